Context: an optimization exercise on an open-source flow, tuned for small area, a short achievable clock period and few clock cycles per item. The choices shown serve that exercise and are no tape-out recipe.
Function was checked by simulation only, so behaviour that the tests miss may differ from the original.
The runs stand in the order in which they began. Some may have run side by side, so a run need not build on the results above it, and the first need not be the original design.
The series may have gaps, and a smaller design here may also do less where the tests do not look.
Power and IR drop assume default switching activity.

==> flow/design.v <==
`timescale 1ns/1ps
package dp_imm_pkg;
  typedef logic [64-1:0] word_t;
  typedef logic [31:0] inst_t;
  typedef logic [$clog2(32)-1:0] prn_t;   
  typedef logic [6-1:0] inst_id_t;   
  typedef enum logic [1:0] {
    IDLE,
    READ,
    EXEC,
    WRITE
  } issue_state_e;
endpackage
`timescale 1ns/1ps
module issue_fsm (
  input  logic                  fu,
  input  logic                  rst,
  input  logic                  issue,
  input  dp_imm_pkg::inst_t     inst,
  input  dp_imm_pkg::word_t     pc,
  input  dp_imm_pkg::prn_t      src_prn,
  input  dp_imm_pkg::prn_t      dst_prn,
  output logic                  ready,
  output logic                  accept,
  output logic                  rf_rd_en,
  output dp_imm_pkg::prn_t      rf_rd_prn,
  output logic                  fu_start,
  output logic                  wr_en,
  output dp_imm_pkg::inst_t     held_inst,
  output dp_imm_pkg::word_t     held_pc,
  output dp_imm_pkg::prn_t      held_dst
);
  dp_imm_pkg::issue_state_e state;
  always_ff @(posedge fu) begin
    if (rst) begin
      state <= dp_imm_pkg::IDLE;
    end else begin
      case (state)
        dp_imm_pkg::IDLE:    if (accept) state <= dp_imm_pkg::READ;
        dp_imm_pkg::READ:    state <= dp_imm_pkg::EXEC;   
        dp_imm_pkg::EXEC:    state <= dp_imm_pkg::WRITE;
        dp_imm_pkg::WRITE:   state <= dp_imm_pkg::IDLE;
        default: state <= dp_imm_pkg::IDLE;
      endcase
    end
  end
  always_ff @(posedge fu) begin
    if (accept) begin
      held_inst <= inst;
      held_pc   <= pc;
      held_dst  <= dst_prn;
      rf_rd_prn <= src_prn;
    end
  end
  assign ready    = (state == dp_imm_pkg::IDLE);
  assign accept   = issue && ready;
  assign rf_rd_en = (state == dp_imm_pkg::READ);
  assign fu_start = (state == dp_imm_pkg::EXEC);
  assign wr_en    = (state == dp_imm_pkg::WRITE);   
endmodule
`timescale 1ns/1ps
module inst_id_counter (
  input  logic                  fu,
  input  logic                  rst,
  input  logic                  accept,
  input  logic                  done,
  output dp_imm_pkg::inst_id_t  next_id,
  output logic [15:0]           retired
);
  always_ff @(posedge fu) begin
    if (rst) begin
      next_id <= '0;
      retired <= '0;
    end else if (done) begin
      next_id <= next_id + 1'b1;   
      if (retired != '1)
        retired <= retired + 1'b1;   
    end
  end
endmodule
`timescale 1ns/1ps
module phys_reg_file (
  input  logic                  fu,
  input  logic                  rst,
  input  logic                  rd_en,
  input  dp_imm_pkg::prn_t      rd_prn,
  output dp_imm_pkg::word_t     rd_data,
  input  logic                  wr_en,
  input  dp_imm_pkg::prn_t      wr_prn,
  input  dp_imm_pkg::word_t     wr_data
);
  dp_imm_pkg::word_t regs [32];
  always_ff @(posedge fu) begin
    if (rst) begin
      for (int i = 0; i < 32; i++) begin
        regs[i] <= '0;
      end
    end else if (wr_en) begin
      regs[wr_prn] <= wr_data;
    end
  end
  always_ff @(posedge fu) begin
    if (rst) begin
      rd_data <= '0;
    end else if (rd_en) begin
      rd_data <= regs[rd_prn];
    end
  end
endmodule
`timescale 1ns/1ps
module dp_imm_fu (
  input  logic                  fu,
  input  logic                  rst,
  input  logic                  start,
  input  dp_imm_pkg::inst_t     inst,
  input  dp_imm_pkg::word_t     pc,
  input  dp_imm_pkg::inst_id_t  id,
  input  dp_imm_pkg::prn_t      dst,
  input  dp_imm_pkg::word_t     src_data,
  output logic                  done,
  output dp_imm_pkg::inst_id_t  done_id,
  output dp_imm_pkg::prn_t      done_prn,
  output logic                  done_we,
  output dp_imm_pkg::word_t     done_data
);
  localparam logic [8:0] MOVK_OP = 9'b111100101;   
  localparam logic [8:0] MOVZ_OP = 9'b110100101;
  localparam logic [4:0] ADR_OP  = 5'b10000;       
  logic [1:0]  hw;
  logic [15:0] imm16;
  logic [20:0] imm21;
  dp_imm_pkg::word_t       adr_off;
  dp_imm_pkg::word_t       result;
  logic        valid_op;
  assign hw    = inst[22:21];
  assign imm16 = inst[20:5];
  assign imm21 = {inst[23:5], inst[30:29]};   
  assign adr_off = {{(64-21){imm21[20]}}, imm21};
  always_comb begin
    result   = '0;
    valid_op = 1'b0;
    if (inst[31:23] == MOVK_OP) begin
      result = src_data;   
      result[{hw, 4'b0000} +: 16] = imm16;
      valid_op = 1'b1;
    end else if (inst[31:23] == MOVZ_OP) begin
      result[{hw, 4'b0000} +: 16] = imm16;
      valid_op = 1'b1;
    end else if (inst[28:24] == ADR_OP) begin
      if (inst[31]) begin
        result = {pc[64-1:12], 12'b0} + (adr_off << 12);
      end else begin
        result = pc + adr_off;
      end
      valid_op = 1'b1;
    end
  end
  always_ff @(posedge fu) begin
    if (rst) begin
      done    <= 1'b0;
      done_we <= 1'b0;
    end else begin
      done <= start;   
      if (start)
        done_we <= valid_op;   
    end
  end
  always_ff @(posedge fu) begin
    if (start) begin
      done_id   <= id;
      done_prn  <= dst;
      done_data <= result;
    end
  end
endmodule
`timescale 1ns/1ps
module dp_imm_slice (
  input  logic                  fu,
  input  logic                  rst,
  input  logic                  issue,
  input  dp_imm_pkg::inst_t     inst,
  input  dp_imm_pkg::word_t     pc,
  input  dp_imm_pkg::prn_t      src_prn,
  input  dp_imm_pkg::prn_t      dst_prn,
  output logic                  ready,
  output logic                  done,
  output dp_imm_pkg::inst_id_t  done_id,
  output dp_imm_pkg::prn_t      done_prn,
  output logic                  done_we,
  output dp_imm_pkg::word_t     done_data,
  output logic [15:0]           retired
);
  logic     accept;
  logic     rf_rd_en;
  dp_imm_pkg::prn_t     rf_rd_prn;
  logic     fu_start;
  logic     wr_en;
  dp_imm_pkg::inst_t    held_inst;
  dp_imm_pkg::word_t    held_pc;
  dp_imm_pkg::prn_t     held_dst;
  dp_imm_pkg::word_t    rd_data;
  dp_imm_pkg::inst_id_t next_id;
  issue_fsm issue_fsm_inst (
    .fu(fu), .rst(rst), .issue(issue), .inst(inst), .pc(pc),
    .src_prn(src_prn), .dst_prn(dst_prn), .ready(ready), .accept(accept),
    .rf_rd_en(rf_rd_en), .rf_rd_prn(rf_rd_prn), .fu_start(fu_start),
    .wr_en(wr_en), .held_inst(held_inst), .held_pc(held_pc),
    .held_dst(held_dst)
  );
  inst_id_counter inst_id_counter_inst (
    .fu(fu), .rst(rst), .accept(accept), .done(done),
    .next_id(next_id), .retired(retired)
  );
  phys_reg_file phys_reg_file_inst (
    .fu(fu), .rst(rst), .rd_en(rf_rd_en), .rd_prn(rf_rd_prn),
    .rd_data(rd_data), .wr_en(wr_en && done_we), .wr_prn(done_prn),
    .wr_data(done_data)
  );
  dp_imm_fu dp_imm_fu_inst (
    .fu(fu), .rst(rst), .start(fu_start), .inst(held_inst), .pc(held_pc),
    .id(next_id), .dst(held_dst), .src_data(rd_data), .done(done),
    .done_id(done_id), .done_prn(done_prn), .done_we(done_we),
    .done_data(done_data)
  );
endmodule
==> flow/run.sh <==
#!/bin/bash
# synth_recipe.tcl (not shown) runs the flow's synth.tcl, then flattens the netlist and writes it again
# the make line also repeats each setting of config.mk as NAME=value (left out here)
make -C /OpenROAD-flow-scripts/flow DESIGN_CONFIG=/design/flow/config.mk WORK_HOME=/design/flow/orfs CLKGATE_MAP_FILE= SYNTH_SCRIPT=/design/flow/synth_recipe.tcl finish
==> flow/config.mk <==
export PLATFORM = sky130hd
export DESIGN_NAME = dp_imm_slice
export DESIGN_NICKNAME = dp_imm_slice
export VERILOG_FILES = /design/flow/design.v
export SDC_FILE = /design/flow/constraint.sdc
export NUM_CORES = 4
export LEC_CHECK = 0
export CAP_MARGIN = 20
export CORE_MARGIN = 2
export CORE_UTILIZATION = 45
export SLEW_MARGIN = 20
==> flow/constraint.sdc <==
create_clock -name core_clock -period 5.0 [get_ports {fu}]
set_input_delay 1.0000 -clock core_clock [delete_from_list [all_inputs] [get_ports {fu}]]
set_output_delay 1.0000 -clock core_clock [all_outputs]
set_load 0.01 [all_outputs]
==> out/metrics.cfg, run 1 <==
[outcome]
status = finished clean

[place]
gp_congestion = 0.945
port_buffers = 197
hpwl_mm = 198

[finish]
layout.nets = 7228
syn_to_final_growth_pct = 13.5
drive_above_1_share = 0.181

[clock_network]
clk_pin_slew_worst_paths_ps = 60
cts_sinks = 2314
root_buffer = clkbuf_16
cts_buffer_depth = 3
cts_resized = 0
hold_buffers = 0
cts_tree = done
cts_setup_buffers = 0
clkLatencyLatePin_ps = 930
cts.htree.levels = 4
cts_buffers = 239

[detailed_routing]
drc = 0
dr.first_iter.drc_count = 7222
ant_nets = 0
routed_wirelength_mm = 338
vias_per_cell = 5.96
wire_per_inst_um = 32.5
drtPass1Iterations = 7
vias = 62000

[power_and_ir_drop]
p_leak_nw = 43.3
power_density_nw_per_um2 = 377
ir_drop_mv = 0.325

[grt]
grt_pass1_vias = 62700
grt_remaining_overflow = 0
antenna_found_initial = 14
grt_max_degree = 70
grtUsageTotal = 0.278
grt_pass1_wl_mm = 476

[yosys]
synth_top_cell_by_area = edfxtp_1
ys_ff_latch = 2314
synth-edff-count = 2224
synth_cell_types = 80
synthCells = 7003
synthesis.nets = 7207
yosys_warnings = 4
syn_area_um2 = 107000
synthTopCellsByCount = 2,224 x edfxtp_1, 2,055 x and2_1, 640 x mux4_2
async_flop_share = 0
synth_top_cells_by_area = edfxtp_1 62%, mux4_2 13%, and2_1 12%
ys_seq_area_frac = 0.640
synth_most_common_cell = edfxtp_1
synth_ff_type = edfxtp_1
yosysTopAreaCellShare = 0.624
synth.avg_cell_area_um2 = 15.3

[critical_path]
end_kind = register
slowest_stage = edfxtp_1
required_ps = 5610
critical_path_arrival_ps = 4840
cp_max_fo = 5
path_cells = ha_1, o21ai_0, o21ai_1, a21oi_1, o21ai_1, a21oi_1, a211oi_2, a31oi_1, o311ai_1, xnor2_1, o22ai_1
slowest_delay_ps = 630
path_class = register to register
startpoint_type = register

[min_path]
hold_path_class = register to register

[die]
initial_core_util = 0.452
die-area_um2 = 242000
rows = 179
die_height_um = 492
die_w_um = 492
core_um2 = 237000
ioPinCount = 203

[timing]
final_max_slew_viol_count = 0
slew_headroom = 0.189
rsz0062_at_grt = no
worst_pin_slew_ps = 1220
min_period_ps = 4230
finalClockSkew_ps = 51.0
fmax_mhz = 236
setup_viol = 0
finalSetupTns_ps = 0
finalCritPeriodShare = 0.847
hold_slack_ps = 419
final_hold_viol_count = 0

[flow_run]
max-cap-violations = 0

[area by class of cell]
cell class              instances  area [um^2]
diodes                          6         15.0
clock buffers                 317         6450
clock inverters               130         1160
fillers                     19500       116000
inverters                      35          136
multi-input cells            3991        36300
flip-flops and latches       2314        68600
well taps                    3167         3960
repair buffers                443         4960
[cells in the final DEF, fill, tap and decap left out, types with 13 or more instances in the layout]
| cell type | synthesis | final |
|---|---|---|
| edfxtp_1 | 2224 | 2224 |
| and2_1 | 2055 | 2055 |
| mux4_2 | 640 | 640 |
| clkbuf_16 | 0 | 241 |
| clkdlybuf4s50_1 | 0 | 196 |
| nor2_1 | 208 | 176 |
| a21oi_1 | 158 | 158 |
| buf_4 | 0 | 153 |
| nand2_1 | 107 | 106 |
| ha_1 | 93 | 91 |
| dfxtp_1 | 90 | 90 |
| buf_12 | 0 | 90 |
| a211oi_1 | 74 | 74 |
| mux2i_1 | 69 | 69 |
| o21ai_0 | 64 | 64 |
| clkbuf_1 | 605 | 63 |
| clkinv_1 | 1 | 59 |
| xnor2_1 | 49 | 49 |
| xor2_1 | 41 | 41 |
| a22oi_1 | 38 | 38 |
| clkinv_2 | 0 | 35 |
| inv_1 | 34 | 33 |
| o22ai_1 | 32 | 32 |
| nor2_4 | 0 | 32 |
| or2_4 | 0 | 32 |
| nand4_1 | 31 | 31 |
| a21o_1 | 27 | 27 |
| a221oi_1 | 24 | 24 |
| nand3_1 | 23 | 23 |
| o21bai_1 | 21 | 21 |
| a31oi_1 | 20 | 20 |
| and3_1 | 16 | 16 |
| nor3_1 | 17 | 15 |
| o21a_1 | 15 | 15 |
| clkbuf_8 | 0 | 13 |
[worst max-delay path: cells and delay by family (launching register included)]
family                   cells  cell delay, ps
AO/OA/AOI/OAI                9            2640
flip-flops                   1             630
adder cells (fa/ha/maj)      1             470
XOR/XNOR                     1             200
[final timing paths]
path                                     from  cells after the start                           end  slack [ps]
hold / removal     issue_fsm_inst.held_dst[1]                      0    dp_imm_fu_inst.done_prn[1]         420
setup / recovery  issue_fsm_inst.held_inst[6]                     11  dp_imm_fu_inst.done_data[58]         770
hold reg to reg    issue_fsm_inst.held_dst[1]                      0    dp_imm_fu_inst.done_prn[1]         420
setup reg to reg  issue_fsm_inst.held_inst[6]                     11  dp_imm_fu_inst.done_data[58]         770
[through the flow]
stage / instances / area, um^2 / utilization / power, mW / setup slack, ps
after floorplan: 7003 / 107000 / - / 26.3 / 1390
after global placement: 9948 / 114000 / 0.480 / 28.7 / 920
after detailed placement: 9948 / 114000 / 0.480 / 28.7 / 927
after CTS: 10400 / 121000 / 0.512 / 46.0 / 904
after global routing: 10400 / 122000 / 0.512 / 47.1 / 646
final: 10400 / 122000 / 0.512 / 45.8 / 766
[metal layers]
layer	part of all wire	vias to the layer above	global-route usage
met1	0.40	32800	0.377
met2	0.49	2590	0.456
met5	0	-	0
met3	0.068	531	0.0370
li1	-	26100	-
met4	0.043	0	0.111
[report_power, final]
group	leakage [nW]	switching (mW)	internal [mW]
registers	23.6	0.491	22.0
logic	16.1	3.47	2.33
clock network	3.70	7.80	9.69
total	43.3	11.8	34.0
[sequential cells by signal (all words and copies together), names as in the netlist, 6 cells and up]
register,cells
phys_reg_file_inst.regs,2048
dp_imm_fu_inst.done_data,64
issue_fsm_inst.held_pc,64
phys_reg_file_inst.rd_data,64
issue_fsm_inst.held_inst,27
inst_id_counter_inst.retired,16
dp_imm_fu_inst.done_id,6
inst_id_counter_inst.next_id,6
[cell families (layout without fill, tap and decap cells)]
kind of cell	count (synthesis)	in the layout	synth area share
AND/OR/NAND/NOR	2540	2540	0.141
flip-flops	2314	2314	0.640
multiplexers	709	709	0.141
buffers and inverters	698	925	0.0245
AO/OA/AOI/OAI	557	557	0.0345
adder cells (fa/ha/maj)	95	95	0.0112
XOR/XNOR	90	90	0.00736
other	0	6	0
Testbench counts, summed over its fixed seeds: cycles 48,000, items 12,000.
==> inputs of run 2 (changes only) <==
==> flow/design.v (replaced) <==
`timescale 1ns/1ps
package dp_imm_pkg;
  typedef logic [64-1:0] word_t;
  typedef logic [31:0] inst_t;
  typedef logic [$clog2(32)-1:0] prn_t;   
  typedef logic [6-1:0] inst_id_t;   
endpackage
`timescale 1ns/1ps
module issue_fsm (
  input  logic                     fu,
  input  logic                     rst,
  input  logic                     issue,
  input  dp_imm_pkg::inst_t        inst,
  input  dp_imm_pkg::word_t        pc,
  input  dp_imm_pkg::prn_t         src_prn,
  input  dp_imm_pkg::prn_t         dst_prn,
  output logic                     ready,
  input  logic [32-1:0]   rf_valid_nxt,   
  output logic                     x_vld,
  output logic                     x_we,
  output dp_imm_pkg::prn_t         x_dst,
  output logic [3:0]               x_hs,      
  output logic [15:0]              x_imm,
  output logic                     x_fwd,     
  output logic                     x_adr,     
  output logic [32-1:0]   x_sel,     
  output dp_imm_pkg::word_t        x_pc,
  output logic [32:0]              x_off
);
  localparam logic [8:0] MOVK_OP = 9'b111100101;   
  localparam logic [8:0] MOVZ_OP = 9'b110100101;
  localparam logic [4:0] ADR_OP  = 5'b10000;       
  logic        accept;
  logic        is_movk, is_movz, is_adr, is_adrp;
  logic [20:0] imm21;
  logic        fwd;
  assign ready  = 1'b1;
  assign accept = issue && !rst;
  assign is_movk = (inst[31:23] == MOVK_OP);
  assign is_movz = (inst[31:23] == MOVZ_OP);
  assign is_adr  = (inst[28:24] == ADR_OP);
  assign is_adrp = is_adr && inst[31];
  assign imm21   = {inst[23:5], inst[30:29]};
  assign fwd = is_movk && x_vld && x_we && (src_prn == x_dst);
  always_ff @(posedge fu) begin
    if (rst)
      x_vld <= 1'b0;
    else
      x_vld <= accept;
  end
  always_ff @(posedge fu) begin
    if (accept) begin
      x_we  <= is_movk || is_movz || is_adr;
      x_dst <= dst_prn;
      x_hs  <= (is_movk || is_movz) ? (4'b0001 << inst[22:21]) : 4'b0000;
      x_imm <= inst[20:5];
      x_fwd <= fwd;
      x_adr <= is_adr;
      x_pc  <= is_adrp ? {pc[64-1:12], 12'b0} : pc;
      x_off <= is_adrp ? {imm21, 12'b0} : {{12{imm21[20]}}, imm21};
      for (int i = 0; i < 32; i++)
        x_sel[i] <= is_movk && !fwd && (src_prn == i) && rf_valid_nxt[i];
    end
  end
endmodule
`timescale 1ns/1ps
module inst_id_counter (
  input  logic                  fu,
  input  logic                  rst,
  input  logic                  done,
  output dp_imm_pkg::inst_id_t  done_id,
  output logic [15:0]           retired
);
  always_ff @(posedge fu) begin
    if (rst) begin
      done_id <= '0;
      retired <= '0;
    end else if (done) begin
      done_id <= done_id + 1'b1;   
      if (retired != '1)
        retired <= retired + 1'b1;   
    end
  end
endmodule
`timescale 1ns/1ps
module phys_reg_file (
  input  logic                     fu,
  input  logic                     rst,
  input  logic [32-1:0]   rd_sel,
  output dp_imm_pkg::word_t        rd_data,
  input  logic                     wr_en,
  input  dp_imm_pkg::prn_t         wr_prn,
  input  dp_imm_pkg::word_t        wr_data,
  output logic [32-1:0]   valid_nxt
);
  logic [32-1:0][64-1:0] regs;
  logic [32-1:0]               valid;
  logic [32-1:0]               wen;
  always_comb begin
    for (int i = 0; i < 32; i++)
      wen[i] = wr_en && (wr_prn == i);
  end
  assign valid_nxt = valid | wen;
  always_ff @(posedge fu) begin
    if (rst)
      valid <= '0;
    else
      valid <= valid_nxt;
  end
  always_ff @(posedge fu) begin
    for (int i = 0; i < 32; i++)
      if (wen[i])
        regs[i] <= wr_data;
  end
  always_comb begin
    rd_data = '0;
    for (int i = 0; i < 32; i++)
      rd_data = rd_data | ({64{rd_sel[i]}} & regs[i]);
  end
endmodule
`timescale 1ns/1ps
module dp_imm_fu (
  input  logic                     fu,
  input  logic                     rst,
  input  logic                     x_vld,
  input  logic                     x_we,
  input  dp_imm_pkg::prn_t         x_dst,
  input  logic [3:0]               x_hs,
  input  logic [15:0]              x_imm,
  input  logic                     x_fwd,
  input  logic                     x_adr,
  input  dp_imm_pkg::word_t        x_pc,
  input  logic [32:0]              x_off,
  input  dp_imm_pkg::word_t        rf_data,    
  output logic                     done,
  output dp_imm_pkg::prn_t         done_prn,
  output logic                     done_we,
  output dp_imm_pkg::word_t        done_data
);
  dp_imm_pkg::word_t sum;
  dp_imm_pkg::word_t opnd;
  dp_imm_pkg::word_t result;
  assign sum  = x_pc + {{(64-33){x_off[32]}}, x_off};
  assign opnd = rf_data | ({64{x_fwd}} & done_data) | ({64{x_adr}} & sum);
  always_comb begin
    for (int h = 0; h < 4; h++)
      result[16*h +: 16] = x_hs[h] ? x_imm : opnd[16*h +: 16];
  end
  always_ff @(posedge fu) begin
    if (rst)
      done <= 1'b0;
    else
      done <= x_vld;
  end
  always_ff @(posedge fu) begin
    if (x_vld) begin
      done_prn  <= x_dst;
      done_we   <= x_we;
      done_data <= result;
    end
  end
endmodule
`timescale 1ns/1ps
module dp_imm_slice (
  input  logic                  fu,
  input  logic                  rst,
  input  logic                  issue,
  input  dp_imm_pkg::inst_t     inst,
  input  dp_imm_pkg::word_t     pc,
  input  dp_imm_pkg::prn_t      src_prn,
  input  dp_imm_pkg::prn_t      dst_prn,
  output logic                  ready,
  output logic                  done,
  output dp_imm_pkg::inst_id_t  done_id,
  output dp_imm_pkg::prn_t      done_prn,
  output logic                  done_we,
  output dp_imm_pkg::word_t     done_data,
  output logic [15:0]           retired
);
  logic                    x_vld;
  logic                    x_we;
  dp_imm_pkg::prn_t        x_dst;
  logic [3:0]              x_hs;
  logic [15:0]             x_imm;
  logic                    x_fwd;
  logic                    x_adr;
  logic [32-1:0]  x_sel;
  dp_imm_pkg::word_t       x_pc;
  logic [32:0]             x_off;
  logic [32-1:0]  rf_valid_nxt;
  dp_imm_pkg::word_t       rf_data;
  issue_fsm issue_fsm_inst (
    .fu(fu), .rst(rst), .issue(issue), .inst(inst), .pc(pc),
    .src_prn(src_prn), .dst_prn(dst_prn), .ready(ready),
    .rf_valid_nxt(rf_valid_nxt),
    .x_vld(x_vld), .x_we(x_we), .x_dst(x_dst), .x_hs(x_hs), .x_imm(x_imm),
    .x_fwd(x_fwd), .x_adr(x_adr), .x_sel(x_sel), .x_pc(x_pc), .x_off(x_off)
  );
  phys_reg_file phys_reg_file_inst (
    .fu(fu), .rst(rst), .rd_sel(x_sel), .rd_data(rf_data),
    .wr_en(done && done_we), .wr_prn(done_prn), .wr_data(done_data),
    .valid_nxt(rf_valid_nxt)
  );
  dp_imm_fu dp_imm_fu_inst (
    .fu(fu), .rst(rst), .x_vld(x_vld), .x_we(x_we), .x_dst(x_dst),
    .x_hs(x_hs), .x_imm(x_imm), .x_fwd(x_fwd), .x_adr(x_adr), .x_pc(x_pc),
    .x_off(x_off), .rf_data(rf_data), .done(done), .done_prn(done_prn),
    .done_we(done_we), .done_data(done_data)
  );
  inst_id_counter inst_id_counter_inst (
    .fu(fu), .rst(rst), .done(done), .done_id(done_id), .retired(retired)
  );
endmodule
==> run 2 against run 1 <==
Still clean on timing, DRC and antenna. Final cell count shrank 22%. Total power is 11% lower. Count of clock-buffer cells in the layout shrank 38. Global-route usage is 4.0 points higher. First-iteration DRC count grew 39%. Critical path depth did not move. Cell area decreased by 17%. Via count fell by 10%. Hold slack better by 35 ps. Sequential share of layout area rose by 12 points. Synthesized cell count down 28%. Die area decreased by 18%. Critical path type unchanged. Critical endpoint is now dp_imm_fu_inst.done_data[62].
==> out/metrics.cfg, run 2 <==
[timing]
final_max_slew_viol_count = 0  ; unchanged
final_hold_viol_count = 0  ; unchanged
worst_pin_slew_ps = 1300  ; +81.5 ps
finalSetupTns_ps = 0  ; unchanged
hold_slack_ps = 454  ; +35.0 ps
min_period_ps = 4040  ; -192 ps
finalClockSkew_ps = 82.0  ; +31.0 ps
fmax_mhz = 247  ; +4.8%
fin_ws_ps = 959  ; +192 ps
rsz0062_at_grt = no
finalCritPeriodShare = 0.808  ; -0.0384
setup_viol = 0  ; unchanged
slew_headroom = 0.132  ; -0.0564

[clock_network]
cts_setup_buffers = 0  ; unchanged
clk_pin_slew_worst_paths_ps = 60  ; about the same
cts_tree = done
cts_buffer_depth = 3  ; unchanged
clkLatencyLatePin_ps = 890  ; -40 ps
root_buffer = clkbuf_16
cts_resized = 0  ; unchanged
cts.htree.levels = 4  ; unchanged
hold_buffers = 0  ; unchanged
cts_sinks = 2331  ; +0.73%
cts_buffers = 225  ; -5.9%

[finish]
layout.nets = 5587  ; -23%
top_register = phys_reg_file_inst.regs
reg_top3 = phys_reg_file_inst.regs: 2048 flops, dp_imm_fu_inst.done_data: 64 flops, issue_fsm_inst.x_pc: 64 flops
layout.cells.non_filler = 8129  ; -22%
final_cell_area_um2 = 101000  ; -17%
drive_above_1_share = 0.115  ; -0.0663
final_common_cell = edfxtp_1
largest_reg_flops = 2048  ; unchanged
syn_to_final_growth_pct = 16.3
fin_util = 0.527  ; +0.0143
final_cell_mix = 2,275 x edfxtp_1, 501 x a22oi_1, 264 x a221oi_1
fill_cells = 15400  ; -21%

[power_and_ir_drop]
ir_drop_mv = 0.398  ; +22%
p_comb_frac = 0.061  ; -0.066
p_leak_nw = 32.4  ; -25%
power.total_mw = 40.9  ; -11%
p_sw_mw = 9.48  ; -19%
intPower_mw = 31.5  ; -7.6%
power_density_nw_per_um2 = 404  ; +7.1%
power_frac_seq = 0.530  ; +0.039
p_clk_frac = 0.408  ; +0.026
switching_share = 0.232  ; -0.0254

[critical_path]
cp_max_fo = 8  ; +3
rr_endpoint = dp_imm_fu_inst.done_data[62]
critPathBufInv = 0  ; unchanged
end_kind = register
path_cells = ha_1, nand4_1, nor2_1, nand4b_1, o32ai_2, o21bai_2, o221ai_2, a31oi_1, xnor2_1, a21oi_1, a21oi_1
reg2reg_from = issue_fsm_inst.x_off[32]
slowest_delay_ps = 870  ; +240 ps
rr_worst_depth = 11  ; unchanged
slowest_stage = xnor2_1
startpoint_type = register
required_ps = 5750  ; +140 ps
path_delay_family = compound AO/OA/AOI/OAI gates
r2r_setup_slack_ps = 960  ; +190 ps
path_common_cell = a21oi_1
critical_path_arrival_ps = 4790  ; -50 ps
path_class = register to register

[place]
hpwl_mm = 176  ; -11%
gp_congestion = 0.879  ; -7.0%
place_inst = 7704  ; -23%
preCtsSetupSlack_ps = 1020  ; +90.2 ps
port_buffers = 196  ; -0.51%
placed_area_um2 = 94200  ; -17%

[die]
core_um2 = 193000  ; -19%
initial_core_util = 0.453  ; +0.00126
die_height_um = 444  ; -9.7%
die-area_um2 = 197000  ; -18%
ioPinCount = 203  ; unchanged
die_w_um = 444  ; -9.7%
rows = 161  ; -10%

[detailed_routing]
wire_per_inst_um = 39.5  ; +22%
ant_nets = 0  ; unchanged
vias = 55800  ; -10%
routed_wirelength_mm = 321  ; -4.9%
vias_per_cell = 6.86  ; +15%
dr.first_iter.drc_count = 10000  ; +39%
drc = 0  ; unchanged
drtPass1Iterations = 6  ; -1

[yosys]
synth_most_common_cell = edfxtp_1
yosysTopAreaCellShare = 0.783  ; +0.160
synth_compound_area_frac = 0.127  ; +0.0927
synthesis.nets = 5202  ; -28%
synth.avg_cell_area_um2 = 17.3  ; +13%
synth_cell_types = 90  ; +13%
synthMuxAreaShare = 0.000244  ; -0.141
synthCells = 5027  ; -28%
synthSimpleGateAreaFrac = 0.0441  ; -0.0968
synth-edff-count = 2275  ; +2.3%
ys_seq_area_frac = 0.796  ; +0.156
syn_area_um2 = 87200  ; -19%
async_flop_share = 0  ; unchanged
synth_fa_ha_area_frac = 0.00956  ; -0.00168
synth_comb_area_leader = compound AO/OA/AOI/OAI gates
synth_top_cells_by_area = edfxtp_1 78%, a22oi_1 4.3%, a221oi_1 2.7%
synthTopCellsByCount = 2,275 x edfxtp_1, 501 x a22oi_1, 264 x a221oi_1
synth_ff_type = edfxtp_1
ys_ff_latch = 2331  ; +0.73%
synth_top_cell_by_area = edfxtp_1
yosys_warnings = 4  ; unchanged
synth_xor_area_frac = 0.00723  ; -0.000129

[grt]
antenna_found_initial = 15  ; +1
grtUsageTotal = 0.318  ; +0.0404
grt_pass1_wl_mm = 432  ; -9.3%
grt_max_degree = 93  ; +33%
grt_remaining_overflow = 0  ; unchanged
grt_pass1_vias = 51800  ; -17%

[outcome]
status = finished clean

[min_path]
hp-start = phys_reg_file_inst.valid[4]
holdPathEnd = phys_reg_file_inst.valid[4]
hold_depth = 2  ; +2
hold_path_class = register to register

[flow_run]
max-cap-violations = 0  ; unchanged

## run 2: cell count changes after synthesis, moves of 56 or more
cell,before,now
a22oi_1,38,501
a211oi_1,74,9
a22o_1,1,263
mux4_2,640,0
nand3_1,23,123
and2_1,2055,31
nand4_1,31,169
a221oi_1,24,264
nor3_1,17,100
clkbuf_1,605,203
mux2i_1,69,1
a21oi_1,158,214
## run 2: worst max-delay path by stage
stage                              endpoint  cells after the start  slack (ps)                        start
6_report       dp_imm_fu_inst.done_data[62]                     11         960     issue_fsm_inst.x_off[32]
5_1_grt        dp_imm_fu_inst.done_data[62]                     11         740     issue_fsm_inst.x_off[32]
4_1_cts                        done_data[1]                      1        1050  dp_imm_fu_inst.done_data[1]
3_5_place_dp        issue_fsm_inst.x_sel[1]                      7        1020                     inst[24]
3_3_place_gp       issue_fsm_inst.x_sel[26]                      8        1030                     inst[24]
2_1_floorplan      issue_fsm_inst.x_sel[31]                      6         680          dp_imm_fu_inst.done
## run 2: power by group through the flow
stage               Sequential, mW  Clock [mW]  Combinational (mW)
floorplan                     22.1           0               0.989
global placement              22.1           0                2.37
detailed placement            22.1           0                2.38
CTS                           21.7        16.8                2.40
global route                  21.7        17.5                2.57
finish                        21.7        16.7                2.51
## run 2: routing by layer
layer  GRT usage  vias to the layer above  wire [um]
met3      0.0939                      693      46200
li1            -                    21700          -
met4       0.121                       22      14100
met5           0                        -        182
met1       0.436                    28900     117000
met2       0.482                     4408     144000
## run 2: area by class of cell
type	count	area [um^2]	share of cell area
Sequential cell	2331	69400	0.685
Timing Repair Buffer	463	4810	0.0475
Tap cell	2526	3160	0.0312
Clock inverter	137	1280	0.0126
Antenna cell	2	5.00	0.0000493
Multi-Input combinational cell	2358	16700	0.165
Inverter	33	124	0.00122
Clock buffer	279	5860	0.0578
## run 2: kinds of logic (layout without fill, tap and decap cells)
group,count (synthesis),after routing
simple gates,762,762
buf+inv,338,912
other cells,1,3
compound gates,1455,1455
mux,2,2
flops,2331,2331
fa+ha+maj,66,66
xor+xnor,72,72
## run 2: tightest hold or removal path: cells and delay by family (launching register included)
kind	cells	cell delay (ps)
and+or+nand+nor	2	120
DFF	1	310
Testbench counts for the RTL of run 2, summed over its fixed seeds: cycles 12,016, items 12,000.
==> inputs of run 3 (changes only) <==
--- a/flow/design.v
+++ b/flow/design.v
@@ -22,3 +22,2 @@
   output logic [3:0]               x_hs,      
-  output logic [15:0]              x_imm,
   output logic                     x_fwd,     
@@ -27,3 +26,3 @@
   output dp_imm_pkg::word_t        x_pc,
-  output logic [32:0]              x_off
+  output logic [32:0]              x_off      
 );
@@ -51,3 +50,3 @@
   always_ff @(posedge fu) begin
-    if (accept) begin
+    begin
       x_we  <= is_movk || is_movz || is_adr;
@@ -55,3 +54,2 @@
       x_hs  <= (is_movk || is_movz) ? (4'b0001 << inst[22:21]) : 4'b0000;
-      x_imm <= inst[20:5];
       x_fwd <= fwd;
@@ -128,3 +126,2 @@
   input  logic [3:0]               x_hs,
-  input  logic [15:0]              x_imm,
   input  logic                     x_fwd,
@@ -146,3 +143,3 @@
     for (int h = 0; h < 4; h++)
-      result[16*h +: 16] = x_hs[h] ? x_imm : opnd[16*h +: 16];
+      result[16*h +: 16] = x_hs[h] ? x_off[17:2] : opnd[16*h +: 16];
   end
@@ -155,3 +152,3 @@
   always_ff @(posedge fu) begin
-    if (x_vld) begin
+    begin
       done_prn  <= x_dst;
@@ -183,3 +180,2 @@
   logic [3:0]              x_hs;
-  logic [15:0]             x_imm;
   logic                    x_fwd;
@@ -195,3 +191,3 @@
     .rf_valid_nxt(rf_valid_nxt),
-    .x_vld(x_vld), .x_we(x_we), .x_dst(x_dst), .x_hs(x_hs), .x_imm(x_imm),
+    .x_vld(x_vld), .x_we(x_we), .x_dst(x_dst), .x_hs(x_hs),
     .x_fwd(x_fwd), .x_adr(x_adr), .x_sel(x_sel), .x_pc(x_pc), .x_off(x_off)
@@ -205,3 +201,3 @@
     .fu(fu), .rst(rst), .x_vld(x_vld), .x_we(x_we), .x_dst(x_dst),
-    .x_hs(x_hs), .x_imm(x_imm), .x_fwd(x_fwd), .x_adr(x_adr), .x_pc(x_pc),
+    .x_hs(x_hs), .x_fwd(x_fwd), .x_adr(x_adr), .x_pc(x_pc),
     .x_off(x_off), .rf_data(rf_data), .done(done), .done_prn(done_prn),
--- a/flow/config.mk
+++ b/flow/config.mk
@@ -9,3 +9,4 @@
 export CORE_MARGIN = 2
-export CORE_UTILIZATION = 45
+export CORE_UTILIZATION = 65
+export SETUP_SLACK_MARGIN = 2.6
 export SLEW_MARGIN = 20
==> run 3 against run 2 <==
Setup slack improved by 900 ps. Synthesized cell count up 0.12%. Clock skew decreased by 49 ps. Non-clock buffer count grew 292. Sequential share of layout area shrank 3.6 points. Critical path depth unchanged. Hold slack worse by 98 ps. Still clean on timing, DRC and antenna. Global-route usage grew 18 points. Largest cell class unchanged. Count of clock-buffer cells in the layout down 12. Final cell count fell by 5.8%. Utilization up 27 points. Total power fell by 5.4%. Critical endpoint is now dp_imm_fu_inst.done_data[63].
==> out/metrics.cfg, run 3 <==
[outcome]
status = finished clean

[finish]
largest_reg_flops = 2048  ; unchanged
drive_above_1_share = 0.232  ; +0.117
fill_cells = 6863  ; -55%
final_cell_mix = 2,048 x edfxtp_1, 515 x a22oi_1, 370 x buf_4
layout.cells.non_filler = 7655  ; -5.8%
reg_top3 = phys_reg_file_inst.regs: 2048 flops, dp_imm_fu_inst.done_data: 64 flops, issue_fsm_inst.x_pc: 64 flops
layout.nets = 5889  ; +5.4%
final_common_cell = edfxtp_1
syn_to_final_growth_pct = 22.7
top_register = phys_reg_file_inst.regs
regArea_um2 = 67300  ; -3.1%
multi_input_area_um2 = 18500  ; +11%
fin_util = 0.801  ; +0.275

[timing]
setup_viol = 0  ; unchanged
final_max_slew_viol_count = 0  ; unchanged
slew_headroom = 0.201  ; +0.0686
min_period_ps = 3140  ; -897 ps
fmax_mhz = 318  ; +29%
final_hold_viol_count = 0  ; unchanged
finalCritPeriodShare = 0.629  ; -0.179
worst_pin_slew_ps = 1200  ; -99.8 ps
finalClockSkew_ps = 33.1  ; -48.9 ps
rsz0062_at_grt = yes
finalSetupTns_ps = 0  ; unchanged

[clock_network]
hold_buffers = 0  ; unchanged
clk_pin_slew_worst_paths_ps = 70  ; about the same
clkLatencyLatePin_ps = 850  ; -40 ps
cts_tree = done
cts_buffers = 216  ; -4.0%
cts_buffer_depth = 3  ; unchanged
root_buffer = clkbuf_16
cts_sinks = 2315  ; -0.69%
cts.htree.levels = 4  ; unchanged

[detailed_routing]
dr.first_iter.drc_count = 12900  ; +28%
vias = 58800  ; +5.5%
wire_per_inst_um = 43.1  ; +9.0%
drc = 0  ; unchanged
routed_wirelength_mm = 330  ; +2.6%
drtPass1Iterations = 9  ; +3
vias_per_cell = 7.69  ; +12%
ant_nets = 0  ; unchanged

[critical_path]
critPathBufInv = 0  ; unchanged
slowest_stage = or4b_4
path_class = register to register
slowest_delay_ps = 560  ; -310 ps
path_cells = ha_4, nand2_2, o31ai_2, nand2_1, o31a_1, a31o_4, o311ai_4, o21ai_2, or4b_4, and3_4, nor3_2
end_kind = register
cp_max_fo = 4  ; -4
critical_path_arrival_ps = 3920  ; -870 ps
startpoint_type = register
required_ps = 5770  ; +20 ps
path_delay_family = compound AO/OA/AOI/OAI gates

[yosys]
async_flop_share = 0  ; unchanged
ys_ff_latch = 2315  ; -0.69%
yosysTopAreaCellShare = 0.728  ; -0.0553
yosys_warnings = 4  ; unchanged
ys_seq_area_frac = 0.791  ; -0.00491
synthCells = 5033  ; +0.12%
synth-edff-count = 2048  ; -10%
synth_cell_types = 68  ; -24%
synth_top_cells_by_area = edfxtp_1 73%, dfxtp_1 6.3%, a22oi_1 4.6%
syn_area_um2 = 84500  ; -3.1%
synth_most_common_cell = edfxtp_1
synthesis.nets = 5208  ; +0.12%
synth.avg_cell_area_um2 = 16.8  ; -3.3%
synth_top_cell_by_area = edfxtp_1
synthTopCellsByCount = 2,048 x edfxtp_1, 518 x a22oi_1, 267 x dfxtp_1
synth_ff_type = edfxtp_1

[grt]
grtUsageTotal = 0.495  ; +0.176
antenna_found_initial = 19  ; +4
grt_pass1_vias = 54800  ; +5.9%
grt_pass1_wl_mm = 442  ; +2.2%
grt_max_degree = 66  ; -29%
grt_remaining_overflow = 0  ; unchanged

[die]
core_um2 = 129000  ; -33%
die_height_um = 364  ; -18%
die_w_um = 364  ; -18%
rows = 132  ; -18%
die-area_um2 = 133000  ; -33%
ioPinCount = 203  ; unchanged
initial_core_util = 0.653  ; +0.200

[place]
gp_congestion = 0.937  ; +6.6%
place_inst = 6917  ; -10%
hpwl_mm = 170  ; -3.2%
port_buffers = 196  ; unchanged

[flow_run]
max-cap-violations = 0  ; unchanged

[power_and_ir_drop]
power_density_nw_per_um2 = 374  ; -7.4%
p_leak_nw = 39.2  ; +21%
ir_drop_mv = 0.412  ; +3.6%

[min_path]
hold_path_class = register to register

[run 3: logic make-up (layout without fill, tap and decap cells)]
kind of cell / count (synthesis) / in the layout / synth area share
xor+xnor: 66 / 66 / 0.00684
simple gates: 785 / 785 / 0.0471
other cells: 1 / 13 / 0.0000444
mux: 4 / 4 / 0.000474
buf+inv: 328 / 1196 / 0.0147
compound gates: 1468 / 1468 / 0.130
fa+ha+maj: 66 / 66 / 0.00987
flops: 2315 / 2315 / 0.791
[run 3: routing by layer]
layer | vias up | track usage | share of wire
li1 | 22100 | - | -
met1 | 28900 | 0.637 | 0.31
met2 | 6388 | 0.705 | 0.43
met3 | 1385 | 0.172 | 0.17
met4 | 24 | 0.359 | 0.087
met5 | - | 0 | 0.00062
[run 3: timing repair]
action                                  in CTS  in global routing
endpoints found under the setup margin    1271                147
setup buffers                              232                 49
gates resized for setup                    980                110
gates cloned                                40                  0
pin swaps                                   83                 73
[run 3: per-stage QoR]
step / area, um^2 / hold slack [ps] / total power [mW] / setup slack, ps
after CTS: 103000 / 348 / 38.4 / 1870
after global routing: 104000 / 358 / 39.4 / 1770
after floorplan: 85100 / 331 / 21.9 / 2300
after detailed placement: 90500 / 343 / 22.5 / 1290
after global placement: 90400 / 338 / 22.5 / 1320
final: 104000 / 356 / 38.7 / 1860
[run 3: worst paths after layout]
kind / slack [ps] / cells past startpoint / from / end
worst max-delay path: 1860 / 11 / issue_fsm_inst.x_off[17] / dp_imm_fu_inst.done_data[63]
worst min-delay path: 360 / 0 / issue_fsm_inst.x_dst[1] / dp_imm_fu_inst.done_prn[1]
worst max register to register: 1860 / 11 / issue_fsm_inst.x_off[17] / dp_imm_fu_inst.done_data[63]
worst min register to register: 360 / 0 / issue_fsm_inst.x_dst[1] / dp_imm_fu_inst.done_prn[1]
[run 3: report_power, final]
group | internal (mW) | total, mW | switching [mW]
combinational | 0.668 | 1.72 | 1.05
clock | 9.00 | 16.2 | 7.15
sequential | 20.8 | 20.9 | 0.0506
total | 30.5 | 38.7 | 8.26
[run 3: cell type report]
class,instances,share of cell area
Sequential cell,2315,0.649
Multi-Input combinational cell,2390,0.179
Timing Repair Buffer,755,0.0835
Clock buffer,267,0.0555
Tap cell,1742,0.0210
Clock inverter,138,0.0109
Inverter,36,0.00134
Antenna cell,12,0.000290
Testbench counts for the RTL of run 3, summed over its fixed seeds: cycles 12,016, items 12,000.
==> inputs of run 4 (changes only) <==
--- a/flow/config.mk
+++ b/flow/config.mk
@@ -9,3 +9,3 @@
 export CORE_MARGIN = 2
-export CORE_UTILIZATION = 65
+export CORE_UTILIZATION = 45
 export SETUP_SLACK_MARGIN = 2.6
==> run 4 against run 3 <==
Clock power is 4% higher. Setup slack lost 120 ps. Sequential power hardly changed. Register-to-register slack got worse by 120 ps. Final cell count rose by 10%. Synthesized cell count is the same. Count of clock-buffer cells in the layout grew 32. Via count is 1.4% lower. Utilization down 23 points. Global-route usage fell by 14 points. Wire length up 4.8%. Highest routed layer unchanged.
==> out/metrics.cfg, run 4 <==
[place]
gp_congestion = 0.891  ; -4.9%
placed_area_um2 = 91400  ; +1.0%
port_buffers = 196  ; unchanged
place_inst = 7660  ; +11%
preCtsSetupSlack_ps = 1450  ; +162 ps
hpwl_mm = 178  ; +4.9%

[yosys]
synth_cell_types = 68  ; unchanged
synth_top_cell_by_area = edfxtp_1
synthTopCellsByCount = 2,048 x edfxtp_1, 518 x a22oi_1, 267 x dfxtp_1
synthSimpleGateAreaFrac = 0.0471  ; unchanged
synthesis.nets = 5208  ; unchanged
ys_ff_latch = 2315  ; unchanged
synth.avg_cell_area_um2 = 16.8  ; unchanged
synth_top_cells_by_area = edfxtp_1 73%, dfxtp_1 6.3%, a22oi_1 4.6%
synth_compound_area_frac = 0.130  ; unchanged
async_flop_share = 0  ; unchanged
ys_seq_area_frac = 0.791  ; unchanged
synth_ff_type = edfxtp_1
synth_most_common_cell = edfxtp_1
syn_area_um2 = 84500  ; unchanged
synth_xor_area_frac = 0.00684  ; unchanged
synthCells = 5033  ; unchanged
yosysTopAreaCellShare = 0.728  ; unchanged
synth_fa_ha_area_frac = 0.00987  ; unchanged
synth_comb_area_leader = compound AO/OA/AOI/OAI gates
synth-edff-count = 2048  ; unchanged
yosys_warnings = 4  ; unchanged
synthMuxAreaShare = 0.000474  ; unchanged

[detailed_routing]
routed_wirelength_mm = 346  ; +4.8%
dr.first_iter.drc_count = 11700  ; -8.6%
vias_per_cell = 6.87  ; -11%
wire_per_inst_um = 40.9  ; -5.1%
drc = 0  ; unchanged
ant_nets = 0  ; unchanged
vias = 58000  ; -1.4%
drtPass1Iterations = 9  ; unchanged

[timing]
fmax_mhz = 307  ; -3.6%
rsz0062_at_grt = yes
finalSetupTns_ps = 0  ; unchanged
final_hold_viol_count = 0  ; unchanged
fin_ws_ps = 1740  ; -116 ps
setup_viol = 0  ; unchanged
finalCritPeriodShare = 0.652  ; +0.0232
final_max_slew_viol_count = 0  ; unchanged
hold_slack_ps = 360  ; +4.21 ps
finalClockSkew_ps = 46.5  ; +13.4 ps
slew_headroom = 0.309  ; +0.108
min_period_ps = 3260  ; +116 ps
worst_pin_slew_ps = 1040  ; -162 ps

[power_and_ir_drop]
ir_drop_mv = 0.333  ; -19%
power_density_nw_per_um2 = 372  ; -0.47%
power.total_mw = 39.5  ; +2.0%
p_leak_nw = 39.8  ; +1.5%

[finish]
reg_top3 = phys_reg_file_inst.regs: 2048 flops, dp_imm_fu_inst.done_data: 64 flops, issue_fsm_inst.x_pc: 64 flops
syn_to_final_growth_pct = 25.7
final_cell_area_um2 = 106000  ; +2.5%
final_cell_mix = 2,048 x edfxtp_1, 516 x a22oi_1, 366 x buf_4
drive_above_1_share = 0.247  ; +0.0146
layout.cells.non_filler = 8448  ; +10%
top_register = phys_reg_file_inst.regs
final_common_cell = edfxtp_1
largest_reg_flops = 2048  ; unchanged
fin_util = 0.567  ; -0.234
layout.nets = 5921  ; +0.54%

[critical_path]
end_kind = register
path_class = register to register
critical_path_arrival_ps = 4030  ; +110 ps
slowest_delay_ps = 520  ; -40 ps
critPathBufInv = 0  ; unchanged
path_cells = ha_1, nand4_1, or3_4, a211oi_4, o211ai_1, a21oi_1, nor3_1, nand3b_1, a22oi_2
cp_max_fo = 6  ; +2
path_delay_family = simple AND/OR/NAND/NOR gates
slowest_stage = nand3b_1
required_ps = 5770  ; about the same
startpoint_type = register

[die]
initial_core_util = 0.451  ; -0.202
rows = 159  ; +20%
die-area_um2 = 191000  ; +44%
ioPinCount = 203  ; unchanged
die_w_um = 437  ; +20%
core_um2 = 187000  ; +45%
die_height_um = 437  ; +20%

[clock_network]
cts_buffer_depth = 3  ; unchanged
cts_tree = done
hold_buffers = 0  ; unchanged
cts.htree.levels = 4  ; unchanged
cts_sinks = 2315  ; unchanged
clk_pin_slew_worst_paths_ps = 60  ; about the same
root_buffer = clkbuf_16
clkLatencyLatePin_ps = 900  ; +50 ps
cts_buffers = 223  ; +3.2%

[grt]
grt_max_degree = 66  ; unchanged
grt_pass1_wl_mm = 458  ; +3.7%
grtUsageTotal = 0.351  ; -0.144
grt_remaining_overflow = 0  ; unchanged
grt_pass1_vias = 53800  ; -1.8%
antenna_found_initial = 19  ; unchanged

[flow_run]
max-cap-violations = 0  ; unchanged

[min_path]
hold_path_class = register to register

[outcome]
status = finished clean

-- run 4: final cells by class --
class / count / area (um^2)
Sequential cell: 2315 / 67300
Inverter: 36 / 139
Clock buffer: 299 / 6100
Multi-Input combinational cell: 2390 / 18900
Tap cell: 2495 / 3120
Timing Repair Buffer: 780 / 9460
Fill cell: 14300 / 81000
Antenna cell: 8 / 20.0
Clock inverter: 125 / 1200
-- run 4: worst register-to-register path, cell delays in order, from the launching register on --
cell	delay, ps
dfxtp_1	300
ha_1	460
nand4_1	230
or3_4	450
a211oi_4	400
o211ai_1	190
a21oi_1	250
nor3_1	70
nand3b_1	520
a22oi_2	280
-- run 4: cells by family (layout without fill, tap and decap cells) --
group | after synthesis | in the layout
XOR/XNOR | 66 | 66
flip-flops | 2315 | 2315
buffers and inverters | 328 | 1240
AND/OR/NAND/NOR | 785 | 785
multiplexers | 4 | 4
AO/OA/AOI/OAI | 1468 | 1468
other | 1 | 9
adder cells (fa/ha/maj) | 66 | 66
-- run 4: repair_timing --
action | 4_1_cts | 5_1_grt
setup endpoints to repair | 993 | 171
cloned | 48 | 2
setup buffers | 238 | 68
gates resized for setup | 1139 | 127
pin swaps | 126 | 69
-- run 4: per-layer routing --
| layer | wire length (um) | vias up | GRT usage |
|---|---|---|---|
| li1 | - | 22200 | - |
| met2 | 153000 | 5091 | 0.527 |
| met1 | 121000 | 29800 | 0.464 |
| met4 | 22100 | 26 | 0.199 |
| met5 | 162 | - | 0 |
| met3 | 48800 | 950 | 0.0918 |
-- run 4: power by group --
part	leakage (nW)	total, mW	internal (mW)	switching [mW]
clock	3.58	16.9	9.29	7.58
sequential	25.3	20.9	20.8	0.0598
combinational	10.8	1.77	0.713	1.05
total	39.8	39.5	30.8	8.69
-- run 4: final timing paths --
path,startpoint,endpoint,depth (start not counted),slack (ps)
setup / recovery,issue_fsm_inst.x_off[21],dp_imm_fu_inst.done_data[48],9,1740
hold reg to reg,issue_fsm_inst.x_dst[2],dp_imm_fu_inst.done_prn[2],0,360
hold / removal,issue_fsm_inst.x_dst[2],dp_imm_fu_inst.done_prn[2],0,360
setup reg to reg,issue_fsm_inst.x_off[21],dp_imm_fu_inst.done_data[48],9,1740
==> inputs of run 5 (changes only) <==
--- a/flow/design.v
+++ b/flow/design.v
@@ -25,4 +25,4 @@
   output logic [32-1:0]   x_sel,     
-  output dp_imm_pkg::word_t        x_pc,
-  output logic [32:0]              x_off      
+  output logic [15:0]              x_imm,
+  output dp_imm_pkg::word_t        x_sum      
 );
@@ -35,2 +35,5 @@
   logic        fwd;
+  dp_imm_pkg::word_t base;
+  logic [32:0] off;
+  dp_imm_pkg::word_t sum;
   assign ready  = 1'b1;
@@ -42,2 +45,7 @@
   assign imm21   = {inst[23:5], inst[30:29]};
+  assign base = is_adrp ? {pc[64-1:12], 12'b0} : pc;
+  assign off  = is_adrp ? {imm21, 12'b0} : {{12{imm21[20]}}, imm21};
+  prefix_add64 adder (
+    .a(base), .b({{(64-33){off[32]}}, off}), .s(sum)
+  );
   assign fwd = is_movk && x_vld && x_we && (src_prn == x_dst);
@@ -56,4 +64,4 @@
       x_adr <= is_adr;
-      x_pc  <= is_adrp ? {pc[64-1:12], 12'b0} : pc;
-      x_off <= is_adrp ? {imm21, 12'b0} : {{12{imm21[20]}}, imm21};
+      x_imm <= inst[20:5];
+      x_sum <= sum;
       for (int i = 0; i < 32; i++)
@@ -62,2 +70,24 @@
   end
+endmodule
+module prefix_add64 (
+  input  logic [63:0] a,
+  input  logic [63:0] b,
+  output logic [63:0] s
+);
+  logic [63:0] g [7];
+  logic [63:0] p [7];
+  assign g[0] = a & b;
+  assign p[0] = a ^ b;
+  for (genvar k = 0; k < 6; k++) begin : level
+    for (genvar i = 0; i < 64; i++) begin : bit_
+      if (i >= (1 << k)) begin : merge
+        assign g[k+1][i] = g[k][i] | (p[k][i] & g[k][i - (1 << k)]);
+        assign p[k+1][i] = p[k][i] & p[k][i - (1 << k)];
+      end else begin : pass
+        assign g[k+1][i] = g[k][i];
+        assign p[k+1][i] = p[k][i];
+      end
+    end
+  end
+  assign s = p[0] ^ {g[6][62:0], 1'b0};
 endmodule
@@ -128,4 +158,4 @@
   input  logic                     x_adr,
-  input  dp_imm_pkg::word_t        x_pc,
-  input  logic [32:0]              x_off,
+  input  logic [15:0]              x_imm,
+  input  dp_imm_pkg::word_t        x_sum,
   input  dp_imm_pkg::word_t        rf_data,    
@@ -136,10 +166,8 @@
 );
-  dp_imm_pkg::word_t sum;
   dp_imm_pkg::word_t opnd;
   dp_imm_pkg::word_t result;
-  assign sum  = x_pc + {{(64-33){x_off[32]}}, x_off};
-  assign opnd = rf_data | ({64{x_fwd}} & done_data) | ({64{x_adr}} & sum);
+  assign opnd = rf_data | ({64{x_fwd}} & done_data) | ({64{x_adr}} & x_sum);
   always_comb begin
     for (int h = 0; h < 4; h++)
-      result[16*h +: 16] = x_hs[h] ? x_off[17:2] : opnd[16*h +: 16];
+      result[16*h +: 16] = x_hs[h] ? x_imm : opnd[16*h +: 16];
   end
@@ -183,4 +211,4 @@
   logic [32-1:0]  x_sel;
-  dp_imm_pkg::word_t       x_pc;
-  logic [32:0]             x_off;
+  logic [15:0]             x_imm;
+  dp_imm_pkg::word_t       x_sum;
   logic [32-1:0]  rf_valid_nxt;
@@ -192,3 +220,3 @@
     .x_vld(x_vld), .x_we(x_we), .x_dst(x_dst), .x_hs(x_hs),
-    .x_fwd(x_fwd), .x_adr(x_adr), .x_sel(x_sel), .x_pc(x_pc), .x_off(x_off)
+    .x_fwd(x_fwd), .x_adr(x_adr), .x_sel(x_sel), .x_imm(x_imm), .x_sum(x_sum)
   );
@@ -201,4 +229,4 @@
     .fu(fu), .rst(rst), .x_vld(x_vld), .x_we(x_we), .x_dst(x_dst),
-    .x_hs(x_hs), .x_fwd(x_fwd), .x_adr(x_adr), .x_pc(x_pc),
-    .x_off(x_off), .rf_data(rf_data), .done(done), .done_prn(done_prn),
+    .x_hs(x_hs), .x_fwd(x_fwd), .x_adr(x_adr), .x_imm(x_imm),
+    .x_sum(x_sum), .rf_data(rf_data), .done(done), .done_prn(done_prn),
     .done_we(done_we), .done_data(done_data)
--- a/flow/config.mk
+++ b/flow/config.mk
@@ -9,4 +9,4 @@
 export CORE_MARGIN = 2
-export CORE_UTILIZATION = 45
-export SETUP_SLACK_MARGIN = 2.6
+export CORE_UTILIZATION = 60
+export SETUP_SLACK_MARGIN = 2.5
 export SLEW_MARGIN = 20
==> run 5 against run 4 <==
Still clean. Sequential share of layout area up 2.7 points. Critical path depth is 9 higher. Hold slack lost 5.1 ps. Final cell count decreased by 11%. Count of clock-buffer cells in the layout increased by 23. Sequential power is essentially flat. Largest power group unchanged. Combinational power down 16%. Synthesized cell count down 3.9%. Critical path type is now input port to register. First-iteration DRC count decreased by 9.8%. Area after synthesis fell by 0.98%.
==> out/metrics.cfg, run 5 <==
[finish]
fin_util = 0.728  ; +0.161
drive_above_1_share = 0.217  ; -0.0301
fill_cells = 8652  ; -39%
top_register = phys_reg_file_inst.regs
final_common_cell = edfxtp_1
largest_reg_flops = 2048  ; unchanged
syn_to_final_growth_pct = 21.0
final_cell_area_um2 = 101000  ; -4.7%
final_cell_mix = 2,048 x edfxtp_1, 349 x buf_4, 320 x a22oi_1, 320 x a22o_1, 320 x a221oi_1
reg_top3 = phys_reg_file_inst.regs: 2048 flops, dp_imm_fu_inst.done_data: 64 flops, issue_fsm_inst.x_sum: 64 flops
layout.nets = 5631  ; -4.9%

[yosys]
synth_top_cell_by_area = edfxtp_1
synth_cell_types = 62  ; -8.8%
yosysTopAreaCellShare = 0.735  ; +0.00719
synth.avg_cell_area_um2 = 17.3  ; +3.0%
synth_most_common_cell = edfxtp_1
synth_ff_type = edfxtp_1
synthTopCellsByCount = 2,048 x edfxtp_1, 321 x a221oi_1, 320 x a22o_1, 320 x a22oi_1, 250 x dfxtp_1
synthesis.nets = 5014  ; -3.7%
synthCells = 4839  ; -3.9%
yosys_warnings = 7  ; +3
ys_ff_latch = 2298  ; -0.73%
synth-edff-count = 2048  ; unchanged
async_flop_share = 0  ; unchanged
ys_seq_area_frac = 0.795  ; +0.00374
synth_top_cells_by_area = edfxtp_1 74%, dfxtp_1 6.0%, a221oi_1 3.4%
syn_area_um2 = 83600  ; -0.98%

[grt]
grt_pass1_wl_mm = 420  ; -8.2%
grtUsageTotal = 0.436  ; +0.0849
antenna_found_initial = 17  ; -2
grt_max_degree = 66  ; unchanged
grt_remaining_overflow = 0  ; unchanged
grt_pass1_vias = 52600  ; -2.4%

[clock_network]
cts_buffers = 217  ; -2.7%
root_buffer = clkbuf_16
clkLatencyLatePin_ps = 860  ; -40 ps
clk_pin_slew_worst_paths_ps = 60  ; about the same
cts_tree = done
cts.htree.levels = 4  ; unchanged
cts_sinks = 2298  ; -0.73%
cts_buffer_depth = 3  ; unchanged

[die]
die_w_um = 377  ; -14%
ioPinCount = 203  ; unchanged
initial_core_util = 0.602  ; +0.150
die_height_um = 377  ; -14%
core_um2 = 139000  ; -26%
rows = 137  ; -14%
die-area_um2 = 142000  ; -26%

[timing]
finalClockSkew_ps = 30.3  ; -16.3 ps
worst_pin_slew_ps = 1260  ; +219 ps
rsz0062_at_grt = yes
final_max_slew_viol_count = 0  ; unchanged
finalCritPeriodShare = 0.774  ; +0.122
hold_slack_ps = 355  ; -5.11 ps
min_period_ps = 3870  ; +611 ps
slew_headroom = 0.163  ; -0.146
setup_viol = 0  ; unchanged
fmax_mhz = 258  ; -16%
final_hold_viol_count = 0  ; unchanged
fin_ws_ps = 1130  ; -611 ps

[power_and_ir_drop]
p_leak_nw = 38.1  ; -4.2%
ir_drop_mv = 0.334  ; +0.51%
p_comb_frac = 0.038  ; -0.007
p_sw_mw = 8.37  ; -3.7%
intPower_mw = 30.7  ; -0.29%
switching_share = 0.214  ; -0.00598
power_frac_seq = 0.541  ; +0.013
power.total_mw = 39.1  ; -1.1%
power_density_nw_per_um2 = 386  ; +3.8%
p_clk_frac = 0.422  ; -0.005

[place]
placed_area_um2 = 90300  ; -1.2%
preCtsSetupSlack_ps = -355  ; -1800 ps
port_buffers = 196  ; unchanged
hpwl_mm = 154  ; -13%
gp_congestion = 0.893  ; +0.27%

[critical_path]
startpoint_type = input port
cp_max_fo = 6  ; unchanged
required_ps = 5720  ; -50 ps
path_class = input port to register
end_kind = register
critical_path_arrival_ps = 4590  ; +560 ps

[detailed_routing]
dr.first_iter.drc_count = 10600  ; -9.8%
ant_nets = 0  ; unchanged
vias = 56100  ; -3.3%
routed_wirelength_mm = 313  ; -9.4%
vias_per_cell = 7.44  ; +8.3%
drc = 0  ; unchanged
drtPass1Iterations = 9  ; unchanged
wire_per_inst_um = 41.6  ; +1.6%

[min_path]
hold_path_class = register to register

[flow_run]
max-cap-violations = 0  ; unchanged

[outcome]
status = finished clean

## run 5: cell type report
class / count / area, um^2 / share of cell area
inverters: 36 / 135 / 0.00133
repair buffers: 690 / 7410 / 0.0732
clock inverters: 91 / 977 / 0.00965
diodes: 11 / 27.5 / 0.000272
well taps: 1876 / 2350 / 0.0232
clock buffers: 322 / 6210 / 0.0613
flip-flops and latches: 2298 / 66800 / 0.660
multi-input cells: 2213 / 17300 / 0.171
## run 5: through the flow
step / cells / TNS [ps]
after floorplan: 4839 / 0
after global placement: 6915 / -2090
after detailed placement: 6918 / -2280
after CTS: 7504 / 0
after global routing: 7526 / 0
final: 7537 / 0
## run 5: logic make-up (layout without fill, tap and decap cells)
logic type	count (synthesis)	in the layout	synth area share
other	1	12	0.0000448
AND/OR/NAND/NOR	660	664	0.0407
buffers and inverters	332	1139	0.0150
adder cells (fa/ha/maj)	66	66	0.00996
XOR/XNOR	83	83	0.00869
AO/OA/AOI/OAI	1397	1397	0.130
multiplexers	2	2	0.000239
flip-flops	2298	2298	0.795
## run 5: worst paths after layout
kind	from	endpoint	slack [ps]	depth (start not counted)
max	inst[27]	issue_fsm_inst.x_sum[60]	1130	18
min	issue_fsm_inst.x_dst[4]	dp_imm_fu_inst.done_prn[4]	360	0
max reg2reg	issue_fsm_inst.x_sel[15]	dp_imm_fu_inst.done_data[58]	2410	6
min reg2reg	issue_fsm_inst.x_dst[4]	dp_imm_fu_inst.done_prn[4]	360	0
## run 5: timing repair
action	in CTS	in global routing
hold buffers	0	0
setup endpoints to repair	1099	140
cloned	32	1
pin swaps	103	68
resized for setup	737	90
setup buffers	141	21
## run 5: critical path, cell delays in order
cell      delay (ps)
buf_6             90
nor4b_4          280
nand2_2          110
or2_4            290
and2_4           190
a21o_1           190
ha_4             220
and3_1           190
and4_4           200
and2_1           160
a221oi_2         230
nand2_1           80
a41o_1           290
a21o_1           230
a31o_4           250
a221oi_4         270
o41ai_2          130
xor2_1           180
## run 5: power by group through the flow
stage | logic (mW) | registers [mW] | clock network, mW
detailed placement | 1.12 | 21.5 | 0
global route | 1.55 | 21.1 | 17.2
CTS | 1.34 | 21.1 | 16.4
finish | 1.48 | 21.1 | 16.5
global placement | 1.11 | 21.5 | 0
floorplan | 0.529 | 21.3 | 0
## run 5: per-layer routing
layer	vias to the layer above	GRT usage	part of all wire
li1	21500	-	-
met3	885	0.132	0.16
met4	22	0.190	0.051
met1	28500	0.606	0.35
met2	5205	0.642	0.44
met5	-	0	0.00050
Testbench counts for the RTL of run 5, summed over its fixed seeds: cycles 12,016, items 12,000.
==> inputs of run 6 (changes only) <==
--- a/flow/config.mk
+++ b/flow/config.mk
@@ -10,2 +10,4 @@
 export CORE_UTILIZATION = 60
+export CTS_CLUSTER_DIAMETER = 100
+export CTS_CLUSTER_SIZE = 30
 export SETUP_SLACK_MARGIN = 2.5
==> run 6 against run 5 <==
Highest routed layer unchanged. Setup slack worse by 79 ps. Total power down 19%. Clock power down 45%. Sequential power about the same. Register-to-register slack better by 30 ps. Die area unchanged.
==> out/metrics.cfg, run 6 <==
[detailed_routing]
dr.first_iter.drc_count = 10800  ; +2.4%
wire_per_inst_um = 42.4  ; +2.0%
routed_wirelength_mm = 308  ; -1.7%
vias_per_cell = 7.55  ; +1.4%
vias = 54800  ; -2.3%
ant_nets = 0  ; unchanged
drc = 0  ; unchanged
drtPass1Iterations = 8  ; -1

[timing]
finalSetupTns_ps = 0  ; unchanged
setup_viol = 0  ; unchanged
fmax_mhz = 253  ; -2.0%
final_hold_viol_count = 0  ; unchanged
rsz0062_at_grt = yes
finalCritPeriodShare = 0.790  ; +0.0158
slew_headroom = 0.181  ; +0.0184
min_period_ps = 3950  ; +78.8 ps
finalClockSkew_ps = 38.7  ; +8.47 ps
final_max_slew_viol_count = 0  ; unchanged
worst_pin_slew_ps = 1230  ; -27.7 ps

[die]
die-area_um2 = 142000  ; unchanged
ioPinCount = 203  ; unchanged
die_height_um = 377  ; unchanged
core_um2 = 139000  ; unchanged
die_w_um = 377  ; unchanged
rows = 137  ; unchanged
initial_core_util = 0.602  ; unchanged

[clock_network]
cts.htree.levels = 3  ; -1
clk_pin_slew_worst_paths_ps = 110  ; +50 ps
cts_sinks = 2298  ; unchanged
cts_tree = done
cts_buffers = 86  ; -60%
hold_buffers = 0  ; unchanged
cts_buffer_depth = 3  ; unchanged
root_buffer = clkbuf_16
clkLatencyLatePin_ps = 770  ; -90 ps

[critical_path]
end_kind = register
reg2reg_from = issue_fsm_inst.x_sel[15]
required_ps = 5630  ; -90 ps
path_cells = buf_6, nor4b_4, nand2_2, or2_4, buf_12, and2_4, ha_4, inv_2, fa_2, nor2b_2, o21ai_2, a211oi_4, o31ai_4, nand2b_1, a41o_1, a21o_1, a31o_4, a221oi_4, o41ai_2, xor2_1
rr_worst_depth = 5  ; -1
startpoint_type = input port
path_class = input port to register
slowest_stage = a41o_1
r2r_setup_slack_ps = 2440  ; +30 ps
slowest_delay_ps = 310  ; +20 ps
critical_path_arrival_ps = 4570  ; -20 ps
cp_max_fo = 4  ; -2
rr_endpoint = dp_imm_fu_inst.done_data[36]

[yosys]
async_flop_share = 0  ; unchanged
yosysTopAreaCellShare = 0.735  ; unchanged
synthCells = 4839  ; unchanged
synthesis.nets = 5014  ; unchanged
synth.avg_cell_area_um2 = 17.3  ; unchanged
ys_seq_area_frac = 0.795  ; unchanged
yosys_warnings = 7  ; unchanged
synth_cell_types = 62  ; unchanged
synthTopCellsByCount = 2,048 x edfxtp_1, 321 x a221oi_1, 320 x a22o_1, 320 x a22oi_1, 250 x dfxtp_1
synth_ff_type = edfxtp_1
syn_area_um2 = 83600  ; unchanged
synth_most_common_cell = edfxtp_1
synth_top_cells_by_area = edfxtp_1 74%, dfxtp_1 6.0%, a221oi_1 3.4%
synth-edff-count = 2048  ; unchanged
synth_top_cell_by_area = edfxtp_1
ys_ff_latch = 2298  ; unchanged

[grt]
grtUsageTotal = 0.428  ; -0.00777
antenna_found_initial = 18  ; +1
grt_max_degree = 66  ; unchanged
grt_remaining_overflow = 0  ; unchanged
grt_pass1_vias = 51100  ; -2.9%
grt_pass1_wl_mm = 413  ; -1.7%

[place]
gp_congestion = 0.893  ; unchanged
place_inst = 6918  ; unchanged
placed_area_um2 = 90300  ; unchanged
hpwl_mm = 154  ; unchanged
port_buffers = 196  ; unchanged

[finish]
layout.nets = 5476  ; -2.8%
largest_reg_flops = 2048  ; unchanged
top_register = phys_reg_file_inst.regs
syn_to_final_growth_pct = 15.3
final_cell_mix = 2,048 x edfxtp_1, 324 x buf_4, 320 x a22oi_1, 320 x a22o_1, 320 x a221oi_1
final_common_cell = edfxtp_1
reg_top3 = phys_reg_file_inst.regs: 2048 flops, dp_imm_fu_inst.done_data: 64 flops, issue_fsm_inst.x_sum: 64 flops
drive_above_1_share = 0.177  ; -0.0398
final_cell_area_um2 = 96500  ; -4.7%
layout.cells.non_filler = 7261  ; -3.7%
fin_util = 0.694  ; -0.0341

[power_and_ir_drop]
power_density_nw_per_um2 = 328  ; -15%
ir_drop_mv = 0.246  ; -26%
p_leak_nw = 35.8  ; -6.1%

[min_path]
hold_depth = 0  ; unchanged
holdPathEnd = dp_imm_fu_inst.done_prn[4]
hold_path_class = register to register
hp-start = issue_fsm_inst.x_dst[4]

[outcome]
status = finished clean

[flow_run]
max-cap-violations = 0  ; unchanged

==> run 6: cell type report <==
cell class / count / area, um^2
Antenna cell: 14 / 35.0
Clock buffer: 152 / 2460
Clock inverter: 6 / 58.8
Fill cell: 9186 / 42500
Inverter: 36 / 135
Multi-Input combinational cell: 2211 / 17400
Sequential cell: 2298 / 66800
Tap cell: 1876 / 2350
Timing Repair Buffer: 668 / 7240
==> run 6: power by group <==
group / internal (mW) / switching (mW) / leakage, nW
registers: 20.8 / 0.349 / 25.2
clock network: 3.43 / 5.65 / 1.20
logic: 0.698 / 0.796 / 9.42
==> run 6: critical path: cells and delay by family <==
family | cells | cell delay (ps)
adder cells (fa/ha/maj) | 2 | 370
buffers and inverters | 3 | 280
XOR/XNOR | 1 | 170
AO/OA/AOI/OAI | 8 | 1720
AND/OR/NAND/NOR | 6 | 1030
==> run 6: how the worst max path moves through the flow <==
stage	from	to	slack (ps)	cells past startpoint
after floorplan	inst[24]	issue_fsm_inst.x_sum[60]	330	20
after global placement	inst[24]	issue_fsm_inst.x_sum[60]	-340	19
after detailed placement	inst[24]	issue_fsm_inst.x_sum[60]	-360	19
after CTS	inst[27]	issue_fsm_inst.x_sum[60]	1040	19
after global routing	inst[27]	issue_fsm_inst.x_sum[51]	910	19
final	inst[27]	issue_fsm_inst.x_sum[60]	1050	20
==> run 6: stage by stage <==
step	setup WS (ps)	hold WS, ps	power (mW)
after floorplan	328	331	21.8
after global placement	-341	343	22.7
after detailed placement	-355	348	22.7
after CTS	1040	363	31.5
after global routing	910	372	32.3
final	1050	362	31.7
==> run 6: cells by family after synthesis <==
group                    Yosys count  synth area share
AND/OR/NAND/NOR                  660            0.0407
AO/OA/AOI/OAI                   1397             0.130
multiplexers                       2          0.000239
flip-flops                      2298             0.795
other                              1         0.0000448
adder cells (fa/ha/maj)           66           0.00996
buffers and inverters            332            0.0150
XOR/XNOR                          83           0.00869
==> run 6: routing by layer <==
metal | up-vias | part of all wire | global-route usage
met5 | - | 0.00066 | 0
met4 | 28 | 0.051 | 0.182
met3 | 793 | 0.16 | 0.121
met2 | 4895 | 0.44 | 0.634
met1 | 28100 | 0.35 | 0.601
li1 | 21000 | - | -
==> run 6: what timing repair did <==
item,CTS,global route
pin swaps,103,94
resized for setup,580,117
setup buffers,119,22
setup endpoints to repair,1078,153
cloned,29,1
==> inputs of run 7 (changes only) <==
--- a/flow/design.v
+++ b/flow/design.v
@@ -26,3 +26,6 @@
   output logic [15:0]              x_imm,
-  output dp_imm_pkg::word_t        x_sum      
+  output logic [32:0]              x_lo,      
+  output logic [64-34:0]     x_hi,      
+  output logic                     x_inc,     
+  output logic                     x_dec      
 );
@@ -37,3 +40,3 @@
   logic [32:0] off;
-  dp_imm_pkg::word_t sum;
+  logic [33:0] lo;
   assign ready  = 1'b1;
@@ -45,7 +48,5 @@
   assign imm21   = {inst[23:5], inst[30:29]};
-  assign base = is_adrp ? {pc[64-1:12], 12'b0} : pc;
-  assign off  = is_adrp ? {imm21, 12'b0} : {{12{imm21[20]}}, imm21};
-  prefix_add64 adder (
-    .a(base), .b({{(64-33){off[32]}}, off}), .s(sum)
-  );
+  assign base = inst[31] ? {pc[64-1:12], 12'b0} : pc;
+  assign off  = inst[31] ? {imm21, 12'b0} : {{12{imm21[20]}}, imm21};
+  prefix_add33 adder (.a(base[32:0]), .b(off), .s(lo));
   assign fwd = is_movk && x_vld && x_we && (src_prn == x_dst);
@@ -65,3 +66,6 @@
       x_imm <= inst[20:5];
-      x_sum <= sum;
+      x_lo  <= lo[32:0];
+      x_hi  <= base[64-1:33];
+      x_inc <= lo[33] && !off[32];
+      x_dec <= !lo[33] && off[32];
       for (int i = 0; i < 32; i++)
@@ -71,9 +75,9 @@
 endmodule
-module prefix_add64 (
-  input  logic [63:0] a,
-  input  logic [63:0] b,
-  output logic [63:0] s
-);
-  logic [63:0] g [7];
-  logic [63:0] p [7];
+module prefix_add33 (
+  input  logic [32:0] a,
+  input  logic [32:0] b,
+  output logic [33:0] s
+);
+  logic [32:0] g [7];
+  logic [32:0] p [7];
   assign g[0] = a & b;
@@ -81,3 +85,3 @@
   for (genvar k = 0; k < 6; k++) begin : level
-    for (genvar i = 0; i < 64; i++) begin : bit_
+    for (genvar i = 0; i < 33; i++) begin : bit_
       if (i >= (1 << k)) begin : merge
@@ -91,3 +95,3 @@
   end
-  assign s = p[0] ^ {g[6][62:0], 1'b0};
+  assign s = {g[6][32], p[0] ^ {g[6][31:0], 1'b0}};
 endmodule
@@ -159,3 +163,6 @@
   input  logic [15:0]              x_imm,
-  input  dp_imm_pkg::word_t        x_sum,
+  input  logic [32:0]              x_lo,
+  input  logic [64-34:0]     x_hi,
+  input  logic                     x_inc,
+  input  logic                     x_dec,
   input  dp_imm_pkg::word_t        rf_data,    
@@ -167,4 +174,18 @@
   dp_imm_pkg::word_t opnd;
+  logic [64-34:0] ones_below;    
+  logic [64-34:0] zeros_below;   
+  dp_imm_pkg::word_t sum;
+  always_comb begin
+    ones_below[0]  = 1'b1;
+    zeros_below[0] = 1'b1;
+    for (int i = 1; i < 64-33; i++) begin
+      ones_below[i]  = ones_below[i-1] && x_hi[i-1];
+      zeros_below[i] = zeros_below[i-1] && !x_hi[i-1];
+    end
+  end
+  assign sum = {x_hi ^ (({(64-33){x_inc}} & ones_below) |
+                        ({(64-33){x_dec}} & zeros_below)),
+                x_lo};
   dp_imm_pkg::word_t result;
-  assign opnd = rf_data | ({64{x_fwd}} & done_data) | ({64{x_adr}} & x_sum);
+  assign opnd = rf_data | ({64{x_fwd}} & done_data) | ({64{x_adr}} & sum);
   always_comb begin
@@ -212,3 +233,6 @@
   logic [15:0]             x_imm;
-  dp_imm_pkg::word_t       x_sum;
+  logic [32:0]             x_lo;
+  logic [64-34:0]    x_hi;
+  logic                    x_inc;
+  logic                    x_dec;
   logic [32-1:0]  rf_valid_nxt;
@@ -220,3 +244,3 @@
     .x_vld(x_vld), .x_we(x_we), .x_dst(x_dst), .x_hs(x_hs),
-    .x_fwd(x_fwd), .x_adr(x_adr), .x_sel(x_sel), .x_imm(x_imm), .x_sum(x_sum)
+    .x_fwd(x_fwd), .x_adr(x_adr), .x_sel(x_sel), .x_imm(x_imm), .x_lo(x_lo), .x_hi(x_hi), .x_inc(x_inc), .x_dec(x_dec)
   );
@@ -230,3 +254,3 @@
     .x_hs(x_hs), .x_fwd(x_fwd), .x_adr(x_adr), .x_imm(x_imm),
-    .x_sum(x_sum), .rf_data(rf_data), .done(done), .done_prn(done_prn),
+    .x_lo(x_lo), .x_hi(x_hi), .x_inc(x_inc), .x_dec(x_dec), .rf_data(rf_data), .done(done), .done_prn(done_prn),
     .done_we(done_we), .done_data(done_data)
--- a/flow/config.mk
+++ b/flow/config.mk
@@ -12,3 +12,3 @@
 export CTS_CLUSTER_SIZE = 30
-export SETUP_SLACK_MARGIN = 2.5
+export SETUP_SLACK_MARGIN = 2.6
 export SLEW_MARGIN = 20
==> run 7 against run 6 <==
Final cell count is 1.8% lower. Still clean on timing, DRC and antenna. Largest cell class unchanged. Fmax is 29% higher. Synthesized cell count is 1.4% lower. Critical endpoint is now issue_fsm_inst.x_lo[32].
==> out/metrics.cfg, run 7 <==
[outcome]
status = finished clean

[timing]
final_max_slew_viol_count = 0  ; unchanged
final_hold_viol_count = 0  ; unchanged
rsz0062_at_grt = yes
setup_viol = 0  ; unchanged
finalSetupTns_ps = 0  ; unchanged
min_period_ps = 3070  ; -880 ps
finalCritPeriodShare = 0.614  ; -0.176
worst_pin_slew_ps = 1280  ; +52.9 ps
fmax_mhz = 326  ; +29%
finalClockSkew_ps = 42.9  ; +4.12 ps
slew_headroom = 0.145  ; -0.0362

[place]
gp_congestion = 0.859  ; -3.8%
hpwl_mm = 151  ; -2.4%
port_buffers = 196  ; unchanged

[clock_network]
clk_pin_slew_worst_paths_ps = 120  ; about the same
root_buffer = clkbuf_16
cts_buffer_depth = 3  ; unchanged
cts.htree.levels = 3  ; unchanged
cts_buffers = 87  ; +1.2%
clkLatencyLatePin_ps = 770  ; about the same
cts_sinks = 2300  ; +0.087%
cts_tree = done

[yosys]
ys_seq_area_frac = 0.803  ; +0.00762
yosysTopAreaCellShare = 0.742  ; +0.00660
synthTopCellsByCount = 2,048 x edfxtp_1, 419 x a22oi_1, 288 x a221oi_1
synthCells = 4771  ; -1.4%
synth_ff_type = edfxtp_1
synth-edff-count = 2048  ; unchanged
synth.avg_cell_area_um2 = 17.4  ; +0.52%
synth_most_common_cell = edfxtp_1
synth_cell_types = 70  ; +13%
synth_top_cells_by_area = edfxtp_1 74%, dfxtp_1 6.1%, a22oi_1 3.8%
async_flop_share = 0  ; unchanged
synth_top_cell_by_area = edfxtp_1
yosys_warnings = 7  ; unchanged
ys_ff_latch = 2300  ; +0.087%
synthesis.nets = 4916  ; -2.0%
syn_area_um2 = 82900  ; -0.89%

[power_and_ir_drop]
power_density_nw_per_um2 = 322  ; -1.9%
p_leak_nw = 35.5  ; -0.82%
ir_drop_mv = 0.385  ; +56%

[critical_path]
end_kind = register
critical_path_arrival_ps = 3720  ; -850 ps
startpoint_type = input port
path_class = input port to register
cp_max_fo = 4  ; unchanged
required_ps = 5650  ; +20 ps

[grt]
grt_max_degree = 66  ; unchanged
grt_remaining_overflow = 0  ; unchanged
grtUsageTotal = 0.442  ; +0.0145
grt_pass1_vias = 50200  ; -1.7%
grt_pass1_wl_mm = 421  ; +1.8%
antenna_found_initial = 12  ; -6

[die]
ioPinCount = 203  ; unchanged
die_w_um = 376  ; -0.44%
rows = 136  ; -0.73%
die_height_um = 376  ; -0.44%
initial_core_util = 0.604  ; +0.00201
core_um2 = 137000  ; -1.2%
die-area_um2 = 141000  ; -0.88%

[detailed_routing]
routed_wirelength_mm = 317  ; +3.1%
vias = 54200  ; -1.0%
drtPass1Iterations = 6  ; -2
wire_per_inst_um = 44.5  ; +5.0%
dr.first_iter.drc_count = 11100  ; +2.8%
vias_per_cell = 7.60  ; +0.76%
ant_nets = 0  ; unchanged
drc = 0  ; unchanged

[finish]
reg_top3 = phys_reg_file_inst.regs: 2048 flops, dp_imm_fu_inst.done_data: 64 flops, issue_fsm_inst.x_lo: 33 flops
regArea_um2 = 66900  ; +0.22%
drive_above_1_share = 0.193  ; +0.0156
final_common_cell = edfxtp_1
final_cell_mix = 2,048 x edfxtp_1, 419 x a22oi_1, 302 x buf_4
top_register = phys_reg_file_inst.regs
fill_cells = 8894  ; -3.2%
largest_reg_flops = 2048  ; unchanged
syn_to_final_growth_pct = 16.5
multi_input_area_um2 = 16800  ; -3.6%
layout.nets = 5397  ; -1.4%
fin_util = 0.704  ; +0.00952

[flow_run]
max-cap-violations = 0  ; unchanged

[min_path]
hold_path_class = register to register

-- run 7: cell count changes after synthesis, sizes merged, moves of 26 or more --
cell    delta
a22oi     +99
a221oi    -36
a22o      -33
a222oi    -31
nand4     -26
buf       +38
a21o      -47
nand3     +65
clkbuf    -55
ha        -30
-- run 7: final timing paths --
check                                 endpoint  depth (start not counted)  slack, ps                    start
hold reg to reg     dp_imm_fu_inst.done_prn[1]                          0        360  issue_fsm_inst.x_dst[1]
setup / recovery       issue_fsm_inst.x_lo[32]                         14       1930                 inst[29]
hold / removal      dp_imm_fu_inst.done_prn[1]                          0        360  issue_fsm_inst.x_dst[1]
setup reg to reg  dp_imm_fu_inst.done_data[52]                          9       2270   issue_fsm_inst.x_hi[1]
-- run 7: area by class of cell --
| cell class | instances | share of cell area |
|---|---|---|
| Clock buffer | 152 | 0.0262 |
| Clock inverter | 4 | 0.000751 |
| Timing Repair Buffer | 671 | 0.0814 |
| Antenna cell | 19 | 0.000492 |
| Tap cell | 1794 | 0.0232 |
| Multi-Input combinational cell | 2155 | 0.174 |
| Sequential cell | 2300 | 0.693 |
| Inverter | 37 | 0.00144 |
-- run 7: cell families (layout without fill, tap and decap cells) --
kind of cell	Yosys count	after routing	share of synthesized area
other cells	1	20	0.0000452
compound gates	1309	1309	0.122
mux	15	15	0.00193
xor+xnor	74	74	0.00782
flops	2300	2300	0.803
fa+ha+maj	36	36	0.00552
buf+inv	316	864	0.0144
simple gates	720	720	0.0456
-- run 7: metrics by stage --
stage,power [mW],instance area (um^2),setup WS (ps),instances,hold WS (ps)
after floorplan,21.6,83500,1320,4771,331
final,31.1,96600,1930,7132,364
after global placement,22.0,88400,339,6662,352
after global routing,31.7,96600,1880,7122,372
after CTS,31.0,95600,1970,7064,365
after detailed placement,22.0,88500,322,6665,356
-- run 7: worst max-delay path, cell delays in order --
cell and delay [ps]:
clkdlybuf4s15_1 230, nor2b_4 160, ha_4 150, inv_2 60, fa_2 250, nor2b_4 50
o31a_1 290, o31ai_4 280, a31oi_4 180, buf_6 170, a21oi_4 200, o21ai_2 90
or3b_1 360, a31o_2 250
-- run 7: metal layers --
metal / GRT usage / up-vias / wire (um)
li1: - / 20700 / -
met1: 0.605 / 27800 / 108000
met2: 0.661 / 4924 / 141000
met3: 0.0982 / 839 / 46600
met4: 0.259 / 6 / 22000
met5: 0 / - / 194
-- run 7: repair_timing --
action,CTS,global route
gates cloned,36,1
pin swaps,72,65
setup buffers,207,47
setup endpoints to repair,905,149
hold buffers,0,0
gates resized for setup,835,98
-- run 7: power by group --
part           internal [mW]  leakage (nW)  total (mW)  switching (mW)
clock network           3.53          1.24        9.28            5.74
registers               20.7          25.2        20.9           0.206
logic                  0.414          9.03       0.930           0.516
Testbench counts for the RTL of run 7, summed over its fixed seeds: cycles 12,016, items 12,000.
==> inputs of run 8 (changes only) <==
--- a/flow/config.mk
+++ b/flow/config.mk
@@ -10,4 +10,4 @@
 export CORE_UTILIZATION = 60
-export CTS_CLUSTER_DIAMETER = 100
-export CTS_CLUSTER_SIZE = 30
+export CTS_CLUSTER_DIAMETER = 80
+export CTS_CLUSTER_SIZE = 24
 export SETUP_SLACK_MARGIN = 2.6
==> run 8 against run 7 <==
Still clean on timing, DRC and antenna. Synthesized cell count is the same. Via count up 0.11%. Die area unchanged. Non-clock buffer count is 10 higher. Critical endpoint unchanged. Largest cell class unchanged. Highest routed layer unchanged.
==> out/metrics.cfg, run 8 <==
[timing]
min_period_ps = 3020  ; -50.4 ps
fin_ws_ps = 1980  ; +50.4 ps
setup_viol = 0  ; unchanged
hold_slack_ps = 361  ; -3.17 ps
finalSetupTns_ps = 0  ; unchanged
finalCritPeriodShare = 0.604  ; -0.0101
final_max_slew_viol_count = 0  ; unchanged
slew_headroom = 0.163  ; +0.0179
rsz0062_at_grt = yes
worst_pin_slew_ps = 1250  ; -26.8 ps
finalClockSkew_ps = 27.6  ; -15.3 ps
final_hold_viol_count = 0  ; unchanged
fmax_mhz = 331  ; +1.7%

[yosys]
synth_top_cell_by_area = edfxtp_1
syn_area_um2 = 82900  ; unchanged
synth_most_common_cell = edfxtp_1
synth_comb_area_leader = compound AO/OA/AOI/OAI gates
synth-edff-count = 2048  ; unchanged
synthTopCellsByCount = 2,048 x edfxtp_1, 419 x a22oi_1, 288 x a221oi_1
synthCells = 4771  ; unchanged
synth_compound_area_frac = 0.122  ; unchanged
synth.avg_cell_area_um2 = 17.4  ; unchanged
synth_cell_types = 70  ; unchanged
ys_seq_area_frac = 0.803  ; unchanged
synthesis.nets = 4916  ; unchanged
synthSimpleGateAreaFrac = 0.0456  ; unchanged
async_flop_share = 0  ; unchanged
synth_ff_type = edfxtp_1
synthMuxAreaShare = 0.00193  ; unchanged
synth_top_cells_by_area = edfxtp_1 74%, dfxtp_1 6.1%, a22oi_1 3.8%
ys_ff_latch = 2300  ; unchanged
synth_xor_area_frac = 0.00782  ; unchanged
yosys_warnings = 7  ; unchanged
yosysTopAreaCellShare = 0.742  ; unchanged
synth_fa_ha_area_frac = 0.00552  ; unchanged

[clock_network]
cts.htree.levels = 3  ; unchanged
cts_buffer_depth = 3  ; unchanged
cts_sinks = 2300  ; unchanged
clkLatencyLatePin_ps = 790  ; +20 ps
cts_buffers = 108  ; +24%
clk_pin_slew_worst_paths_ps = 100  ; -20 ps
root_buffer = clkbuf_16
cts_tree = done

[flow_run]
max-cap-violations = 0  ; unchanged

[detailed_routing]
drtPass1Iterations = 6  ; unchanged
dr.first_iter.drc_count = 10300  ; -7.3%
vias_per_cell = 7.55  ; -0.69%
routed_wirelength_mm = 318  ; +0.11%
wire_per_inst_um = 44.2  ; -0.68%
vias = 54300  ; +0.11%
ant_nets = 0  ; unchanged
drc = 0  ; unchanged

[critical_path]
end_kind = register
path_cells = buf_12, buf_12, buf_8, nor2b_4, ha_2, inv_2, fa_2, nor2b_4, o31a_1, o31ai_4, a31oi_4, buf_6, a21oi_4, o21ai_2, or3b_1, a31o_2
slowest_delay_ps = 360  ; about the same
path_class = input port to register
critical_path_arrival_ps = 3700  ; -20 ps
required_ps = 5680  ; +30 ps
slowest_stage = or3b_1
cp_max_fo = 6  ; +2
startpoint_type = input port

[place]
place_inst = 6665  ; unchanged
placed_area_um2 = 88500  ; unchanged
gp_congestion = 0.859  ; unchanged
hpwl_mm = 151  ; unchanged
preCtsSetupSlack_ps = 322  ; unchanged
port_buffers = 196  ; unchanged

[die]
die_w_um = 376  ; unchanged
core_um2 = 137000  ; unchanged
ioPinCount = 203  ; unchanged
die-area_um2 = 141000  ; unchanged
die_height_um = 376  ; unchanged
rows = 136  ; unchanged
initial_core_util = 0.604  ; unchanged

[finish]
top_register = phys_reg_file_inst.regs
final_common_cell = edfxtp_1
fin_util = 0.709  ; +0.00528
layout.nets = 5428  ; +0.57%
reg_top3 = phys_reg_file_inst.regs: 2048 flops, dp_imm_fu_inst.done_data: 64 flops, issue_fsm_inst.x_lo: 33 flops
final_cell_area_um2 = 97300  ; +0.75%
largest_reg_flops = 2048  ; unchanged
drive_above_1_share = 0.200  ; +0.00778
layout.cells.non_filler = 7189  ; +0.80%
final_cell_mix = 2,048 x edfxtp_1, 419 x a22oi_1, 307 x buf_4
syn_to_final_growth_pct = 17.4
fill_cells = 8832  ; -0.70%

[grt]
grt_pass1_wl_mm = 421  ; about the same
grt_pass1_vias = 50400  ; +0.39%
grt_max_degree = 66  ; unchanged
grt_remaining_overflow = 0  ; unchanged
antenna_found_initial = 15  ; +3
grtUsageTotal = 0.442  ; about the same

[min_path]
hold_path_class = register to register

[power_and_ir_drop]
power.total_mw = 32.1  ; +3.2%
p_leak_nw = 35.9  ; +1.1%
power_density_nw_per_um2 = 330  ; +2.4%
ir_drop_mv = 0.370  ; -3.8%

[outcome]
status = finished clean

==> run 8: worst max-delay path: cells and delay by family <==
kind / cells / cell delay, ps
buffers and inverters: 5 / 580
AOI/OAI and AO/OA: 6 / 1240
and+or+nand+nor: 3 / 440
adders and majority gates: 2 / 420
==> run 8: where the power goes <==
| group | internal [mW] | switching, mW | total (mW) | leakage, nW |
|---|---|---|---|---|
| combinational | 0.413 | 0.515 | 0.928 | 9.09 |
| sequential | 20.7 | 0.202 | 20.9 | 25.2 |
| clock | 4.30 | 5.98 | 10.3 | 1.56 |
==> run 8: layout make-up <==
type | count | area, um^2 | area share
diodes | 18 | 45.0 | 0.000463
clock buffers | 180 | 3010 | 0.0309
clock inverters | 24 | 253 | 0.00260
inverters | 37 | 139 | 0.00143
multi-input cells | 2155 | 16800 | 0.172
flip-flops and latches | 2300 | 66900 | 0.688
well taps | 1794 | 2240 | 0.0231
repair buffers | 681 | 7930 | 0.0815
==> run 8: path summary, 6_finish.rpt <==
kind,from,to,slack [ps],cells after the start
max,inst[31],issue_fsm_inst.x_lo[32],1980,16
min,issue_fsm_inst.x_dst[0],dp_imm_fu_inst.done_prn[0],360,0
max reg2reg,issue_fsm_inst.x_dec,dp_imm_fu_inst.done_data[54],2210,8
min reg2reg,issue_fsm_inst.x_dst[0],dp_imm_fu_inst.done_prn[0],360,0
==> run 8: cell families (layout without fill, tap and decap cells) <==
group,after synthesis,count (layout)
flip-flops,2300,2300
AO/OA/AOI/OAI,1309,1309
AND/OR/NAND/NOR,720,720
buffers and inverters,316,922
XOR/XNOR,74,74
adder cells (fa/ha/maj),36,36
multiplexers,15,15
other,1,19
==> run 8: per-layer routing <==
| layer | vias up | routed length, um | track usage | part of all wire |
|---|---|---|---|---|
| met5 | - | 64 | 0 | 0.00020 |
| met4 | 10 | 22800 | 0.264 | 0.072 |
| met3 | 865 | 46200 | 0.106 | 0.15 |
| met2 | 4926 | 141000 | 0.658 | 0.44 |
| met1 | 27700 | 108000 | 0.599 | 0.34 |
| li1 | 20800 | - | - | - |
==> run 8: timing repair <==
| item | CTS | global route |
|---|---|---|
| setup buffers | 211 | 54 |
| hold buffers | 0 | 0 |
| gates resized for setup | 860 | 125 |
| pin swaps | 74 | 72 |
| gates cloned | 36 | 1 |
| endpoints found under the setup margin | 908 | 192 |
==> inputs of run 9 (changes only) <==
--- a/flow/design.v
+++ b/flow/design.v
@@ -24,8 +24,13 @@
   output logic                     x_adr,     
+  output logic                     x_adrp,
   output logic [32-1:0]   x_sel,     
   output logic [15:0]              x_imm,
-  output logic [32:0]              x_lo,      
-  output logic [64-34:0]     x_hi,      
-  output logic                     x_inc,     
-  output logic                     x_dec      
+  output logic [10:0]              x_lo,
+  output logic                     x_c11,
+  output logic [9:0]               x_u0,      
+  output logic                     x_c0,
+  output logic [9:0]               x_u1,      
+  output logic                     x_c1,
+  output logic                     x_neg,     
+  output logic [64-22:0]     x_hi       
 );
@@ -38,5 +43,5 @@
   logic        fwd;
-  dp_imm_pkg::word_t base;
-  logic [32:0] off;
-  logic [33:0] lo;
+  logic [20:0] a21;
+  logic [11:0] lo;
+  logic [10:0] u0, u1;
   assign ready  = 1'b1;
@@ -48,5 +53,6 @@
   assign imm21   = {inst[23:5], inst[30:29]};
-  assign base = inst[31] ? {pc[64-1:12], 12'b0} : pc;
-  assign off  = inst[31] ? {imm21, 12'b0} : {{12{imm21[20]}}, imm21};
-  prefix_add33 adder (.a(base[32:0]), .b(off), .s(lo));
+  assign a21 = inst[31] ? pc[32:12] : pc[20:0];
+  prefix_add #(.W(11)) add_lo (.a(a21[10:0]),  .b(imm21[10:0]),  .cin(1'b0), .s(lo));
+  prefix_add #(.W(10)) add_u0 (.a(a21[20:11]), .b(imm21[20:11]), .cin(1'b0), .s(u0));
+  prefix_add #(.W(10)) add_u1 (.a(a21[20:11]), .b(imm21[20:11]), .cin(1'b1), .s(u1));
   assign fwd = is_movk && x_vld && x_we && (src_prn == x_dst);
@@ -66,6 +72,11 @@
       x_imm <= inst[20:5];
-      x_lo  <= lo[32:0];
-      x_hi  <= base[64-1:33];
-      x_inc <= lo[33] && !off[32];
-      x_dec <= !lo[33] && off[32];
+      x_adrp <= inst[31];
+      x_lo  <= lo[10:0];
+      x_c11 <= lo[11];
+      x_u0  <= u0[9:0];
+      x_c0  <= u0[10];
+      x_u1  <= u1[9:0];
+      x_c1  <= u1[10];
+      x_neg <= imm21[20];
+      x_hi  <= pc[64-1:21];
       for (int i = 0; i < 32; i++)
@@ -75,13 +86,17 @@
 endmodule
-module prefix_add33 (
-  input  logic [32:0] a,
-  input  logic [32:0] b,
-  output logic [33:0] s
-);
-  logic [32:0] g [7];
-  logic [32:0] p [7];
-  assign g[0] = a & b;
-  assign p[0] = a ^ b;
-  for (genvar k = 0; k < 6; k++) begin : level
-    for (genvar i = 0; i < 33; i++) begin : bit_
+module prefix_add #(
+  parameter int W = 8
+) (
+  input  logic [W-1:0] a,
+  input  logic [W-1:0] b,
+  input  logic         cin,
+  output logic [W:0]   s
+);
+  localparam int L = $clog2(W + 1);
+  logic [W:0] g [L+1];
+  logic [W:0] p [L+1];
+  assign g[0] = {a & b, cin};
+  assign p[0] = {a ^ b, 1'b0};
+  for (genvar k = 0; k < L; k++) begin : level
+    for (genvar i = 0; i <= W; i++) begin : bit_
       if (i >= (1 << k)) begin : merge
@@ -95,3 +110,3 @@
   end
-  assign s = {g[6][32], p[0] ^ {g[6][31:0], 1'b0}};
+  assign s = {g[L][W], p[0][W:1] ^ g[L][W-1:0]};
 endmodule
@@ -163,6 +178,11 @@
   input  logic [15:0]              x_imm,
-  input  logic [32:0]              x_lo,
-  input  logic [64-34:0]     x_hi,
-  input  logic                     x_inc,
-  input  logic                     x_dec,
+  input  logic                     x_adrp,
+  input  logic [10:0]              x_lo,
+  input  logic                     x_c11,
+  input  logic [9:0]               x_u0,
+  input  logic                     x_c0,
+  input  logic [9:0]               x_u1,
+  input  logic                     x_c1,
+  input  logic                     x_neg,
+  input  logic [64-22:0]     x_hi,
   input  dp_imm_pkg::word_t        rf_data,    
@@ -171,21 +191,39 @@
   output logic                     done_we,
-  output dp_imm_pkg::word_t        done_data
+  output dp_imm_pkg::word_t        done_data,
+  output logic                     wr_vld,     
+  output dp_imm_pkg::word_t        wr_data     
 );
   dp_imm_pkg::word_t opnd;
-  logic [64-34:0] ones_below;    
-  logic [64-34:0] zeros_below;   
+  dp_imm_pkg::word_t result;
+  localparam int HW = 64 - 21;   
+  logic [20:0]    low;           
+  logic           c21;
+  logic           inc, dec;
+  logic [HW-1:0]  t1, t0;
+  logic [HW-1:0]  ones_below;    
+  logic [HW-1:0]  zeros_below;   
+  logic [HW-1:0]  hi;
   dp_imm_pkg::word_t sum;
+  assign low = {x_c11 ? x_u1 : x_u0, x_lo};
+  assign c21 = x_c11 ? x_c1 : x_c0;
+  assign inc = c21 && !x_neg;
+  assign dec = !c21 && x_neg;
   always_comb begin
+    for (int j = 0; j < HW; j++) begin
+      t1[j] = x_hi[j] || (x_adrp && j < 12);
+      t0[j] = !x_hi[j] || (x_adrp && j < 12);
+    end
     ones_below[0]  = 1'b1;
     zeros_below[0] = 1'b1;
-    for (int i = 1; i < 64-33; i++) begin
-      ones_below[i]  = ones_below[i-1] && x_hi[i-1];
-      zeros_below[i] = zeros_below[i-1] && !x_hi[i-1];
-    end
-  end
-  assign sum = {x_hi ^ (({(64-33){x_inc}} & ones_below) |
-                        ({(64-33){x_dec}} & zeros_below)),
-                x_lo};
-  dp_imm_pkg::word_t result;
-  assign opnd = rf_data | ({64{x_fwd}} & done_data) | ({64{x_adr}} & sum);
+    for (int i = 1; i < HW; i++) begin
+      ones_below[i]  = ones_below[i-1] && t1[i-1];
+      zeros_below[i] = zeros_below[i-1] && t0[i-1];
+    end
+  end
+  assign hi = x_hi ^ (({HW{inc}} & ones_below) | ({HW{dec}} & zeros_below));
+  assign sum[64-1:33] = hi[HW-1:12];
+  assign sum[32:21] = x_adrp ? low[20:9] : hi[11:0];
+  assign sum[20:12] = x_adrp ? low[8:0]  : low[20:12];
+  assign sum[11:0]  = x_adrp ? 12'b0     : low[11:0];
+  assign opnd = rf_data | ({64{x_fwd}} & wr_data) | ({64{x_adr}} & sum);
   always_comb begin
@@ -195,6 +233,11 @@
   always_ff @(posedge fu) begin
-    if (rst)
-      done <= 1'b0;
-    else
-      done <= x_vld;
+    if (rst) begin
+      done    <= 1'b0;
+      wr_vld  <= 1'b0;
+      wr_data <= '0;
+    end else begin
+      done    <= x_vld;
+      wr_vld  <= x_vld && x_we;
+      wr_data <= result;
+    end
   end
@@ -233,8 +276,15 @@
   logic [15:0]             x_imm;
-  logic [32:0]             x_lo;
-  logic [64-34:0]    x_hi;
-  logic                    x_inc;
-  logic                    x_dec;
+  logic                    x_adrp;
+  logic [10:0]             x_lo;
+  logic                    x_c11;
+  logic [9:0]              x_u0;
+  logic                    x_c0;
+  logic [9:0]              x_u1;
+  logic                    x_c1;
+  logic                    x_neg;
+  logic [64-22:0]    x_hi;
   logic [32-1:0]  rf_valid_nxt;
   dp_imm_pkg::word_t       rf_data;
+  logic                    wr_vld;
+  dp_imm_pkg::word_t       wr_data;
   issue_fsm issue_fsm_inst (
@@ -244,3 +294,4 @@
     .x_vld(x_vld), .x_we(x_we), .x_dst(x_dst), .x_hs(x_hs),
-    .x_fwd(x_fwd), .x_adr(x_adr), .x_sel(x_sel), .x_imm(x_imm), .x_lo(x_lo), .x_hi(x_hi), .x_inc(x_inc), .x_dec(x_dec)
+    .x_fwd(x_fwd), .x_adr(x_adr), .x_sel(x_sel), .x_imm(x_imm), .x_adrp(x_adrp), .x_lo(x_lo), .x_c11(x_c11), .x_u0(x_u0), .x_c0(x_c0),
+    .x_u1(x_u1), .x_c1(x_c1), .x_neg(x_neg), .x_hi(x_hi)
   );
@@ -248,3 +299,3 @@
     .fu(fu), .rst(rst), .rd_sel(x_sel), .rd_data(rf_data),
-    .wr_en(done && done_we), .wr_prn(done_prn), .wr_data(done_data),
+    .wr_en(wr_vld), .wr_prn(done_prn), .wr_data(wr_data),
     .valid_nxt(rf_valid_nxt)
@@ -254,4 +305,6 @@
     .x_hs(x_hs), .x_fwd(x_fwd), .x_adr(x_adr), .x_imm(x_imm),
-    .x_lo(x_lo), .x_hi(x_hi), .x_inc(x_inc), .x_dec(x_dec), .rf_data(rf_data), .done(done), .done_prn(done_prn),
-    .done_we(done_we), .done_data(done_data)
+    .x_adrp(x_adrp), .x_lo(x_lo), .x_c11(x_c11), .x_u0(x_u0), .x_c0(x_c0),
+    .x_u1(x_u1), .x_c1(x_c1), .x_neg(x_neg), .x_hi(x_hi), .rf_data(rf_data), .done(done), .done_prn(done_prn),
+    .done_we(done_we), .done_data(done_data),
+    .wr_vld(wr_vld), .wr_data(wr_data)
   );
--- a/flow/config.mk
+++ b/flow/config.mk
@@ -12,3 +12,3 @@
 export CTS_CLUSTER_SIZE = 24
-export SETUP_SLACK_MARGIN = 2.6
+export SETUP_SLACK_MARGIN = 2.7
 export SLEW_MARGIN = 20
==> run 9 against run 8 <==
Highest routed layer unchanged. Sequential cell count is 78 higher. Clock skew is 6.3 ps higher. Synthesized cell count is 4.3% higher. Final cell count is 5.3% higher. Register-to-register slack better by 60 ps. Combinational power is 9.9% higher. Clock power is 6% higher. Fmax is 11% higher. Critical endpoint is now dp_imm_fu_inst.wr_data[56].
==> out/metrics.cfg, run 9 <==
[grt]
antenna_found_initial = 25  ; +10
grt_pass1_wl_mm = 459  ; +9.2%
grt_max_degree = 66  ; unchanged
grt_remaining_overflow = 0  ; unchanged
grt_pass1_vias = 51900  ; +3.0%
grtUsageTotal = 0.475  ; +0.0331

[timing]
finalCritPeriodShare = 0.545  ; -0.0588
fin_ws_ps = 2270  ; +294 ps
worst_pin_slew_ps = 1320  ; +64.2 ps
setup_viol = 0  ; unchanged
final_hold_viol_count = 0  ; unchanged
finalSetupTns_ps = 0  ; unchanged
slew_headroom = 0.117  ; -0.0457
rsz0062_at_grt = yes
finalClockSkew_ps = 33.9  ; +6.26 ps
fmax_mhz = 367  ; +11%
final_max_slew_viol_count = 0  ; unchanged
min_period_ps = 2730  ; -294 ps

[detailed_routing]
wire_per_inst_um = 47.1  ; +6.5%
routed_wirelength_mm = 357  ; +12%
drtPass1Iterations = 6  ; unchanged
dr.first_iter.drc_count = 11700  ; +13%
vias = 58300  ; +7.4%
ant_nets = 0  ; unchanged
vias_per_cell = 7.70  ; +2.0%
drc = 0  ; unchanged

[die]
ioPinCount = 203  ; unchanged
die_w_um = 381  ; +1.4%
die-area_um2 = 145000  ; +2.9%
rows = 138  ; +1.5%
initial_core_util = 0.603  ; about the same
die_height_um = 381  ; +1.4%
core_um2 = 141000  ; +3.0%

[yosys]
synth.avg_cell_area_um2 = 17.1  ; -1.3%
syn_area_um2 = 85300  ; +2.9%
yosys_warnings = 10  ; +3
async_flop_share = 0  ; unchanged
synthCells = 4975  ; +4.3%
synth_most_common_cell = edfxtp_1
synth-edff-count = 2048  ; unchanged
synthesis.nets = 5112  ; +4.0%
synth_ff_type = edfxtp_1
synth_top_cells_by_area = edfxtp_1 72%, dfxtp_1 7.7%, a22oi_1 4.0%
synthTopCellsByCount = 2,048 x edfxtp_1, 454 x a22oi_1, 330 x dfxtp_1
yosysTopAreaCellShare = 0.721  ; -0.0209
synth_cell_types = 73  ; +4.3%
ys_ff_latch = 2378  ; +3.4%
ys_seq_area_frac = 0.798  ; -0.00429
synth_top_cell_by_area = edfxtp_1

[place]
placed_area_um2 = 91200  ; +3.1%
gp_congestion = 0.926  ; +7.8%
hpwl_mm = 172  ; +14%
preCtsSetupSlack_ps = 894  ; +572 ps
port_buffers = 196  ; unchanged

[min_path]
hold_depth = 0  ; unchanged
hold_path_class = register to register

[critical_path]
critical_path_arrival_ps = 3380  ; -320 ps
startpoint_type = register
path_class = register to register
rr_worst_depth = 12  ; +4
end_kind = register
cp_max_fo = 8  ; +2
required_ps = 5660  ; -20 ps
r2r_setup_slack_ps = 2270  ; +60 ps

[clock_network]
cts.htree.levels = 3  ; unchanged
cts_buffers = 113  ; +4.6%
cts_buffer_depth = 3  ; unchanged
cts_sinks = 2378  ; +3.4%
cts_tree = done
clk_pin_slew_worst_paths_ps = 110  ; about the same
clkLatencyLatePin_ps = 800  ; about the same
root_buffer = clkbuf_16

[finish]
layout.nets = 5696  ; +4.9%
fill_cells = 8788  ; -0.50%
final_cell_area_um2 = 102000  ; +4.5%
final_cell_mix = 2,048 x edfxtp_1, 445 x a22oi_1, 355 x buf_4
largest_reg_flops = 2048  ; unchanged
syn_to_final_growth_pct = 19.2
top_register = phys_reg_file_inst.regs
final_common_cell = edfxtp_1
reg_top3 = phys_reg_file_inst.regs: 2048 flops, dp_imm_fu_inst.done_data: 64 flops, dp_imm_fu_inst.wr_data: 64 flops
fin_util = 0.719  ; +0.0102
drive_above_1_share = 0.238  ; +0.0378

[flow_run]
max-cap-violations = 0  ; unchanged

[outcome]
status = finished clean

[power_and_ir_drop]
power_density_nw_per_um2 = 329  ; -0.36%
p_leak_nw = 36.1  ; +0.57%
ir_drop_mv = 0.332  ; -10%

[run 9: cell types whose count changed after synthesis, moves of 26 or more]
cell      delta
dfxtp_1     +78
a21oi_1     -57
clkbuf_1    +42
a22oi_1     +35
nor2b_1     +35
a222oi_1    -33
nand3_1     +32
nor3_1      -28
nand4_1     -26
[run 9: critical path, cell delays in order (launching register included)]
cell and delay [ps]:
dfxtp_4 380, buf_12 130, mux2i_4 200, buf_6 130, inv_4 40, ha_4 180
nand2_8 100, nor4_4 390, buf_6 210, and2_4 250, nor4b_4 60, or3_4 360
nor2b_1 140
[run 9: through the flow]
stage	power, mW	hold slack [ps]	cells
2_1_floorplan	22.2	343	4975
3_3_place_gp	22.7	354	6948
3_5_place_dp	22.7	356	6951
4_1_cts	33.2	360	7485
5_1_grt	34.0	372	7549
6_report	33.4	361	7572
[run 9: path summary, 6_finish.rpt]
| path | from | to |
|---|---|---|
| hold reg to reg | issue_fsm_inst.x_dst[0] | dp_imm_fu_inst.done_prn[0] |
| hold / removal | issue_fsm_inst.x_dst[0] | dp_imm_fu_inst.done_prn[0] |
| setup / recovery | issue_fsm_inst.x_c11 | dp_imm_fu_inst.wr_data[56] |
| setup reg to reg | issue_fsm_inst.x_c11 | dp_imm_fu_inst.wr_data[56] |
[run 9: area by class of cell]
type                            instances  area (um^2)  share of cell area
Tap cell                             1890         2360              0.0233
Inverter                               37          141             0.00139
Clock buffer                          191         3210              0.0316
Sequential cell                      2378        68400               0.673
Antenna cell                           25         62.6            0.000615
Multi-Input combinational cell       2259        18800               0.184
Clock inverter                         22          268             0.00263
Timing Repair Buffer                  770         8430              0.0829
[run 9: cell families after synthesis]
group | count (synthesis) | synth area share
other | 1 | 0.0000440
muxes | 47 | 0.00587
xor gates and xnor gates | 71 | 0.00729
DFF | 2378 | 0.798
buffers and inverters | 340 | 0.0152
and+or+nand+nor | 811 | 0.0501
adders and majority gates | 28 | 0.00428
AOI/OAI and AO/OA | 1299 | 0.119
[run 9: routing by layer]
metal,part of all wire,vias to the layer above,track usage
li1,-,21600,-
met1,0.33,29600,0.638
met2,0.42,5806,0.685
met3,0.16,1277,0.139
met4,0.087,20,0.304
met5,0.00039,-,0
[run 9: report_power, final]
part,total [mW],switching [mW],internal (mW)
clock,10.9,6.25,4.61
sequential,21.5,0.223,21.3
combinational,1.02,0.571,0.452
[run 9: what timing repair did]
item,in CTS,in global routing
gates resized for setup,941,229
setup endpoints to repair,892,884
pin swaps,138,134
hold buffers,0,0
setup buffers,311,52
endpoints found under the hold margin,0,0
cloned,10,9
Testbench counts for the RTL of run 9, summed over its fixed seeds: cycles 12,016, items 12,000.
==> inputs of run 10 (changes only) <==
--- a/flow/design.v
+++ b/flow/design.v
@@ -30,6 +30,7 @@
   output logic [9:0]               x_u0,      
-  output logic                     x_c0,
   output logic [9:0]               x_u1,      
-  output logic                     x_c1,
-  output logic                     x_neg,     
+  output logic [1:0]               x_incm,
+  output logic [1:0]               x_decm,
+  output logic [1:0]               x_incu,
+  output logic [1:0]               x_decu,
   output logic [64-22:0]     x_hi       
@@ -46,2 +47,4 @@
   logic [10:0] u0, u1;
+  logic [1:0]  inc, dec;
+  logic        ones_mid, zeros_mid;
   assign ready  = 1'b1;
@@ -57,2 +60,6 @@
   prefix_add #(.W(10)) add_u1 (.a(a21[20:11]), .b(imm21[20:11]), .cin(1'b1), .s(u1));
+  assign inc = {u1[10], u0[10]} & {2{!imm21[20]}};
+  assign dec = ~{u1[10], u0[10]} & {2{imm21[20]}};
+  assign ones_mid  = inst[31] || (&pc[32:21]);
+  assign zeros_mid = inst[31] || !(|pc[32:21]);
   assign fwd = is_movk && x_vld && x_we && (src_prn == x_dst);
@@ -76,6 +83,7 @@
       x_u0  <= u0[9:0];
-      x_c0  <= u0[10];
       x_u1  <= u1[9:0];
-      x_c1  <= u1[10];
-      x_neg <= imm21[20];
+      x_incm <= inc;
+      x_decm <= dec;
+      x_incu <= inc & {2{ones_mid}};
+      x_decu <= dec & {2{zeros_mid}};
       x_hi  <= pc[64-1:21];
@@ -182,6 +190,7 @@
   input  logic [9:0]               x_u0,
-  input  logic                     x_c0,
   input  logic [9:0]               x_u1,
-  input  logic                     x_c1,
-  input  logic                     x_neg,
+  input  logic [1:0]               x_incm,
+  input  logic [1:0]               x_decm,
+  input  logic [1:0]               x_incu,
+  input  logic [1:0]               x_decu,
   input  logic [64-22:0]     x_hi,
@@ -197,30 +206,33 @@
   dp_imm_pkg::word_t result;
-  localparam int HW = 64 - 21;   
+  localparam int UW = 64 - 33;   
   logic [20:0]    low;           
-  logic           c21;
-  logic           inc, dec;
-  logic [HW-1:0]  t1, t0;
-  logic [HW-1:0]  ones_below;    
-  logic [HW-1:0]  zeros_below;   
-  logic [HW-1:0]  hi;
+  logic           incm, decm, incu, decu;
+  logic [11:0]    mid_ones, mid_zeros;   
+  logic [UW-1:0]  up_ones, up_zeros;     
+  logic [11:0]    mid;
+  logic [UW-1:0]  up;
   dp_imm_pkg::word_t sum;
-  assign low = {x_c11 ? x_u1 : x_u0, x_lo};
-  assign c21 = x_c11 ? x_c1 : x_c0;
-  assign inc = c21 && !x_neg;
-  assign dec = !c21 && x_neg;
+  assign low  = {x_c11 ? x_u1 : x_u0, x_lo};
+  assign incm = x_c11 ? x_incm[1] : x_incm[0];
+  assign decm = x_c11 ? x_decm[1] : x_decm[0];
+  assign incu = x_c11 ? x_incu[1] : x_incu[0];
+  assign decu = x_c11 ? x_decu[1] : x_decu[0];
   always_comb begin
-    for (int j = 0; j < HW; j++) begin
-      t1[j] = x_hi[j] || (x_adrp && j < 12);
-      t0[j] = !x_hi[j] || (x_adrp && j < 12);
+    mid_ones[0]  = 1'b1;
+    mid_zeros[0] = 1'b1;
+    for (int i = 1; i < 12; i++) begin
+      mid_ones[i]  = mid_ones[i-1] && x_hi[i-1];
+      mid_zeros[i] = mid_zeros[i-1] && !x_hi[i-1];
     end
-    ones_below[0]  = 1'b1;
-    zeros_below[0] = 1'b1;
-    for (int i = 1; i < HW; i++) begin
-      ones_below[i]  = ones_below[i-1] && t1[i-1];
-      zeros_below[i] = zeros_below[i-1] && t0[i-1];
+    up_ones[0]  = 1'b1;
+    up_zeros[0] = 1'b1;
+    for (int i = 1; i < UW; i++) begin
+      up_ones[i]  = up_ones[i-1] && x_hi[12+i-1];
+      up_zeros[i] = up_zeros[i-1] && !x_hi[12+i-1];
     end
   end
-  assign hi = x_hi ^ (({HW{inc}} & ones_below) | ({HW{dec}} & zeros_below));
-  assign sum[64-1:33] = hi[HW-1:12];
-  assign sum[32:21] = x_adrp ? low[20:9] : hi[11:0];
+  assign mid = x_hi[11:0] ^ (({12{incm}} & mid_ones) | ({12{decm}} & mid_zeros));
+  assign up  = x_hi[42:12] ^ (({UW{incu}} & up_ones) | ({UW{decu}} & up_zeros));
+  assign sum[64-1:33] = up;
+  assign sum[32:21] = x_adrp ? low[20:9] : mid;
   assign sum[20:12] = x_adrp ? low[8:0]  : low[20:12];
@@ -280,6 +292,7 @@
   logic [9:0]              x_u0;
-  logic                    x_c0;
   logic [9:0]              x_u1;
-  logic                    x_c1;
-  logic                    x_neg;
+  logic [1:0]              x_incm;
+  logic [1:0]              x_decm;
+  logic [1:0]              x_incu;
+  logic [1:0]              x_decu;
   logic [64-22:0]    x_hi;
@@ -294,4 +307,4 @@
     .x_vld(x_vld), .x_we(x_we), .x_dst(x_dst), .x_hs(x_hs),
-    .x_fwd(x_fwd), .x_adr(x_adr), .x_sel(x_sel), .x_imm(x_imm), .x_adrp(x_adrp), .x_lo(x_lo), .x_c11(x_c11), .x_u0(x_u0), .x_c0(x_c0),
-    .x_u1(x_u1), .x_c1(x_c1), .x_neg(x_neg), .x_hi(x_hi)
+    .x_fwd(x_fwd), .x_adr(x_adr), .x_sel(x_sel), .x_imm(x_imm), .x_adrp(x_adrp), .x_lo(x_lo), .x_c11(x_c11), .x_u0(x_u0), .x_u1(x_u1),
+    .x_incm(x_incm), .x_decm(x_decm), .x_incu(x_incu), .x_decu(x_decu), .x_hi(x_hi)
   );
@@ -305,4 +318,4 @@
     .x_hs(x_hs), .x_fwd(x_fwd), .x_adr(x_adr), .x_imm(x_imm),
-    .x_adrp(x_adrp), .x_lo(x_lo), .x_c11(x_c11), .x_u0(x_u0), .x_c0(x_c0),
-    .x_u1(x_u1), .x_c1(x_c1), .x_neg(x_neg), .x_hi(x_hi), .rf_data(rf_data), .done(done), .done_prn(done_prn),
+    .x_adrp(x_adrp), .x_lo(x_lo), .x_c11(x_c11), .x_u0(x_u0), .x_u1(x_u1),
+    .x_incm(x_incm), .x_decm(x_decm), .x_incu(x_incu), .x_decu(x_decu), .x_hi(x_hi), .rf_data(rf_data), .done(done), .done_prn(done_prn),
     .done_we(done_we), .done_data(done_data),
==> run 10 against run 9 <==
Non-clock buffer count grew 50. Final cell count grew 0.33%. Die area grew 0.25%. Cell area grew 1.1%. Wire length shrank 3.4%. Sequential share of layout area shrank 0.72 points. Critical path depth shrank 4. Hold slack gained 2.8 ps. Sequential cell count grew 5.
==> out/metrics.cfg, run 10 <==
[outcome]
status = finished clean

[clock_network]
clk_pin_slew_worst_paths_ps = 100  ; about the same
cts.htree.levels = 3  ; unchanged
cts_tree = done
root_buffer = clkbuf_16
clkLatencyLatePin_ps = 810  ; about the same
hold_buffers = 0  ; unchanged
cts_buffer_depth = 3  ; unchanged
cts_buffers = 112  ; -0.88%
cts_sinks = 2383  ; +0.21%

[finish]
reg_top3 = phys_reg_file_inst.regs: 2048 flops, dp_imm_fu_inst.done_data: 64 flops, dp_imm_fu_inst.wr_data: 64 flops
layout.nets = 5729  ; +0.58%
final_cell_area_um2 = 103000  ; +1.1%
drive_above_1_share = 0.245  ; +0.00714
syn_to_final_growth_pct = 20.2
top_register = phys_reg_file_inst.regs
largest_reg_flops = 2048  ; unchanged
final_cell_mix = 2,048 x edfxtp_1, 383 x buf_4, 373 x a22oi_1
final_common_cell = edfxtp_1
fin_util = 0.726  ; +0.00714

[min_path]
hold_depth = 0  ; unchanged
hp-start = issue_fsm_inst.x_dst[4]
hold_path_class = register to register

[die]
ioPinCount = 203  ; unchanged
die_height_um = 382  ; +0.12%
rows = 138  ; unchanged
initial_core_util = 0.604  ; +0.000767
core_um2 = 142000  ; +0.12%
die_w_um = 382  ; +0.12%
die-area_um2 = 146000  ; +0.25%

[yosys]
synth.avg_cell_area_um2 = 17.2  ; +0.51%
synthesis.nets = 5097  ; -0.29%
synth_most_common_cell = edfxtp_1
synth_cell_types = 74  ; +1.4%
async_flop_share = 0  ; unchanged
synth_ff_type = edfxtp_1
synthTopCellsByCount = 2,048 x edfxtp_1, 399 x a22oi_1, 335 x dfxtp_1
synth-edff-count = 2048  ; unchanged
ys_seq_area_frac = 0.798  ; -0.000815
synthCells = 4962  ; -0.26%
syn_area_um2 = 85500  ; +0.25%
yosysTopAreaCellShare = 0.719  ; -0.00179
synth_top_cell_by_area = edfxtp_1
ys_ff_latch = 2383  ; +0.21%
synth_top_cells_by_area = edfxtp_1 72%, dfxtp_1 7.8%, a22oi_1 3.5%
yosys_warnings = 10  ; unchanged

[power_and_ir_drop]
switching_share = 0.212  ; +0.00112
p_comb_frac = 0.030  ; about the same
ir_drop_mv = 0.376  ; +13%
p_clk_frac = 0.321  ; -0.004
power.total_mw = 33.3  ; -0.51%
p_sw_mw = 7.05  ; about the same
power_frac_seq = 0.649  ; +0.005
intPower_mw = 26.2  ; -0.65%
p_leak_nw = 36.8  ; +1.9%
power_density_nw_per_um2 = 323  ; -1.6%

[timing]
final_max_slew_viol_count = 0  ; unchanged
worst_pin_slew_ps = 1140  ; -180 ps
fin_ws_ps = 2400  ; +122 ps
min_period_ps = 2600  ; -122 ps
rsz0062_at_grt = yes
finalSetupTns_ps = 0  ; unchanged
finalCritPeriodShare = 0.521  ; -0.0244
fmax_mhz = 384  ; +4.7%
slew_headroom = 0.240  ; +0.123
finalClockSkew_ps = 32.4  ; -1.47 ps
setup_viol = 0  ; unchanged
final_hold_viol_count = 0  ; unchanged

[detailed_routing]
ant_nets = 0  ; unchanged
wl_met1_mm = 113  ; -3.3%
route.met2.wl_mm = 151  ; +0.53%
dr.first_iter.drc_count = 10900  ; -6.9%
drc = 0  ; unchanged
drtPass1Iterations = 8  ; +2
vias = 57900  ; -0.77%
top_layer = met5
dr_wl_met3_mm = 50.8  ; -13%
vias_per_cell = 7.62  ; -1.1%
wire_per_inst_um = 45.4  ; -3.7%
routed_wirelength_mm = 345  ; -3.4%

[critical_path]
required_ps = 5700  ; +40 ps
slowest_delay_ps = 710  ; +320 ps
crit_cells = 8  ; -4
rr_worst_depth = 8  ; -4
end_kind = register
critPathBufInv = 2  ; -2
critical_path_arrival_ps = 3300  ; -80 ps
startpoint_type = register
path_delay_family = simple AND/OR/NAND/NOR gates
reg2reg_from = issue_fsm_inst.x_fwd
path_cells = buf_12, buf_6, a22o_1, a221oi_2, nand4_1, nor4_4, o21ai_4, and2_4
cp_max_fo = 6  ; -2
crit_start = issue_fsm_inst.x_fwd
path_class = register to register
slowest_stage = nor4_4

[place]
port_buffers = 196  ; unchanged
preCtsSetupSlack_ps = 847  ; -46.9 ps
gp_congestion = 0.894  ; -3.5%
placed_area_um2 = 91200  ; about the same
hpwl_mm = 172  ; +0.29%

[grt]
grt_max_degree = 66  ; unchanged
grt_pass1_vias = 52200  ; +0.60%
grt_pass1_wl_mm = 452  ; -1.6%
grt_remaining_overflow = 0  ; unchanged
antenna_found_initial = 24  ; -4.0%
grtUsageTotal = 0.462  ; -0.0134

[flow_run]
max-cap-violations = 0  ; unchanged

==> run 10: changes by cell type in the layout (fill, tap and decap cells not counted), sizes merged, moves of 8 or more <==
cell	delta
or2	+9
a22o	+31
clkbuf	-10
and2	+36
nor2b	-45
a32oi	+14
nand4	-17
buf	+52
a221oi	+33
a21oi	-28
a2111oi	+8
diode	-10
a22oi	-55
==> run 10: cell families after synthesis <==
kind of cell               share of synthesized area
AOI/OAI and AO/OA                              0.121
muxes                                        0.00584
buffers and inverters                         0.0150
other                                      0.0000439
xor gates and xnor gates                     0.00696
adders and majority gates                    0.00398
and+or+nand+nor                               0.0492
DFF                                            0.798
==> run 10: timing repair <==
action | 4_1_cts | 5_1_grt
gates resized for setup | 926 | 282
setup endpoints to repair | 1289 | 219
gates cloned | 15 | 6
pin swaps | 145 | 166
setup buffers | 318 | 92
==> run 10: power by group through the flow <==
stage / Sequential (mW) / Combinational (mW) / Clock, mW
finish: 21.6 / 1.00 / 10.7
global route: 21.6 / 1.03 / 11.2
CTS: 21.6 / 0.909 / 10.6
detailed placement: 22.0 / 0.743 / 0
global placement: 22.0 / 0.742 / 0
floorplan: 21.9 / 0.372 / 0
==> run 10: per-stage QoR <==
step / std cells / hold WS (ps)
finish: 7597 / 363
detailed placement: 6939 / 352
floorplan: 4962 / 342
global placement: 6938 / 350
global route: 7584 / 374
CTS: 7484 / 364
==> run 10: path summary, 6_finish.rpt <==
check / endpoint / slack (ps)
setup reg to reg: dp_imm_fu_inst.wr_data[53] / 2400
hold reg to reg: dp_imm_fu_inst.done_prn[4] / 360
hold / removal: dp_imm_fu_inst.done_prn[4] / 360
setup / recovery: dp_imm_fu_inst.wr_data[53] / 2400
==> run 10: final cells by class <==
type	instances	area (um^2)
inverters	35	131
well taps	1890	2360
clock buffers	192	3140
clock inverters	20	215
repair buffers	820	9250
multi-input cells	2242	19200
flip-flops and latches	2383	68500
fillers	8779	38800
diodes	15	37.5
==> run 10: metal layers <==
metal | vias to the layer above | track usage
li1 | 21700 | -
met1 | 29600 | 0.609
met2 | 5335 | 0.691
met3 | 1192 | 0.120
met4 | 28 | 0.293
met5 | - | 0.00132
Testbench counts for the RTL of run 10, summed over its fixed seeds: cycles 12,016, items 12,000.
==> inputs of run 11 (changes only) <==
--- a/flow/design.v
+++ b/flow/design.v
@@ -44,5 +44,5 @@
   logic        fwd;
-  logic [20:0] a21;
-  logic [11:0] lo;
-  logic [10:0] u0, u1;
+  logic [11:0] lo, lo_r, lo_p;
+  logic [10:0] u0, u0_r, u0_p;
+  logic [10:0] u1, u1_r, u1_p;
   logic [1:0]  inc, dec;
@@ -56,6 +56,11 @@
   assign imm21   = {inst[23:5], inst[30:29]};
-  assign a21 = inst[31] ? pc[32:12] : pc[20:0];
-  prefix_add #(.W(11)) add_lo (.a(a21[10:0]),  .b(imm21[10:0]),  .cin(1'b0), .s(lo));
-  prefix_add #(.W(10)) add_u0 (.a(a21[20:11]), .b(imm21[20:11]), .cin(1'b0), .s(u0));
-  prefix_add #(.W(10)) add_u1 (.a(a21[20:11]), .b(imm21[20:11]), .cin(1'b1), .s(u1));
+  prefix_add #(.W(11)) add_lo_r (.a(pc[10:0]),  .b(imm21[10:0]),  .cin(1'b0), .s(lo_r));
+  prefix_add #(.W(10)) add_u0_r (.a(pc[20:11]), .b(imm21[20:11]), .cin(1'b0), .s(u0_r));
+  prefix_add #(.W(10)) add_u1_r (.a(pc[20:11]), .b(imm21[20:11]), .cin(1'b1), .s(u1_r));
+  prefix_add #(.W(11)) add_lo_p (.a(pc[22:12]), .b(imm21[10:0]),  .cin(1'b0), .s(lo_p));
+  prefix_add #(.W(10)) add_u0_p (.a(pc[32:23]), .b(imm21[20:11]), .cin(1'b0), .s(u0_p));
+  prefix_add #(.W(10)) add_u1_p (.a(pc[32:23]), .b(imm21[20:11]), .cin(1'b1), .s(u1_p));
+  assign lo = inst[31] ? lo_p : lo_r;
+  assign u0 = inst[31] ? u0_p : u0_r;
+  assign u1 = inst[31] ? u1_p : u1_r;
   assign inc = {u1[10], u0[10]} & {2{!imm21[20]}};
@@ -204,2 +209,4 @@
 );
+  dp_imm_pkg::word_t wr_data_n;
+  assign wr_data = ~wr_data_n;
   dp_imm_pkg::word_t opnd;
@@ -248,3 +255,2 @@
       wr_vld  <= 1'b0;
-      wr_data <= '0;
     end else begin
@@ -252,5 +258,7 @@
       wr_vld  <= x_vld && x_we;
-      wr_data <= result;
     end
   end
+  always_ff @(posedge fu) begin
+    wr_data_n <= ~result;
+  end
   always_ff @(posedge fu) begin
--- a/flow/config.mk
+++ b/flow/config.mk
@@ -12,3 +12,3 @@
 export CTS_CLUSTER_SIZE = 24
-export SETUP_SLACK_MARGIN = 2.7
+export SETUP_SLACK_MARGIN = 2.8
 export SLEW_MARGIN = 20
==> run 11 against run 10 <==
Largest power group unchanged. Cell area up 1.0%. Sequential power barely moved. Clock skew down 2.4 ps. Largest cell class unchanged. Still clean on timing, DRC and antenna.
==> out/metrics.cfg, run 11 <==
[finish]
final_common_cell = edfxtp_1
top_register = phys_reg_file_inst.regs
final_cell_mix = 2,048 x edfxtp_1, 425 x a22oi_1, 297 x buf_4
drive_above_1_share = 0.229  ; -0.0160
reg_top3 = phys_reg_file_inst.regs: 2048 flops, dp_imm_fu_inst.done_data: 64 flops, dp_imm_fu_inst.wr_data_n: 64 flops
layout.cells.non_filler = 7858  ; +3.4%
largest_reg_flops = 2048  ; unchanged
layout.nets = 6000  ; +4.7%
syn_to_final_growth_pct = 19.1
fill_cells = 9149  ; +4.2%

[timing]
min_period_ps = 2530  ; -72.5 ps
final_hold_viol_count = 0  ; unchanged
rsz0062_at_grt = yes
final_max_slew_viol_count = 0  ; unchanged
finalSetupTns_ps = 0  ; unchanged
finalCritPeriodShare = 0.506  ; -0.0145
finalClockSkew_ps = 30.0  ; -2.37 ps
worst_pin_slew_ps = 1240  ; +102 ps
fmax_mhz = 395  ; +2.9%
slew_headroom = 0.171  ; -0.0691
hold_slack_ps = 363  ; -0.539 ps
setup_viol = 0  ; unchanged

[flow_run]
max-cap-violations = 0  ; unchanged

[detailed_routing]
vias_per_cell = 7.68  ; +0.83%
ant_nets = 0  ; unchanged
drc = 0  ; unchanged
vias = 60300  ; +4.3%
drtPass1Iterations = 6  ; -2
routed_wirelength_mm = 353  ; +2.5%
wire_per_inst_um = 45.0  ; -0.87%
dr.first_iter.drc_count = 12100  ; +12%

[yosys]
synthTopCellsByCount = 2,048 x edfxtp_1, 439 x a22oi_1, 335 x dfxtp_1
synthesis.nets = 5454  ; +7.0%
synth_cell_types = 91  ; +23%
synth_compound_area_frac = 0.125  ; +0.00333
syn_area_um2 = 87300  ; +2.0%
synth_comb_area_leader = compound AO/OA/AOI/OAI gates
synthMuxAreaShare = 0.00508  ; -0.000762
synth_fa_ha_area_frac = 0.00751  ; +0.00353
synthSimpleGateAreaFrac = 0.0546  ; +0.00543
synth_ff_type = edfxtp_1
yosysTopAreaCellShare = 0.705  ; -0.0143
synth-edff-count = 2048  ; unchanged
ys_ff_latch = 2383  ; unchanged
synth_top_cells_by_area = edfxtp_1 70%, dfxtp_1 7.7%, a22oi_1 3.8%
yosys_warnings = 10  ; unchanged
synth_top_cell_by_area = edfxtp_1
synth_xor_area_frac = 0.00773  ; +0.000765
synth.avg_cell_area_um2 = 16.5  ; -4.4%
synthCells = 5295  ; +6.7%
synth_most_common_cell = edfxtp_1
ys_seq_area_frac = 0.782  ; -0.0159
async_flop_share = 0  ; unchanged

[clock_network]
cts_tree = done
cts.htree.levels = 3  ; unchanged
cts_buffer_depth = 3  ; unchanged
root_buffer = clkbuf_16
clk_pin_slew_worst_paths_ps = 100  ; about the same
cts_buffers = 113  ; +0.89%
hold_buffers = 0  ; unchanged
cts_sinks = 2383  ; unchanged
clkLatencyLatePin_ps = 800  ; about the same

[place]
place_inst = 7245  ; +4.4%
gp_congestion = 0.883  ; -1.2%
hpwl_mm = 166  ; -3.5%
port_buffers = 196  ; unchanged

[grt]
grt_max_degree = 66  ; unchanged
grt_remaining_overflow = 0  ; unchanged
grt_pass1_wl_mm = 459  ; +1.6%
grtUsageTotal = 0.464  ; +0.00229
grt_pass1_vias = 54400  ; +4.3%
antenna_found_initial = 24  ; unchanged

[critical_path]
startpoint_type = register
critical_path_arrival_ps = 3260  ; -40 ps
critPathBufInv = 3  ; +1
path_class = register to register
end_kind = register
path_delay_family = simple AND/OR/NAND/NOR gates
cp_max_fo = 4  ; -2
slowest_stage = or4_4
path_cells = buf_6, buf_12, mux2_4, nand3_4, or4_4, or4_1, nand4_1, buf_4, a21boi_2
required_ps = 5730  ; +30 ps
slowest_delay_ps = 590  ; -120 ps

[power_and_ir_drop]
p_leak_nw = 38.9  ; +5.6%
ir_drop_mv = 0.388  ; +3.2%
power_density_nw_per_um2 = 324  ; +0.26%
power.total_mw = 33.7  ; +1.3%

[die]
ioPinCount = 203  ; unchanged
die_height_um = 385  ; +1.0%
rows = 139  ; +0.72%
die_w_um = 385  ; +1.0%
core_um2 = 144000  ; +1.7%
die-area_um2 = 148000  ; +2.0%
initial_core_util = 0.606  ; +0.00194

[min_path]
hold_path_class = register to register

[outcome]
status = finished clean

run 11: logic make-up (layout without fill, tap and decap cells):
group,after synthesis,after routing
buf+inv,421,1066
xor+xnor,77,77
simple gates,913,913
mux,42,42
other cells,1,16
compound gates,1408,1408
fa+ha+maj,50,50
flops,2383,2383
run 11: power by group:
| part | internal [mW] | switching, mW | total (mW) |
|---|---|---|---|
| registers | 21.4 | 0.173 | 21.5 |
| clock network | 4.65 | 6.27 | 10.9 |
| logic | 0.504 | 0.714 | 1.22 |
run 11: through the flow:
step           setup WS (ps)  cell area [um^2]   util
2_1_floorplan           2410             88100      -
3_3_place_gp            1630             93000  0.646
3_5_place_dp            1620             93100  0.646
4_1_cts                 2360            102000  0.707
5_1_grt                 2460            104000  0.721
6_report                2470            104000  0.721
run 11: final timing paths:
path	startpoint	endpoint	slack (ps)	cells past startpoint
worst max-delay path	issue_fsm_inst.x_c11	dp_imm_fu_inst.done_data[62]	2470	9
worst min-delay path	issue_fsm_inst.x_dst[1]	dp_imm_fu_inst.done_prn[1]	360	0
worst min register to register	issue_fsm_inst.x_dst[1]	dp_imm_fu_inst.done_prn[1]	360	0
worst max register to register	issue_fsm_inst.x_c11	dp_imm_fu_inst.done_data[62]	2470	9
run 11: worst register-to-register path: cells and delay by family (launching register included):
family	cells	cell delay [ps]
DFF	1	400
and+or+nand+nor	4	1240
muxes	1	250
AOI/OAI and AO/OA	1	150
buffers and inverters	3	430
run 11: final cells by class:
type / instances / area (um^2) / share of cell area
Clock inverter: 15 / 239 / 0.00230
Timing Repair inverter: 2 / 13.8 / 0.000132
Antenna cell: 15 / 37.5 / 0.000361
Inverter: 124 / 489 / 0.00471
Clock buffer: 199 / 3280 / 0.0316
Multi-Input combinational cell: 2491 / 20500 / 0.197
Timing Repair Buffer: 726 / 8440 / 0.0812
Tap cell: 1903 / 2380 / 0.0229
Sequential cell: 2383 / 68500 / 0.660
run 11: timing repair:
| item | 4_1_cts | 5_1_grt |
|---|---|---|
| setup buffers | 278 | 83 |
| endpoints found under the setup margin | 1375 | 390 |
| gates cloned | 16 | 7 |
| pin swaps | 123 | 119 |
| gates resized for setup | 993 | 281 |
run 11: metal layers:
layer | vias up | track usage | routed length (um)
li1 | 22600 | - | -
met1 | 30500 | 0.624 | 116000
met2 | 5896 | 0.667 | 150000
met3 | 1318 | 0.137 | 58700
met4 | 28 | 0.297 | 29000
met5 | - | 0 | 292
Testbench counts for the RTL of run 11, summed over its fixed seeds: cycles 12,016, items 12,000.
==> inputs of run 12 (changes only) <==
--- a/flow/config.mk
+++ b/flow/config.mk
@@ -12,3 +12,3 @@
 export CTS_CLUSTER_SIZE = 24
-export SETUP_SLACK_MARGIN = 2.8
+export SETUP_SLACK_MARGIN = 2.4
 export SLEW_MARGIN = 20
==> run 12 against run 11 <==
Synthesized cell count unchanged. Sequential power barely moved. Setup slack got worse by 150 ps. Final cell count down 3.3%. Sequential share of layout area up 3.9 points. Fmax down 5.6%. Clock power about the same. Die area did not move. Critical path depth shrank 3. Count of clock-buffer cells in the layout fell by 7. Wire length fell by 6.8%. Critical endpoint is now dp_imm_fu_inst.done_data[8].
==> out/metrics.cfg, run 12 <==
[finish]
top_register = phys_reg_file_inst.regs
fill_cells = 9842  ; +7.6%
syn_to_final_growth_pct = 12.2
drive_above_1_share = 0.110  ; -0.120
largest_reg_flops = 2048  ; unchanged
final_cell_mix = 2,048 x edfxtp_1, 438 x a22oi_1, 291 x a221oi_1
reg_top3 = phys_reg_file_inst.regs: 2048 flops, dp_imm_fu_inst.done_data: 64 flops, dp_imm_fu_inst.wr_data_n: 64 flops
layout.nets = 5734  ; -4.4%
final_common_cell = edfxtp_1

[die]
rows = 139  ; unchanged
die-area_um2 = 148000  ; unchanged
core_um2 = 144000  ; unchanged
die_height_um = 385  ; unchanged
initial_core_util = 0.606  ; unchanged
die_w_um = 385  ; unchanged
ioPinCount = 203  ; unchanged

[detailed_routing]
vias_per_cell = 7.57  ; -1.4%
dr.first_iter.drc_count = 11000  ; -9.2%
vias = 57500  ; -4.7%
routed_wirelength_mm = 329  ; -6.8%
drtPass1Iterations = 12  ; +6
drc = 0  ; unchanged
wire_per_inst_um = 43.3  ; -3.6%
ant_nets = 0  ; unchanged

[critical_path]
path_delay_family = buffers and inverters
startpoint_type = register
cp_max_fo = 41  ; +37
slowest_stage = dfxtp_4
crit_start = issue_fsm_inst.x_sel[10]
required_ps = 5620  ; -110 ps
end_kind = register
path_class = register to register
path_cells = buf_16, buf_4, a22o_1, a221oi_1, nand4_1, a2bb2oi_1
critPathBufInv = 2  ; -1
reg2reg_from = issue_fsm_inst.x_sel[10]
critical_path_arrival_ps = 3300  ; +40 ps
slowest_delay_ps = 640  ; +50 ps

[grt]
grt_pass1_vias = 51800  ; -4.8%
grt_remaining_overflow = 0  ; unchanged
antenna_found_initial = 21  ; -13%
grtUsageTotal = 0.434  ; -0.0303
grt_max_degree = 66  ; unchanged
grt_pass1_wl_mm = 434  ; -5.5%

[timing]
finalCritPeriodShare = 0.536  ; +0.0298
final_hold_viol_count = 0  ; unchanged
final_max_slew_viol_count = 0  ; unchanged
slew_headroom = 0.195  ; +0.0238
finalClockSkew_ps = 40.7  ; +10.7 ps
fmax_mhz = 373  ; -5.6%
setup_viol = 0  ; unchanged
rsz0062_at_grt = yes
finalSetupTns_ps = 0  ; unchanged
worst_pin_slew_ps = 1210  ; -34.5 ps
hold_slack_ps = 363  ; +0.00400 ps
min_period_ps = 2680  ; +149 ps

[place]
port_buffers = 196  ; unchanged
hpwl_mm = 174  ; +4.6%
gp_congestion = 0.914  ; +3.5%

[yosys]
synth_cell_types = 91  ; unchanged
synthTopCellsByCount = 2,048 x edfxtp_1, 439 x a22oi_1, 335 x dfxtp_1
synth_ff_type = edfxtp_1
yosys_warnings = 10  ; unchanged
yosysTopAreaCellShare = 0.705  ; unchanged
synth_top_cells_by_area = edfxtp_1 70%, dfxtp_1 7.7%, a22oi_1 3.8%
synth-edff-count = 2048  ; unchanged
async_flop_share = 0  ; unchanged
synth_most_common_cell = edfxtp_1
ys_seq_area_frac = 0.782  ; unchanged
synth_top_cell_by_area = edfxtp_1
synth.avg_cell_area_um2 = 16.5  ; unchanged
syn_area_um2 = 87300  ; unchanged
synthesis.nets = 5454  ; unchanged
synthCells = 5295  ; unchanged
ys_ff_latch = 2383  ; unchanged

[power_and_ir_drop]
p_leak_nw = 36.7  ; -5.7%
p_sw_mw = 7.07  ; -1.2%
ir_drop_mv = 0.428  ; +10%
power_frac_seq = 0.644  ; +0.004
intPower_mw = 26.4  ; -0.53%
power.total_mw = 33.5  ; -0.67%
p_comb_frac = 0.028  ; -0.008
power_density_nw_per_um2 = 342  ; +5.4%
switching_share = 0.211  ; -0.00112
p_clk_frac = 0.328  ; +0.004

[clock_network]
clk_pin_slew_worst_paths_ps = 90  ; about the same
clkLatencyLatePin_ps = 790  ; about the same
hold_buffers = 0  ; unchanged
cts_tree = done
cts_sinks = 2383  ; unchanged
cts_buffers = 116  ; +2.7%
cts_buffer_depth = 3  ; unchanged
cts.htree.levels = 3  ; unchanged
root_buffer = clkbuf_16

[min_path]
hp-start = issue_fsm_inst.x_dst[3]
hold_path_class = register to register

[outcome]
status = finished clean

[flow_run]
max-cap-violations = 0  ; unchanged

## run 12: cell counts after synthesis
No cell type changed its count.
## run 12: routing by layer
| layer | share of wire | vias up | track usage | wire length, um |
|---|---|---|---|---|
| li1 | - | 22100 | - | - |
| met1 | 0.34 | 29300 | 0.597 | 112000 |
| met2 | 0.44 | 5177 | 0.641 | 144000 |
| met3 | 0.15 | 1022 | 0.0991 | 48600 |
| met4 | 0.075 | 20 | 0.255 | 24800 |
| met5 | 0.00042 | - | 0 | 138 |
## run 12: metrics by stage
stage	cell area (um^2)	worst slack (ps)	std cells	utilization
after floorplan	87400	1960	5295	-
after global placement	92700	1430	7259	0.644
after detailed placement	92700	1410	7262	0.644
after CTS	97100	2080	7528	0.674
after global routing	97900	2360	7580	0.680
final	97900	2320	7595	0.680
## run 12: worst paths after layout
check | slack, ps | depth (start not counted) | endpoint
worst max-delay path | 2320 | 6 | dp_imm_fu_inst.done_data[8]
worst min-delay path | 360 | 0 | dp_imm_fu_inst.done_prn[3]
worst max register to register | 2320 | 6 | dp_imm_fu_inst.done_data[8]
worst min register to register | 360 | 0 | dp_imm_fu_inst.done_prn[3]
## run 12: repair_timing
action	CTS	global route
pin swaps	15	14
resized for setup	187	70
endpoints found under the setup margin	768	195
cloned	1	2
setup buffers	46	49
## run 12: kinds of logic after synthesis
family / count (synthesis) / synth area share
flops: 2383 / 0.782
compound gates: 1408 / 0.125
simple gates: 913 / 0.0546
buf+inv: 421 / 0.0186
xor+xnor: 77 / 0.00773
fa+ha+maj: 50 / 0.00751
mux: 42 / 0.00508
other cells: 1 / 0.0000430
## run 12: layout make-up
type | count | area, um^2 | share of cell area
flip-flops and latches | 2383 | 68400 | 0.698
multi-input cells | 2492 | 18100 | 0.185
repair buffers | 458 | 4980 | 0.0509
clock buffers | 192 | 3320 | 0.0339
well taps | 1903 | 2380 | 0.0243
inverters | 124 | 470 | 0.00480
clock inverters | 27 | 269 | 0.00275
diodes | 16 | 40.0 | 0.000409
## run 12: power by group through the flow
stage                     Sequential, mW  Clock, mW  Combinational, mW
after floorplan                     21.9          0              0.473
after global placement              22.0          0              0.872
after detailed placement            22.0          0              0.876
after CTS                           21.5       10.9              0.895
after global routing                21.5       11.6              0.989
final                               21.5       11.0              0.946
==> inputs of run 13 (changes only) <==
--- a/flow/design.v
+++ b/flow/design.v
@@ -23,15 +23,11 @@
   output logic                     x_fwd,     
-  output logic                     x_adr,     
-  output logic                     x_adrp,
   output logic [32-1:0]   x_sel,     
   output logic [15:0]              x_imm,
-  output logic [10:0]              x_lo,
-  output logic                     x_c11,
-  output logic [9:0]               x_u0,      
-  output logic [9:0]               x_u1,      
-  output logic [1:0]               x_incm,
-  output logic [1:0]               x_decm,
-  output logic [1:0]               x_incu,
-  output logic [1:0]               x_decu,
-  output logic [64-22:0]     x_hi       
+  output logic                     x_adrp,
+  output logic [20:0]              x_low,
+  output logic                     x_incm,
+  output logic                     x_decm,
+  output logic                     x_incu,
+  output logic                     x_decu,
+  output logic [64-22:0]     x_hi
 );
@@ -41,9 +37,12 @@
   logic        accept;
-  logic        is_movk, is_movz, is_adr, is_adrp;
+  logic        is_movk, is_movz, is_adr;
+  logic        sel_r, sel_p;
   logic [20:0] imm21;
   logic        fwd;
-  logic [11:0] lo, lo_r, lo_p;
-  logic [10:0] u0, u0_r, u0_p;
-  logic [10:0] u1, u1_r, u1_p;
-  logic [1:0]  inc, dec;
+  logic [32-1:0] rd_ok;
+  logic [11:0] lo_r, lo_p;
+  logic [10:0] u0_r, u0_p, u1_r, u1_p;
+  logic [20:0] low_r, low_p;
+  logic        c21_r, c21_p, c21;
+  logic        inc, dec;
   logic        ones_mid, zeros_mid;
@@ -54,3 +53,4 @@
   assign is_adr  = (inst[28:24] == ADR_OP);
-  assign is_adrp = is_adr && inst[31];
+  assign sel_r   = is_adr && !inst[31];
+  assign sel_p   = is_adr && inst[31];
   assign imm21   = {inst[23:5], inst[30:29]};
@@ -62,7 +62,9 @@
   prefix_add #(.W(10)) add_u1_p (.a(pc[32:23]), .b(imm21[20:11]), .cin(1'b1), .s(u1_p));
-  assign lo = inst[31] ? lo_p : lo_r;
-  assign u0 = inst[31] ? u0_p : u0_r;
-  assign u1 = inst[31] ? u1_p : u1_r;
-  assign inc = {u1[10], u0[10]} & {2{!imm21[20]}};
-  assign dec = ~{u1[10], u0[10]} & {2{imm21[20]}};
+  assign low_r = {lo_r[11] ? u1_r[9:0] : u0_r[9:0], lo_r[10:0]};
+  assign low_p = {lo_p[11] ? u1_p[9:0] : u0_p[9:0], lo_p[10:0]};
+  assign c21_r = lo_r[11] ? u1_r[10] : u0_r[10];
+  assign c21_p = lo_p[11] ? u1_p[10] : u0_p[10];
+  assign c21   = (sel_r && c21_r) || (sel_p && c21_p);
+  assign inc = c21 && !imm21[20];
+  assign dec = is_adr && !c21 && imm21[20];
   assign ones_mid  = inst[31] || (&pc[32:21]);
@@ -70,2 +72,6 @@
   assign fwd = is_movk && x_vld && x_we && (src_prn == x_dst);
+  always_comb begin
+    for (int i = 0; i < 32; i++)
+      rd_ok[i] = rf_valid_nxt[i] && !(x_vld && x_we && (x_dst == i));
+  end
   always_ff @(posedge fu) begin
@@ -77,22 +83,16 @@
   always_ff @(posedge fu) begin
-    begin
-      x_we  <= is_movk || is_movz || is_adr;
-      x_dst <= dst_prn;
-      x_hs  <= (is_movk || is_movz) ? (4'b0001 << inst[22:21]) : 4'b0000;
-      x_fwd <= fwd;
-      x_adr <= is_adr;
-      x_imm <= inst[20:5];
-      x_adrp <= inst[31];
-      x_lo  <= lo[10:0];
-      x_c11 <= lo[11];
-      x_u0  <= u0[9:0];
-      x_u1  <= u1[9:0];
-      x_incm <= inc;
-      x_decm <= dec;
-      x_incu <= inc & {2{ones_mid}};
-      x_decu <= dec & {2{zeros_mid}};
-      x_hi  <= pc[64-1:21];
-      for (int i = 0; i < 32; i++)
-        x_sel[i] <= is_movk && !fwd && (src_prn == i) && rf_valid_nxt[i];
-    end
+    x_we   <= is_movk || is_movz || is_adr;
+    x_dst  <= dst_prn;
+    x_hs   <= (is_movk || is_movz) ? (4'b0001 << inst[22:21]) : 4'b0000;
+    x_fwd  <= fwd;
+    x_imm  <= inst[20:5];
+    x_adrp <= inst[31];
+    x_low  <= ({21{sel_r}} & low_r) | ({21{sel_p}} & low_p);
+    x_incm <= inc;
+    x_decm <= dec;
+    x_incu <= inc && ones_mid;
+    x_decu <= dec && zeros_mid;
+    x_hi   <= is_adr ? pc[64-1:21] : '0;
+    for (int i = 0; i < 32; i++)
+      x_sel[i] <= is_movk && (src_prn == i) && rd_ok[i];
   end
@@ -150,4 +150,3 @@
   output dp_imm_pkg::word_t        rd_data,
-  input  logic                     wr_en,
-  input  dp_imm_pkg::prn_t         wr_prn,
+  input  logic [32-1:0]   wr_en,      
   input  dp_imm_pkg::word_t        wr_data,
@@ -157,8 +156,3 @@
   logic [32-1:0]               valid;
-  logic [32-1:0]               wen;
-  always_comb begin
-    for (int i = 0; i < 32; i++)
-      wen[i] = wr_en && (wr_prn == i);
-  end
-  assign valid_nxt = valid | wen;
+  assign valid_nxt = valid | wr_en;
   always_ff @(posedge fu) begin
@@ -171,3 +165,3 @@
     for (int i = 0; i < 32; i++)
-      if (wen[i])
+      if (wr_en[i])
         regs[i] <= wr_data;
@@ -189,13 +183,9 @@
   input  logic                     x_fwd,
-  input  logic                     x_adr,
   input  logic [15:0]              x_imm,
   input  logic                     x_adrp,
-  input  logic [10:0]              x_lo,
-  input  logic                     x_c11,
-  input  logic [9:0]               x_u0,
-  input  logic [9:0]               x_u1,
-  input  logic [1:0]               x_incm,
-  input  logic [1:0]               x_decm,
-  input  logic [1:0]               x_incu,
-  input  logic [1:0]               x_decu,
+  input  logic [20:0]              x_low,
+  input  logic                     x_incm,
+  input  logic                     x_decm,
+  input  logic                     x_incu,
+  input  logic                     x_decu,
   input  logic [64-22:0]     x_hi,
@@ -206,22 +196,16 @@
   output dp_imm_pkg::word_t        done_data,
-  output logic                     wr_vld,     
-  output dp_imm_pkg::word_t        wr_data     
+  output logic                     cnt_en,                 
+  output logic [32-1:0]   wr_en,                  
+  output dp_imm_pkg::word_t        wr_data                 
 );
+  localparam int UW = 64 - 33;   
+  logic              done_n;
   dp_imm_pkg::word_t wr_data_n;
-  assign wr_data = ~wr_data_n;
+  logic [11:0]       mid_ones, mid_zeros;   
+  logic [UW-1:0]     up_ones, up_zeros;     
+  logic [11:0]       mid;
+  logic [UW-1:0]     up;
+  dp_imm_pkg::word_t sum;
   dp_imm_pkg::word_t opnd;
   dp_imm_pkg::word_t result;
-  localparam int UW = 64 - 33;   
-  logic [20:0]    low;           
-  logic           incm, decm, incu, decu;
-  logic [11:0]    mid_ones, mid_zeros;   
-  logic [UW-1:0]  up_ones, up_zeros;     
-  logic [11:0]    mid;
-  logic [UW-1:0]  up;
-  dp_imm_pkg::word_t sum;
-  assign low  = {x_c11 ? x_u1 : x_u0, x_lo};
-  assign incm = x_c11 ? x_incm[1] : x_incm[0];
-  assign decm = x_c11 ? x_decm[1] : x_decm[0];
-  assign incu = x_c11 ? x_incu[1] : x_incu[0];
-  assign decu = x_c11 ? x_decu[1] : x_decu[0];
   always_comb begin
@@ -240,9 +224,9 @@
   end
-  assign mid = x_hi[11:0] ^ (({12{incm}} & mid_ones) | ({12{decm}} & mid_zeros));
-  assign up  = x_hi[42:12] ^ (({UW{incu}} & up_ones) | ({UW{decu}} & up_zeros));
+  assign mid = x_hi[11:0] ^ (({12{x_incm}} & mid_ones) | ({12{x_decm}} & mid_zeros));
+  assign up  = x_hi[42:12] ^ (({UW{x_incu}} & up_ones) | ({UW{x_decu}} & up_zeros));
   assign sum[64-1:33] = up;
-  assign sum[32:21] = x_adrp ? low[20:9] : mid;
-  assign sum[20:12] = x_adrp ? low[8:0]  : low[20:12];
-  assign sum[11:0]  = x_adrp ? 12'b0     : low[11:0];
-  assign opnd = rf_data | ({64{x_fwd}} & wr_data) | ({64{x_adr}} & sum);
+  assign sum[32:21] = x_adrp ? x_low[20:9] : mid;
+  assign sum[20:12] = x_adrp ? x_low[8:0]  : x_low[20:12];
+  assign sum[11:0]  = x_adrp ? 12'b0       : x_low[11:0];
+  assign opnd = rf_data | ({64{x_fwd}} & wr_data) | sum;
   always_comb begin
@@ -251,9 +235,14 @@
   end
+  assign cnt_en  = !done_n;
+  assign wr_data = ~wr_data_n;
   always_ff @(posedge fu) begin
     if (rst) begin
-      done    <= 1'b0;
-      wr_vld  <= 1'b0;
+      done   <= 1'b0;
+      done_n <= 1'b1;
+      wr_en  <= '0;
     end else begin
-      done    <= x_vld;
-      wr_vld  <= x_vld && x_we;
+      done   <= x_vld;
+      done_n <= !x_vld;
+      for (int i = 0; i < 32; i++)
+        wr_en[i] <= x_vld && x_we && (x_dst == i);
     end
@@ -261,11 +250,7 @@
   always_ff @(posedge fu) begin
+    done_prn  <= x_dst;
+    done_we   <= x_we;
+    done_data <= result;
     wr_data_n <= ~result;
   end
-  always_ff @(posedge fu) begin
-    begin
-      done_prn  <= x_dst;
-      done_we   <= x_we;
-      done_data <= result;
-    end
-  end
 endmodule
@@ -293,3 +278,2 @@
   logic                    x_fwd;
-  logic                    x_adr;
   logic [32-1:0]  x_sel;
@@ -297,10 +281,7 @@
   logic                    x_adrp;
-  logic [10:0]             x_lo;
-  logic                    x_c11;
-  logic [9:0]              x_u0;
-  logic [9:0]              x_u1;
-  logic [1:0]              x_incm;
-  logic [1:0]              x_decm;
-  logic [1:0]              x_incu;
-  logic [1:0]              x_decu;
+  logic [20:0]             x_low;
+  logic                    x_incm;
+  logic                    x_decm;
+  logic                    x_incu;
+  logic                    x_decu;
   logic [64-22:0]    x_hi;
@@ -308,3 +289,4 @@
   dp_imm_pkg::word_t       rf_data;
-  logic                    wr_vld;
+  logic                    cnt_en;
+  logic [32-1:0]  wr_en;
   dp_imm_pkg::word_t       wr_data;
@@ -314,5 +296,6 @@
     .rf_valid_nxt(rf_valid_nxt),
-    .x_vld(x_vld), .x_we(x_we), .x_dst(x_dst), .x_hs(x_hs),
-    .x_fwd(x_fwd), .x_adr(x_adr), .x_sel(x_sel), .x_imm(x_imm), .x_adrp(x_adrp), .x_lo(x_lo), .x_c11(x_c11), .x_u0(x_u0), .x_u1(x_u1),
-    .x_incm(x_incm), .x_decm(x_decm), .x_incu(x_incu), .x_decu(x_decu), .x_hi(x_hi)
+    .x_vld(x_vld), .x_we(x_we), .x_dst(x_dst), .x_hs(x_hs), .x_fwd(x_fwd),
+    .x_sel(x_sel), .x_imm(x_imm), .x_adrp(x_adrp), .x_low(x_low),
+    .x_incm(x_incm), .x_decm(x_decm), .x_incu(x_incu), .x_decu(x_decu),
+    .x_hi(x_hi)
   );
@@ -320,4 +303,3 @@
     .fu(fu), .rst(rst), .rd_sel(x_sel), .rd_data(rf_data),
-    .wr_en(wr_vld), .wr_prn(done_prn), .wr_data(wr_data),
-    .valid_nxt(rf_valid_nxt)
+    .wr_en(wr_en), .wr_data(wr_data), .valid_nxt(rf_valid_nxt)
   );
@@ -325,10 +307,10 @@
     .fu(fu), .rst(rst), .x_vld(x_vld), .x_we(x_we), .x_dst(x_dst),
-    .x_hs(x_hs), .x_fwd(x_fwd), .x_adr(x_adr), .x_imm(x_imm),
-    .x_adrp(x_adrp), .x_lo(x_lo), .x_c11(x_c11), .x_u0(x_u0), .x_u1(x_u1),
-    .x_incm(x_incm), .x_decm(x_decm), .x_incu(x_incu), .x_decu(x_decu), .x_hi(x_hi), .rf_data(rf_data), .done(done), .done_prn(done_prn),
-    .done_we(done_we), .done_data(done_data),
-    .wr_vld(wr_vld), .wr_data(wr_data)
+    .x_hs(x_hs), .x_fwd(x_fwd), .x_imm(x_imm), .x_adrp(x_adrp),
+    .x_low(x_low), .x_incm(x_incm), .x_decm(x_decm), .x_incu(x_incu),
+    .x_decu(x_decu), .x_hi(x_hi), .rf_data(rf_data),
+    .done(done), .done_prn(done_prn), .done_we(done_we),
+    .done_data(done_data), .cnt_en(cnt_en), .wr_en(wr_en), .wr_data(wr_data)
   );
   inst_id_counter inst_id_counter_inst (
-    .fu(fu), .rst(rst), .done(done), .done_id(done_id), .retired(retired)
+    .fu(fu), .rst(rst), .done(cnt_en), .done_id(done_id), .retired(retired)
   );
--- a/flow/config.mk
+++ b/flow/config.mk
@@ -12,3 +12,3 @@
 export CTS_CLUSTER_SIZE = 24
-export SETUP_SLACK_MARGIN = 2.4
+export SETUP_SLACK_MARGIN = 2.7
 export SLEW_MARGIN = 20
==> run 13 against run 12 <==
Die area decreased by 0.52%. Largest power group unchanged. Critical path depth increased by 3. Global-route usage increased by 0.32 points. Total power decreased by 0.40%. Final cell count increased by 0.99%. Combinational power decreased by 19%. Clock power about the same. Cell area increased by 1.5%. Clock skew increased by 1.2 ps. First-iteration DRC count decreased by 4.1%. Count of clock-buffer cells in the layout decreased by 1.
==> out/metrics.cfg, run 13 <==
[critical_path]
required_ps = 5670  ; +50 ps
crit_start = issue_fsm_inst.x_decu
path_cells = or4b_4, nor4_4, buf_6, nand4b_1, or4_4, or4_4, mux2i_4, xor2_4, o22ai_1
path_common_cell = or4_4
rr_worst_depth = 9  ; +3
r2r_setup_slack_ps = 1850  ; -470 ps
crit_path_end = dp_imm_fu_inst.wr_data_n[63]
startpoint_type = register
reg2reg_from = issue_fsm_inst.x_decu
path_class = register to register
end_kind = register
rr_endpoint = dp_imm_fu_inst.wr_data_n[63]
cp_max_fo = 4  ; -90%
critical_path_arrival_ps = 3820  ; +520 ps
slowest_stage = or4b_4
slowest_delay_ps = 530  ; -110 ps

[timing]
min_period_ps = 3150  ; +467 ps
final_hold_viol_count = 0  ; unchanged
fmax_mhz = 318  ; -15%
hold_slack_ps = 389  ; +26.0 ps
finalCritPeriodShare = 0.629  ; +0.0935
final_max_slew_viol_count = 0  ; unchanged
slew_headroom = 0.0740  ; -0.121
finalSetupTns_ps = 0  ; unchanged
setup_viol = 0  ; unchanged
worst_pin_slew_ps = 1390  ; +180 ps
rsz0062_at_grt = yes
finalClockSkew_ps = 41.8  ; +1.16 ps

[clock_network]
clkLatencyLatePin_ps = 800  ; about the same
cts_buffer_depth = 3  ; unchanged
clk_pin_slew_worst_paths_ps = 100  ; about the same
cts_sinks = 2399  ; +0.67%
root_buffer = clkbuf_16
cts.htree.levels = 3  ; unchanged
cts_tree = done
cts_buffers = 116  ; unchanged
hold_buffers = 0  ; unchanged

[place]
gp_congestion = 0.878  ; -3.9%
hpwl_mm = 167  ; -4.3%
place_inst = 7222  ; -0.55%
placed_area_um2 = 91900  ; -0.94%
port_buffers = 196  ; unchanged

[detailed_routing]
vias_per_cell = 7.53  ; -0.64%
top_layer = met5
vias = 57700  ; +0.34%
drtPass1Iterations = 17  ; +5
drc = 0  ; unchanged
wire_per_inst_um = 43.0  ; -0.82%
routed_wirelength_mm = 330  ; +0.16%
route.met2.wl_mm = 143  ; -0.59%
dr.first_iter.drc_count = 10600  ; -4.1%
ant_nets = 0  ; unchanged
wl_met1_mm = 113  ; +0.70%
dr_wl_met3_mm = 53.2  ; +9.5%

[min_path]
hold_depth = 0  ; unchanged
hold_path_class = register to register

[die]
core_um2 = 144000  ; -0.24%
die-area_um2 = 148000  ; -0.52%
die_w_um = 384  ; -0.26%
initial_core_util = 0.604  ; -0.00174
ioPinCount = 203  ; unchanged
die_height_um = 384  ; -0.26%
rows = 139  ; unchanged

[yosys]
synth_ff_type = edfxtp_1
syn_area_um2 = 86800  ; -0.53%
synth_top_cells_by_area = edfxtp_1 71%, dfxtp_1 8.1%, a22oi_1 4.4%
synth-edff-count = 2048  ; unchanged
synthCells = 5259  ; -0.68%
yosysTopAreaCellShare = 0.709  ; +0.00374
ys_ff_latch = 2399  ; +0.67%
synthTopCellsByCount = 2,048 x edfxtp_1, 503 x a22oi_1, 351 x dfxtp_1
synth_top_cell_by_area = edfxtp_1
synth.avg_cell_area_um2 = 16.5  ; +0.15%
ys_seq_area_frac = 0.790  ; +0.00784
async_flop_share = 0  ; unchanged
synth_cell_types = 73  ; -20%
synth_most_common_cell = edfxtp_1
synthesis.nets = 5416  ; -0.70%
yosys_warnings = 10  ; unchanged

[finish]
syn_to_final_growth_pct = 14.5
layout.cells.non_filler = 7670  ; +0.99%
final_common_cell = edfxtp_1
final_cell_mix = 2,048 x edfxtp_1, 503 x a22oi_1, 254 x buf_4
top_register = phys_reg_file_inst.regs
reg_top3 = phys_reg_file_inst.regs: 2048 flops, dp_imm_fu_inst.done_data: 64 flops, dp_imm_fu_inst.wr_data_n: 64 flops
final_cell_area_um2 = 99400  ; +1.5%
layout.nets = 5813  ; +1.4%
drive_above_1_share = 0.173  ; +0.0637
largest_reg_flops = 2048  ; unchanged

[grt]
grt_remaining_overflow = 0  ; unchanged
grtUsageTotal = 0.437  ; +0.00319
grt_max_degree = 59  ; -11%
antenna_found_initial = 21  ; unchanged
grt_pass1_vias = 52600  ; +1.6%
grt_pass1_wl_mm = 435  ; +0.24%

[power_and_ir_drop]
ir_drop_mv = 0.304  ; -29%
power_density_nw_per_um2 = 335  ; -1.9%
p_leak_nw = 33.3  ; -9.1%

[outcome]
status = finished clean

[flow_run]
max-cap-violations = 0  ; unchanged

==> run 13: layer usage <==
layer,GRT usage,up-vias
li1,-,21900
met1,0.612,29400
met2,0.636,5400
met3,0.115,932
met4,0.230,20
met5,0,-
==> run 13: worst min-delay path by stage <==
stage / from / to / slack [ps]
after floorplan: issue_fsm_inst.x_we / dp_imm_fu_inst.done_we / 340
after global placement: issue_fsm_inst.x_we / dp_imm_fu_inst.done_we / 380
after detailed placement: issue_fsm_inst.x_we / dp_imm_fu_inst.done_we / 370
after CTS: inst[7] / issue_fsm_inst.x_imm[2] / 380
after global routing: issue_fsm_inst.x_we / dp_imm_fu_inst.done_we / 400
final: issue_fsm_inst.x_we / dp_imm_fu_inst.done_we / 390
==> run 13: cell families (layout without fill, tap and decap cells) <==
kind of cell | after synthesis | in the layout | synth area share
other | 1 | 13 | 0.0000432
flip-flops | 2399 | 2399 | 0.790
XOR/XNOR | 88 | 88 | 0.00888
AO/OA/AOI/OAI | 1345 | 1345 | 0.120
AND/OR/NAND/NOR | 921 | 921 | 0.0529
adder cells (fa/ha/maj) | 48 | 48 | 0.00709
multiplexers | 24 | 24 | 0.00294
buffers and inverters | 433 | 929 | 0.0188
==> run 13: critical path: cells and delay by family (launching register included) <==
kind | cells | cell delay [ps]
simple gates | 5 | 1820
flops | 1 | 420
xor+xnor | 1 | 290
mux | 1 | 210
buf+inv | 1 | 170
compound gates | 1 | 100
==> run 13: what timing repair did <==
item / in CTS / in global routing
cloned: 1 / 1
pin swaps: 84 / 90
resized for setup: 748 / 161
setup buffers: 158 / 59
setup endpoints to repair: 257 / 162
==> run 13: metrics by stage <==
stage                      util  total power, mW  setup slack, ps
after global placement    0.639             22.6              624
after global routing      0.692             34.0             1800
after floorplan               -             22.3             1760
final                     0.692             33.3             1850
after detailed placement  0.639             22.6              628
after CTS                 0.683             33.2             1870
==> run 13: layout make-up <==
cell class | instances | area [um^2]
Sequential cell | 2399 | 68900
Fill cell | 9609 | 44300
Multi-Input combinational cell | 2427 | 18700
Timing Repair Buffer | 562 | 5290
Clock buffer | 191 | 3320
Tap cell | 1903 | 2380
Inverter | 150 | 576
Clock inverter | 26 | 262
Antenna cell | 12 | 30.0
==> run 13: power breakdown <==
part | switching (mW) | leakage, nW | internal, mW | total [mW]
Clock | 6.30 | 1.73 | 4.74 | 11.0
Sequential | 0.0779 | 21.4 | 21.4 | 21.5
Combinational | 0.446 | 10.2 | 0.316 | 0.762
Testbench counts for the RTL of run 13, summed over its fixed seeds: cycles 12,016, items 12,000.
==> inputs of run 14 (changes only) <==
--- a/flow/design.v
+++ b/flow/design.v
@@ -27,7 +27,5 @@
   output logic [20:0]              x_low,
-  output logic                     x_incm,
-  output logic                     x_decm,
-  output logic                     x_incu,
-  output logic                     x_decu,
-  output logic [64-22:0]     x_hi
+  output logic                     x_c21,
+  output logic [64-22:0]     x_hc0,
+  output logic [64-22:0]     x_hc1
 );
@@ -45,5 +43,8 @@
   logic [20:0] low_r, low_p;
-  logic        c21_r, c21_p, c21;
-  logic        inc, dec;
+  logic        c21_r, c21_p;
+  logic        neg;
   logic        ones_mid, zeros_mid;
+  logic [11:0] mid_ones, mid_zeros;   
+  logic [30:0] up_ones, up_zeros;     
+  logic [42:0] hi_inc, hi_dec;
   assign ready  = 1'b1;
@@ -66,7 +67,11 @@
   assign c21_p = lo_p[11] ? u1_p[10] : u0_p[10];
-  assign c21   = (sel_r && c21_r) || (sel_p && c21_p);
-  assign inc = c21 && !imm21[20];
-  assign dec = is_adr && !c21 && imm21[20];
+  assign neg   = imm21[20];
   assign ones_mid  = inst[31] || (&pc[32:21]);
   assign zeros_mid = inst[31] || !(|pc[32:21]);
+  prefix_and #(.W(12)) and_mid1 (.first(1'b1),      .a(pc[31:21]),  .y(mid_ones));
+  prefix_and #(.W(12)) and_mid0 (.first(1'b1),      .a(~pc[31:21]), .y(mid_zeros));
+  prefix_and #(.W(31)) and_up1  (.first(ones_mid),  .a(pc[62:33]),  .y(up_ones));
+  prefix_and #(.W(31)) and_up0  (.first(zeros_mid), .a(~pc[62:33]), .y(up_zeros));
+  assign hi_inc = pc[64-1:21] ^ {up_ones, mid_ones};
+  assign hi_dec = pc[64-1:21] ^ {up_zeros, mid_zeros};
   assign fwd = is_movk && x_vld && x_we && (src_prn == x_dst);
@@ -90,7 +95,5 @@
     x_low  <= ({21{sel_r}} & low_r) | ({21{sel_p}} & low_p);
-    x_incm <= inc;
-    x_decm <= dec;
-    x_incu <= inc && ones_mid;
-    x_decu <= dec && zeros_mid;
-    x_hi   <= is_adr ? pc[64-1:21] : '0;
+    x_c21  <= (sel_r && c21_r) || (sel_p && c21_p);
+    x_hc0  <= !is_adr ? '0 : neg ? hi_dec : pc[64-1:21];
+    x_hc1  <= !is_adr ? '0 : neg ? pc[64-1:21] : hi_inc;
     for (int i = 0; i < 32; i++)
@@ -125,2 +128,23 @@
 endmodule
+module prefix_and #(
+  parameter int W = 8
+) (
+  input  logic         first,
+  input  logic [W-2:0] a,
+  output logic [W-1:0] y
+);
+  localparam int L = $clog2(W);
+  logic [W-1:0] t [L+1];
+  assign t[0] = {a, first};
+  for (genvar k = 0; k < L; k++) begin : level
+    for (genvar i = 0; i < W; i++) begin : bit_
+      if (i >= (1 << k)) begin : merge
+        assign t[k+1][i] = t[k][i] & t[k][i - (1 << k)];
+      end else begin : pass
+        assign t[k+1][i] = t[k][i];
+      end
+    end
+  end
+  assign y = t[L];
+endmodule
 `timescale 1ns/1ps
@@ -186,7 +210,5 @@
   input  logic [20:0]              x_low,
-  input  logic                     x_incm,
-  input  logic                     x_decm,
-  input  logic                     x_incu,
-  input  logic                     x_decu,
-  input  logic [64-22:0]     x_hi,
+  input  logic                     x_c21,
+  input  logic [64-22:0]     x_hc0,
+  input  logic [64-22:0]     x_hc1,
   input  dp_imm_pkg::word_t        rf_data,    
@@ -200,9 +222,5 @@
 );
-  localparam int UW = 64 - 33;   
   logic              done_n;
   dp_imm_pkg::word_t wr_data_n;
-  logic [11:0]       mid_ones, mid_zeros;   
-  logic [UW-1:0]     up_ones, up_zeros;     
-  logic [11:0]       mid;
-  logic [UW-1:0]     up;
+  logic [64-22:0] hi;           
   dp_imm_pkg::word_t sum;
@@ -210,20 +228,5 @@
   dp_imm_pkg::word_t result;
-  always_comb begin
-    mid_ones[0]  = 1'b1;
-    mid_zeros[0] = 1'b1;
-    for (int i = 1; i < 12; i++) begin
-      mid_ones[i]  = mid_ones[i-1] && x_hi[i-1];
-      mid_zeros[i] = mid_zeros[i-1] && !x_hi[i-1];
-    end
-    up_ones[0]  = 1'b1;
-    up_zeros[0] = 1'b1;
-    for (int i = 1; i < UW; i++) begin
-      up_ones[i]  = up_ones[i-1] && x_hi[12+i-1];
-      up_zeros[i] = up_zeros[i-1] && !x_hi[12+i-1];
-    end
-  end
-  assign mid = x_hi[11:0] ^ (({12{x_incm}} & mid_ones) | ({12{x_decm}} & mid_zeros));
-  assign up  = x_hi[42:12] ^ (({UW{x_incu}} & up_ones) | ({UW{x_decu}} & up_zeros));
-  assign sum[64-1:33] = up;
-  assign sum[32:21] = x_adrp ? x_low[20:9] : mid;
+  assign hi = x_c21 ? x_hc1 : x_hc0;
+  assign sum[64-1:33] = hi[42:12];
+  assign sum[32:21] = x_adrp ? x_low[20:9] : hi[11:0];
   assign sum[20:12] = x_adrp ? x_low[8:0]  : x_low[20:12];
@@ -282,7 +285,5 @@
   logic [20:0]             x_low;
-  logic                    x_incm;
-  logic                    x_decm;
-  logic                    x_incu;
-  logic                    x_decu;
-  logic [64-22:0]    x_hi;
+  logic                    x_c21;
+  logic [64-22:0]    x_hc0;
+  logic [64-22:0]    x_hc1;
   logic [32-1:0]  rf_valid_nxt;
@@ -298,4 +299,3 @@
     .x_sel(x_sel), .x_imm(x_imm), .x_adrp(x_adrp), .x_low(x_low),
-    .x_incm(x_incm), .x_decm(x_decm), .x_incu(x_incu), .x_decu(x_decu),
-    .x_hi(x_hi)
+    .x_c21(x_c21), .x_hc0(x_hc0), .x_hc1(x_hc1)
   );
@@ -308,4 +308,3 @@
     .x_hs(x_hs), .x_fwd(x_fwd), .x_imm(x_imm), .x_adrp(x_adrp),
-    .x_low(x_low), .x_incm(x_incm), .x_decm(x_decm), .x_incu(x_incu),
-    .x_decu(x_decu), .x_hi(x_hi), .rf_data(rf_data),
+    .x_low(x_low), .x_c21(x_c21), .x_hc0(x_hc0), .x_hc1(x_hc1), .rf_data(rf_data),
     .done(done), .done_prn(done_prn), .done_we(done_we),
==> run 14 against run 13 <==
Die area rose by 1.5%. Fmax rose by 4.9%. Total power rose by 2.2%. Area after synthesis rose by 1.6%. Critical path depth rose by 5. Sequential cell count rose by 40. Sequential share of layout area fell by 0.65 points. Cell area rose by 2.1%. Setup slack improved by 150 ps. First-iteration DRC count rose by 2.0%. Via count rose by 1.5%. Wire length rose by 3.1%. Largest cell class unchanged. Largest power group unchanged. Highest routed layer unchanged.
==> out/metrics.cfg, run 14 <==
[critical_path]
path_common_cell = and3_4
startpoint_type = input port
path_cells = buf_6, or4_4, nor4b_4, a31oi_4, inv_2, ha_4, nand2_2, or2_4, nor2_4, and3_4, and3_4, and2_4, xnor2_2, nor2_1
cp_max_fo = 4  ; unchanged
critical_path_arrival_ps = 3650  ; -170 ps
path_class = input port to register
crit_start = pc[26]
end_kind = register
reg2reg_from = issue_fsm_inst.x_c21
required_ps = 5650  ; -20 ps
slowest_stage = or4_4
slowest_delay_ps = 550  ; +20 ps

[power_and_ir_drop]
p_leak_nw = 33.3  ; about the same
power_density_nw_per_um2 = 335  ; about the same
ir_drop_mv = 0.384  ; +26%
power.total_mw = 34.0  ; +2.2%

[detailed_routing]
vias = 58600  ; +1.5%
routed_wirelength_mm = 340  ; +3.1%
drc = 0  ; unchanged
wire_per_inst_um = 43.4  ; +0.95%
vias_per_cell = 7.48  ; -0.63%
ant_nets = 0  ; unchanged
drtPass1Iterations = 8  ; -9
dr.first_iter.drc_count = 10800  ; +2.0%

[clock_network]
cts.htree.levels = 3  ; unchanged
cts_sinks = 2439  ; +1.7%
cts_buffer_depth = 3  ; unchanged
cts_buffers = 117  ; +0.86%
hold_buffers = 0  ; unchanged
clkLatencyLatePin_ps = 810  ; about the same
cts_tree = done
root_buffer = clkbuf_16
clk_pin_slew_worst_paths_ps = 90  ; about the same

[yosys]
yosys_warnings = 14  ; +4
synth_top_cell_by_area = edfxtp_1
synthTopCellsByCount = 2,048 x edfxtp_1, 508 x a22oi_1, 391 x dfxtp_1
ys_ff_latch = 2439  ; +1.7%
synth-edff-count = 2048  ; unchanged
syn_area_um2 = 88100  ; +1.6%
ys_seq_area_frac = 0.787  ; -0.00297
synth.avg_cell_area_um2 = 16.4  ; -0.84%
yosysTopAreaCellShare = 0.698  ; -0.0108
synth_ff_type = edfxtp_1
synth_top_cells_by_area = edfxtp_1 70%, dfxtp_1 8.9%, a22oi_1 4.3%
synth_most_common_cell = edfxtp_1
async_flop_share = 0  ; unchanged
synth_cell_types = 71  ; -2.7%
synthesis.nets = 5547  ; +2.4%
synthCells = 5386  ; +2.4%

[finish]
final_common_cell = edfxtp_1
fill_cells = 9747  ; +1.4%
final_cell_mix = 2,048 x edfxtp_1, 508 x a22oi_1, 290 x dfxtp_1
layout.nets = 5953  ; +2.4%
final_cell_area_um2 = 101000  ; +2.1%
syn_to_final_growth_pct = 15.1
largest_reg_flops = 2048  ; unchanged
reg_top3 = phys_reg_file_inst.regs: 2048 flops, dp_imm_fu_inst.done_data: 64 flops, dp_imm_fu_inst.wr_data_n: 64 flops
drive_above_1_share = 0.185  ; +0.0115
multi_input_area_um2 = 19100  ; +2.0%
top_register = phys_reg_file_inst.regs
regArea_um2 = 69600  ; +1.1%

[grt]
grt_pass1_vias = 53100  ; +0.93%
grt_remaining_overflow = 0  ; unchanged
grt_max_degree = 87  ; +47%
antenna_found_initial = 23  ; +9.5%
grtUsageTotal = 0.443  ; +0.00543
grt_pass1_wl_mm = 449  ; +3.3%

[timing]
fmax_mhz = 333  ; +4.9%
worst_pin_slew_ps = 1260  ; -126 ps
finalClockSkew_ps = 36.6  ; -5.21 ps
final_max_slew_viol_count = 0  ; unchanged
min_period_ps = 3000  ; -147 ps
finalSetupTns_ps = 0  ; unchanged
rsz0062_at_grt = yes
fin_ws_ps = 2000  ; +147 ps
slew_headroom = 0.158  ; +0.0841
setup_viol = 0  ; unchanged
final_hold_viol_count = 0  ; unchanged
finalCritPeriodShare = 0.600  ; -0.0294

[place]
hpwl_mm = 170  ; +1.9%
placed_area_um2 = 93500  ; +1.8%
preCtsSetupSlack_ps = 699  ; +71.3 ps
gp_congestion = 0.882  ; +0.35%
port_buffers = 196  ; unchanged

[min_path]
hp-start = inst[9]
hold_path_class = input port to register

[die]
ioPinCount = 203  ; unchanged
rows = 140  ; +0.72%
die_height_um = 387  ; +0.76%
initial_core_util = 0.605  ; about the same
core_um2 = 146000  ; +1.5%
die-area_um2 = 150000  ; +1.5%
die_w_um = 387  ; +0.76%

[outcome]
status = finished clean

[flow_run]
max-cap-violations = 0  ; unchanged

-- run 14: final cells by class --
type	instances	share of cell area
sequential	2439	0.686
multi-input combinational	2470	0.188
timing repair buffer	594	0.0586
clock buffer	198	0.0336
tap	1917	0.0236
inverter	170	0.00658
clock inverter	24	0.00301
antenna	22	0.000542
-- run 14: per-stage QoR --
| stage | cells | util | hold slack, ps |
|---|---|---|---|
| finish | 7834 | 0.696 | 318 |
| global placement | 7345 | 0.642 | 418 |
| CTS | 7746 | 0.686 | 361 |
| detailed placement | 7345 | 0.642 | 410 |
| floorplan | 5386 | - | 343 |
| global route | 7818 | 0.696 | 303 |
-- run 14: repair_timing --
item,in CTS,in global routing
endpoints found under the setup margin,347,151
gates resized for setup,844,188
endpoints found under the hold margin,0,0
setup buffers,175,61
gates cloned,4,5
pin swaps,71,88
-- run 14: worst paths after layout --
check,endpoint,slack (ps),depth (start not counted)
hold reg to reg,dp_imm_fu_inst.done_we,420,0
setup / recovery,issue_fsm_inst.x_hc0[35],2000,14
setup reg to reg,dp_imm_fu_inst.done_data[28],2650,6
hold / removal,issue_fsm_inst.x_imm[4],320,1
-- run 14: power breakdown --
group	leakage, nW	switching [mW]	internal (mW)
Clock	1.78	6.37	4.95
Sequential	21.2	0.0810	21.7
Combinational	10.4	0.520	0.379
Total	33.3	6.97	27.1
-- run 14: metal layers --
metal | share of wire | GRT usage | routed length (um) | up-vias
li1 | - | - | - | 22400
met1 | 0.34 | 0.612 | 116000 | 29800
met2 | 0.43 | 0.644 | 147000 | 5468
met3 | 0.15 | 0.116 | 52600 | 973
met4 | 0.072 | 0.251 | 24600 | 8
met5 | 0.00029 | 0 | 100 | -
-- run 14: logic make-up after synthesis --
family                     count (synthesis)  share of synthesized area
DFF                                     2439                      0.787
AOI/OAI and AO/OA                       1359                      0.116
and+or+nand+nor                          884                     0.0514
buffers and inverters                    477                     0.0205
xor gates and xnor gates                 114                     0.0113
muxes                                     60                    0.00684
adders and majority gates                 52                    0.00755
other                                      1                  0.0000425
-- run 14: worst max-delay path: cells and delay by family --
family                   cells  cell delay [ps]
AO/OA/AOI/OAI                1              200
AND/OR/NAND/NOR              9             2010
buffers and inverters        2              200
XOR/XNOR                     1              100
adder cells (fa/ha/maj)      1              120
Testbench counts for the RTL of run 14, summed over its fixed seeds: cycles 12,016, items 12,000.
==> inputs of run 15 (changes only) <==
--- a/flow/design.v
+++ b/flow/design.v
@@ -27,5 +27,11 @@
   output logic [20:0]              x_low,
-  output logic                     x_c21,
-  output logic [64-22:0]     x_hc0,
-  output logic [64-22:0]     x_hc1
+  output logic                     x_incm,
+  output logic                     x_decm,
+  output logic                     x_incu,
+  output logic                     x_decu,
+  output logic [64-22:0]     x_hi,
+  output logic [2:1]               x_mg1,
+  output logic [2:1]               x_mg0,
+  output logic [7:1]               x_ug1,
+  output logic [7:1]               x_ug0
 );
@@ -43,8 +49,7 @@
   logic [20:0] low_r, low_p;
-  logic        c21_r, c21_p;
-  logic        neg;
+  logic        c21_r, c21_p, c21;
+  logic        inc, dec;
   logic        ones_mid, zeros_mid;
-  logic [11:0] mid_ones, mid_zeros;   
-  logic [30:0] up_ones, up_zeros;     
-  logic [42:0] hi_inc, hi_dec;
+  logic [2:1]  mg1, mg0;
+  logic [7:1]  ug1, ug0;
   assign ready  = 1'b1;
@@ -67,11 +72,25 @@
   assign c21_p = lo_p[11] ? u1_p[10] : u0_p[10];
-  assign neg   = imm21[20];
+  assign c21   = (sel_r && c21_r) || (sel_p && c21_p);
+  assign inc = c21 && !imm21[20];
+  assign dec = is_adr && !c21 && imm21[20];
   assign ones_mid  = inst[31] || (&pc[32:21]);
   assign zeros_mid = inst[31] || !(|pc[32:21]);
-  prefix_and #(.W(12)) and_mid1 (.first(1'b1),      .a(pc[31:21]),  .y(mid_ones));
-  prefix_and #(.W(12)) and_mid0 (.first(1'b1),      .a(~pc[31:21]), .y(mid_zeros));
-  prefix_and #(.W(31)) and_up1  (.first(ones_mid),  .a(pc[62:33]),  .y(up_ones));
-  prefix_and #(.W(31)) and_up0  (.first(zeros_mid), .a(~pc[62:33]), .y(up_zeros));
-  assign hi_inc = pc[64-1:21] ^ {up_ones, mid_ones};
-  assign hi_dec = pc[64-1:21] ^ {up_zeros, mid_zeros};
+  always_comb begin
+    for (int g = 1; g < 3; g++) begin
+      mg1[g] = 1'b1;
+      mg0[g] = 1'b1;
+      for (int j = 0; j < 4*g; j++) begin
+        mg1[g] = mg1[g] && pc[21+j];
+        mg0[g] = mg0[g] && !pc[21+j];
+      end
+    end
+    for (int g = 1; g < 8; g++) begin
+      ug1[g] = 1'b1;
+      ug0[g] = 1'b1;
+      for (int j = 0; j < 4*g; j++) begin
+        ug1[g] = ug1[g] && pc[33+j];
+        ug0[g] = ug0[g] && !pc[33+j];
+      end
+    end
+  end
   assign fwd = is_movk && x_vld && x_we && (src_prn == x_dst);
@@ -95,5 +114,11 @@
     x_low  <= ({21{sel_r}} & low_r) | ({21{sel_p}} & low_p);
-    x_c21  <= (sel_r && c21_r) || (sel_p && c21_p);
-    x_hc0  <= !is_adr ? '0 : neg ? hi_dec : pc[64-1:21];
-    x_hc1  <= !is_adr ? '0 : neg ? pc[64-1:21] : hi_inc;
+    x_incm <= inc;
+    x_decm <= dec;
+    x_incu <= inc && ones_mid;
+    x_decu <= dec && zeros_mid;
+    x_hi   <= is_adr ? pc[64-1:21] : '0;
+    x_mg1  <= mg1;
+    x_mg0  <= mg0;
+    x_ug1  <= ug1;
+    x_ug0  <= ug0;
     for (int i = 0; i < 32; i++)
@@ -128,23 +153,2 @@
 endmodule
-module prefix_and #(
-  parameter int W = 8
-) (
-  input  logic         first,
-  input  logic [W-2:0] a,
-  output logic [W-1:0] y
-);
-  localparam int L = $clog2(W);
-  logic [W-1:0] t [L+1];
-  assign t[0] = {a, first};
-  for (genvar k = 0; k < L; k++) begin : level
-    for (genvar i = 0; i < W; i++) begin : bit_
-      if (i >= (1 << k)) begin : merge
-        assign t[k+1][i] = t[k][i] & t[k][i - (1 << k)];
-      end else begin : pass
-        assign t[k+1][i] = t[k][i];
-      end
-    end
-  end
-  assign y = t[L];
-endmodule
 `timescale 1ns/1ps
@@ -210,5 +214,11 @@
   input  logic [20:0]              x_low,
-  input  logic                     x_c21,
-  input  logic [64-22:0]     x_hc0,
-  input  logic [64-22:0]     x_hc1,
+  input  logic                     x_incm,
+  input  logic                     x_decm,
+  input  logic                     x_incu,
+  input  logic                     x_decu,
+  input  logic [64-22:0]     x_hi,
+  input  logic [2:1]               x_mg1,
+  input  logic [2:1]               x_mg0,
+  input  logic [7:1]               x_ug1,
+  input  logic [7:1]               x_ug0,
   input  dp_imm_pkg::word_t        rf_data,    
@@ -222,5 +232,9 @@
 );
+  localparam int UW = 64 - 33;   
   logic              done_n;
   dp_imm_pkg::word_t wr_data_n;
-  logic [64-22:0] hi;           
+  logic [11:0]       mid_ones, mid_zeros;   
+  logic [UW-1:0]     up_ones, up_zeros;     
+  logic [11:0]       mid;
+  logic [UW-1:0]     up;
   dp_imm_pkg::word_t sum;
@@ -228,5 +242,24 @@
   dp_imm_pkg::word_t result;
-  assign hi = x_c21 ? x_hc1 : x_hc0;
-  assign sum[64-1:33] = hi[42:12];
-  assign sum[32:21] = x_adrp ? x_low[20:9] : hi[11:0];
+  always_comb begin
+    for (int i = 0; i < 12; i++) begin
+      mid_ones[i]  = (i < 4) ? 1'b1 : x_mg1[i/4];
+      mid_zeros[i] = (i < 4) ? 1'b1 : x_mg0[i/4];
+      for (int j = 4*(i/4); j < i; j++) begin
+        mid_ones[i]  = mid_ones[i] && x_hi[j];
+        mid_zeros[i] = mid_zeros[i] && !x_hi[j];
+      end
+    end
+    for (int i = 0; i < UW; i++) begin
+      up_ones[i]  = (i < 4) ? 1'b1 : x_ug1[i/4];
+      up_zeros[i] = (i < 4) ? 1'b1 : x_ug0[i/4];
+      for (int j = 4*(i/4); j < i; j++) begin
+        up_ones[i]  = up_ones[i] && x_hi[12+j];
+        up_zeros[i] = up_zeros[i] && !x_hi[12+j];
+      end
+    end
+  end
+  assign mid = x_hi[11:0] ^ (({12{x_incm}} & mid_ones) | ({12{x_decm}} & mid_zeros));
+  assign up  = x_hi[42:12] ^ (({UW{x_incu}} & up_ones) | ({UW{x_decu}} & up_zeros));
+  assign sum[64-1:33] = up;
+  assign sum[32:21] = x_adrp ? x_low[20:9] : mid;
   assign sum[20:12] = x_adrp ? x_low[8:0]  : x_low[20:12];
@@ -285,5 +318,11 @@
   logic [20:0]             x_low;
-  logic                    x_c21;
-  logic [64-22:0]    x_hc0;
-  logic [64-22:0]    x_hc1;
+  logic                    x_incm;
+  logic                    x_decm;
+  logic                    x_incu;
+  logic                    x_decu;
+  logic [64-22:0]    x_hi;
+  logic [2:1]              x_mg1;
+  logic [2:1]              x_mg0;
+  logic [7:1]              x_ug1;
+  logic [7:1]              x_ug0;
   logic [32-1:0]  rf_valid_nxt;
@@ -299,3 +338,4 @@
     .x_sel(x_sel), .x_imm(x_imm), .x_adrp(x_adrp), .x_low(x_low),
-    .x_c21(x_c21), .x_hc0(x_hc0), .x_hc1(x_hc1)
+    .x_incm(x_incm), .x_decm(x_decm), .x_incu(x_incu), .x_decu(x_decu),
+    .x_hi(x_hi), .x_mg1(x_mg1), .x_mg0(x_mg0), .x_ug1(x_ug1), .x_ug0(x_ug0)
   );
@@ -308,3 +348,5 @@
     .x_hs(x_hs), .x_fwd(x_fwd), .x_imm(x_imm), .x_adrp(x_adrp),
-    .x_low(x_low), .x_c21(x_c21), .x_hc0(x_hc0), .x_hc1(x_hc1), .rf_data(rf_data),
+    .x_low(x_low), .x_incm(x_incm), .x_decm(x_decm), .x_incu(x_incu),
+    .x_decu(x_decu), .x_hi(x_hi), .x_mg1(x_mg1), .x_mg0(x_mg0),
+    .x_ug1(x_ug1), .x_ug0(x_ug0), .rf_data(rf_data),
     .done(done), .done_prn(done_prn), .done_we(done_we),
==> run 15 against run 14 <==
Register-to-register slack lost 70 ps. Sequential power is essentially flat. Non-clock buffer count shrank 35. Count of clock-buffer cells in the layout shrank 3. Critical path type is now register to register. Critical endpoint is now dp_imm_fu_inst.wr_en[27]. Largest cell class unchanged.
==> out/metrics.cfg, run 15 <==
[clock_network]
cts_buffers = 115  ; -1.7%
cts_sinks = 2417  ; -0.90%
clk_pin_slew_worst_paths_ps = 100  ; about the same
cts.htree.levels = 3  ; unchanged
cts_tree = done
hold_buffers = 0  ; unchanged
clkLatencyLatePin_ps = 800  ; about the same
root_buffer = clkbuf_16
cts_buffer_depth = 3  ; unchanged

[place]
hpwl_mm = 168  ; -1.1%
port_buffers = 196  ; unchanged
place_inst = 7195  ; -2.0%
gp_congestion = 0.878  ; -0.41%

[yosys]
synth_ff_type = edfxtp_1
synth_top_cells_by_area = edfxtp_1 71%, dfxtp_1 8.5%, a22oi_1 4.1%
synth_compound_area_frac = 0.119  ; +0.00307
synth.avg_cell_area_um2 = 16.6  ; +1.5%
ys_seq_area_frac = 0.792  ; +0.00579
synth_comb_area_leader = compound AO/OA/AOI/OAI gates
async_flop_share = 0  ; unchanged
synth_fa_ha_area_frac = 0.00708  ; -0.000471
syn_area_um2 = 86900  ; -1.4%
synthCells = 5233  ; -2.8%
synthSimpleGateAreaFrac = 0.0500  ; -0.00141
synth_top_cell_by_area = edfxtp_1
synth-edff-count = 2048  ; unchanged
synth_cell_types = 74  ; +4.2%
synthMuxAreaShare = 0.00245  ; -0.00440
synthTopCellsByCount = 2,048 x edfxtp_1, 478 x a22oi_1, 369 x dfxtp_1
yosysTopAreaCellShare = 0.707  ; +0.00963
yosys_warnings = 10  ; -4
ys_ff_latch = 2417  ; -0.90%
synth_xor_area_frac = 0.00977  ; -0.00156
synthesis.nets = 5390  ; -2.8%
synth_most_common_cell = edfxtp_1

[grt]
grt_max_degree = 66  ; -24%
antenna_found_initial = 22  ; -4.3%
grt_remaining_overflow = 0  ; unchanged
grt_pass1_wl_mm = 434  ; -3.4%
gr-usage-met3 = 0.115  ; -0.000984
grt_pass1_vias = 51300  ; -3.4%
met2_usage = 0.644  ; about the same
top_usage_layer = met2
grtUsageTotal = 0.438  ; -0.00470
use_met1 = 0.594  ; -0.0186

[min_path]
hp-start = inst[5]
hold_depth = 1  ; unchanged
holdPathEnd = issue_fsm_inst.x_imm[0]
hold_path_class = input port to register

[timing]
setup_viol = 0  ; unchanged
finalSetupTns_ps = 0  ; unchanged
finalCritPeriodShare = 0.485  ; -0.115
finalClockSkew_ps = 31.5  ; -5.18 ps
final_hold_viol_count = 0  ; unchanged
rsz0062_at_grt = yes
min_period_ps = 2420  ; -576 ps
hold_slack_ps = 366  ; +48.0 ps
fmax_mhz = 413  ; +24%
worst_pin_slew_ps = 1290  ; +27.3 ps
slew_headroom = 0.140  ; -0.0179
final_max_slew_viol_count = 0  ; unchanged

[die]
die-area_um2 = 148000  ; -1.3%
initial_core_util = 0.605  ; about the same
die_w_um = 385  ; -0.68%
ioPinCount = 203  ; unchanged
rows = 139  ; -0.71%
die_height_um = 385  ; -0.68%
core_um2 = 144000  ; -1.4%

[critical_path]
end_kind = register
rr_worst_depth = 3  ; -3
rr_endpoint = dp_imm_fu_inst.wr_en[27]
critical_path_arrival_ps = 3140  ; -510 ps
cp_max_fo = 17  ; +13
r2r_setup_slack_ps = 2580  ; -70 ps
reg2reg_from = issue_fsm_inst.x_we
required_ps = 5710  ; +60 ps
path_class = register to register
startpoint_type = register

[finish]
syn_to_final_growth_pct = 13.9
top_register = phys_reg_file_inst.regs
fill_cells = 9598  ; -1.5%
reg_top3 = phys_reg_file_inst.regs: 2048 flops, dp_imm_fu_inst.done_data: 64 flops, dp_imm_fu_inst.wr_data_n: 64 flops
layout.nets = 5786  ; -2.8%
fin_util = 0.689  ; -0.00688
layout.cells.non_filler = 7653  ; -2.3%
final_cell_mix = 2,048 x edfxtp_1, 478 x a22oi_1, 268 x dfxtp_1
regArea_um2 = 69200  ; -0.63%
final_common_cell = edfxtp_1
largest_reg_flops = 2048  ; unchanged
drive_above_1_share = 0.166  ; -0.0184
multi_input_area_um2 = 17800  ; -6.8%

[detailed_routing]
dr.first_iter.drc_count = 10600  ; -2.1%
vias_per_cell = 7.42  ; -0.72%
ant_nets = 0  ; unchanged
routed_wirelength_mm = 330  ; -2.9%
wire_per_inst_um = 43.1  ; -0.62%
vias = 56800  ; -3.0%
drc = 0  ; unchanged
drtPass1Iterations = 17  ; +9

[flow_run]
max-cap-violations = 0  ; unchanged

[outcome]
status = finished clean

[power_and_ir_drop]
ir_drop_mv = 0.320  ; -17%
power_density_nw_per_um2 = 338  ; +0.73%
power.total_mw = 33.5  ; -1.7%
p_leak_nw = 33.1  ; -0.69%

## run 15: changes by cell type in the layout (fill, tap and decap cells not counted), sizes merged, moves of 29 or more
cell,before,now
o21ai,137,104
nand2,139,168
buf,509,479
mux2i,58,19
and2,17,62
a22oi,508,478
nor2,254,213
or3,38,7
## run 15: kinds of logic after synthesis
family / Yosys count
other: 1
XOR/XNOR: 97
AND/OR/NAND/NOR: 870
adder cells (fa/ha/maj): 48
flip-flops: 2417
buffers and inverters: 444
multiplexers: 21
AO/OA/AOI/OAI: 1335
## run 15: routing by layer
metal  vias to the layer above  share of wire
li1                      21800              -
met1                     28800           0.34
met2                      5231           0.44
met3                       971           0.15
met4                        18          0.074
met5                         -        0.00039
## run 15: through the flow
stage	setup WS, ps	cell area (um^2)
floorplan	2080	87200
global placement	1010	91900
detailed placement	1010	91900
CTS	2630	97600
global route	2510	99000
finish	2580	99000
## run 15: area by class of cell
| cell class | instances | area share |
|---|---|---|
| clock buffers | 195 | 0.0340 |
| diodes | 19 | 0.000480 |
| inverters | 163 | 0.00629 |
| well taps | 1903 | 0.0240 |
| repair buffers | 559 | 0.0547 |
| flip-flops and latches | 2417 | 0.699 |
| multi-input cells | 2373 | 0.179 |
| clock inverters | 24 | 0.00245 |
## run 15: what timing repair did
| item | in CTS | in global routing |
|---|---|---|
| gates resized for setup | 730 | 201 |
| cloned | 3 | 3 |
| endpoints found under the hold margin | 0 | 0 |
| setup buffers | 142 | 71 |
| setup endpoints to repair | 267 | 115 |
| pin swaps | 53 | 90 |
## run 15: report_power, final
part           total [mW]  internal, mW  switching (mW)
registers            21.6          21.6          0.0700
logic               0.770         0.327           0.443
clock network        11.1          4.78            6.28
## run 15: worst max path at each step
stage / cells after the start / from / end
floorplan: 10 / inst[9] / issue_fsm_inst.x_low[18]
global placement: 10 / inst[29] / issue_fsm_inst.x_decm
detailed placement: 10 / inst[30] / issue_fsm_inst.x_decm
CTS: 1 / dp_imm_fu_inst.done_data[47] / done_data[47]
global route: 3 / issue_fsm_inst.x_we / dp_imm_fu_inst.wr_en[30]
finish: 3 / issue_fsm_inst.x_we / dp_imm_fu_inst.wr_en[27]
## run 15: worst max-delay path: stages (launching register included)
cell and delay [ps]:
dfxtp_1 610, and3_1 890, nand2b_1 610, nor2_1 240
Testbench counts for the RTL of run 15, summed over its fixed seeds: cycles 12,016, items 12,000.
==> inputs of run 16 (changes only) <==
--- a/flow/design.v
+++ b/flow/design.v
@@ -26,7 +26,10 @@
   output logic                     x_adrp,
-  output logic [20:0]              x_low,
-  output logic                     x_incm,
-  output logic                     x_decm,
-  output logic                     x_incu,
-  output logic                     x_decu,
+  output logic [10:0]              x_lo,      
+  output logic                     x_c11,     
+  output logic [9:0]               x_u0,      
+  output logic [9:0]               x_u1,      
+  output logic [1:0]               x_incm,
+  output logic [1:0]               x_decm,
+  output logic [1:0]               x_incu,
+  output logic [1:0]               x_decu,
   output logic [64-22:0]     x_hi,
@@ -48,5 +51,3 @@
   logic [10:0] u0_r, u0_p, u1_r, u1_p;
-  logic [20:0] low_r, low_p;
-  logic        c21_r, c21_p, c21;
-  logic        inc, dec;
+  logic [1:0]  c21, inc, dec;
   logic        ones_mid, zeros_mid;
@@ -68,9 +69,5 @@
   prefix_add #(.W(10)) add_u1_p (.a(pc[32:23]), .b(imm21[20:11]), .cin(1'b1), .s(u1_p));
-  assign low_r = {lo_r[11] ? u1_r[9:0] : u0_r[9:0], lo_r[10:0]};
-  assign low_p = {lo_p[11] ? u1_p[9:0] : u0_p[9:0], lo_p[10:0]};
-  assign c21_r = lo_r[11] ? u1_r[10] : u0_r[10];
-  assign c21_p = lo_p[11] ? u1_p[10] : u0_p[10];
-  assign c21   = (sel_r && c21_r) || (sel_p && c21_p);
-  assign inc = c21 && !imm21[20];
-  assign dec = is_adr && !c21 && imm21[20];
+  assign c21 = ({2{sel_r}} & {u1_r[10], u0_r[10]}) | ({2{sel_p}} & {u1_p[10], u0_p[10]});
+  assign inc = c21 & {2{!imm21[20]}};
+  assign dec = ~c21 & {2{is_adr && imm21[20]}};
   assign ones_mid  = inst[31] || (&pc[32:21]);
@@ -113,7 +110,10 @@
     x_adrp <= inst[31];
-    x_low  <= ({21{sel_r}} & low_r) | ({21{sel_p}} & low_p);
+    x_lo   <= ({11{sel_r}} & lo_r[10:0]) | ({11{sel_p}} & lo_p[10:0]);
+    x_c11  <= (sel_r && lo_r[11]) || (sel_p && lo_p[11]);
+    x_u0   <= ({10{sel_r}} & u0_r[9:0]) | ({10{sel_p}} & u0_p[9:0]);
+    x_u1   <= ({10{sel_r}} & u1_r[9:0]) | ({10{sel_p}} & u1_p[9:0]);
     x_incm <= inc;
     x_decm <= dec;
-    x_incu <= inc && ones_mid;
-    x_decu <= dec && zeros_mid;
+    x_incu <= inc & {2{ones_mid}};
+    x_decu <= dec & {2{zeros_mid}};
     x_hi   <= is_adr ? pc[64-1:21] : '0;
@@ -213,7 +213,10 @@
   input  logic                     x_adrp,
-  input  logic [20:0]              x_low,
-  input  logic                     x_incm,
-  input  logic                     x_decm,
-  input  logic                     x_incu,
-  input  logic                     x_decu,
+  input  logic [10:0]              x_lo,
+  input  logic                     x_c11,
+  input  logic [9:0]               x_u0,
+  input  logic [9:0]               x_u1,
+  input  logic [1:0]               x_incm,
+  input  logic [1:0]               x_decm,
+  input  logic [1:0]               x_incu,
+  input  logic [1:0]               x_decu,
   input  logic [64-22:0]     x_hi,
@@ -239,2 +242,4 @@
   logic [UW-1:0]     up;
+  logic [20:0]       x_low;                 
+  logic              incm, decm, incu, decu;
   dp_imm_pkg::word_t sum;
@@ -260,4 +265,9 @@
   end
-  assign mid = x_hi[11:0] ^ (({12{x_incm}} & mid_ones) | ({12{x_decm}} & mid_zeros));
-  assign up  = x_hi[42:12] ^ (({UW{x_incu}} & up_ones) | ({UW{x_decu}} & up_zeros));
+  assign x_low = {x_c11 ? x_u1 : x_u0, x_lo};
+  assign incm  = x_c11 ? x_incm[1] : x_incm[0];
+  assign decm  = x_c11 ? x_decm[1] : x_decm[0];
+  assign incu  = x_c11 ? x_incu[1] : x_incu[0];
+  assign decu  = x_c11 ? x_decu[1] : x_decu[0];
+  assign mid = x_hi[11:0] ^ (({12{incm}} & mid_ones) | ({12{decm}} & mid_zeros));
+  assign up  = x_hi[42:12] ^ (({UW{incu}} & up_ones) | ({UW{decu}} & up_zeros));
   assign sum[64-1:33] = up;
@@ -317,7 +327,10 @@
   logic                    x_adrp;
-  logic [20:0]             x_low;
-  logic                    x_incm;
-  logic                    x_decm;
-  logic                    x_incu;
-  logic                    x_decu;
+  logic [10:0]             x_lo;
+  logic                    x_c11;
+  logic [9:0]              x_u0;
+  logic [9:0]              x_u1;
+  logic [1:0]              x_incm;
+  logic [1:0]              x_decm;
+  logic [1:0]              x_incu;
+  logic [1:0]              x_decu;
   logic [64-22:0]    x_hi;
@@ -337,3 +350,3 @@
     .x_vld(x_vld), .x_we(x_we), .x_dst(x_dst), .x_hs(x_hs), .x_fwd(x_fwd),
-    .x_sel(x_sel), .x_imm(x_imm), .x_adrp(x_adrp), .x_low(x_low),
+    .x_sel(x_sel), .x_imm(x_imm), .x_adrp(x_adrp), .x_lo(x_lo), .x_c11(x_c11), .x_u0(x_u0), .x_u1(x_u1),
     .x_incm(x_incm), .x_decm(x_decm), .x_incu(x_incu), .x_decu(x_decu),
@@ -348,3 +361,3 @@
     .x_hs(x_hs), .x_fwd(x_fwd), .x_imm(x_imm), .x_adrp(x_adrp),
-    .x_low(x_low), .x_incm(x_incm), .x_decm(x_decm), .x_incu(x_incu),
+    .x_lo(x_lo), .x_c11(x_c11), .x_u0(x_u0), .x_u1(x_u1), .x_incm(x_incm), .x_decm(x_decm), .x_incu(x_incu),
     .x_decu(x_decu), .x_hi(x_hi), .x_mg1(x_mg1), .x_mg0(x_mg0),
==> run 16 against run 15 <==
Still clean on timing, DRC and antenna. Critical path depth up 3. Final cell count up 1.9%. Cell area increased by 1.9%. Sequential cell count rose by 15. Largest cell class unchanged. Largest power group unchanged. Highest routed layer unchanged.
==> out/metrics.cfg, run 16 <==
[outcome]
status = finished clean

[yosys]
yosysTopAreaCellShare = 0.699  ; -0.00795
async_flop_share = 0  ; unchanged
synth-edff-count = 2048  ; unchanged
synth_xor_area_frac = 0.0102  ; +0.000388
synth_top_cells_by_area = edfxtp_1 70%, dfxtp_1 8.7%, a22oi_1 4.4%
synth_comb_area_leader = compound AO/OA/AOI/OAI gates
synth_compound_area_frac = 0.123  ; +0.00467
synth_ff_type = edfxtp_1
synthMuxAreaShare = 0.00364  ; +0.00120
ys_ff_latch = 2432  ; +0.62%
syn_area_um2 = 87900  ; +1.1%
ys_seq_area_frac = 0.787  ; -0.00549
synth_fa_ha_area_frac = 0.00746  ; +0.000376
synthCells = 5335  ; +1.9%
yosys_warnings = 10  ; unchanged
synthesis.nets = 5494  ; +1.9%
synthSimpleGateAreaFrac = 0.0506  ; +0.000619
synth_cell_types = 64  ; -14%
synthTopCellsByCount = 2,048 x edfxtp_1, 512 x a22oi_1, 384 x dfxtp_1
synth_top_cell_by_area = edfxtp_1
synth.avg_cell_area_um2 = 16.5  ; -0.80%
synth_most_common_cell = edfxtp_1

[clock_network]
root_buffer = clkbuf_16
cts.htree.levels = 3  ; unchanged
cts_buffer_depth = 3  ; unchanged
hold_buffers = 0  ; unchanged
cts_sinks = 2432  ; +0.62%
cts_buffers = 119  ; +3.5%
cts_tree = done
clkLatencyLatePin_ps = 790  ; about the same
clk_pin_slew_worst_paths_ps = 90  ; about the same

[die]
die_w_um = 387  ; +0.56%
ioPinCount = 203  ; unchanged
initial_core_util = 0.604  ; -0.00115
die-area_um2 = 150000  ; +1.1%
core_um2 = 146000  ; +1.3%
die_height_um = 387  ; +0.56%
rows = 140  ; +0.72%

[finish]
fill_cells = 9723  ; +1.3%
final_common_cell = edfxtp_1
syn_to_final_growth_pct = 14.8
top_register = phys_reg_file_inst.regs
layout.nets = 5910  ; +2.1%
largest_reg_flops = 2048  ; unchanged
drive_above_1_share = 0.170  ; +0.00411
layout.cells.non_filler = 7802  ; +1.9%
final_cell_mix = 2,048 x edfxtp_1, 511 x a22oi_1, 275 x buf_4
reg_top3 = phys_reg_file_inst.regs: 2048 flops, dp_imm_fu_inst.done_data: 64 flops, dp_imm_fu_inst.wr_data_n: 64 flops

[detailed_routing]
dr_wl_met3_mm = 55.1  ; +8.2%
vias = 58900  ; +3.6%
route.met2.wl_mm = 147  ; +2.2%
top_layer = met5
vias_per_cell = 7.55  ; +1.7%
ant_nets = 0  ; unchanged
dr.first_iter.drc_count = 11500  ; +8.6%
wl_met1_mm = 115  ; +4.0%
drc = 0  ; unchanged
drtPass1Iterations = 8  ; -9
routed_wirelength_mm = 341  ; +3.3%
wire_per_inst_um = 43.7  ; +1.4%

[timing]
slew_headroom = 0.106  ; -0.0346
rsz0062_at_grt = yes
finalClockSkew_ps = 22.8  ; -8.61 ps
final_max_slew_viol_count = 0  ; unchanged
hold_slack_ps = 348  ; -17.6 ps
min_period_ps = 2450  ; +30.1 ps
worst_pin_slew_ps = 1340  ; +51.9 ps
fmax_mhz = 407  ; -1.2%
finalCritPeriodShare = 0.491  ; +0.00602
setup_viol = 0  ; unchanged
final_hold_viol_count = 0  ; unchanged
finalSetupTns_ps = 0  ; unchanged

[place]
place_inst = 7327  ; +1.8%
port_buffers = 196  ; unchanged
hpwl_mm = 179  ; +6.4%
gp_congestion = 0.874  ; -0.50%

[power_and_ir_drop]
intPower_mw = 27.0  ; +1.3%
power_frac_seq = 0.640  ; -0.007
switching_share = 0.205  ; +0.00201
power.total_mw = 34.0  ; +1.6%
ir_drop_mv = 0.353  ; +10%
p_sw_mw = 6.97  ; +2.6%
power_density_nw_per_um2 = 337  ; -0.28%
p_comb_frac = 0.023  ; about the same
p_leak_nw = 33.0  ; -0.19%
p_clk_frac = 0.336  ; +0.006

[critical_path]
path_class = register to register
critical_path_arrival_ps = 3120  ; -20 ps
end_kind = register
critPathBufInv = 2  ; +2
required_ps = 5660  ; -50 ps
startpoint_type = register
slowest_delay_ps = 660  ; -230 ps
cp_max_fo = 8  ; -9
slowest_stage = mux2i_1
path_cells = buf_12, mux2i_1, o21ai_0, or4_1, o22ai_1, inv_1
path_delay_family = multiplexers

[grt]
grt_pass1_wl_mm = 451  ; +4.1%
grt_remaining_overflow = 0  ; unchanged
antenna_found_initial = 20  ; -9.1%
grtUsageTotal = 0.446  ; +0.00852
grt_pass1_vias = 53000  ; +3.2%
grt_max_degree = 65  ; -1.5%

[min_path]
hold_path_class = input port to register

[flow_run]
max-cap-violations = 0  ; unchanged

-- run 16: changes by cell type after synthesis, moves of 17 or more --
| cell | previous run | this run |
|---|---|---|
| a21boi_0 | 0 | 17 |
| a21oi_1 | 95 | 136 |
| a221oi_1 | 267 | 232 |
| a22o_1 | 222 | 200 |
| a22oi_1 | 478 | 512 |
| inv_1 | 161 | 109 |
| o2111ai_1 | 1 | 27 |
| o22ai_1 | 12 | 38 |
-- run 16: cell families (layout without fill, tap and decap cells) --
family / Yosys count / count (layout)
simple gates: 884 / 884
xor+xnor: 102 / 102
fa+ha+maj: 50 / 50
buf+inv: 405 / 925
compound gates: 1431 / 1431
other cells: 1 / 29
flops: 2432 / 2432
mux: 30 / 32
-- run 16: area by class of cell --
| class | instances | area [um^2] | area share |
|---|---|---|---|
| Tap cell | 1917 | 2400 | 0.0238 |
| Multi-Input combinational cell | 2500 | 18800 | 0.186 |
| Inverter | 109 | 445 | 0.00441 |
| Sequential cell | 2432 | 69500 | 0.689 |
| Timing Repair Buffer | 588 | 5860 | 0.0581 |
| Antenna cell | 28 | 70.1 | 0.000694 |
| Clock buffer | 192 | 3450 | 0.0342 |
| Clock inverter | 35 | 368 | 0.00365 |
| Timing Repair inverter | 1 | 5.00 | 0.0000496 |
-- run 16: path summary, 6_finish.rpt --
| path | from | to | slack [ps] | cells after the start |
|---|---|---|---|---|
| max | issue_fsm_inst.x_c11 | dp_imm_fu_inst.done_data[12] | 2550 | 6 |
| min | inst[14] | issue_fsm_inst.x_imm[9] | 350 | 1 |
| max reg2reg | issue_fsm_inst.x_c11 | dp_imm_fu_inst.done_data[12] | 2550 | 6 |
| min reg2reg | issue_fsm_inst.x_we | dp_imm_fu_inst.done_we | 390 | 0 |
-- run 16: metrics by stage --
stage / area (um^2) / utilization / setup WS [ps]
after floorplan: 88100 / - / 2370
after global placement: 93000 / 0.639 / 1230
after detailed placement: 93000 / 0.639 / 1250
after CTS: 99600 / 0.684 / 2610
after global routing: 101000 / 0.693 / 2550
final: 101000 / 0.693 / 2550
-- run 16: layer usage --
metal | up-vias | GRT usage
li1 | 22400 | -
met1 | 29900 | 0.613
met2 | 5511 | 0.649
met3 | 998 | 0.131
met4 | 18 | 0.242
met5 | - | 0
-- run 16: worst reg2reg max path: stages (launching register included) --
cell and delay [ps]:
dfxtp_4 380, buf_12 160, mux2i_1 670, o21ai_0 250, or4_1 540, o22ai_1 270, inv_1 80
-- run 16: power groups by stage --
stage / logic (mW) / registers, mW / clock network (mW)
after CTS: 0.723 / 21.8 / 11.4
after floorplan: 0.380 / 22.2 / 0
after global routing: 0.847 / 21.8 / 12.1
after detailed placement: 0.691 / 22.2 / 0
after global placement: 0.687 / 22.2 / 0
final: 0.796 / 21.8 / 11.4
-- run 16: what timing repair did --
item	4_1_cts	5_1_grt
pin swaps	39	57
gates cloned	10	0
setup buffers	164	46
setup endpoints to repair	281	125
gates resized for setup	705	176
Testbench counts for the RTL of run 16, summed over its fixed seeds: cycles 12,016, items 12,000.
==> inputs of run 17 (changes only) <==
--- a/flow/design.v
+++ b/flow/design.v
@@ -19,3 +19,3 @@
   output logic                     x_vld,
-  output logic                     x_we,
+  output logic                     x_we,      
   output dp_imm_pkg::prn_t         x_dst,
@@ -26,10 +26,7 @@
   output logic                     x_adrp,
-  output logic [10:0]              x_lo,      
-  output logic                     x_c11,     
-  output logic [9:0]               x_u0,      
-  output logic [9:0]               x_u1,      
-  output logic [1:0]               x_incm,
-  output logic [1:0]               x_decm,
-  output logic [1:0]               x_incu,
-  output logic [1:0]               x_decu,
+  output logic [20:0]              x_low,
+  output logic                     x_incm,
+  output logic                     x_decm,
+  output logic                     x_incu,
+  output logic                     x_decu,
   output logic [64-22:0]     x_hi,
@@ -51,3 +48,5 @@
   logic [10:0] u0_r, u0_p, u1_r, u1_p;
-  logic [1:0]  c21, inc, dec;
+  logic [20:0] low_r, low_p;
+  logic        c21_r, c21_p, c21;
+  logic        inc, dec;
   logic        ones_mid, zeros_mid;
@@ -69,5 +68,9 @@
   prefix_add #(.W(10)) add_u1_p (.a(pc[32:23]), .b(imm21[20:11]), .cin(1'b1), .s(u1_p));
-  assign c21 = ({2{sel_r}} & {u1_r[10], u0_r[10]}) | ({2{sel_p}} & {u1_p[10], u0_p[10]});
-  assign inc = c21 & {2{!imm21[20]}};
-  assign dec = ~c21 & {2{is_adr && imm21[20]}};
+  assign low_r = {lo_r[11] ? u1_r[9:0] : u0_r[9:0], lo_r[10:0]};
+  assign low_p = {lo_p[11] ? u1_p[9:0] : u0_p[9:0], lo_p[10:0]};
+  assign c21_r = lo_r[11] ? u1_r[10] : u0_r[10];
+  assign c21_p = lo_p[11] ? u1_p[10] : u0_p[10];
+  assign c21   = (sel_r && c21_r) || (sel_p && c21_p);
+  assign inc = c21 && !imm21[20];
+  assign dec = is_adr && !c21 && imm21[20];
   assign ones_mid  = inst[31] || (&pc[32:21]);
@@ -92,15 +95,17 @@
   end
-  assign fwd = is_movk && x_vld && x_we && (src_prn == x_dst);
+  assign fwd = is_movk && x_we && (src_prn == x_dst);
   always_comb begin
     for (int i = 0; i < 32; i++)
-      rd_ok[i] = rf_valid_nxt[i] && !(x_vld && x_we && (x_dst == i));
+      rd_ok[i] = rf_valid_nxt[i] && !(x_we && (x_dst == i));
   end
   always_ff @(posedge fu) begin
-    if (rst)
+    if (rst) begin
       x_vld <= 1'b0;
-    else
+      x_we  <= 1'b0;
+    end else begin
       x_vld <= accept;
+      x_we  <= accept && (is_movk || is_movz || is_adr);
+    end
   end
   always_ff @(posedge fu) begin
-    x_we   <= is_movk || is_movz || is_adr;
     x_dst  <= dst_prn;
@@ -110,10 +115,7 @@
     x_adrp <= inst[31];
-    x_lo   <= ({11{sel_r}} & lo_r[10:0]) | ({11{sel_p}} & lo_p[10:0]);
-    x_c11  <= (sel_r && lo_r[11]) || (sel_p && lo_p[11]);
-    x_u0   <= ({10{sel_r}} & u0_r[9:0]) | ({10{sel_p}} & u0_p[9:0]);
-    x_u1   <= ({10{sel_r}} & u1_r[9:0]) | ({10{sel_p}} & u1_p[9:0]);
+    x_low  <= ({21{sel_r}} & low_r) | ({21{sel_p}} & low_p);
     x_incm <= inc;
     x_decm <= dec;
-    x_incu <= inc & {2{ones_mid}};
-    x_decu <= dec & {2{zeros_mid}};
+    x_incu <= inc && ones_mid;
+    x_decu <= dec && zeros_mid;
     x_hi   <= is_adr ? pc[64-1:21] : '0;
@@ -213,10 +215,7 @@
   input  logic                     x_adrp,
-  input  logic [10:0]              x_lo,
-  input  logic                     x_c11,
-  input  logic [9:0]               x_u0,
-  input  logic [9:0]               x_u1,
-  input  logic [1:0]               x_incm,
-  input  logic [1:0]               x_decm,
-  input  logic [1:0]               x_incu,
-  input  logic [1:0]               x_decu,
+  input  logic [20:0]              x_low,
+  input  logic                     x_incm,
+  input  logic                     x_decm,
+  input  logic                     x_incu,
+  input  logic                     x_decu,
   input  logic [64-22:0]     x_hi,
@@ -242,4 +241,2 @@
   logic [UW-1:0]     up;
-  logic [20:0]       x_low;                 
-  logic              incm, decm, incu, decu;
   dp_imm_pkg::word_t sum;
@@ -265,9 +262,4 @@
   end
-  assign x_low = {x_c11 ? x_u1 : x_u0, x_lo};
-  assign incm  = x_c11 ? x_incm[1] : x_incm[0];
-  assign decm  = x_c11 ? x_decm[1] : x_decm[0];
-  assign incu  = x_c11 ? x_incu[1] : x_incu[0];
-  assign decu  = x_c11 ? x_decu[1] : x_decu[0];
-  assign mid = x_hi[11:0] ^ (({12{incm}} & mid_ones) | ({12{decm}} & mid_zeros));
-  assign up  = x_hi[42:12] ^ (({UW{incu}} & up_ones) | ({UW{decu}} & up_zeros));
+  assign mid = x_hi[11:0] ^ (({12{x_incm}} & mid_ones) | ({12{x_decm}} & mid_zeros));
+  assign up  = x_hi[42:12] ^ (({UW{x_incu}} & up_ones) | ({UW{x_decu}} & up_zeros));
   assign sum[64-1:33] = up;
@@ -292,3 +284,3 @@
       for (int i = 0; i < 32; i++)
-        wr_en[i] <= x_vld && x_we && (x_dst == i);
+        wr_en[i] <= x_we && (x_dst == i);
     end
@@ -327,10 +319,7 @@
   logic                    x_adrp;
-  logic [10:0]             x_lo;
-  logic                    x_c11;
-  logic [9:0]              x_u0;
-  logic [9:0]              x_u1;
-  logic [1:0]              x_incm;
-  logic [1:0]              x_decm;
-  logic [1:0]              x_incu;
-  logic [1:0]              x_decu;
+  logic [20:0]             x_low;
+  logic                    x_incm;
+  logic                    x_decm;
+  logic                    x_incu;
+  logic                    x_decu;
   logic [64-22:0]    x_hi;
@@ -350,3 +339,3 @@
     .x_vld(x_vld), .x_we(x_we), .x_dst(x_dst), .x_hs(x_hs), .x_fwd(x_fwd),
-    .x_sel(x_sel), .x_imm(x_imm), .x_adrp(x_adrp), .x_lo(x_lo), .x_c11(x_c11), .x_u0(x_u0), .x_u1(x_u1),
+    .x_sel(x_sel), .x_imm(x_imm), .x_adrp(x_adrp), .x_low(x_low),
     .x_incm(x_incm), .x_decm(x_decm), .x_incu(x_incu), .x_decu(x_decu),
@@ -361,3 +350,3 @@
     .x_hs(x_hs), .x_fwd(x_fwd), .x_imm(x_imm), .x_adrp(x_adrp),
-    .x_lo(x_lo), .x_c11(x_c11), .x_u0(x_u0), .x_u1(x_u1), .x_incm(x_incm), .x_decm(x_decm), .x_incu(x_incu),
+    .x_low(x_low), .x_incm(x_incm), .x_decm(x_decm), .x_incu(x_incu),
     .x_decu(x_decu), .x_hi(x_hi), .x_mg1(x_mg1), .x_mg0(x_mg0),
==> flow/flow/run.sh (new file) <==
#!/bin/bash
# The standard layout (standard.sh, standard synthesis included),
# with the input and output port buffers made of buf_4 cells instead of the
# delay cells buffer_ports picks by default. ORFS writes each step's log
# under orfs/logs; make's own output goes to standard_flow.log.
set -euo pipefail
export BUFFER_PORTS_ARGS="-buffer_cell sky130_fd_sc_hd__buf_4"
bash standard.sh > standard_flow.log 2>&1
==> flow/standard.sh (new file) <==
#!/bin/bash
# synth_recipe.tcl (not shown) runs the flow's synth.tcl, then flattens the netlist and writes it again
# the make line also repeats each setting of config.mk as NAME=value (left out here)
make -C /OpenROAD-flow-scripts/flow DESIGN_CONFIG=/design/flow/config.mk WORK_HOME=/design/flow/orfs CLKGATE_MAP_FILE= SYNTH_SCRIPT=/design/flow/synth_recipe.tcl "${@:-finish}"
--- a/flow/config.mk
+++ b/flow/config.mk
@@ -12,3 +12,3 @@
 export CTS_CLUSTER_SIZE = 24
-export SETUP_SLACK_MARGIN = 2.7
+export SETUP_SLACK_MARGIN = 2.8
 export SLEW_MARGIN = 20
removed: flow/run.sh
==> run 17 against run 16 <==
Still clean. Die area decreased by 1.2%. Register-to-register slack improved by 100 ps. Setup slack got worse by 100 ps. Non-clock buffer count decreased by 4. Critical path depth increased by 5. Critical path type is now input port to register.
==> out/metrics.cfg, run 17 <==
[yosys]
ys_ff_latch = 2417  ; -0.62%
async_flop_share = 0  ; unchanged
synth_most_common_cell = edfxtp_1
synthTopCellsByCount = 2,048 x edfxtp_1, 486 x a22oi_1, 369 x dfxtp_1
synth-edff-count = 2048  ; unchanged
ys_seq_area_frac = 0.793  ; +0.00644
synth_top_cell_by_area = edfxtp_1
yosysTopAreaCellShare = 0.708  ; +0.00880
synth.avg_cell_area_um2 = 16.6  ; +0.70%
syn_area_um2 = 86800  ; -1.2%
yosys_warnings = 10  ; unchanged
synthCells = 5232  ; -1.9%
synth_xor_area_frac = 0.00958  ; -0.000578
synth_comb_area_leader = compound AO/OA/AOI/OAI gates
synthesis.nets = 5389  ; -1.9%
synthSimpleGateAreaFrac = 0.0499  ; -0.000689
synth_cell_types = 67  ; +4.7%
synth_top_cells_by_area = edfxtp_1 71%, dfxtp_1 8.5%, a22oi_1 4.2%
synthMuxAreaShare = 0.00207  ; -0.00157
synth_compound_area_frac = 0.119  ; -0.00476
synth_ff_type = edfxtp_1
synth_fa_ha_area_frac = 0.00709  ; -0.000367

[clock_network]
root_buffer = clkbuf_16
cts_tree = done
hold_buffers = 0  ; unchanged
cts_buffers = 116  ; -2.5%
cts_sinks = 2417  ; -0.62%
cts.htree.levels = 3  ; unchanged
clkLatencyLatePin_ps = 800  ; about the same
cts_buffer_depth = 3  ; unchanged
clk_pin_slew_worst_paths_ps = 90  ; about the same

[power_and_ir_drop]
intPower_mw = 26.8  ; -0.92%
p_sw_mw = 6.86  ; -1.6%
p_clk_frac = 0.335  ; about the same
power_frac_seq = 0.643  ; +0.003
p_comb_frac = 0.021  ; -0.002
ir_drop_mv = 0.377  ; +6.8%
power_density_nw_per_um2 = 336  ; -0.28%
power.total_mw = 33.6  ; -1.1%
switching_share = 0.204  ; -0.00112
p_leak_nw = 38.1  ; +16%

[critical_path]
rr_worst_depth = 8  ; +2
rr_endpoint = dp_imm_fu_inst.done_data[46]
path_class = input port to register
reg2reg_from = issue_fsm_inst.x_sel[16]
slowest_delay_ps = 410  ; -250 ps
required_ps = 5730  ; +70 ps
end_kind = register
path_cells = buf_12, ha_4, a211oi_4, o21ai_2, a31oi_4, a21o_4, a21oi_4, a221o_1, a221oi_2, o32a_2, and4b_1
critical_path_arrival_ps = 3290  ; +170 ps
slowest_stage = a221o_1
r2r_setup_slack_ps = 2650  ; +100 ps
startpoint_type = input port
cp_max_fo = 5  ; -3

[timing]
rsz0062_at_grt = yes
fmax_mhz = 391  ; -4.0%
fin_ws_ps = 2440  ; -102 ps
final_max_slew_viol_count = 0  ; unchanged
finalSetupTns_ps = 0  ; unchanged
finalClockSkew_ps = 20.2  ; -2.68 ps
worst_pin_slew_ps = 1240  ; -105 ps
slew_headroom = 0.177  ; +0.0710
min_period_ps = 2560  ; +102 ps
finalCritPeriodShare = 0.511  ; +0.0204
setup_viol = 0  ; unchanged
final_hold_viol_count = 0  ; unchanged

[finish]
final_cell_area_um2 = 100000  ; -0.78%
final_cell_mix = 2,048 x edfxtp_1, 480 x a22oi_1, 341 x buf_4
syn_to_final_growth_pct = 15.3
layout.cells.non_filler = 7681  ; -1.6%
fill_cells = 9551  ; -1.8%
drive_above_1_share = 0.200  ; +0.0295
reg_top3 = phys_reg_file_inst.regs: 2048 flops, dp_imm_fu_inst.done_data: 64 flops, dp_imm_fu_inst.wr_data_n: 64 flops
largest_reg_flops = 2048  ; unchanged
multi_input_area_um2 = 17800  ; -5.4%
top_register = phys_reg_file_inst.regs
regArea_um2 = 69300  ; -0.35%
final_common_cell = edfxtp_1
layout.nets = 5812  ; -1.7%

[grt]
grtUsageTotal = 0.451  ; +0.00458
grt_remaining_overflow = 0  ; unchanged
antenna_found_initial = 19  ; -5.0%
grt_pass1_wl_mm = 445  ; -1.4%
grt_pass1_vias = 51900  ; -2.0%
grt_max_degree = 59  ; -9.2%

[min_path]
hp-start = dst_prn[1]
hold_depth = 1  ; unchanged
holdPathEnd = issue_fsm_inst.x_dst[1]
hold_path_class = input port to register

[detailed_routing]
ant_nets = 0  ; unchanged
drtPass1Iterations = 17  ; +9
vias_per_cell = 7.49  ; -0.75%
vias = 57500  ; -2.3%
wire_per_inst_um = 44.1  ; +0.85%
routed_wirelength_mm = 339  ; -0.71%
dr.first_iter.drc_count = 10600  ; -7.7%
drc = 0  ; unchanged

[place]
placed_area_um2 = 91700  ; -1.4%
gp_congestion = 0.872  ; -0.21%
port_buffers = 196  ; unchanged
hpwl_mm = 169  ; -5.4%
preCtsSetupSlack_ps = 1540  ; +293 ps
place_inst = 7211  ; -1.6%

[die]
ioPinCount = 203  ; unchanged
core_um2 = 144000  ; -1.3%
die_height_um = 384  ; -0.62%
initial_core_util = 0.604  ; about the same
die-area_um2 = 148000  ; -1.2%
die_w_um = 384  ; -0.62%
rows = 139  ; -0.71%

[flow_run]
max-cap-violations = 0  ; unchanged

[outcome]
status = finished clean

run 17: kinds of logic (layout without fill, tap and decap cells):
| family | after synthesis | count (layout) |
|---|---|---|
| muxes | 18 | 18 |
| buffers and inverters | 444 | 971 |
| other | 1 | 20 |
| xor gates and xnor gates | 95 | 95 |
| AOI/OAI and AO/OA | 1345 | 1345 |
| adders and majority gates | 48 | 48 |
| and+or+nand+nor | 864 | 864 |
| DFF | 2417 | 2417 |
run 17: worst max-delay path, delay by kind of cell:
kind	cells	cell delay [ps]
simple gates	1	180
buf+inv	1	110
compound gates	8	1760
fa+ha+maj	1	240
run 17: through the flow:
step	utilization	hold WS, ps
global placement	0.638	414
detailed placement	0.638	413
finish	0.697	306
global route	0.697	288
CTS	0.686	278
floorplan	-	355
run 17: worst max path at each step:
stage	start	endpoint	slack [ps]	cells after the start
final	pc[13]	issue_fsm_inst.x_decu	2440	11
after global routing	inst[30]	issue_fsm_inst.x_decu	2410	10
after CTS	pc[13]	issue_fsm_inst.x_decu	2440	11
after detailed placement	inst[29]	issue_fsm_inst.x_decu	1540	11
after global placement	inst[29]	issue_fsm_inst.x_low[16]	1600	11
after floorplan	inst[30]	issue_fsm_inst.x_decu	2040	10
run 17: layout make-up:
class                   count  share of cell area
repair buffers            584              0.0630
inverters                 164             0.00631
repair inverters            1           0.0000875
diodes                     19            0.000475
clock buffers             193              0.0338
multi-input cells        2371               0.177
flip-flops and latches   2417               0.692
clock inverters            29             0.00316
well taps                1903              0.0238
run 17: metal layers:
layer | track usage | up-vias | wire (um)
met5 | 0 | - | 132
met4 | 0.302 | 18 | 28700
met3 | 0.123 | 1171 | 51200
met2 | 0.658 | 5381 | 146000
met1 | 0.598 | 29100 | 112000
li1 | - | 21900 | -
run 17: repair_timing:
item,CTS,global route
endpoints found under the setup margin,244,222
gates cloned,7,6
resized for setup,315,201
setup buffers,163,53
pin swaps,33,85
run 17: power groups by stage:
stage / registers, mW / logic (mW) / clock network, mW
2_1_floorplan: 22.1 / 0.362 / 0
3_3_place_gp: 22.1 / 0.616 / 0
3_5_place_dp: 22.1 / 0.623 / 0
4_1_cts: 21.6 / 0.672 / 11.2
5_1_grt: 21.6 / 0.771 / 11.9
6_report: 21.6 / 0.723 / 11.3
Testbench counts for the RTL of run 17, summed over its fixed seeds: cycles 12,016, items 12,000.
==> inputs of run 18 (changes only) <==
==> flow/run.sh (new file) <==
#!/bin/bash
# synth_recipe.tcl (not shown) runs the flow's synth.tcl, then flattens the netlist and writes it again
# the make line also repeats each setting of config.mk as NAME=value (left out here)
make -C /OpenROAD-flow-scripts/flow DESIGN_CONFIG=/design/flow/config.mk WORK_HOME=/design/flow/orfs CLKGATE_MAP_FILE= SYNTH_SCRIPT=/design/flow/synth_recipe.tcl finish
removed: flow/flow/run.sh
removed: flow/standard.sh
==> run 18 against run 17 <==
Sequential cell count is the same. Critical path depth grew 1. Total power shrank 0.28%. Global-route usage grew 0.14 points. Combinational power grew 9.5%. Die area is the same. Register-to-register slack gained 70 ps. Non-clock buffer count grew 72. Sequential power is essentially flat.
==> out/metrics.cfg, run 18 <==
[outcome]
status = finished clean

[timing]
min_period_ps = 2430  ; -125 ps
worst_pin_slew_ps = 1280  ; +42.3 ps
setup_viol = 0  ; unchanged
finalCritPeriodShare = 0.486  ; -0.0251
final_hold_viol_count = 0  ; unchanged
slew_headroom = 0.147  ; -0.0294
fmax_mhz = 411  ; +5.2%
rsz0062_at_grt = yes
finalClockSkew_ps = 33.1  ; +13.0 ps
final_max_slew_viol_count = 0  ; unchanged
finalSetupTns_ps = 0  ; unchanged

[clock_network]
cts_buffers = 116  ; unchanged
cts_buffer_depth = 3  ; unchanged
cts_tree = done
clkLatencyLatePin_ps = 790  ; about the same
clk_pin_slew_worst_paths_ps = 90  ; about the same
cts.htree.levels = 3  ; unchanged
hold_buffers = 0  ; unchanged
root_buffer = clkbuf_16
cts_sinks = 2417  ; unchanged

[yosys]
synthCells = 5232  ; unchanged
synthesis.nets = 5389  ; unchanged
yosysTopAreaCellShare = 0.708  ; unchanged
synth_ff_type = edfxtp_1
synth-edff-count = 2048  ; unchanged
syn_area_um2 = 86800  ; unchanged
synth_top_cell_by_area = edfxtp_1
synthTopCellsByCount = 2,048 x edfxtp_1, 486 x a22oi_1, 369 x dfxtp_1
async_flop_share = 0  ; unchanged
synth_cell_types = 67  ; unchanged
synth.avg_cell_area_um2 = 16.6  ; unchanged
ys_ff_latch = 2417  ; unchanged
synth_top_cells_by_area = edfxtp_1 71%, dfxtp_1 8.5%, a22oi_1 4.2%
synth_most_common_cell = edfxtp_1
yosys_warnings = 10  ; unchanged
ys_seq_area_frac = 0.793  ; unchanged

[power_and_ir_drop]
power.total_mw = 33.5  ; -0.28%
ir_drop_mv = 0.378  ; +0.43%
power_frac_seq = 0.645  ; +0.002
p_comb_frac = 0.024  ; +0.003
power_density_nw_per_um2 = 332  ; -1.3%
intPower_mw = 26.7  ; -0.21%
p_sw_mw = 6.82  ; -0.55%
p_clk_frac = 0.331  ; -0.004
p_leak_nw = 38.5  ; +0.85%
switching_share = 0.203  ; -0.000549

[finish]
reg_top3 = phys_reg_file_inst.regs: 2048 flops, dp_imm_fu_inst.done_data: 64 flops, dp_imm_fu_inst.wr_data_n: 64 flops
syn_to_final_growth_pct = 16.5
final_common_cell = edfxtp_1
largest_reg_flops = 2048  ; unchanged
final_cell_mix = 2,048 x edfxtp_1, 477 x a22oi_1, 288 x buf_4
drive_above_1_share = 0.201  ; +0.000928
layout.nets = 5884  ; +1.2%
top_register = phys_reg_file_inst.regs

[grt]
grt_pass1_vias = 52400  ; +0.89%
gr-usage-met3 = 0.123  ; +0.000132
grt_remaining_overflow = 0  ; unchanged
grt_pass1_wl_mm = 448  ; +0.58%
grt_max_degree = 58  ; -1.7%
grtUsageTotal = 0.452  ; +0.00140
top_usage_layer = met2
use_met1 = 0.608  ; +0.0100
met2_usage = 0.654  ; -0.00406
antenna_found_initial = 29  ; +10

[min_path]
hold_depth = 1  ; unchanged
hold_path_class = input port to register
hp-start = inst[13]

[detailed_routing]
wire_per_inst_um = 43.5  ; -1.3%
routed_wirelength_mm = 337  ; -0.39%
ant_nets = 0  ; unchanged
vias = 57800  ; +0.49%
vias_per_cell = 7.46  ; -0.45%
drc = 0  ; unchanged
dr.first_iter.drc_count = 11900  ; +13%
drtPass1Iterations = 17  ; unchanged

[critical_path]
path_class = input port to register
critical_path_arrival_ps = 3090  ; -200 ps
rr_worst_depth = 8  ; unchanged
cp_max_fo = 3  ; -2
crit_start = pc[1]
slowest_delay_ps = 260  ; -150 ps
path_delay_family = compound AO/OA/AOI/OAI gates
crit_cells = 12  ; +1
path_cells = buf_8, ha_4, a211oi_4, o211ai_1, and2_4, buf_6, a211oi_4, a21oi_2, a31oi_4, o21bai_1, xnor2_1, o211ai_1
required_ps = 5660  ; -70 ps
reg2reg_from = issue_fsm_inst.x_sel[10]
slowest_stage = xnor2_1
end_kind = register
critPathBufInv = 2  ; +1
startpoint_type = input port

[flow_run]
max-cap-violations = 0  ; unchanged

[die]
rows = 139  ; unchanged
die_height_um = 384  ; unchanged
ioPinCount = 203  ; unchanged
core_um2 = 144000  ; unchanged
initial_core_util = 0.604  ; unchanged
die-area_um2 = 148000  ; unchanged
die_w_um = 384  ; unchanged

[place]
port_buffers = 196  ; unchanged
hpwl_mm = 173  ; +2.3%
gp_congestion = 0.856  ; -1.8%

==> run 18: cell counts after synthesis <==
No cell type changed its count.
==> run 18: metrics by stage <==
stage                     setup slack, ps  instances  hold WS (ps)  instance area, um^2  utilization
after floorplan                      2040       5232           355                87200            -
after global placement                998       7217           416                92100        0.641
after detailed placement              971       7217           409                92100        0.641
after CTS                            2530       7649           382                99000        0.689
after global routing                 2480       7735           342               101000        0.704
final                                2570       7754           362               101000        0.704
==> run 18: kinds of logic (layout without fill, tap and decap cells) <==
kind of cell / after synthesis / after routing / share of synthesized area
simple gates: 864 / 864 / 0.0499
xor+xnor: 95 / 95 / 0.00958
other cells: 1 / 25 / 0.0000432
fa+ha+maj: 48 / 48 / 0.00709
flops: 2417 / 2417 / 0.793
buf+inv: 444 / 1039 / 0.0193
compound gates: 1345 / 1345 / 0.119
mux: 18 / 18 / 0.00207
==> run 18: metal layers <==
layer | wire length [um] | part of all wire
met1 | 111000 | 0.33
met2 | 145000 | 0.43
met3 | 53800 | 0.16
met4 | 27200 | 0.081
met5 | 168 | 0.00050
==> run 18: path summary, 6_finish.rpt <==
kind | end | slack, ps
setup reg to reg | dp_imm_fu_inst.done_data[52] | 2720
setup / recovery | issue_fsm_inst.x_low[16] | 2570
hold reg to reg | dp_imm_fu_inst.done_prn[4] | 430
hold / removal | issue_fsm_inst.x_imm[8] | 360
==> run 18: power by group through the flow <==
stage	Clock (mW)	Sequential, mW	Combinational [mW]
2_1_floorplan	0	22.1	0.362
3_3_place_gp	0	22.1	0.636
3_5_place_dp	0	22.1	0.640
4_1_cts	11.1	21.6	0.732
5_1_grt	11.7	21.7	0.840
6_report	11.1	21.7	0.792
==> run 18: layout make-up <==
type,count,area (um^2)
diodes,24,60.1
flip-flops and latches,2417,69200
repair buffers,656,6890
well taps,1903,2380
inverters,164,632
multi-input cells,2371,18300
clock buffers,196,3410
clock inverters,22,211
fillers,9392,42500
repair inverters,1,8.76
==> run 18: timing repair <==
action / 4_1_cts / 5_1_grt
setup buffers: 211 / 80
gates cloned: 3 / 1
pin swaps: 98 / 127
setup endpoints to repair: 276 / 227
resized for setup: 850 / 305
==> inputs of run 19 (changes only) <==
--- a/flow/config.mk
+++ b/flow/config.mk
@@ -9,3 +9,3 @@
 export CORE_MARGIN = 2
-export CORE_UTILIZATION = 60
+export CORE_UTILIZATION = 68
 export CTS_CLUSTER_DIAMETER = 80
==> run 19 against run 18 <==
Critical endpoint unchanged. Die area fell by 12%. Register-to-register slack got worse by 100 ps. Global-route usage rose by 3.6 points. Largest power group unchanged. Area after synthesis did not move. Sequential cell count did not move. Synthesized cell count did not move. Clock power fell by 5%.
==> out/metrics.cfg, run 19 <==
[yosys]
synth.avg_cell_area_um2 = 16.6  ; unchanged
synth_top_cells_by_area = edfxtp_1 71%, dfxtp_1 8.5%, a22oi_1 4.2%
synth_cell_types = 67  ; unchanged
synth-edff-count = 2048  ; unchanged
synth_ff_type = edfxtp_1
async_flop_share = 0  ; unchanged
ys_seq_area_frac = 0.793  ; unchanged
syn_area_um2 = 86800  ; unchanged
ys_ff_latch = 2417  ; unchanged
yosys_warnings = 10  ; unchanged
synth_top_cell_by_area = edfxtp_1
synth_most_common_cell = edfxtp_1
yosysTopAreaCellShare = 0.708  ; unchanged
synthTopCellsByCount = 2,048 x edfxtp_1, 486 x a22oi_1, 369 x dfxtp_1
synthesis.nets = 5389  ; unchanged
synthCells = 5232  ; unchanged

[clock_network]
root_buffer = clkbuf_16
cts_sinks = 2417  ; unchanged
cts_buffers = 112  ; -3.4%
clk_pin_slew_worst_paths_ps = 90  ; about the same
hold_buffers = 0  ; unchanged
clkLatencyLatePin_ps = 800  ; about the same
cts_buffer_depth = 3  ; unchanged
cts_tree = done
cts.htree.levels = 3  ; unchanged

[finish]
syn_to_final_growth_pct = 15.2
largest_reg_flops = 2048  ; unchanged
drive_above_1_share = 0.187  ; -0.0134
fill_cells = 6971  ; -26%
layout.nets = 5833  ; -0.87%
reg_top3 = phys_reg_file_inst.regs: 2048 flops, dp_imm_fu_inst.done_data: 64 flops, dp_imm_fu_inst.wr_data_n: 64 flops
final_cell_mix = 2,048 x edfxtp_1, 482 x a22oi_1, 273 x buf_4
top_register = phys_reg_file_inst.regs
final_common_cell = edfxtp_1

[detailed_routing]
vias = 58100  ; +0.48%
drc = 0  ; unchanged
vias_per_cell = 7.80  ; +4.6%
wire_per_inst_um = 43.5  ; about the same
ant_nets = 0  ; unchanged
dr.first_iter.drc_count = 12000  ; +0.33%
routed_wirelength_mm = 324  ; -3.9%
drtPass1Iterations = 7  ; -10

[timing]
finalSetupTns_ps = 0  ; unchanged
setup_viol = 0  ; unchanged
final_hold_viol_count = 0  ; unchanged
fin_ws_ps = 2450  ; -121 ps
rsz0062_at_grt = yes
min_period_ps = 2550  ; +121 ps
finalCritPeriodShare = 0.510  ; +0.0242
worst_pin_slew_ps = 1290  ; +17.3 ps
hold_slack_ps = 359  ; -2.46 ps
final_max_slew_viol_count = 0  ; unchanged
fmax_mhz = 392  ; -4.7%
slew_headroom = 0.136  ; -0.0113
finalClockSkew_ps = 42.2  ; +9.05 ps

[place]
gp_congestion = 0.879  ; +2.7%
port_buffers = 196  ; unchanged
preCtsSetupSlack_ps = 982  ; +10.2 ps
hpwl_mm = 162  ; -6.1%

[die]
die-area_um2 = 131000  ; -12%
die_w_um = 361  ; -6.0%
die_height_um = 361  ; -6.0%
ioPinCount = 203  ; unchanged
rows = 131  ; -5.8%
initial_core_util = 0.683  ; +0.0782
core_um2 = 127000  ; -11%

[grt]
grt_max_degree = 66  ; +14%
grtUsageTotal = 0.488  ; +0.0360
grt_remaining_overflow = 0  ; unchanged
grt_pass1_wl_mm = 429  ; -4.2%
antenna_found_initial = 16  ; -45%
grt_pass1_vias = 52500  ; +0.24%

[min_path]
hold_path_class = input port to register

[power_and_ir_drop]
power_density_nw_per_um2 = 331  ; -0.32%
p_leak_nw = 38.0  ; -1.1%
ir_drop_mv = 0.323  ; -14%

[critical_path]
slowest_stage = or4b_1
required_ps = 5690  ; +30 ps
r2r_setup_slack_ps = 2620  ; -100 ps
path_delay_family = compound AO/OA/AOI/OAI gates
path_common_cell = o21a_1
critical_path_arrival_ps = 3240  ; +150 ps
startpoint_type = input port
path_cells = buf_8, ha_4, nand2_4, o21a_1, o21a_1, a21o_4, buf_12, a211oi_4, nand2b_4, a21oi_2, or4b_1, o211ai_1
slowest_delay_ps = 510  ; +250 ps
critPathBufInv = 2  ; unchanged
cp_max_fo = 4  ; +1
end_kind = register
path_class = input port to register

[outcome]
status = finished clean

[flow_run]
max-cap-violations = 0  ; unchanged

[run 19: final timing paths]
| kind | endpoint | depth (start not counted) | from |
|---|---|---|---|
| worst max-delay path | issue_fsm_inst.x_low[16] | 12 | pc[22] |
| worst min-delay path | issue_fsm_inst.x_imm[1] | 1 | inst[6] |
| worst max register to register | dp_imm_fu_inst.done_data[7] | 10 | issue_fsm_inst.x_sel[1] |
| worst min register to register | dp_imm_fu_inst.done_prn[4] | 0 | issue_fsm_inst.x_dst[4] |
[run 19: final cells by class]
type	instances	area, um^2	share of cell area
Tap cell	1662	2080	0.0208
Clock inverter	11	108	0.00108
Inverter	164	632	0.00632
Antenna cell	16	40.0	0.000400
Timing Repair Buffer	609	6530	0.0653
Sequential cell	2417	69300	0.692
Multi-Input combinational cell	2371	18100	0.181
Clock buffer	200	3240	0.0324
Timing Repair inverter	1	8.76	0.0000876
[run 19: what timing repair did]
item	in CTS	in global routing
setup buffers	169	89
resized for setup	806	296
cloned	7	1
pin swaps	73	117
endpoints found under the setup margin	300	233
[run 19: routing by layer]
| layer | part of all wire | global-route usage |
|---|---|---|
| met3 | 0.18 | 0.159 |
| met2 | 0.42 | 0.698 |
| met1 | 0.31 | 0.640 |
| met5 | 0.00065 | 0 |
| met4 | 0.092 | 0.345 |
[run 19: metrics by stage]
| stage | total power [mW] | utilization | cells | instance area, um^2 |
|---|---|---|---|---|
| finish | 33.1 | 0.786 | 7451 | 100000 |
| detailed placement | 22.7 | 0.721 | 6958 | 91700 |
| global route | 33.7 | 0.786 | 7436 | 100000 |
| floorplan | 22.5 | - | 5232 | 87200 |
| CTS | 32.8 | 0.770 | 7345 | 97900 |
| global placement | 22.7 | 0.721 | 6957 | 91700 |
[run 19: where the power goes]
| part | internal [mW] | total (mW) | switching (mW) |
|---|---|---|---|
| Sequential | 21.6 | 21.6 | 0.0756 |
| Combinational | 0.363 | 0.818 | 0.455 |
| Clock | 4.46 | 10.6 | 6.13 |
[run 19: cell families after synthesis]
kind of cell	share of synthesized area
compound gates	0.119
xor+xnor	0.00958
fa+ha+maj	0.00709
buf+inv	0.0193
flops	0.793
mux	0.00207
other cells	0.0000432
simple gates	0.0499
==> inputs of run 20 (changes only) <==
--- a/flow/design.v
+++ b/flow/design.v
@@ -19,3 +19,3 @@
   output logic                     x_vld,
-  output logic                     x_we,      
+  output logic                     x_we,
   output dp_imm_pkg::prn_t         x_dst,
@@ -95,17 +95,15 @@
   end
-  assign fwd = is_movk && x_we && (src_prn == x_dst);
+  assign fwd = is_movk && x_vld && x_we && (src_prn == x_dst);
   always_comb begin
     for (int i = 0; i < 32; i++)
-      rd_ok[i] = rf_valid_nxt[i] && !(x_we && (x_dst == i));
+      rd_ok[i] = rf_valid_nxt[i] && !(x_vld && x_we && (x_dst == i));
   end
   always_ff @(posedge fu) begin
-    if (rst) begin
+    if (rst)
       x_vld <= 1'b0;
-      x_we  <= 1'b0;
-    end else begin
+    else
       x_vld <= accept;
-      x_we  <= accept && (is_movk || is_movz || is_adr);
-    end
   end
   always_ff @(posedge fu) begin
+    x_we   <= is_movk || is_movz || is_adr;
     x_dst  <= dst_prn;
@@ -284,3 +282,3 @@
       for (int i = 0; i < 32; i++)
-        wr_en[i] <= x_we && (x_dst == i);
+        wr_en[i] <= x_vld && x_we && (x_dst == i);
     end
--- a/flow/config.mk
+++ b/flow/config.mk
@@ -9,6 +9,6 @@
 export CORE_MARGIN = 2
-export CORE_UTILIZATION = 68
+export CORE_UTILIZATION = 64
 export CTS_CLUSTER_DIAMETER = 80
 export CTS_CLUSTER_SIZE = 24
-export SETUP_SLACK_MARGIN = 2.8
+export SETUP_SLACK_MARGIN = 2.6
 export SLEW_MARGIN = 20
==> run 20 against run 19 <==
Still clean. First-iteration DRC count decreased by 2.5%. Register-to-register slack lost 130 ps. Hold slack lost 12 ps. Clock power about the same.
==> out/metrics.cfg, run 20 <==
[yosys]
syn_area_um2 = 86900  ; +0.12%
synthSimpleGateAreaFrac = 0.0500  ; +0.0000699
synth_comb_area_leader = compound AO/OA/AOI/OAI gates
synthTopCellsByCount = 2,048 x edfxtp_1, 478 x a22oi_1, 369 x dfxtp_1
synth_cell_types = 74  ; +10%
ys_seq_area_frac = 0.792  ; -0.000948
yosysTopAreaCellShare = 0.707  ; -0.000846
synth-edff-count = 2048  ; unchanged
synthMuxAreaShare = 0.00245  ; +0.000372
synth.avg_cell_area_um2 = 16.6  ; +0.10%
synthCells = 5233  ; +0.019%
synth_fa_ha_area_frac = 0.00708  ; -0.00000847
synth_most_common_cell = edfxtp_1
synth_top_cells_by_area = edfxtp_1 71%, dfxtp_1 8.5%, a22oi_1 4.1%
ys_ff_latch = 2417  ; unchanged
synth_top_cell_by_area = edfxtp_1
synth_ff_type = edfxtp_1
synthesis.nets = 5390  ; +0.019%
synth_compound_area_frac = 0.119  ; about the same
synth_xor_area_frac = 0.00977  ; +0.000190
async_flop_share = 0  ; unchanged
yosys_warnings = 10  ; unchanged

[critical_path]
crit_start = issue_fsm_inst.x_sel[10]
cp_max_fo = 39  ; +35
critical_path_arrival_ps = 3170  ; -70 ps
end_kind = register
required_ps = 5660  ; -30 ps
startpoint_type = register
reg2reg_from = issue_fsm_inst.x_sel[10]
path_class = register to register

[detailed_routing]
wire_per_inst_um = 43.1  ; -0.87%
drc = 0  ; unchanged
dr.first_iter.drc_count = 11700  ; -2.5%
routed_wirelength_mm = 322  ; -0.63%
vias_per_cell = 7.62  ; -2.3%
drtPass1Iterations = 8  ; +1
ant_nets = 0  ; unchanged
vias = 56900  ; -2.1%

[grt]
grt_remaining_overflow = 0  ; unchanged
grt_pass1_wl_mm = 423  ; -1.2%
grtUsageTotal = 0.455  ; -0.0338
grt_max_degree = 55  ; -17%
grt_pass1_vias = 51900  ; -1.2%
antenna_found_initial = 21  ; +5

[place]
port_buffers = 196  ; unchanged
place_inst = 7070  ; +1.6%
preCtsSetupSlack_ps = 1020  ; +37.3 ps
hpwl_mm = 163  ; +0.58%
gp_congestion = 0.870  ; -1.1%
placed_area_um2 = 91600  ; about the same

[timing]
worst_pin_slew_ps = 1260  ; -37.3 ps
final_hold_viol_count = 0  ; unchanged
fmax_mhz = 399  ; +1.7%
hold_slack_ps = 347  ; -11.7 ps
finalClockSkew_ps = 64.7  ; +22.5 ps
finalCritPeriodShare = 0.502  ; -0.00877
final_max_slew_viol_count = 0  ; unchanged
setup_viol = 0  ; unchanged
fin_ws_ps = 2490  ; +43.9 ps
rsz0062_at_grt = yes
min_period_ps = 2510  ; -43.9 ps
slew_headroom = 0.162  ; +0.0258
finalSetupTns_ps = 0  ; unchanged

[finish]
final_common_cell = edfxtp_1
final_cell_mix = 2,048 x edfxtp_1, 478 x a22oi_1, 274 x dfxtp_1
largest_reg_flops = 2048  ; unchanged
drive_above_1_share = 0.134  ; -0.0531
final_cell_area_um2 = 97900  ; -2.1%
reg_top3 = phys_reg_file_inst.regs: 2048 flops, dp_imm_fu_inst.done_data: 64 flops, dp_imm_fu_inst.wr_data_n: 64 flops
top_register = phys_reg_file_inst.regs
layout.cells.non_filler = 7469  ; +0.24%
syn_to_final_growth_pct = 12.6
fin_util = 0.725  ; -0.0616
layout.nets = 5727  ; -1.8%

[die]
initial_core_util = 0.643  ; -0.0393
core_um2 = 135000  ; +6.2%
die-area_um2 = 139000  ; +6.3%
rows = 135  ; +3.1%
die_w_um = 373  ; +3.1%
die_height_um = 373  ; +3.1%
ioPinCount = 203  ; unchanged

[clock_network]
cts_tree = done
cts_buffers = 114  ; +1.8%
cts.htree.levels = 3  ; unchanged
cts_sinks = 2417  ; unchanged
root_buffer = clkbuf_16
clkLatencyLatePin_ps = 830  ; +30 ps
cts_buffer_depth = 3  ; unchanged
clk_pin_slew_worst_paths_ps = 90  ; about the same

[power_and_ir_drop]
p_leak_nw = 32.5  ; -15%
power_density_nw_per_um2 = 340  ; +2.9%
ir_drop_mv = 0.406  ; +26%
power.total_mw = 33.3  ; +0.80%

[min_path]
hold_path_class = input port to register
hp-start = inst[9]

[flow_run]
max-cap-violations = 0  ; unchanged

[outcome]
status = finished clean

[run 20: changes by cell type in the layout (fill, tap and decap cells not counted), moves of 25 or more]
cell,change
a221oi_2,-44
o21ai_0,+25
dfxtp_2,-29
inv_1,+27
dfxtp_1,+37
buf_6,-80
clkdlybuf4s15_1,+36
inv_2,-28
buf_4,-47
a221oi_1,+48
[run 20: final timing paths]
check / to / slack, ps / cells after the start
worst min register to register: dp_imm_fu_inst.done_prn[4] / 450 / 0
worst max-delay path: dp_imm_fu_inst.done_data[56] / 2490 / 8
worst max register to register: dp_imm_fu_inst.done_data[56] / 2490 / 8
worst min-delay path: issue_fsm_inst.x_imm[4] / 350 / 1
[run 20: where the power goes]
group,leakage [nW],total [mW],switching (mW),internal (mW)
logic,9.57,0.765,0.443,0.322
registers,21.3,21.6,0.0677,21.6
clock network,1.68,10.9,6.25,4.66
total,32.5,33.3,6.76,26.6
[run 20: per-layer routing]
metal  GRT usage  wire (um)  vias up  part of all wire
li1            -          -    21700                 -
met1       0.611     104000    28500              0.32
met2       0.662     139000     5584              0.43
met3       0.130      53800     1124              0.17
met4       0.283      25600       24             0.080
met5           0        198        -           0.00061
[run 20: cell families (layout without fill, tap and decap cells)]
group,count (synthesis),count (layout)
buf+inv,444,882
other cells,1,18
fa+ha+maj,48,48
compound gates,1335,1335
xor+xnor,97,97
mux,21,21
simple gates,870,870
flops,2417,2417
[run 20: layout make-up]
class | count | area (um^2)
clock inverter | 18 | 214
antenna | 17 | 42.5
sequential | 2417 | 69200
inverter | 163 | 614
fill | 8545 | 37200
tap | 1781 | 2230
timing repair buffer | 502 | 4880
multi-input combinational | 2372 | 17500
clock buffer | 199 | 3300
[run 20: worst max-delay path, stage by stage, from the launching register on]
cell       delay [ps]
dfxtp_4           390
buf_12            180
a22o_1            300
a221oi_1          240
nand4_1           210
a2111oi_4         440
nand4_1           130
o21ai_0           180
inv_1             130
[run 20: repair_timing]
item / 4_1_cts / 5_1_grt
pin swaps: 38 / 42
gates resized for setup: 423 / 187
gates cloned: 0 / 1
setup buffers: 96 / 67
hold buffers: 0 / 0
setup endpoints to repair: 248 / 131
Testbench counts for the RTL of run 20, summed over its fixed seeds: cycles 12,016, items 12,000.
==> inputs of run 21 (changes only) <==
==> flow/flow/run.sh (new file) <==
#!/bin/bash
# The standard layout (standard.sh, standard synthesis included),
# with the input and output port buffers made of buf_4 cells instead of the
# delay cells buffer_ports picks by default. ORFS writes each step's log
# under orfs/logs; make's own output goes to standard_flow.log.
set -euo pipefail
export BUFFER_PORTS_ARGS="-buffer_cell sky130_fd_sc_hd__buf_4"
bash standard.sh > standard_flow.log 2>&1
==> flow/standard.sh (new file) <==
#!/bin/bash
# synth_recipe.tcl (not shown) runs the flow's synth.tcl, then flattens the netlist and writes it again
# the make line also repeats each setting of config.mk as NAME=value (left out here)
make -C /OpenROAD-flow-scripts/flow DESIGN_CONFIG=/design/flow/config.mk WORK_HOME=/design/flow/orfs CLKGATE_MAP_FILE= SYNTH_SCRIPT=/design/flow/synth_recipe.tcl "${@:-finish}"
--- a/flow/config.mk
+++ b/flow/config.mk
@@ -9,6 +9,6 @@
 export CORE_MARGIN = 2
-export CORE_UTILIZATION = 64
+export CORE_UTILIZATION = 60
 export CTS_CLUSTER_DIAMETER = 80
 export CTS_CLUSTER_SIZE = 24
-export SETUP_SLACK_MARGIN = 2.6
+export SETUP_SLACK_MARGIN = 2.7
 export SLEW_MARGIN = 20
removed: flow/run.sh
==> run 21 against run 20 <==
Still clean. Count of clock-buffer cells in the layout decreased by 1. Area after synthesis is the same. Sequential share of layout area is 0.41 points lower. First-iteration DRC count decreased by 5.5%. Wire length increased by 2.4%. Highest routed layer unchanged.
==> out/metrics.cfg, run 21 <==
[outcome]
status = finished clean

[yosys]
synthMuxAreaShare = 0.00245  ; unchanged
ys_seq_area_frac = 0.792  ; unchanged
synth_cell_types = 74  ; unchanged
synthSimpleGateAreaFrac = 0.0500  ; unchanged
yosysTopAreaCellShare = 0.707  ; unchanged
synth_comb_area_leader = compound AO/OA/AOI/OAI gates
synthesis.nets = 5390  ; unchanged
yosys_warnings = 10  ; unchanged
async_flop_share = 0  ; unchanged
synth_ff_type = edfxtp_1
synth_compound_area_frac = 0.119  ; unchanged
synth.avg_cell_area_um2 = 16.6  ; unchanged
synthCells = 5233  ; unchanged
synthTopCellsByCount = 2,048 x edfxtp_1, 478 x a22oi_1, 369 x dfxtp_1
syn_area_um2 = 86900  ; unchanged
synth_top_cell_by_area = edfxtp_1
ys_ff_latch = 2417  ; unchanged
synth_fa_ha_area_frac = 0.00708  ; unchanged
synth-edff-count = 2048  ; unchanged
synth_most_common_cell = edfxtp_1
synth_top_cells_by_area = edfxtp_1 71%, dfxtp_1 8.5%, a22oi_1 4.1%
synth_xor_area_frac = 0.00977  ; unchanged

[grt]
grtUsageTotal = 0.439  ; -0.0152
grt_pass1_vias = 51400  ; -0.87%
grt_pass1_wl_mm = 435  ; +2.7%
antenna_found_initial = 21  ; unchanged
grt_max_degree = 66  ; +20%
grt_remaining_overflow = 0  ; unchanged

[timing]
hold_slack_ps = 316  ; -31.0 ps
slew_headroom = 0.166  ; +0.00422
worst_pin_slew_ps = 1250  ; -8.05 ps
min_period_ps = 2380  ; -131 ps
finalClockSkew_ps = 41.1  ; -23.6 ps
finalCritPeriodShare = 0.475  ; -0.0262
rsz0062_at_grt = yes
finalSetupTns_ps = 0  ; unchanged
fmax_mhz = 421  ; +5.5%
final_max_slew_viol_count = 0  ; unchanged
setup_viol = 0  ; unchanged
final_hold_viol_count = 0  ; unchanged

[detailed_routing]
vias_per_cell = 7.45  ; -2.2%
drc = 0  ; unchanged
drtPass1Iterations = 18  ; +10
dr.first_iter.drc_count = 11000  ; -5.5%
routed_wirelength_mm = 330  ; +2.4%
vias = 56700  ; -0.28%
ant_nets = 0  ; unchanged
wire_per_inst_um = 43.3  ; +0.46%

[power_and_ir_drop]
ir_drop_mv = 0.352  ; -13%
power_density_nw_per_um2 = 341  ; +0.23%
p_leak_nw = 33.0  ; +1.4%
power.total_mw = 33.6  ; +0.83%

[die]
core_um2 = 144000  ; +6.3%
die_height_um = 385  ; +3.2%
die_w_um = 385  ; +3.2%
die-area_um2 = 148000  ; +6.6%
ioPinCount = 203  ; unchanged
initial_core_util = 0.605  ; -0.0382
rows = 139  ; +3.0%

[critical_path]
startpoint_type = register
required_ps = 5680  ; +20 ps
end_kind = register
path_class = register to register
cp_max_fo = 12  ; -69%
critical_path_arrival_ps = 3050  ; -120 ps

[finish]
top_register = phys_reg_file_inst.regs
syn_to_final_growth_pct = 13.3
final_common_cell = edfxtp_1
fill_cells = 9809  ; +15%
drive_above_1_share = 0.163  ; +0.0285
reg_top3 = phys_reg_file_inst.regs: 2048 flops, dp_imm_fu_inst.done_data: 64 flops, dp_imm_fu_inst.wr_data_n: 64 flops
layout.nets = 5756  ; +0.51%
largest_reg_flops = 2048  ; unchanged
final_cell_mix = 2,048 x edfxtp_1, 478 x a22oi_1, 403 x buf_4
multi_input_area_um2 = 17300  ; -1.0%
regArea_um2 = 69200  ; about the same

[min_path]
hold_path_class = input port to register

[clock_network]
root_buffer = clkbuf_16
cts_sinks = 2417  ; unchanged
cts.htree.levels = 3  ; unchanged
cts_buffer_depth = 3  ; unchanged
cts_tree = done
cts_buffers = 115  ; +0.88%
clkLatencyLatePin_ps = 800  ; -30 ps
clk_pin_slew_worst_paths_ps = 100  ; about the same

[place]
port_buffers = 196  ; unchanged
gp_congestion = 0.862  ; -0.92%
hpwl_mm = 168  ; +2.6%

[flow_run]
max-cap-violations = 0  ; unchanged

## run 21: cell counts after synthesis
Identical to the previous run, type by type.
## run 21: routing by layer
layer / up-vias / part of all wire / track usage
met5: - / 0.0010 / 0
met3: 985 / 0.15 / 0.109
met4: 18 / 0.075 / 0.250
met2: 5043 / 0.44 / 0.654
li1: 21700 / - / -
met1: 28900 / 0.34 / 0.598
## run 21: metrics by stage
stage                     cell area, um^2  worst slack, ps  instances   util
after CTS                           97400             2650       7538  0.678
final                               98500             2620       7613  0.686
after global routing                98500             2590       7602  0.686
after detailed placement            91500             1660       7196  0.637
after global placement              91500             1660       7195  0.637
after floorplan                     87200             2080       5233      -
## run 21: cell families (layout without fill, tap and decap cells)
logic type	Yosys count	after routing
adders and majority gates	48	48
muxes	21	21
AOI/OAI and AO/OA	1335	1335
DFF	2417	2417
xor gates and xnor gates	97	97
and+or+nand+nor	870	872
other	1	13
buffers and inverters	444	907
## run 21: repair_timing
| action | in CTS | in global routing |
|---|---|---|
| hold buffers | 0 | 0 |
| setup buffers | 120 | 61 |
| resized for setup | 166 | 96 |
| endpoints found under the setup margin | 161 | 85 |
| pin swaps | 25 | 60 |
| cloned | 6 | 2 |
## run 21: power breakdown
group	switching, mW	internal (mW)
Sequential	0.0704	21.6
Combinational	0.426	0.285
Clock	6.25	5.00
Total	6.74	26.9
## run 21: worst paths after layout
| kind | startpoint | slack [ps] | end | cells past startpoint |
|---|---|---|---|---|
| hold / removal | dst_prn[4] | 320 | issue_fsm_inst.x_dst[4] | 1 |
| setup reg to reg | issue_fsm_inst.x_sel[30] | 2620 | dp_imm_fu_inst.done_data[23] | 8 |
| hold reg to reg | issue_fsm_inst.x_dst[4] | 430 | dp_imm_fu_inst.done_prn[4] | 0 |
| setup / recovery | issue_fsm_inst.x_sel[30] | 2620 | dp_imm_fu_inst.done_data[23] | 8 |
## run 21: worst max-delay path, stage by stage (launching register included)
cell and delay [ps]:
dfxtp_4 430, buf_4 210, buf_16 170, a221oi_1 360, nand3_1 120, nor2_1 140
nand4_1 190, o41ai_4 530, inv_1 70
## run 21: layout make-up
type	count	area share
Sequential cell	2417	0.702
Multi-Input combinational cell	2374	0.175
Timing Repair Buffer	528	0.0537
Clock buffer	198	0.0353
Tap cell	1903	0.0242
Inverter	163	0.00634
Clock inverter	18	0.00235
Antenna cell	12	0.000305
==> inputs of run 22 (changes only) <==
==> flow/run.sh (new file) <==
#!/bin/bash
# synth_recipe.tcl (not shown) runs the flow's synth.tcl, then flattens the netlist and writes it again
# the make line also repeats each setting of config.mk as NAME=value (left out here)
make -C /OpenROAD-flow-scripts/flow DESIGN_CONFIG=/design/flow/config.mk WORK_HOME=/design/flow/orfs CLKGATE_MAP_FILE= SYNTH_SCRIPT=/design/flow/synth_recipe.tcl finish
--- a/flow/config.mk
+++ b/flow/config.mk
@@ -7,3 +7,3 @@
 export LEC_CHECK = 0
-export CAP_MARGIN = 20
+export CAP_MARGIN = 10
 export CORE_MARGIN = 2
@@ -13,2 +13,2 @@
 export SETUP_SLACK_MARGIN = 2.7
-export SLEW_MARGIN = 20
+export SLEW_MARGIN = 10
removed: flow/flow/run.sh
removed: flow/standard.sh
==> run 22 against run 21 <==
Die area stayed put. Largest power group unchanged. Sequential power hardly changed. Register-to-register slack got worse by 30 ps. Highest routed layer unchanged. Critical path type unchanged. Utilization rose by 0.39 points. Sequential cell count unchanged. Critical path depth decreased by 5. Clock skew shrank 7.1 ps. Wire length increased by 0.44%. Count of clock-buffer cells in the layout fell by 4. Global-route usage increased by 0.070 points. Clock power barely moved. Still clean. Fmax fell by 1.4%.
==> out/metrics.cfg, run 22 <==
[die]
rows = 139  ; unchanged
ioPinCount = 203  ; unchanged
initial_core_util = 0.605  ; unchanged
core_um2 = 144000  ; unchanged
die_height_um = 385  ; unchanged
die_w_um = 385  ; unchanged
die-area_um2 = 148000  ; unchanged

[grt]
antenna_found_initial = 14  ; -33%
grt_remaining_overflow = 0  ; unchanged
grt_pass1_vias = 51100  ; -0.66%
grt_max_degree = 66  ; unchanged
grtUsageTotal = 0.440  ; +0.000699
grt_pass1_wl_mm = 435  ; +0.11%

[timing]
hold_slack_ps = 349  ; +32.9 ps
slew_headroom = 0.125  ; -0.0406
final_hold_viol_count = 0  ; unchanged
rsz0062_at_grt = yes
worst_pin_slew_ps = 1310  ; +62.6 ps
min_period_ps = 2410  ; +33.3 ps
fmax_mhz = 415  ; -1.4%
finalSetupTns_ps = 0  ; unchanged
finalCritPeriodShare = 0.482  ; +0.00665
finalClockSkew_ps = 33.9  ; -7.13 ps
final_max_slew_viol_count = 0  ; unchanged
setup_viol = 0  ; unchanged

[place]
place_inst = 7194  ; -0.028%
port_buffers = 196  ; unchanged
gp_congestion = 0.878  ; +1.9%
hpwl_mm = 168  ; about the same

[yosys]
async_flop_share = 0  ; unchanged
synth_ff_type = edfxtp_1
synth_top_cell_by_area = edfxtp_1
synthTopCellsByCount = 2,048 x edfxtp_1, 478 x a22oi_1, 369 x dfxtp_1
synth.avg_cell_area_um2 = 16.6  ; unchanged
ys_seq_area_frac = 0.792  ; unchanged
synth_cell_types = 74  ; unchanged
synth_top_cells_by_area = edfxtp_1 71%, dfxtp_1 8.5%, a22oi_1 4.1%
synthCells = 5233  ; unchanged
ys_ff_latch = 2417  ; unchanged
yosysTopAreaCellShare = 0.707  ; unchanged
yosys_warnings = 10  ; unchanged
synth_most_common_cell = edfxtp_1
synth-edff-count = 2048  ; unchanged
synthesis.nets = 5390  ; unchanged
syn_area_um2 = 86900  ; unchanged

[detailed_routing]
routed_wirelength_mm = 331  ; +0.44%
wire_per_inst_um = 43.3  ; about the same
route.met2.wl_mm = 145  ; +0.45%
dr_wl_met3_mm = 48.5  ; -1.7%
vias = 56900  ; +0.31%
wl_met1_mm = 112  ; +0.85%
drtPass1Iterations = 19  ; +1
dr.first_iter.drc_count = 11000  ; -0.054%
vias_per_cell = 7.44  ; -0.17%
drc = 0  ; unchanged
top_layer = met5
ant_nets = 0  ; unchanged

[critical_path]
path_cells = and3_1, nand2b_1, nor2_1
end_kind = register
startpoint_type = register
path_class = register to register
cp_max_fo = 17  ; +5
required_ps = 5710  ; +30 ps
r2r_setup_slack_ps = 2590  ; -30 ps
slowest_delay_ps = 830  ; +300 ps
critical_path_arrival_ps = 3120  ; +70 ps
slowest_stage = and3_1

[clock_network]
root_buffer = clkbuf_16
clk_pin_slew_worst_paths_ps = 100  ; about the same
cts_sinks = 2417  ; unchanged
hold_buffers = 0  ; unchanged
clkLatencyLatePin_ps = 810  ; about the same
cts_buffers = 117  ; +1.7%
cts_buffer_depth = 3  ; unchanged
cts.htree.levels = 3  ; unchanged
cts_tree = done

[finish]
layout.nets = 5784  ; +0.49%
layout.cells.non_filler = 7649  ; +0.47%
final_cell_mix = 2,048 x edfxtp_1, 478 x a22oi_1, 268 x dfxtp_1
multi_input_area_um2 = 17700  ; +2.5%
syn_to_final_growth_pct = 14.0
regArea_um2 = 69200  ; unchanged
drive_above_1_share = 0.165  ; +0.00165
reg_top3 = phys_reg_file_inst.regs: 2048 flops, dp_imm_fu_inst.done_data: 64 flops, dp_imm_fu_inst.wr_data_n: 64 flops
top_register = phys_reg_file_inst.regs
fill_cells = 9622  ; -1.9%
largest_reg_flops = 2048  ; unchanged
final_common_cell = edfxtp_1

[flow_run]
max-cap-violations = 0  ; unchanged

[power_and_ir_drop]
p_leak_nw = 33.1  ; +0.51%
power_density_nw_per_um2 = 340  ; -0.39%
power.total_mw = 33.7  ; +0.17%
ir_drop_mv = 0.424  ; +20%

[outcome]
status = finished clean

[min_path]
hold_path_class = input port to register

-- run 22: report_power, final --
part	total (mW)	switching [mW]	internal, mW
clock	11.2	6.36	4.88
sequential	21.6	0.0699	21.6
combinational	0.764	0.442	0.322
total	33.7	6.87	26.8
-- run 22: final timing paths --
kind,start,to,cells past startpoint
max,issue_fsm_inst.x_we,dp_imm_fu_inst.wr_en[27],3
min,inst[9],issue_fsm_inst.x_imm[4],1
max reg2reg,issue_fsm_inst.x_we,dp_imm_fu_inst.wr_en[27],3
min reg2reg,issue_fsm_inst.x_dst[4],dp_imm_fu_inst.done_prn[4],0
-- run 22: per-stage QoR --
| step | setup WS (ps) | cell area, um^2 | util |
|---|---|---|---|
| floorplan | 2080 | 87200 | - |
| global placement | 1010 | 91900 | 0.640 |
| detailed placement | 993 | 91900 | 0.640 |
| CTS | 2630 | 97700 | 0.680 |
| global route | 2580 | 99000 | 0.689 |
| finish | 2590 | 99100 | 0.690 |
-- run 22: layout make-up --
type,count,share of cell area
flip-flops and latches,2417,0.698
multi-input cells,2373,0.179
repair buffers,555,0.0547
clock buffers,194,0.0344
well taps,1903,0.0240
inverters,163,0.00629
clock inverters,30,0.00308
diodes,14,0.000354
-- run 22: critical path: cells and delay by family (launching register included) --
family           cells  cell delay, ps
DFF                  1             670
and+or+nand+nor      3            1650
-- run 22: timing repair --
action                     CTS  global route
cloned                       5             2
gates resized for setup    719           188
setup endpoints to repair  268           104
pin swaps                   56            71
setup buffers              134            76
-- run 22: logic make-up (layout without fill, tap and decap cells) --
group           count (synthesis)  in the layout  share of synthesized area
simple gates                  870            871                     0.0500
other cells                     1             15                  0.0000431
buf+inv                       444            942                     0.0195
mux                            21             21                    0.00245
xor+xnor                       97             97                    0.00977
flops                        2417           2417                      0.792
fa+ha+maj                      48             48                    0.00708
compound gates               1335           1335                      0.119
-- run 22: routing by layer --
layer | vias to the layer above | GRT usage
met2 | 5094 | 0.652
li1 | 21800 | -
met4 | 24 | 0.264
met1 | 29000 | 0.599
met3 | 1000 | 0.104
met5 | - | 0
==> inputs of run 23 (changes only) <==
==> flow/flow/run.sh (new file) <==
#!/bin/bash
# The standard layout (standard.sh, standard synthesis included),
# with the input and output port buffers made of buf_4 cells instead of the
# delay cells buffer_ports picks by default. ORFS writes each step's log
# under orfs/logs; make's own output goes to standard_flow.log.
set -euo pipefail
export BUFFER_PORTS_ARGS="-buffer_cell sky130_fd_sc_hd__buf_4"
bash standard.sh > standard_flow.log 2>&1
==> flow/standard.sh (new file) <==
#!/bin/bash
# synth_recipe.tcl (not shown) runs the flow's synth.tcl, then flattens the netlist and writes it again
# the make line also repeats each setting of config.mk as NAME=value (left out here)
make -C /OpenROAD-flow-scripts/flow DESIGN_CONFIG=/design/flow/config.mk WORK_HOME=/design/flow/orfs CLKGATE_MAP_FILE= SYNTH_SCRIPT=/design/flow/synth_recipe.tcl "${@:-finish}"
removed: flow/run.sh
==> run 23 against run 22 <==
Highest routed layer unchanged. Sequential cell count unchanged. Total power shrank 0.54%. Via count fell by 0.43%. Wire length is 0.52% lower. Largest power group unchanged.
==> out/metrics.cfg, run 23 <==
[detailed_routing]
drtPass1Iterations = 18  ; -1
dr.first_iter.drc_count = 10400  ; -5.2%
vias = 56700  ; -0.43%
drc = 0  ; unchanged
ant_nets = 0  ; unchanged
vias_per_cell = 7.43  ; about the same
routed_wirelength_mm = 330  ; -0.52%
wire_per_inst_um = 43.2  ; -0.15%

[yosys]
synthesis.nets = 5390  ; unchanged
synth-edff-count = 2048  ; unchanged
synth_xor_area_frac = 0.00977  ; unchanged
synth.avg_cell_area_um2 = 16.6  ; unchanged
synthSimpleGateAreaFrac = 0.0500  ; unchanged
synth_compound_area_frac = 0.119  ; unchanged
async_flop_share = 0  ; unchanged
ys_seq_area_frac = 0.792  ; unchanged
synth_top_cell_by_area = edfxtp_1
synthCells = 5233  ; unchanged
ys_ff_latch = 2417  ; unchanged
synthTopCellsByCount = 2,048 x edfxtp_1, 478 x a22oi_1, 369 x dfxtp_1
yosys_warnings = 10  ; unchanged
synth_top_cells_by_area = edfxtp_1 71%, dfxtp_1 8.5%, a22oi_1 4.1%
synth_cell_types = 74  ; unchanged
synth_fa_ha_area_frac = 0.00708  ; unchanged
yosysTopAreaCellShare = 0.707  ; unchanged
synth_comb_area_leader = compound AO/OA/AOI/OAI gates
synth_ff_type = edfxtp_1
syn_area_um2 = 86900  ; unchanged
synthMuxAreaShare = 0.00245  ; unchanged
synth_most_common_cell = edfxtp_1

[die]
die_height_um = 385  ; unchanged
core_um2 = 144000  ; unchanged
initial_core_util = 0.605  ; unchanged
die-area_um2 = 148000  ; unchanged
die_w_um = 385  ; unchanged
rows = 139  ; unchanged
ioPinCount = 203  ; unchanged

[clock_network]
cts_buffers = 116  ; -0.85%
clk_pin_slew_worst_paths_ps = 100  ; about the same
root_buffer = clkbuf_16
hold_buffers = 0  ; unchanged
cts.htree.levels = 3  ; unchanged
cts_buffer_depth = 3  ; unchanged
cts_sinks = 2417  ; unchanged
cts_tree = done
clkLatencyLatePin_ps = 800  ; about the same

[place]
port_buffers = 196  ; unchanged
gp_congestion = 0.862  ; -1.9%
hpwl_mm = 167  ; -0.26%
preCtsSetupSlack_ps = 1650  ; +659 ps

[power_and_ir_drop]
power_density_nw_per_um2 = 339  ; -0.12%
ir_drop_mv = 0.362  ; -15%
switching_share = 0.204  ; -0.000312
p_sw_mw = 6.83  ; -0.69%
p_leak_nw = 33.0  ; -0.44%
intPower_mw = 26.7  ; -0.50%
p_clk_frac = 0.332  ; -0.002
power.total_mw = 33.5  ; -0.54%
power_frac_seq = 0.647  ; +0.004
p_comb_frac = 0.022  ; about the same

[grt]
grt_max_degree = 66  ; unchanged
grt_pass1_vias = 51600  ; +1.1%
grt_pass1_wl_mm = 436  ; +0.10%
antenna_found_initial = 23  ; +9
grt_remaining_overflow = 0  ; unchanged
grtUsageTotal = 0.440  ; about the same

[timing]
finalClockSkew_ps = 40.7  ; +6.72 ps
rsz0062_at_grt = yes
slew_headroom = 0.122  ; -0.00372
final_hold_viol_count = 0  ; unchanged
fin_ws_ps = 2590  ; -4.60 ps
finalCritPeriodShare = 0.483  ; +0.000920
fmax_mhz = 414  ; -0.19%
worst_pin_slew_ps = 1320  ; +5.58 ps
min_period_ps = 2410  ; +4.60 ps
final_max_slew_viol_count = 0  ; unchanged
finalSetupTns_ps = 0  ; unchanged
setup_viol = 0  ; unchanged

[outcome]
status = finished clean

[finish]
drive_above_1_share = 0.168  ; +0.00338
layout.nets = 5761  ; -0.40%
fill_cells = 9693  ; +0.74%
multi_input_area_um2 = 17500  ; -1.1%
regArea_um2 = 69200  ; about the same
final_cell_mix = 2,048 x edfxtp_1, 477 x a22oi_1, 410 x buf_4
final_common_cell = edfxtp_1
top_register = phys_reg_file_inst.regs
syn_to_final_growth_pct = 13.5
largest_reg_flops = 2048  ; unchanged
reg_top3 = phys_reg_file_inst.regs: 2048 flops, dp_imm_fu_inst.done_data: 64 flops, dp_imm_fu_inst.wr_data_n: 64 flops

[min_path]
hp-start = dst_prn[0]
hold_path_class = input port to register

[critical_path]
slowest_delay_ps = 810  ; -20 ps
crit_start = inst[27]
end_kind = register
critPathBufInv = 1  ; +1
path_class = input port to register
required_ps = 5590  ; -120 ps
reg2reg_from = issue_fsm_inst.x_sel[26]
path_delay_family = simple AND/OR/NAND/NOR gates
critical_path_arrival_ps = 3010  ; -110 ps
startpoint_type = input port
cp_max_fo = 8  ; -9
slowest_stage = nor4_1
path_cells = buf_4, or4b_4, nor2_4, nand2_2, nor4_1

[flow_run]
max-cap-violations = 0  ; unchanged

## run 23: cell count changes in the layout (fill, tap and decap cells not counted), moves of 12 or more
cell	change
buf_4	+154
a2111oi_2	-16
a221oi_1	-14
clkdlybuf4s50_1	-52
a221oi_2	+14
clkbuf_2	-12
a2111oi_0	+17
buf_2	-92
## run 23: kinds of logic (layout without fill, tap and decap cells)
group                    Yosys count  in the layout
adder cells (fa/ha/maj)           48             48
AO/OA/AOI/OAI                   1335           1335
AND/OR/NAND/NOR                  870            871
buffers and inverters            444            916
multiplexers                      21             21
other                              1             13
flip-flops                      2417           2417
XOR/XNOR                          97             97
## run 23: final timing paths
path                                                      to  slack [ps]  depth (start not counted)
worst min register to register    dp_imm_fu_inst.done_prn[4]         430                          0
worst max register to register  dp_imm_fu_inst.done_data[23]        2640                          8
worst min-delay path                 issue_fsm_inst.x_dst[0]         300                          1
worst max-delay path                    issue_fsm_inst.x_fwd        2590                          5
## run 23: area by class of cell
cell class	instances	share of cell area
multi-input cells	2373	0.178
well taps	1903	0.0241
inverters	163	0.00633
repair buffers	533	0.0539
flip-flops and latches	2417	0.701
diodes	12	0.000304
clock buffers	187	0.0331
clock inverters	33	0.00341
## run 23: repair_timing
action | 4_1_cts | 5_1_grt
cloned | 6 | 0
setup endpoints to repair | 161 | 122
setup buffers | 134 | 54
gates resized for setup | 155 | 135
pin swaps | 19 | 75
## run 23: layer usage
| metal | global-route usage | up-vias | routed length (um) |
|---|---|---|---|
| li1 | - | 21800 | - |
| met1 | 0.591 | 28700 | 110000 |
| met2 | 0.652 | 5191 | 144000 |
| met3 | 0.118 | 981 | 51000 |
| met4 | 0.260 | 8 | 24000 |
| met5 | 0 | - | 64 |
## run 23: stage by stage
stage                     instance area, um^2  instances  hold slack [ps]   util
after floorplan                         87200       5233              343      -
after global routing                    98600       7609              288  0.687
after detailed placement                91500       7195              416  0.637
final                                   98700       7621              301  0.687
after global placement                  91500       7195              410  0.637
after CTS                               97400       7555              267  0.678
## run 23: power groups by stage
stage,sequential [mW],combinational [mW],clock [mW]
floorplan,22.1,0.354,0
global placement,22.1,0.611,0
detailed placement,22.1,0.614,0
CTS,21.6,0.649,11.0
global route,21.7,0.771,11.7
finish,21.6,0.724,11.1

port drivers added, routing unchanged:
How much do the figures lean on ideal ports? The routed layouts below were timed once more, with nothing changed but the port constraints. Step 1 assumes that a clkbuf_16 drives the clock port and a buf_2 every other input. Step 2 also shifts input and output timing later by t, the mid clock arrival at the registers, as if the neighbouring blocks saw the same clock. a / b / c = ideal / step 1 / step 2; a / b = the first two.
run	t (ns)	slack for setup (ns)	hold WS [ns]	latest minus earliest clock arrival (ns)	worst slew at a driven data input, ns
run 1	0.988	0.766 / 0.766 / 0.766	0.419 / 0.419 / 0.419	0.079 / 0.079	0.06
run 2	0.944	0.959 / 0.959 / 0.959	0.454 / 0.454 / 0.454	0.091 / 0.091	0.06
run 3	0.924	1.856 / 1.856 / 1.813	0.356 / 0.356 / 0.356	0.039 / 0.039	0.06
run 4	0.966	1.740 / 1.740 / 1.740	0.360 / 0.360 / 0.360	0.049 / 0.049	0.07
run 5	0.931	1.130 / 1.178 / 0.246	0.355 / 0.355 / 0.355	0.035 / 0.035	0.07
run 6	0.833	1.051 / 1.099 / 0.266	0.362 / 0.362 / 0.362	0.046 / 0.046	0.08
run 7	0.835	1.931 / 1.967 / 1.132	0.364 / 0.364 / 0.364	0.046 / 0.046	0.06
run 8	0.853	1.981 / 2.001 / 1.148	0.361 / 0.361 / 0.361	0.042 / 0.043	0.06
run 9	0.875	2.275 / 2.275 / 1.831	0.361 / 0.326 / 0.361	0.037 / 0.037	0.15
run 10	0.885	2.397 / 2.397 / 1.690	0.363 / 0.363 / 0.363	0.033 / 0.033	0.09
run 11	0.867	2.469 / 2.469 / 2.001	0.363 / 0.363 / 0.363	0.039 / 0.039	0.05
run 12	0.867	2.320 / 2.320 / 1.627	0.363 / 0.363 / 0.363	0.043 / 0.043	0.06
run 13	0.869	1.853 / 1.853 / 1.349	0.389 / 0.357 / 0.389	0.044 / 0.043	0.06
run 14	0.871	2.000 / 2.045 / 1.175	0.318 / 0.287 / 0.424	0.037 / 0.037	0.07
run 15	0.869	2.576 / 2.545 / 1.820	0.366 / 0.315 / 0.423	0.035 / 0.035	0.07
run 16	0.868	2.546 / 2.546 / 1.864	0.348 / 0.305 / 0.387	0.028 / 0.028	0.06
run 17	0.877	2.444 / 2.481 / 1.605	0.306 / 0.244 / 0.426	0.027 / 0.027	0.07
run 18	0.865	2.569 / 2.619 / 1.755	0.362 / 0.311 / 0.430	0.035 / 0.035	0.08
run 19	0.861	2.448 / 2.493 / 1.632	0.359 / 0.322 / 0.400	0.044 / 0.044	0.06
run 20	0.881	2.492 / 2.492 / 1.740	0.347 / 0.311 / 0.447	0.073 / 0.073	0.07
run 21	0.869	2.623 / 2.559 / 1.860	0.316 / 0.248 / 0.434	0.043 / 0.043	0.08
run 22	0.877	2.590 / 2.534 / 1.847	0.349 / 0.303 / 0.434	0.037 / 0.037	0.07
run 23	0.875	2.585 / 2.544 / 1.781	0.301 / 0.235 / 0.434	0.045 / 0.044	0.07
After both steps every run listed still meets setup and hold. For run 5, which loses most, drivers alone change the setup slack by +0.048 ns; drivers and shift together by -0.884 ns.
